This design comes from an exercise in tuning for small area, a short achievable clock period and few clock cycles per item on the open sky130 flow, not from production work.
The RTL was checked by simulation tests, not by an equivalence proof against the original design.
The runs stand in the order in which they began. Some may have run side by side, so a run need not build on the results above it, and the first need not be the original design.
Some runs may be left out. An edit can pass the tests and still lose a function that they never use.
Power is estimated from default activity; no workload was simulated.

--- design/flow/config.mk ---
export PLATFORM = sky130hd
export DESIGN_NAME = data_memory_ctrl
export DESIGN_NICKNAME = data_memory_ctrl
export VERILOG_FILES = /design/flow/design.v
export SDC_FILE = /design/flow/constraint.sdc
export NUM_CORES = 4
export LEC_CHECK = 0
export CAP_MARGIN = 20
export CORE_MARGIN = 2
export CORE_UTILIZATION = 45
export SLEW_MARGIN = 20
--- design/flow/constraint.sdc ---
create_clock -name core_clock -period 6.5 [get_ports {clk}]
set_input_delay 1.3000 -clock core_clock [delete_from_list [all_inputs] [get_ports {clk}]]
set_output_delay 1.3000 -clock core_clock [all_outputs]
set_load 0.01 [all_outputs]
--- design/flow/design.v ---
package dmem_pkg;
    localparam logic [1:0] SIZE_BYTE = 2'b00;
    localparam logic [1:0] SIZE_HALF = 2'b01;
    localparam logic [1:0] SIZE_WORD = 2'b10;
    localparam logic [1:0] SIZE_RSVD = 2'b11;
    typedef enum logic [1:0] {
        IDLE = 2'd0,
        WAIT = 2'd1,
        RESP = 2'd2
    } state_e;
    function automatic logic [3:0] lane_sel(input logic [1:0] size, input logic [1:0] off);
        case (size)
            SIZE_BYTE: lane_sel = 4'b0001 << off;
            SIZE_HALF: lane_sel = off[1] ? 4'b1100 : 4'b0011;
            SIZE_WORD: lane_sel = 4'b1111;
            default:   lane_sel = 4'b0000;
        endcase
    endfunction
    function automatic logic [2:0] size_bytes(input logic [1:0] size);
        case (size)
            SIZE_BYTE: size_bytes = 3'd1;
            SIZE_HALF: size_bytes = 3'd2;
            SIZE_WORD: size_bytes = 3'd4;
            default:   size_bytes = 3'd0;
        endcase
    endfunction
endpackage
module byte_lane_ram #(
    parameter int ROWS  = 64,
    parameter int ROW_W = 6
) (
    input  logic             clk,
    input  logic [ROW_W-1:0] row_i,
    input  logic [3:0]       we_i,
    input  logic [31:0]      wdata_i,
    output logic [31:0]      rdata_o
);
    logic [ROWS-1:0] row_hit;
    logic [31:0]     rows_q [ROWS];
    always_comb begin
        for (int r = 0; r < ROWS; r++) row_hit[r] = (row_i == ROW_W'(r));
    end
    genvar gr, gl;
    generate
        for (gr = 0; gr < ROWS; gr++) begin : g_row
            for (gl = 0; gl < 4; gl++) begin : g_lane
                always_ff @(posedge clk) begin
                    if (row_hit[gr] && we_i[gl]) begin
                        rows_q[gr][31-8*gl -: 8] <= wdata_i[31-8*gl -: 8];
                    end
                end
            end
        end
    endgenerate
    assign rdata_o = rows_q[row_i];
endmodule
import dmem_pkg::*;
module data_memory_ctrl #(
    parameter int ADDR_W      = 8,
    parameter int DEPTH_BYTES = 256,
    parameter int WAIT_CYCLES = 0
) (
    input  logic              clk,
    input  logic              rst,
    input  logic              req_valid,
    output logic              req_ready,
    input  logic              req_we,
    input  logic [1:0]        req_size,
    input  logic              req_signed,
    input  logic [ADDR_W-1:0] req_addr,
    input  logic [31:0]       req_wdata,
    output logic              rsp_valid,
    output logic [31:0]       rsp_rdata,
    output logic              rsp_err,
    input  logic [31:0]       alu_result,
    input  logic              mem_to_reg,
    output logic [31:0]       wb_data
);
    localparam int ROWS  = DEPTH_BYTES / 4;
    localparam int ROW_W = (ROWS > 1) ? $clog2(ROWS) : 1;
    localparam int SUM_W = ADDR_W + 3;
    logic              a_valid;
    logic              a_we;
    logic              a_signed;
    logic [1:0]        a_size;
    logic [ADDR_W-1:0] a_addr;
    logic [31:0]       a_wdata;
    logic        b_valid;
    logic        b_err;
    logic        b_zero;
    logic        b_signed;
    logic [1:0]  b_size;
    logic [1:0]  b_off;
    logic [31:0] b_rdata;
    logic        rsp_valid_q;
    logic        rsp_err_q;
    logic [31:0] rsp_rdata_q;
    logic [31:0] wb_q;
    logic             a_err;
    logic [SUM_W-1:0] end_addr;
    logic [3:0]       lane_we;
    logic [31:0]      lane_wdata;
    logic [31:0]      ram_rdata;
    logic [7:0]       sel_byte;
    logic [15:0]      sel_half;
    logic [31:0]      ext_data;
    assign req_ready = 1'b1;
    always_ff @(posedge clk or posedge rst) begin
        if (rst) a_valid <= 1'b0;
        else     a_valid <= req_valid;
    end
    always_ff @(posedge clk) begin
        a_we     <= req_we;
        a_signed <= req_signed;
        a_size   <= req_size;
        a_addr   <= req_addr;
        a_wdata  <= req_wdata;
    end
    always_comb begin
        end_addr = SUM_W'(a_addr) + SUM_W'(dmem_pkg::size_bytes(a_size));
        case (a_size)
            SIZE_BYTE: a_err = 1'b0;
            SIZE_HALF: a_err = a_addr[0];
            SIZE_WORD: a_err = (a_addr[1:0] != 2'b00);
            default:   a_err = 1'b1;
        endcase
        if (end_addr > SUM_W'(DEPTH_BYTES)) a_err = 1'b1;
    end
    always_comb begin
        lane_we = 4'b0000;
        if (a_valid && a_we && !a_err) lane_we = dmem_pkg::lane_sel(a_size, a_addr[1:0]);
        case (a_size)
            SIZE_BYTE: lane_wdata = {4{a_wdata[7:0]}};
            SIZE_HALF: lane_wdata = {2{a_wdata[15:0]}};
            default:   lane_wdata = a_wdata;
        endcase
    end
    byte_lane_ram #(
        .ROWS  (ROWS),
        .ROW_W (ROW_W)
    ) u_ram (
        .clk     (clk),
        .row_i   (a_addr[ROW_W+1:2]),
        .we_i    (lane_we),
        .wdata_i (lane_wdata),
        .rdata_o (ram_rdata)
    );
    always_ff @(posedge clk or posedge rst) begin
        if (rst) b_valid <= 1'b0;
        else     b_valid <= a_valid;
    end
    always_ff @(posedge clk) begin
        b_err    <= a_err;
        b_zero   <= a_err || a_we;
        b_signed <= a_signed;
        b_size   <= a_size;
        b_off    <= a_addr[1:0];
        b_rdata  <= ram_rdata;
    end
    always_comb begin
        case (b_off)
            2'd0:    sel_byte = b_rdata[31:24];
            2'd1:    sel_byte = b_rdata[23:16];
            2'd2:    sel_byte = b_rdata[15:8];
            default: sel_byte = b_rdata[7:0];
        endcase
        sel_half = b_off[1] ? b_rdata[15:0] : b_rdata[31:16];
        case (b_size)
            SIZE_BYTE: ext_data = {{24{b_signed & sel_byte[7]}}, sel_byte};
            SIZE_HALF: ext_data = {{16{b_signed & sel_half[15]}}, sel_half};
            default:   ext_data = b_rdata;
        endcase
    end
    always_ff @(posedge clk or posedge rst) begin
        if (rst) begin
            rsp_valid_q <= 1'b0;
            rsp_err_q   <= 1'b0;
            rsp_rdata_q <= 32'd0;
        end else begin
            rsp_valid_q <= b_valid;
            if (b_valid) begin
                rsp_err_q   <= b_err;
                rsp_rdata_q <= b_zero ? 32'd0 : ext_data;
            end
        end
    end
    always_ff @(posedge clk or posedge rst) begin
        if (rst) wb_q <= 32'd0;
        else     wb_q <= mem_to_reg ? rsp_rdata_q : alu_result;
    end
    assign rsp_valid = rsp_valid_q;
    assign rsp_rdata = rsp_rdata_q;
    assign rsp_err   = rsp_err_q;
    assign wb_data   = wb_q;
endmodule
--- design/flow/run.sh ---
#!/bin/bash
# synth_recipe.tcl (not shown) runs the flow's synth.tcl, then flattens the netlist and writes it again
# the make line also repeats each setting of config.mk as NAME=value (left out here)
make -C /OpenROAD-flow-scripts/flow DESIGN_CONFIG=/design/flow/config.mk WORK_HOME=/design/flow/orfs CLKGATE_MAP_FILE= SYNTH_SCRIPT=/design/flow/synth_recipe.tcl finish
==> qor_table.md, run 1 <==
| Quantity | Value |
|---|---|
| Outcome | no timing/DRC/antenna violations |
| Slew at the pin closest to its max-slew limit | 1.363 ns |
| First-pass GRT wire length | 503.9 mm |
| Initial antenna violation count | 55 |
| Highest attainable clock frequency | 179.6 MHz |
| Net switching power | 6.949 mW |
| Pin count of the biggest net entering global routing | 69 |
| Vias in the first global route | 52,400 |
| Number of setup buffers added after CTS | 0 |
| Placeable Area | 0.1807 mm² |
| Hold Vio Cnt, Final | 0 |
| Total via count after detailed routing | 58,910 |
| Share of flip-flops with an asynchronous set or reset | 3.092% |
| Max-slew violation total from the final report | 0 |
| Initial Utilization | 45.24% |
| Type of the worst setup path | flop to flop |
| Critical Path Sink Type | flop |
| Power share of the combinational group | 4.9% |
| Required time of the critical path | 7.03 ns |
| Most used cells in the layout excluding fill and tap cells | 2,048 x sky130_fd_sc_hd__edfxtp_1, 723 x sky130_fd_sc_hd__a22oi_1, 373 x sky130_fd_sc_hd__buf_4, 327 x sky130_fd_sc_hd__nor2_1, 218 x sky130_fd_sc_hd__clkbuf_16 |
| Adder-cell share of the synthesized area | 0.1010% |
| Switching Fraction | 23.13% |
| Area of the mapped netlist | 0.08177 mm² |
| Class of the tightest hold or removal check | flop to flop |
| Per-cell routed wire length | 49.41 µm |
| Chip width | 430.3 µm |
| Simple-Gate Fraction of Synth Area | 6.740% |
| Clk pwr share | 42.3% |
| Final core utilization | 53.00% |
| Combinational family with the most area after synthesis | compound AO/OA/AOI/OAI gates |
| Hold-fix buffers, CTS | 0 |
| Placed Instance Area | 0.08850 mm² |
| DP HPWL | 259.1 mm |
| Post-layout instance area | 0.09580 mm² |
| All-Layer GR Usage | 41.48% |
| Sequential share of power | 52.8% |
| Worst-case setup margin in the final layout | 0.9332 ns |
| Worst setup skew after layout | 0.05745 ns |
| Number of detailed-route iterations in the first pass | 7 |
| Ratio of cells with drive above 1 in the final layout | 16.92% |
| Depth of the CTS H-tree | 4 |
| Worst voltage drop across the vdd grid | 0.0002980 V |
| Share of cell area taken by muxes after synthesis | 2.135% |
| Xor/xnor cell area share of the yosys netlist | 0% |
| Power density normalized to cell area | 313.6 mW/mm² |
| Post-Route WL | 391.7 mm |
| Site Rows | 156 |
| Number of enable-type register cells in the synthesized netlist | 2,048 |
| Share of the synthesized area in compound gates (AO/OA/AOI/OAI) | 9.874% |
| DIE AREA | 0.1851 mm² |
| Count of input and output buffers | 145 |
| Post-Syn Instances | 4,883 |
| Critical Path Source Type | flop |
| Area growth, synth to finish | 17.15% |
| Clock latency on the worst-skew pair | 0.93 ns |
| Placer Congestion | 1.081 |
| Int Pwr | 23.09 mW |
| # IOs | 147 |
| Relative slew slack | 8.899% |
| Synth Flop Type | sky130_fd_sc_hd__edfxtp_1 |
| Most common cell after layout, fill and taps aside | sky130_fd_sc_hd__edfxtp_1 |
| Final clock period utilization by the worst path | 85.64% |
| Drt first-iter violations | 13,800 |
| Root Driver | sky130_fd_sc_hd__clkbuf_16 |
| Setup tns final | 0 ns |
| Number of gates given a new drive strength after cts | 0 |
| Crit-path max FO | 36 |
| Min Clock Period, post-route | 5.567 ns |
| Die span in y | 430.3 µm |
| Sequential area share after synthesis | 79.32% |
| Fin nets | 5,406 |
| RSZ-0062 raised after global routing | no |
| GRT Residual Overflow | 0 |
| Number of fill cells | 14,440 |
| Buffer depth of the longest clock path | 3 |
| # DRC | 0 |
| Data arrival time of the critical path | 6.09 ns |
| Setup slack after placement | 1.262 ns |
| Number of storage elements in the synthesis netlist | 2,199 |
| Vias per cell | 7.433 |
| Inserted Clock Buffers | 212 |
| Sinks on the clock net | 2,199 |
| Static Leak | 31.08 nW |
| Number of nets with antenna violations after detailed routing | 0 |
| Clock-pin slew reported for the worst setup and hold paths after clock tree synthesis | 0.07 ns |
| Number of nets produced by synthesis | 4,969 |
| TritonCTS clock tree | built |
| Count of different cell masters after synthesis | 73 |
| Post-synthesis average cell area | 16.75 µm² |
| Warnings from Yosys | 3 |
| Final setup violation count | 0 |
| Number of max-capacitance violations reported | 0 |
-- registers in the layout, summed over array words and instances, names as in the netlist, 2 cells and up --
signal and cells:
a_addr 8, a_size 2, a_wdata 32, b_off 2, b_rdata 32, b_size 2
rsp_rdata_q 32, u_ram.rows_q 2048, wb_q 32
-- cell families (layout without fill, tap and decap cells) --
family | after synthesis | in the layout
DFF | 2199 | 2199
and+or+nand+nor | 1088 | 1088
AOI/OAI and AO/OA | 1085 | 1085
buffers and inverters | 342 | 968
muxes | 162 | 162
adders and majority gates | 6 | 6
other | 1 | 48
-- power groups by stage --
stage / combinational [mW] / clock, mW / sequential, mW
detailed placement: 1.37 / 0 / 16.1
CTS: 1.37 / 12.6 / 15.8
global placement: 1.36 / 0 / 16.1
floorplan: 0.552 / 0 / 16.1
finish: 1.47 / 12.7 / 15.9
global route: 1.44 / 13.2 / 15.9
-- metal layers --
layer / routed length (µm) / track usage [%] / up-vias
li1: - / - / 20730
met1: 123800 / 49.92 / 29000
met2: 156000 / 56.10 / 7309
met3: 72840 / 21.86 / 1823
met4: 38410 / 30.97 / 56
met5: 583 / 0.4684 / -
-- critical path, stage by stage, from the launching register on --
cell	delay [ns]
sky130_fd_sc_hd__dfxtp_1	0.30
sky130_fd_sc_hd__buf_4	0.21
sky130_fd_sc_hd__nor2_1	0.61
sky130_fd_sc_hd__ha_1	0.31
sky130_fd_sc_hd__inv_1	0.08
sky130_fd_sc_hd__fa_1	0.43
sky130_fd_sc_hd__nor2b_1	0.19
sky130_fd_sc_hd__o31ai_1	0.10
sky130_fd_sc_hd__a211o_1	0.29
sky130_fd_sc_hd__a211oi_2	0.67
sky130_fd_sc_hd__nand2_2	0.91
sky130_fd_sc_hd__nor2_1	1.02
-- final cells by class --
type | instances | area, µm² | share of cell area, %
Inverter | 41 | 153.9 | 0.1607
Antenna cell | 47 | 117.6 | 0.1228
Clock buffer | 275 | 5777 | 6.030
Multi-Input combinational cell | 2342 | 16180 | 16.89
Timing Repair Buffer | 524 | 4352 | 4.543
Clock inverter | 128 | 1354 | 1.413
Sequential cell | 2199 | 64900 | 67.75
Tap cell | 2370 | 2965 | 3.095
-- path summary, 6_finish.rpt --
kind / startpoint / endpoint / slack (ns) / cells after the start
max: a_size[0] / u_ram.rows_q[17][20] / 0.93 / 11
max reg2reg: a_size[0] / u_ram.rows_q[17][20] / 0.93 / 11
min reg2reg: a_signed / b_signed / 0.34 / 0
max in group asynchronous: rst / b_valid / 4.94 / 3
min: a_signed / b_signed / 0.34 / 0
min in group asynchronous: rst / rsp_err_q / 0.97 / 3
-- per-stage QoR --
stage                     instances  hold WS, ns  power, mW
after floorplan                4883       0.3096      16.60
after global placement         7472       0.3146      17.51
after detailed placement       7475       0.3157      17.52
after CTS                      7878       0.3372      29.83
after global routing           7884       0.3416      30.45
final                          7926       0.3357      30.04
-- synth_stat cells, types with 4 or more instances --
| cell | n | area (µm²) |
|---|---|---|
| sky130_fd_sc_hd__o21ai_0 | 41 | 205.2 |
| sky130_fd_sc_hd__and3_1 | 113 | 706.9 |
| sky130_fd_sc_hd__buf_6 | 13 | 146.4 |
| sky130_fd_sc_hd__clkbuf_1 | 191 | 716.9 |
| sky130_fd_sc_hd__buf_1 | 19 | 71.32 |
| sky130_fd_sc_hd__nor4bb_1 | 6 | 60.06 |
| sky130_fd_sc_hd__or4_1 | 5 | 37.54 |
| sky130_fd_sc_hd__o211ai_1 | 14 | 105.1 |
| sky130_fd_sc_hd__nand3_1 | 85 | 425.4 |
| sky130_fd_sc_hd__a32oi_1 | 27 | 236.5 |
| sky130_fd_sc_hd__ha_1 | 5 | 62.56 |
| sky130_fd_sc_hd__o22ai_1 | 10 | 62.56 |
| sky130_fd_sc_hd__nand2_1 | 164 | 615.6 |
| sky130_fd_sc_hd__a221oi_1 | 16 | 140.1 |
| sky130_fd_sc_hd__a22oi_1 | 723 | 5428 |
| sky130_fd_sc_hd__a222oi_1 | 9 | 90.09 |
| sky130_fd_sc_hd__and2_1 | 4 | 25.02 |
| sky130_fd_sc_hd__a22o_1 | 58 | 508.0 |
| sky130_fd_sc_hd__a221o_1 | 4 | 40.04 |
| sky130_fd_sc_hd__a21oi_1 | 86 | 430.4 |
| sky130_fd_sc_hd__dfrtp_1 | 68 | 1702 |
| sky130_fd_sc_hd__a2bb2oi_1 | 6 | 52.55 |
| sky130_fd_sc_hd__nor2_2 | 8 | 50.05 |
| sky130_fd_sc_hd__buf_4 | 5 | 37.54 |
| sky130_fd_sc_hd__and4b_1 | 4 | 40.04 |
| sky130_fd_sc_hd__nor4_1 | 63 | 394.1 |
| sky130_fd_sc_hd__nand2b_1 | 28 | 175.2 |
| sky130_fd_sc_hd__nor3_2 | 14 | 140.1 |
| sky130_fd_sc_hd__dfxtp_1 | 83 | 1662 |
| sky130_fd_sc_hd__o32a_1 | 6 | 60.06 |
| sky130_fd_sc_hd__buf_2 | 73 | 365.4 |
| sky130_fd_sc_hd__edfxtp_1 | 2048 | 61500 |
| sky130_fd_sc_hd__o32ai_1 | 5 | 43.79 |
| sky130_fd_sc_hd__mux2_2 | 89 | 1002 |
| sky130_fd_sc_hd__and4_1 | 8 | 70.07 |
| sky130_fd_sc_hd__inv_1 | 40 | 150.1 |
| sky130_fd_sc_hd__nor2_1 | 361 | 1355 |
| sky130_fd_sc_hd__nor2b_1 | 10 | 62.56 |
| sky130_fd_sc_hd__a211oi_1 | 5 | 37.54 |
| sky130_fd_sc_hd__a2111oi_0 | 35 | 306.5 |
| sky130_fd_sc_hd__nor3_1 | 56 | 280.3 |
| sky130_fd_sc_hd__nand4_1 | 135 | 844.6 |
| sky130_fd_sc_hd__mux2i_1 | 72 | 720.7 |
| sky130_fd_sc_hd__a31oi_1 | 21 | 131.4 |
| sky130_fd_sc_hd__nor4b_1 | 4 | 35.03 |
Testbench counts, summed over its fixed seeds: cycles 24,024, items 24,000.
==> run 2: changes to the inputs <==
--- a/design/flow/design.v
+++ b/design/flow/design.v
@@ -29,30 +29,34 @@
     parameter int ROWS  = 64,
     parameter int ROW_W = 6
 ) (
-    input  logic             clk,
-    input  logic [ROW_W-1:0] row_i,
-    input  logic [3:0]       we_i,
-    input  logic [31:0]      wdata_i,
-    output logic [31:0]      rdata_o
+    input  logic        clk,
+    input  logic [7:0]  row_hi_i,
+    input  logic [7:0]  row_lo_i,
+    input  logic [3:0]  we_i,
+    input  logic [31:0] wdata_i,
+    output logic [31:0] rdata_o
 );
-    logic [ROWS-1:0] row_hit;
-    logic [31:0]     rows_q [ROWS];
-    always_comb begin
-        for (int r = 0; r < ROWS; r++) row_hit[r] = (row_i == ROW_W'(r));
-    end
+    logic [31:0] rows_q [ROWS];
     genvar gr, gl;
     generate
         for (gr = 0; gr < ROWS; gr++) begin : g_row
+            logic hit;
+            assign hit = row_hi_i[gr / 8] & row_lo_i[gr % 8];
             for (gl = 0; gl < 4; gl++) begin : g_lane
                 always_ff @(posedge clk) begin
-                    if (row_hit[gr] && we_i[gl]) begin
+                    if (hit && we_i[gl]) begin
                         rows_q[gr][31-8*gl -: 8] <= wdata_i[31-8*gl -: 8];
                     end
                 end
             end
         end
     endgenerate
-    assign rdata_o = rows_q[row_i];
+    always_comb begin
+        rdata_o = '0;
+        for (int r = 0; r < ROWS; r++) begin
+            if (row_hi_i[r / 8] && row_lo_i[r % 8]) rdata_o = rdata_o | rows_q[r];
+        end
+    end
 endmodule
 import dmem_pkg::*;
 module data_memory_ctrl #(
@@ -79,11 +83,33 @@
     localparam int ROWS  = DEPTH_BYTES / 4;
     localparam int ROW_W = (ROWS > 1) ? $clog2(ROWS) : 1;
     localparam int SUM_W = ADDR_W + 3;
+    logic             req_err;
+    logic [SUM_W-1:0] end_addr;
+    logic [31:0]      req_lane_wdata;
+    always_comb begin
+        end_addr = SUM_W'(req_addr) + SUM_W'(dmem_pkg::size_bytes(req_size));
+        case (req_size)
+            SIZE_BYTE: req_err = 1'b0;
+            SIZE_HALF: req_err = req_addr[0];
+            SIZE_WORD: req_err = (req_addr[1:0] != 2'b00);
+            default:   req_err = 1'b1;
+        endcase
+        if (end_addr > SUM_W'(DEPTH_BYTES)) req_err = 1'b1;
+        case (req_size)
+            SIZE_BYTE: req_lane_wdata = {4{req_wdata[7:0]}};
+            SIZE_HALF: req_lane_wdata = {2{req_wdata[15:0]}};
+            default:   req_lane_wdata = req_wdata;
+        endcase
+    end
     logic              a_valid;
-    logic              a_we;
+    logic [3:0]        a_lane_we;
+    logic              a_err;
+    logic              a_zero;
     logic              a_signed;
     logic [1:0]        a_size;
-    logic [ADDR_W-1:0] a_addr;
+    logic [1:0]        a_off;
+    logic [7:0]        a_row_hi;
+    logic [7:0]        a_row_lo;
     logic [31:0]       a_wdata;
     logic        b_valid;
     logic        b_err;
@@ -96,53 +122,40 @@
     logic        rsp_err_q;
     logic [31:0] rsp_rdata_q;
     logic [31:0] wb_q;
-    logic             a_err;
-    logic [SUM_W-1:0] end_addr;
-    logic [3:0]       lane_we;
-    logic [31:0]      lane_wdata;
-    logic [31:0]      ram_rdata;
-    logic [7:0]       sel_byte;
-    logic [15:0]      sel_half;
-    logic [31:0]      ext_data;
+    logic [31:0] ram_rdata;
+    logic [7:0]  sel_byte;
+    logic [15:0] sel_half;
+    logic [31:0] ext_data;
     assign req_ready = 1'b1;
     always_ff @(posedge clk or posedge rst) begin
-        if (rst) a_valid <= 1'b0;
-        else     a_valid <= req_valid;
+        if (rst) begin
+            a_valid   <= 1'b0;
+            a_lane_we <= 4'b0000;
+        end else begin
+            a_valid   <= req_valid;
+            a_lane_we <= (req_valid && req_we && !req_err) ?
+                         dmem_pkg::lane_sel(req_size, req_addr[1:0]) : 4'b0000;
+        end
     end
     always_ff @(posedge clk) begin
-        a_we     <= req_we;
+        a_err    <= req_err;
+        a_zero   <= req_err || req_we;
         a_signed <= req_signed;
         a_size   <= req_size;
-        a_addr   <= req_addr;
-        a_wdata  <= req_wdata;
-    end
-    always_comb begin
-        end_addr = SUM_W'(a_addr) + SUM_W'(dmem_pkg::size_bytes(a_size));
-        case (a_size)
-            SIZE_BYTE: a_err = 1'b0;
-            SIZE_HALF: a_err = a_addr[0];
-            SIZE_WORD: a_err = (a_addr[1:0] != 2'b00);
-            default:   a_err = 1'b1;
-        endcase
-        if (end_addr > SUM_W'(DEPTH_BYTES)) a_err = 1'b1;
-    end
-    always_comb begin
-        lane_we = 4'b0000;
-        if (a_valid && a_we && !a_err) lane_we = dmem_pkg::lane_sel(a_size, a_addr[1:0]);
-        case (a_size)
-            SIZE_BYTE: lane_wdata = {4{a_wdata[7:0]}};
-            SIZE_HALF: lane_wdata = {2{a_wdata[15:0]}};
-            default:   lane_wdata = a_wdata;
-        endcase
+        a_off    <= req_addr[1:0];
+        a_row_hi <= 8'b1 << req_addr[7:5];
+        a_row_lo <= 8'b1 << req_addr[4:2];
+        a_wdata  <= req_lane_wdata;
     end
     byte_lane_ram #(
         .ROWS  (ROWS),
         .ROW_W (ROW_W)
     ) u_ram (
         .clk     (clk),
-        .row_i   (a_addr[ROW_W+1:2]),
-        .we_i    (lane_we),
-        .wdata_i (lane_wdata),
+        .row_hi_i(a_row_hi),
+        .row_lo_i(a_row_lo),
+        .we_i    (a_lane_we),
+        .wdata_i (a_wdata),
         .rdata_o (ram_rdata)
     );
     always_ff @(posedge clk or posedge rst) begin
@@ -151,10 +164,10 @@
     end
     always_ff @(posedge clk) begin
         b_err    <= a_err;
-        b_zero   <= a_err || a_we;
+        b_zero   <= a_zero;
         b_signed <= a_signed;
         b_size   <= a_size;
-        b_off    <= a_addr[1:0];
+        b_off    <= a_off;
         b_rdata  <= ram_rdata;
     end
     always_comb begin
--- a/design/flow/config.mk
+++ b/design/flow/config.mk
@@ -8,4 +8,5 @@
 export CAP_MARGIN = 20
 export CORE_MARGIN = 2
 export CORE_UTILIZATION = 45
+export SETUP_SLACK_MARGIN = 3.8
 export SLEW_MARGIN = 20
==> run 2 against run 1 <==
Net effect: count of clock-buffer cells in the layout is 11 lower; flip-flop and latch count is 15 higher; worst setup slack better by 2.7 ns; critical endpoint is now b_rdata[12]; critical path depth is 5 lower; combinational power is 5% higher; synthesized cell count is 2.5% lower; clock skew is 0.012 ns lower; clock power hardly changed; power is 0.19% lower; via count is 10% lower.
==> qor_table.md, run 2 <==
| Quantity | Value | Delta |
|---|---|---|
| Max-slew violation total from the final report | 0 | unchanged |
| Length of routed met2 wiring | 137.9 mm | -12% |
| Min Clock Period, post-route | 2.817 ns | -2.749 ns |
| Simple-Gate Fraction of Synth Area | 4.662% | -2.1 points |
| Static Leak | 30.34 nW | -2.4% |
| Outcome | no timing/DRC/antenna violations |  |
| Type of the worst setup path | flop to flop |  |
| Buffer depth of the longest clock path | 3 | unchanged |
| Power density normalized to cell area | 318.1 mW/mm² | +1.5% |
| # DRC | 0 | unchanged |
| Number of nets produced by synthesis | 4,846 | -2.5% |
| Die span in y | 430.9 µm | +0.15% |
| Total via count after detailed routing | 52,900 | -10% |
| Per-cell routed wire length | 41.90 µm | -15% |
| Placer Congestion | 0.9198 | -15% |
| CP peak stage delay | 0.47 ns | -0.55 ns |
| Relative slew slack | 20.93% | +12 points |
| Most used cells in the layout excluding fill and tap cells | 2,048 x sky130_fd_sc_hd__edfxtp_1, 629 x sky130_fd_sc_hd__a22oi_1, 263 x sky130_fd_sc_hd__and3_1, 215 x sky130_fd_sc_hd__clkbuf_16, 180 x sky130_fd_sc_hd__a21oi_1 |  |
| Most common cell after layout, fill and taps aside | sky130_fd_sc_hd__edfxtp_1 |  |
| First-pass GRT wire length | 420.7 mm | -17% |
| Ranking of synthesized cells by instance count | 2,048 x sky130_fd_sc_hd__edfxtp_1, 630 x sky130_fd_sc_hd__a22oi_1, 268 x sky130_fd_sc_hd__and3_1, 238 x sky130_fd_sc_hd__clkbuf_1, 181 x sky130_fd_sc_hd__a21oi_1 |  |
| Top layer reached by signal wires | met5 |  |
| Count of input and output buffers | 145 | unchanged |
| Number of max-capacitance violations reported | 0 | unchanged |
| Area of the mapped netlist | 0.08201 mm² | +0.30% |
| Initial antenna violation count | 12 | -78% |
| Fin nets | 5,002 | -7.5% |
| CP Cell Sequence | inv_2, buf_6, nor2_1, nor4_2, nor4bb_1, nand4_1 |  |
| Highest attainable clock frequency | 354.9 MHz | +98% |
| Number of storage elements in the synthesis netlist | 2,214 | +0.68% |
| Class of the tightest hold or removal check | flop to flop |  |
| Clock latency on the worst-skew pair | 0.88 ns | -0.05 ns |
| Combinational family with the most area after synthesis | compound AO/OA/AOI/OAI gates |  |
| Number of nets with antenna violations after detailed routing | 0 | unchanged |
| Vias per cell | 7.067 | -4.9% |
| Vias in the first global route | 49,190 | -6.1% |
| Data arrival time of the critical path | 3.55 ns | -2.54 ns |
| # IOs | 147 | unchanged |
| Inserted Clock Buffers | 212 | unchanged |
| RSZ-0062 raised after global routing | yes |  |
| Critical Path Sink Type | flop |  |
| DIE AREA | 0.1857 mm² | +0.30% |
| Ratio of cells with drive above 1 in the final layout | 15.50% | -1.4 points |
| TritonCTS clock tree | built |  |
| Tot Pwr | 29.98 mW | -0.19% |
| All-Layer GR Usage | 33.06% | -8.4 points |
| Area growth, synth to finish | 14.90% |  |
| Slowest library cell on the worst path | sky130_fd_sc_hd__nor4_2 |  |
| Initial Utilization | 45.33% | +0.086 points |
| Length of routed met3 wiring | 46.52 mm | -36% |
| Synth Flop Type | sky130_fd_sc_hd__edfxtp_1 |  |
| Adder-cell share of the synthesized area | 0.1007% | -0.00030 points |
| Worst voltage drop across the vdd grid | 0.0002503 V | -16% |
| Xor/xnor cell area share of the yosys netlist | 0% | unchanged |
| Critical Path Source Type | flop |  |
| Post-Syn Instances | 4,760 | -2.5% |
| Final setup violation count | 0 | unchanged |
| Sequential area share after synthesis | 79.48% | +0.15 points |
| Yosys top cell by area | sky130_fd_sc_hd__edfxtp_1 |  |
| Warnings from Yosys | 3 | unchanged |
| Crit-path max FO | 25 | -31% |
| Number of detailed-route iterations in the first pass | 8 | +1 |
| Largest register FFs | 2,048 | unchanged |
| GRT Residual Overflow | 0 | unchanged |
| Required time of the critical path | 7.23 ns | +0.20 ns |
| Share of cell area taken by muxes after synthesis | 0.9382% | -1.2 points |
| Cell with the most instances after synthesis | sky130_fd_sc_hd__edfxtp_1 |  |
| Chip width | 430.9 µm | +0.15% |
| Final clock period utilization by the worst path | 43.34% | -42 points |
| Root Driver | sky130_fd_sc_hd__clkbuf_16 |  |
| Share of the synthesized area in the top cell type | 74.99% | -0.22 points |
| DP HPWL | 178.7 mm | -31% |
| Post-Route WL | 313.7 mm | -20% |
| Pin count of the biggest net entering global routing | 77 | +12% |
| Count of different cell masters after synthesis | 70 | -4.1% |
| Number of enable-type register cells in the synthesized netlist | 2,048 | unchanged |
| Number of fill cells | 14,380 | -0.43% |
| Post-synthesis average cell area | 17.23 µm² | +2.9% |
| Largest register by flop count | u_ram.rows_q |  |
| Site Rows | 156 | unchanged |
| Drt first-iter violations | 11,820 | -14% |
| Setup tns final | 0 ns | unchanged |
| Worst setup skew after layout | 0.04552 ns | -0.01193 ns |
| Most area-consuming cells after synthesis | sky130_fd_sc_hd__edfxtp_1 75%, sky130_fd_sc_hd__a22oi_1 5.8%, sky130_fd_sc_hd__dfxtp_1 2.3%, sky130_fd_sc_hd__dfrtp_1 2.2%, sky130_fd_sc_hd__and3_1 2.0% |  |
| Met1 wire length | 110.8 mm | -10% |
| Share of the synthesized area in compound gates (AO/OA/AOI/OAI) | 12.64% | +2.8 points |
| Hold Vio Cnt, Final | 0 | unchanged |
| Depth of the CTS H-tree | 4 | unchanged |
| Clock-pin slew reported for the worst setup and hold paths after clock tree synthesis | 0.07 ns | about the same |
| Share of flip-flops with an asynchronous set or reset | 3.252% | +0.16 points |
| Placeable Area | 0.1809 mm² | +0.11% |
| Sinks on the clock net | 2,214 | +0.68% |
| Slew at the pin closest to its max-slew limit | 1.186 ns | -0.1772 ns |
-- run 2: cell types whose count changed after synthesis, sizes merged, moves of 38 or more --
cell | previous run | this run
a21oi | 86 | 181
a222oi | 9 | 146
a22oi | 723 | 630
and2 | 5 | 54
and3 | 114 | 268
buf | 110 | 165
clkbuf | 191 | 238
mux2 | 89 | 51
mux2i | 72 | 15
nand2 | 166 | 50
nand3 | 85 | 29
nand4 | 135 | 59
nor2 | 369 | 74
o22ai | 10 | 122
-- run 2: cell families (layout without fill, tap and decap cells) --
logic type	after synthesis	count (layout)
flip-flops	2214	2214
adder cells (fa/ha/maj)	6	6
multiplexers	68	68
buffers and inverters	437	780
AND/OR/NAND/NOR	660	660
AO/OA/AOI/OAI	1374	1374
other	1	14
-- run 2: final timing paths --
path	from	endpoint	slack (ns)	cells after the start
max	a_row_hi[5]	b_rdata[12]	3.68	6
min	a_off[1]	b_off[1]	0.32	0
max reg2reg	a_row_hi[5]	b_rdata[12]	3.68	6
min reg2reg	a_off[1]	b_off[1]	0.32	0
max in group asynchronous	rst	a_lane_we[1]	4.73	3
min in group asynchronous	rst	wb_q[24]	1.09	3
-- run 2: worst max-delay path: cells and delay by family (launching register included) --
kind          cells  cell delay, ns
flops             1            0.42
simple gates      4            1.29
buf+inv           2            0.81
-- run 2: layout make-up --
cell class	count	area, µm²	area share (%)
Antenna cell	13	32.53	0.03452
Clock buffer	264	5664	6.011
Clock inverter	137	1249	1.325
Inverter	34	172.7	0.1832
Multi-Input combinational cell	2109	15340	16.27
Sequential cell	2214	65290	69.28
Tap cell	2370	2965	3.147
Timing Repair Buffer	345	3527	3.743
-- run 2: power by group --
group          switching, mW  total, mW  leakage [nW]  internal [mW]
combinational           1.11       1.55          6.96          0.434
clock                   5.50       12.5          3.40           6.98
sequential             0.201       16.0          20.0           15.8
-- run 2: timing repair --
item,4_1_cts,5_1_grt
gates cloned,12,0
setup buffers,57,14
hold buffers,0,0
hold endpoints to repair,0,0
pin swaps,9,9
gates resized for setup,404,46
endpoints found under the setup margin,452,92
-- run 2: metal layers --
layer,track usage [%],vias up
met3,9.321,751
met4,17.00,6
li1,-,20200
met2,48.62,4860
met1,44.99,27080
met5,0,-
-- run 2: per-stage QoR --
| stage | util (%) | setup slack (ns) | hold slack [ns] | instances | cell area, µm² |
|---|---|---|---|---|---|
| final | 52.08 | 3.683 | 0.3228 | 7486 | 94240 |
| after global routing | 52.06 | 3.731 | 0.3301 | 7473 | 94210 |
| after CTS | 51.89 | 3.704 | 0.3262 | 7459 | 93890 |
| after detailed placement | 47.45 | 2.059 | 0.3121 | 6989 | 85860 |
| after global placement | 47.45 | 2.028 | 0.3155 | 6989 | 85860 |
| after floorplan | - | 3.242 | 0.3096 | 4760 | 82080 |
Testbench counts for the RTL of run 2, summed over its fixed seeds: cycles 24,024, items 24,000.
==> run 3: changes to the inputs <==
--- a/design/flow/design.v
+++ b/design/flow/design.v
@@ -30,8 +30,7 @@
     parameter int ROW_W = 6
 ) (
     input  logic        clk,
-    input  logic [7:0]  row_hi_i,
-    input  logic [7:0]  row_lo_i,
+    input  logic [ROWS-1:0] row_i,
     input  logic [3:0]  we_i,
     input  logic [31:0] wdata_i,
     output logic [31:0] rdata_o
@@ -41,7 +40,7 @@
     generate
         for (gr = 0; gr < ROWS; gr++) begin : g_row
             logic hit;
-            assign hit = row_hi_i[gr / 8] & row_lo_i[gr % 8];
+            assign hit = row_i[gr];
             for (gl = 0; gl < 4; gl++) begin : g_lane
                 always_ff @(posedge clk) begin
                     if (hit && we_i[gl]) begin
@@ -54,7 +53,7 @@
     always_comb begin
         rdata_o = '0;
         for (int r = 0; r < ROWS; r++) begin
-            if (row_hi_i[r / 8] && row_lo_i[r % 8]) rdata_o = rdata_o | rows_q[r];
+            if (row_i[r]) rdata_o = rdata_o | rows_q[r];
         end
     end
 endmodule
@@ -82,19 +81,15 @@
 );
     localparam int ROWS  = DEPTH_BYTES / 4;
     localparam int ROW_W = (ROWS > 1) ? $clog2(ROWS) : 1;
-    localparam int SUM_W = ADDR_W + 3;
     logic             req_err;
-    logic [SUM_W-1:0] end_addr;
     logic [31:0]      req_lane_wdata;
     always_comb begin
-        end_addr = SUM_W'(req_addr) + SUM_W'(dmem_pkg::size_bytes(req_size));
         case (req_size)
             SIZE_BYTE: req_err = 1'b0;
             SIZE_HALF: req_err = req_addr[0];
             SIZE_WORD: req_err = (req_addr[1:0] != 2'b00);
             default:   req_err = 1'b1;
         endcase
-        if (end_addr > SUM_W'(DEPTH_BYTES)) req_err = 1'b1;
         case (req_size)
             SIZE_BYTE: req_lane_wdata = {4{req_wdata[7:0]}};
             SIZE_HALF: req_lane_wdata = {2{req_wdata[15:0]}};
@@ -108,8 +103,7 @@
     logic              a_signed;
     logic [1:0]        a_size;
     logic [1:0]        a_off;
-    logic [7:0]        a_row_hi;
-    logic [7:0]        a_row_lo;
+    logic [ROWS-1:0]   a_row;
     logic [31:0]       a_wdata;
     logic        b_valid;
     logic        b_err;
@@ -143,8 +137,7 @@
         a_signed <= req_signed;
         a_size   <= req_size;
         a_off    <= req_addr[1:0];
-        a_row_hi <= 8'b1 << req_addr[7:5];
-        a_row_lo <= 8'b1 << req_addr[4:2];
+        a_row    <= ROWS'(1) << req_addr[ROW_W+1:2];
         a_wdata  <= req_lane_wdata;
     end
     byte_lane_ram #(
@@ -152,8 +145,7 @@
         .ROW_W (ROW_W)
     ) u_ram (
         .clk     (clk),
-        .row_hi_i(a_row_hi),
-        .row_lo_i(a_row_lo),
+        .row_i   (a_row),
         .we_i    (a_lane_we),
         .wdata_i (a_wdata),
         .rdata_o (ram_rdata)
--- a/design/flow/config.mk
+++ b/design/flow/config.mk
@@ -8,5 +8,7 @@
 export CAP_MARGIN = 20
 export CORE_MARGIN = 2
 export CORE_UTILIZATION = 45
+export CTS_CLUSTER_DIAMETER = 80
+export CTS_CLUSTER_SIZE = 25
 export SETUP_SLACK_MARGIN = 3.8
 export SLEW_MARGIN = 20
==> run 3 against run 2 <==
Net effect: area after synthesis hardly changed; sequential share of layout area grew 5.4 points; maximum frequency about the same; sequential power hardly changed; critical path depth down 1; combinational power is about 40% lower; worst setup slack gained 0.0019 ns; largest power group unchanged; highest routed layer unchanged.
==> qor_table.md, run 3 <==
| Quantity | Value | Delta |
|---|---|---|
| Post-Syn Instances | 4,332 | -9.0% |
| Fin nets | 4,491 | -10% |
| Number of detailed-route iterations in the first pass | 6 | -2 |
| Yosys top cell by area | sky130_fd_sc_hd__edfxtp_1 |  |
| All-Layer GR Usage | 31.14% | -1.9 points |
| Simple-Gate Fraction of Synth Area | 4.117% | -0.55 points |
| Sequential share of power | 64.6% | +11 points |
| Count of different cell masters after synthesis | 43 | -39% |
| Registers with the most flip-flops | u_ram.rows_q x2048, a_row x64 |  |
| Power density normalized to cell area | 283.4 mW/mm² | -11% |
| Combinational family with the most area after synthesis | compound AO/OA/AOI/OAI gates |  |
| Final core utilization | 49.13% | -3.0 points |
| Ranking of synthesized cells by instance count | 2,048 x sky130_fd_sc_hd__edfxtp_1, 512 x sky130_fd_sc_hd__a22o_1, 502 x sky130_fd_sc_hd__a221oi_1, 256 x sky130_fd_sc_hd__and2_1, 142 x sky130_fd_sc_hd__dfxtp_1 |  |
| M3 GR Usage | 7.661% | -1.7 points |
| Share of flip-flops with an asynchronous set or reset | 3.183% | -0.069 points |
| Worst voltage drop across the vdd grid | 0.0002169 V | -13% |
| Number of enable-type register cells in the synthesized netlist | 2,048 | unchanged |
| Number of max-capacitance violations reported | 0 | unchanged |
| Setup tns final | 0 ns | unchanged |
| Required time of the critical path | 7.12 ns | -0.11 ns |
| CP Cell Sequence | buf_4, a22o_1, a221oi_1, nand4_1, or4_1 |  |
| Initial Utilization | 45.33% | about the same |
| Most used cells in the layout excluding fill and tap cells | 2,048 x sky130_fd_sc_hd__edfxtp_1, 512 x sky130_fd_sc_hd__a22o_1, 488 x sky130_fd_sc_hd__a221oi_1, 256 x sky130_fd_sc_hd__and2_1, 131 x sky130_fd_sc_hd__buf_4 |  |
| DP HPWL | 177.0 mm | -0.96% |
| Post-Route WL | 296.1 mm | -5.6% |
| Routing usage on met1 | 44.07% | -0.92 points |
| Most common cell after layout, fill and taps aside | sky130_fd_sc_hd__edfxtp_1 |  |
| Initial antenna violation count | 22 | +10 |
| Layer with the highest usage after global routing | met2 |  |
| First-pass GRT wire length | 390.6 mm | -7.2% |
| Number of nets produced by synthesis | 4,412 | -9.0% |
| Final clock period utilization by the worst path | 43.32% | about the same |
| Outcome | no timing/DRC/antenna violations |  |
| Static Leak | 27.90 nW | -8.0% |
| Total via count after detailed routing | 48,280 | -8.7% |
| Worst setup skew after layout | 0.03366 ns | -0.01186 ns |
| Share of the synthesized area in compound gates (AO/OA/AOI/OAI) | 11.68% | -0.96 points |
| Clock latency on the worst-skew pair | 0.78 ns | -0.10 ns |
| Number of buffers and inverters on the critical path | 1 | -1 |
| DIE AREA | 0.1855 mm² | about the same |
| Area of the multi-input gates | 0.01381 mm² | -10% |
| Vias in the first global route | 44,280 | -10% |
| Warnings from Yosys | 3 | unchanged |
| Most area-consuming cells after synthesis | sky130_fd_sc_hd__edfxtp_1 75%, sky130_fd_sc_hd__a22o_1 5.5%, sky130_fd_sc_hd__a221oi_1 5.4%, sky130_fd_sc_hd__dfxtp_1 3.5%, sky130_fd_sc_hd__dfrtp_1 2.2% |  |
| Cell with the most instances after synthesis | sky130_fd_sc_hd__edfxtp_1 |  |
| Share of cell area taken by muxes after synthesis | 0.9223% | -0.016 points |
| RSZ-0062 raised after global routing | no |  |
| Max-slew violation total from the final report | 0 | unchanged |
| Placer Congestion | 0.8910 | -3.1% |
| Sequential area share after synthesis | 80.72% | +1.2 points |
| Class of the tightest hold or removal check | flop to flop |  |
| Switching Fraction | 21.88% | -0.86 points |
| Largest register by flop count | u_ram.rows_q |  |
| Min Clock Period, post-route | 2.816 ns | -0.001860 ns |
| Root Driver | sky130_fd_sc_hd__clkbuf_16 |  |
| Number of nets with antenna violations after detailed routing | 0 | unchanged |
| CP delay by family, top | simple AND/OR/NAND/NOR gates |  |
| Relative slew slack | 19.31% | -1.6 points |
| Depth of the CTS H-tree | 3 | -1 |
| Type of the worst setup path | flop to flop |  |
| Placed Instance Area | 0.08530 mm² | -0.66% |
| Hold Vio Cnt, Final | 0 | unchanged |
| Sinks on the clock net | 2,262 | +2.2% |
| Post-synthesis average cell area | 18.91 µm² | +9.8% |
| Xor/xnor cell area share of the yosys netlist | 0.01069% | +0.011 points |
| Largest register FFs | 2,048 | unchanged |
| Register area | 0.06631 mm² | +1.6% |
| Area of the mapped netlist | 0.08194 mm² | about the same |
| Count of input and output buffers | 145 | unchanged |
| Synth Flop Type | sky130_fd_sc_hd__edfxtp_1 |  |
| Critical Path Sink Type | flop |  |
| Vias per cell | 7.019 | -0.67% |
| Die span in y | 430.7 µm | about the same |
| Placeable Area | 0.1807 mm² | -0.11% |
| Post-layout instance area | 0.08879 mm² | -5.8% |
| GRT Residual Overflow | 0 | unchanged |
| Slew at the pin closest to its max-slew limit | 1.210 ns | +0.02436 ns |
| Drt first-iter violations | 10,030 | -15% |
| Critical Path Source Type | flop |  |
| Setup slack after placement | 3.068 ns | +1.009 ns |
| Buffer depth of the longest clock path | 3 | unchanged |
| Net switching power | 5.504 mW | -19% |
| Final setup violation count | 0 | unchanged |
| Per-cell routed wire length | 43.05 µm | +2.7% |
| Data arrival time of the critical path | 3.44 ns | -0.11 ns |
| Inserted Clock Buffers | 106 | -50% |
| Crit-path max FO | 16 | -36% |
| # DRC | 0 | unchanged |
| Adder-cell share of the synthesized area | 0% | -0.10 points |
| Int Pwr | 19.66 mW | -15% |
| Site Rows | 156 | unchanged |
| Ratio of cells with drive above 1 in the final layout | 11.82% | -3.7 points |
| CP peak stage delay | 0.65 ns | +0.18 ns |
| Slowest library cell on the worst path | sky130_fd_sc_hd__or4_1 |  |
| TritonCTS clock tree | built |  |
| Global routing met2 resource utilization | 47.23% | -1.4 points |
| Chip width | 430.7 µm | about the same |
| Share of the synthesized area in the top cell type | 75.06% | about the same |
| Pin count of the biggest net entering global routing | 73 | -5.2% |
| Number of fill cells | 14,830 | +3.1% |
| Highest attainable clock frequency | 355.2 MHz | about the same |
| Number of storage elements in the synthesis netlist | 2,262 | +2.2% |
| Clk pwr share | 31.7% | -9.9 points |
| Power share of the combinational group | 3.7% | -1.5 points |
| Worst-case setup margin in the final layout | 3.684 ns | +0.001860 ns |
| # IOs | 147 | unchanged |
| Area growth, synth to finish | 8.365% |  |
| Clock-pin slew reported for the worst setup and hold paths after clock tree synthesis | 0.10 ns | +0.03 ns |
-- run 3: area by class of cell --
| cell class | count | area share, % |
|---|---|---|
| multi-input combinational | 1740 | 15.55 |
| tap | 2370 | 3.340 |
| inverter | 10 | 0.04791 |
| timing repair buffer | 291 | 2.652 |
| sequential | 2262 | 74.68 |
| clock inverter | 28 | 0.3382 |
| clock buffer | 161 | 3.348 |
| antenna | 16 | 0.04509 |
-- run 3: metrics by stage --
| stage | std cells | hold slack, ns | total power [mW] |
|---|---|---|---|
| after floorplan | 4332 | 0.3096 | 16.86 |
| after global placement | 6641 | 0.3107 | 17.47 |
| after detailed placement | 6641 | 0.3132 | 17.49 |
| after CTS | 6862 | 0.3361 | 25.06 |
| after global routing | 6874 | 0.3478 | 25.59 |
| final | 6878 | 0.3388 | 25.16 |
-- run 3: final timing paths --
check | from | end | slack (ns) | depth (start not counted)
hold / removal | a_size[1] | b_size[1] | 0.34 | 0
setup reg to reg | a_row[60] | b_rdata[31] | 3.68 | 5
setup / recovery | a_row[60] | b_rdata[31] | 3.68 | 5
max in group asynchronous | rst | a_lane_we[3] | 4.65 | 3
hold reg to reg | a_size[1] | b_size[1] | 0.34 | 0
min in group asynchronous | rst | wb_q[24] | 1.16 | 3
-- run 3: cell families (layout without fill, tap and decap cells) --
| family | count (synthesis) | count (layout) |
|---|---|---|
| XOR/XNOR | 1 | 1 |
| AND/OR/NAND/NOR | 572 | 572 |
| multiplexers | 68 | 68 |
| flip-flops | 2262 | 2262 |
| other | 1 | 17 |
| buffers and inverters | 330 | 490 |
| AO/OA/AOI/OAI | 1098 | 1098 |
-- run 3: layer usage --
layer	up-vias	part of all wire (%)
li1	18260	-
met1	25260	37
met2	4198	45
met3	557	15
met4	10	4.1
met5	-	0.024
-- run 3: worst register-to-register path: stages, from the launching register on --
cell and delay, ns:
sky130_fd_sc_hd__dfxtp_2 0.58, sky130_fd_sc_hd__buf_4 0.37, sky130_fd_sc_hd__a22o_1 0.25, sky130_fd_sc_hd__a221oi_1 0.42
sky130_fd_sc_hd__nand4_1 0.39, sky130_fd_sc_hd__or4_1 0.65
-- run 3: power groups by stage --
stage,logic (mW),clock network (mW),registers (mW)
global placement,0.882,0,16.6
global route,0.959,8.36,16.3
finish,0.927,7.97,16.3
floorplan,0.304,0,16.6
CTS,0.908,7.90,16.2
detailed placement,0.900,0,16.6
-- run 3: repair_timing --
action	4_1_cts	5_1_grt
gates cloned	0	0
hold buffers	0	0
setup buffers	32	0
pin swaps	2	2
setup endpoints to repair	128	32
gates resized for setup	236	25
Testbench counts for the RTL of run 3, summed over its fixed seeds: cycles 24,024, items 24,000.
==> run 4: changes to the inputs <==
==> design/flow/flow/run.sh (new file) <==
#!/bin/bash
set -o pipefail
cp standard.sh standard_sh_copy.log
export BUFFER_PORTS_ARGS="-buffer_cell sky130_fd_sc_hd__buf_4"
bash standard.sh > standard_flow.log 2>&1
==> design/flow/standard.sh (new file) <==
#!/bin/bash
# synth_recipe.tcl (not shown) runs the flow's synth.tcl, then flattens the netlist and writes it again
# the make line also repeats each setting of config.mk as NAME=value (left out here)
make -C /OpenROAD-flow-scripts/flow DESIGN_CONFIG=/design/flow/config.mk WORK_HOME=/design/flow/orfs CLKGATE_MAP_FILE= SYNTH_SCRIPT=/design/flow/synth_recipe.tcl "${@:-finish}"
removed: design/flow/run.sh
==> run 4 against run 3 <==
Net effect: still clean on timing, DRC and antenna; flip-flop and latch count is the same; area after synthesis is the same; design area shrank 0.26%; global-route usage grew 0.39 points; final cell count shrank 0.28%; worst setup slack gained 0.028 ns; critical endpoint is now u_ram.rows_q[25][18]; highest routed layer unchanged.
==> qor_table.md, run 4 <==
| Quantity | Value | Delta |
|---|---|---|
| Drt first-iter violations | 9,649 | -3.8% |
| Number of detailed-route iterations in the first pass | 6 | unchanged |
| Outcome | no timing/DRC/antenna violations |  |
| Ratio of cells with drive above 1 in the final layout | 13.45% | +1.6 points |
| Min Clock Period, post-route | 2.787 ns | -0.02831 ns |
| Initial Utilization | 45.33% | unchanged |
| Slew at the pin closest to its max-slew limit | 1.136 ns | -0.07426 ns |
| Ranking of synthesized cells by instance count | 2,048 x sky130_fd_sc_hd__edfxtp_1, 512 x sky130_fd_sc_hd__a22o_1, 502 x sky130_fd_sc_hd__a221oi_1, 256 x sky130_fd_sc_hd__and2_1, 142 x sky130_fd_sc_hd__dfxtp_1 |  |
| Final clock period utilization by the worst path | 42.88% | -0.44 points |
| Most common cell after layout, fill and taps aside | sky130_fd_sc_hd__edfxtp_1 |  |
| Number of nets with antenna violations after detailed routing | 0 | unchanged |
| Warnings from Yosys | 3 | unchanged |
| Most used cells in the layout excluding fill and tap cells | 2,048 x sky130_fd_sc_hd__edfxtp_1, 512 x sky130_fd_sc_hd__a22o_1, 488 x sky130_fd_sc_hd__a221oi_1, 266 x sky130_fd_sc_hd__buf_4, 256 x sky130_fd_sc_hd__and2_1 |  |
| Highest attainable clock frequency | 358.8 MHz | +1.0% |
| Initial antenna violation count | 25 | +14% |
| First-pass GRT wire length | 395.4 mm | +1.2% |
| Net switching power | 5.511 mW | +0.12% |
| # DRC | 0 | unchanged |
| Power density normalized to cell area | 284.3 mW/mm² | +0.32% |
| CP Cell Sequence | buf_4, and2_1 |  |
| Buffer depth of the longest clock path | 3 | unchanged |
| Final setup violation count | 0 | unchanged |
| Sequential share of power | 64.7% | about the same |
| Number of storage elements in the synthesis netlist | 2,262 | unchanged |
| Number of max-capacitance violations reported | 0 | unchanged |
| CP peak stage delay | 0.93 ns | +0.28 ns |
| Critical Path Sink Type | flop |  |
| Site Rows | 156 | unchanged |
| Pin count of the biggest net entering global routing | 73 | unchanged |
| Post-Syn Instances | 4,332 | unchanged |
| Total via count after detailed routing | 48,530 | +0.52% |
| Number of fill cells | 14,730 | -0.70% |
| Hold Vio Cnt, Final | 0 | unchanged |
| Sequential area share after synthesis | 80.72% | unchanged |
| Root Driver | sky130_fd_sc_hd__clkbuf_16 |  |
| Int Pwr | 19.66 mW | about the same |
| Class of the tightest hold or removal check | flop to flop |  |
| Clock-pin slew reported for the worst setup and hold paths after clock tree synthesis | 0.10 ns | about the same |
| Per-cell routed wire length | 43.57 µm | +1.2% |
| Registers with the most flip-flops | u_ram.rows_q x2048, a_row x64 |  |
| Crit-path max FO | 19 | +3 |
| Setup slack after placement | 3.573 ns | +0.5053 ns |
| Worst setup skew after layout | 0.02965 ns | -0.004005 ns |
| Most area-consuming cells after synthesis | sky130_fd_sc_hd__edfxtp_1 75%, sky130_fd_sc_hd__a22o_1 5.5%, sky130_fd_sc_hd__a221oi_1 5.4%, sky130_fd_sc_hd__dfxtp_1 3.5%, sky130_fd_sc_hd__dfrtp_1 2.2% |  |
| Share of flip-flops with an asynchronous set or reset | 3.183% | unchanged |
| RSZ-0062 raised after global routing | yes |  |
| Max-slew violation total from the final report | 0 | unchanged |
| Depth of the CTS H-tree | 3 | unchanged |
| Number of nets produced by synthesis | 4,412 | unchanged |
| Required time of the critical path | 6.91 ns | -0.21 ns |
| Placer Congestion | 0.9284 | +4.2% |
| Data arrival time of the critical path | 3.20 ns | -0.24 ns |
| Count of input and output buffers | 145 | unchanged |
| Clock latency on the worst-skew pair | 0.79 ns | about the same |
| Synth Flop Type | sky130_fd_sc_hd__edfxtp_1 |  |
| Sinks on the clock net | 2,262 | unchanged |
| Chip width | 430.7 µm | unchanged |
| Setup tns final | 0 ns | unchanged |
| Fin nets | 4,474 | -0.38% |
| Vias per cell | 7.075 | +0.79% |
| Largest register by flop count | u_ram.rows_q |  |
| Slowest library cell on the worst path | sky130_fd_sc_hd__dfxtp_2 |  |
| DP HPWL | 180.8 mm | +2.2% |
| Static Leak | 27.90 nW | about the same |
| Critical Path Source Type | flop |  |
| Count of different cell masters after synthesis | 43 | unchanged |
| All-Layer GR Usage | 31.53% | +0.39 points |
| Yosys top cell by area | sky130_fd_sc_hd__edfxtp_1 |  |
| Number of enable-type register cells in the synthesized netlist | 2,048 | unchanged |
| Power share of the combinational group | 3.6% | about the same |
| DIE AREA | 0.1855 mm² | unchanged |
| Post-Route WL | 298.8 mm | +0.92% |
| Relative slew slack | 24.26% | +5.0 points |
| TritonCTS clock tree | built |  |
| Tot Pwr | 25.18 mW | about the same |
| Switching Fraction | 21.89% | about the same |
| Worst voltage drop across the vdd grid | 0.0002218 V | +2.3% |
| Reg2Reg Depth | 2 | -3 |
| Vias in the first global route | 44,360 | +0.18% |
| Area growth, synth to finish | 8.084% |  |
| Area of the mapped netlist | 0.08194 mm² | unchanged |
| # IOs | 147 | unchanged |
| Inserted Clock Buffers | 106 | unchanged |
| Clk pwr share | 31.7% | about the same |
| Worst hold margin | 0.3375 ns | -0.001284 ns |
| Largest register FFs | 2,048 | unchanged |
| Share of the synthesized area in the top cell type | 75.06% | unchanged |
| Number of cells on the worst hold path | 0 | unchanged |
| Post-synthesis average cell area | 18.91 µm² | unchanged |
| GRT Residual Overflow | 0 | unchanged |
| Worst-case setup margin in the final layout | 3.713 ns | +0.02831 ns |
| Die span in y | 430.7 µm | unchanged |
| Type of the worst setup path | flop to flop |  |
| Cell with the most instances after synthesis | sky130_fd_sc_hd__edfxtp_1 |  |
| Placeable Area | 0.1807 mm² | unchanged |
-- run 4: worst max-delay path: cells and delay by family, from the launching register on --
family,cells,cell delay [ns]
AND/OR/NAND/NOR,1,0.84
flip-flops,1,0.93
buffers and inverters,1,0.61
-- run 4: cell families (layout without fill, tap and decap cells) --
kind of cell           count (synthesis)  count (layout)  synth area share [%]
AO/OA/AOI/OAI                       1098            1098                 11.68
XOR/XNOR                               1               1               0.01069
other                                  1               8              0.004577
multiplexers                          68              68                0.9223
flip-flops                          2262            2262                 80.72
buffers and inverters                330             480                 2.542
AND/OR/NAND/NOR                      572             572                 4.117
-- run 4: timing repair --
action | 4_1_cts | 5_1_grt
setup buffers | 6 | 5
hold buffers | 0 | 0
pin swaps | 3 | 3
setup endpoints to repair | 33 | 30
resized for setup | 18 | 15
-- run 4: final timing paths --
| path | slack, ns | to | startpoint |
|---|---|---|---|
| max | 3.71 | u_ram.rows_q[25][18] | a_row[25] |
| min | 0.34 | b_off[1] | a_off[1] |
| max reg2reg | 3.71 | u_ram.rows_q[25][18] | a_row[25] |
| min reg2reg | 0.34 | b_off[1] | a_off[1] |
| max in group asynchronous | 5.01 | a_lane_we[2] | rst |
| min in group asynchronous | 0.80 | wb_q[11] | rst |
-- run 4: stage by stage --
| stage | instance area [µm²] | utilization [%] | cells |
|---|---|---|---|
| after floorplan | 81940 | - | 4332 |
| after global placement | 84960 | 47.00 | 6644 |
| after detailed placement | 84990 | 47.02 | 6645 |
| after CTS | 88440 | 48.93 | 6847 |
| after global routing | 88540 | 48.99 | 6852 |
| final | 88560 | 49.00 | 6859 |
-- run 4: power groups by stage --
stage          registers [mW]  logic (mW)  clock network [mW]
2_1_floorplan            16.6       0.304                   0
3_3_place_gp             16.6       0.860                   0
3_5_place_dp             16.6       0.884                   0
4_1_cts                  16.3       0.890                7.95
5_1_grt                  16.3       0.947                8.41
6_report                 16.3       0.915                7.98
-- run 4: area by class of cell --
class / instances / area, µm² / area share [%]
well taps: 2370 / 2965 / 3.348
multi-input cells: 1740 / 13820 / 15.60
diodes: 7 / 17.52 / 0.01978
clock inverters: 23 / 260.3 / 0.2939
repair buffers: 274 / 2103 / 2.375
inverters: 10 / 45.04 / 0.05086
clock buffers: 173 / 3050 / 3.444
flip-flops and latches: 2262 / 66300 / 74.87
-- run 4: layer usage --
metal	vias to the layer above	track usage [%]	part of all wire (%)
li1	18220	-	-
met1	25280	44.00	37
met2	4362	46.56	44
met3	660	8.943	14
met4	8	13.14	4.9
met5	-	0	0.020
==> run 5: changes to the inputs <==
--- a/design/flow/design.v
+++ b/design/flow/design.v
@@ -31,19 +31,19 @@
 ) (
     input  logic        clk,
     input  logic [ROWS-1:0] row_i,
-    input  logic [3:0]  we_i,
+    input  logic [15:0] wsel_hi_i,
+    input  logic [15:0] wsel_lo_i,
     input  logic [31:0] wdata_i,
-    output logic [31:0] rdata_o
+    output logic [31:0] rdata_lo_o,
+    output logic [31:0] rdata_hi_o
 );
     logic [31:0] rows_q [ROWS];
     genvar gr, gl;
     generate
         for (gr = 0; gr < ROWS; gr++) begin : g_row
-            logic hit;
-            assign hit = row_i[gr];
             for (gl = 0; gl < 4; gl++) begin : g_lane
                 always_ff @(posedge clk) begin
-                    if (hit && we_i[gl]) begin
+                    if (wsel_hi_i[gr / 4] && wsel_lo_i[(gr % 4) * 4 + gl]) begin
                         rows_q[gr][31-8*gl -: 8] <= wdata_i[31-8*gl -: 8];
                     end
                 end
@@ -51,9 +51,13 @@
         end
     endgenerate
     always_comb begin
-        rdata_o = '0;
-        for (int r = 0; r < ROWS; r++) begin
-            if (row_i[r]) rdata_o = rdata_o | rows_q[r];
+        rdata_lo_o = '0;
+        rdata_hi_o = '0;
+        for (int r = 0; r < ROWS / 2; r++) begin
+            if (row_i[r]) rdata_lo_o = rdata_lo_o | rows_q[r];
+        end
+        for (int r = ROWS / 2; r < ROWS; r++) begin
+            if (row_i[r]) rdata_hi_o = rdata_hi_o | rows_q[r];
         end
     end
 endmodule
@@ -97,7 +101,8 @@
         endcase
     end
     logic              a_valid;
-    logic [3:0]        a_lane_we;
+    logic [15:0]       a_wsel_hi;    
+    logic [15:0]       a_wsel_lo;    
     logic              a_err;
     logic              a_zero;
     logic              a_signed;
@@ -111,12 +116,15 @@
     logic        b_signed;
     logic [1:0]  b_size;
     logic [1:0]  b_off;
+    logic [31:0] b_rdata_lo;
+    logic [31:0] b_rdata_hi;
     logic [31:0] b_rdata;
     logic        rsp_valid_q;
     logic        rsp_err_q;
     logic [31:0] rsp_rdata_q;
     logic [31:0] wb_q;
-    logic [31:0] ram_rdata;
+    logic [31:0] ram_rdata_lo;
+    logic [31:0] ram_rdata_hi;
     logic [7:0]  sel_byte;
     logic [15:0] sel_half;
     logic [31:0] ext_data;
@@ -124,11 +132,13 @@
     always_ff @(posedge clk or posedge rst) begin
         if (rst) begin
             a_valid   <= 1'b0;
-            a_lane_we <= 4'b0000;
+            a_wsel_lo <= 16'd0;
         end else begin
             a_valid   <= req_valid;
-            a_lane_we <= (req_valid && req_we && !req_err) ?
-                         dmem_pkg::lane_sel(req_size, req_addr[1:0]) : 4'b0000;
+            a_wsel_lo <= 16'd0;
+            if (req_valid && req_we && !req_err) begin
+                a_wsel_lo[4*req_addr[3:2] +: 4] <= dmem_pkg::lane_sel(req_size, req_addr[1:0]);
+            end
         end
     end
     always_ff @(posedge clk) begin
@@ -138,6 +148,7 @@
         a_size   <= req_size;
         a_off    <= req_addr[1:0];
         a_row    <= ROWS'(1) << req_addr[ROW_W+1:2];
+        a_wsel_hi <= 16'(1) << req_addr[ROW_W+1:4];
         a_wdata  <= req_lane_wdata;
     end
     byte_lane_ram #(
@@ -146,9 +157,11 @@
     ) u_ram (
         .clk     (clk),
         .row_i   (a_row),
-        .we_i    (a_lane_we),
+        .wsel_hi_i(a_wsel_hi),
+        .wsel_lo_i(a_wsel_lo),
         .wdata_i (a_wdata),
-        .rdata_o (ram_rdata)
+        .rdata_lo_o(ram_rdata_lo),
+        .rdata_hi_o(ram_rdata_hi)
     );
     always_ff @(posedge clk or posedge rst) begin
         if (rst) b_valid <= 1'b0;
@@ -160,8 +173,10 @@
         b_signed <= a_signed;
         b_size   <= a_size;
         b_off    <= a_off;
-        b_rdata  <= ram_rdata;
-    end
+        b_rdata_lo <= ram_rdata_lo;
+        b_rdata_hi <= ram_rdata_hi;
+    end
+    assign b_rdata = b_rdata_lo | b_rdata_hi;
     always_comb begin
         case (b_off)
             2'd0:    sel_byte = b_rdata[31:24];
==> design/flow/run.sh (new file) <==
#!/bin/bash
# synth_recipe.tcl (not shown) runs the flow's synth.tcl, then flattens the netlist and writes it again
# the make line also repeats each setting of config.mk as NAME=value (left out here)
make -C /OpenROAD-flow-scripts/flow DESIGN_CONFIG=/design/flow/config.mk WORK_HOME=/design/flow/orfs CLKGATE_MAP_FILE= SYNTH_SCRIPT=/design/flow/synth_recipe.tcl finish
--- a/design/flow/config.mk
+++ b/design/flow/config.mk
@@ -10,5 +10,5 @@
 export CORE_UTILIZATION = 45
 export CTS_CLUSTER_DIAMETER = 80
 export CTS_CLUSTER_SIZE = 25
-export SETUP_SLACK_MARGIN = 3.8
+export SETUP_SLACK_MARGIN = 3.9
 export SLEW_MARGIN = 20
removed: design/flow/flow/run.sh
removed: design/flow/standard.sh
==> run 5 against run 4 <==
Net effect: die area is 0.59% higher; flip-flop and latch count is 60 higher; area after synthesis is 0.60% higher; design area is 2.0% higher; highest routed layer unchanged.
==> qor_table.md, run 5 <==
| Quantity | Value | Delta |
|---|---|---|
| Inserted Clock Buffers | 111 | +4.7% |
| Ratio of cells with drive above 1 in the final layout | 10.68% | -2.8 points |
| Initial Utilization | 45.17% | -0.17 points |
| CP delay by family, top | flip-flops |  |
| All-Layer GR Usage | 28.08% | -3.4 points |
| Number of storage elements in the synthesis netlist | 2,322 | +2.7% |
| Most common cell after layout, fill and taps aside | sky130_fd_sc_hd__edfxtp_1 |  |
| RSZ-0062 raised after global routing | yes |  |
| Number of detailed-route iterations in the first pass | 6 | unchanged |
| Fin nets | 4,802 | +7.3% |
| R2R setup slack | 4.15 ns | +0.44 ns |
| Pin count of the biggest net entering global routing | 85 | +16% |
| Synth Flop Type | sky130_fd_sc_hd__edfxtp_1 |  |
| Number of cells on the worst hold path | 0 | unchanged |
| Worst voltage drop across the vdd grid | 0.0002072 V | -6.6% |
| Type of the worst setup path | flop to primary output |  |
| Power share of the combinational group | 4.0% | +0.4 points |
| Required time of the critical path | 5.20 ns | -1.71 ns |
| Number of nets produced by synthesis | 4,662 | +5.7% |
| Worst setup skew after layout | 0.03776 ns | +0.008106 ns |
| Number of nets with antenna violations after detailed routing | 0 | unchanged |
| Reg2Reg Depth | 4 | +2 |
| Post-Route WL | 267.0 mm | -11% |
| Area of the multi-input gates | 0.01389 mm² | +0.50% |
| Setup tns final | 0 ns | unchanged |
| Register area | 0.06753 mm² | +1.9% |
| Sequential area share after synthesis | 81.78% | +1.1 points |
| CP Cell Sequence | buf_6 |  |
| Power density normalized to cell area | 286.2 mW/mm² | +0.68% |
| Registers with the most flip-flops | u_ram.rows_q x2048, a_row x64 |  |
| Static Leak | 28.16 nW | +0.94% |
| Most used cells in the layout excluding fill and tap cells | 2,048 x sky130_fd_sc_hd__edfxtp_1, 1,024 x sky130_fd_sc_hd__a22oi_1, 320 x sky130_fd_sc_hd__and2_1, 257 x sky130_fd_sc_hd__nand4_1, 136 x sky130_fd_sc_hd__buf_4 |  |
| Final clock period utilization by the worst path | 41.43% | -1.4 points |
| # IOs | 147 | unchanged |
| Largest register by flop count | u_ram.rows_q |  |
| Total via count after detailed routing | 47,550 | -2.0% |
| Placed Instance Area | 0.08675 mm² | +2.1% |
| Post-layout instance area | 0.09037 mm² | +2.0% |
| Number of fill cells | 14,990 | +1.8% |
| Placer Congestion | 0.8926 | -3.9% |
| Die span in y | 432.0 µm | +0.30% |
| Placeable Area | 0.1825 mm² | +0.97% |
| Buffer depth of the longest clock path | 3 | unchanged |
| Class of the tightest hold or removal check | flop to flop |  |
| CP peak stage delay | 0.46 ns | -0.47 ns |
| Clk pwr share | 31.9% | +0.2 points |
| Outcome | no timing/DRC/antenna violations |  |
| Int Pwr | 20.22 mW | +2.8% |
| Largest register FFs | 2,048 | unchanged |
| Data arrival time of the critical path | 1.39 ns | -1.81 ns |
| Net switching power | 5.645 mW | +2.4% |
| Critical Path Sink Type | primary output |  |
| Warnings from Yosys | 3 | unchanged |
| Area of the mapped netlist | 0.08243 mm² | +0.60% |
| Worst setup path end | rsp_rdata[12] |  |
| Max-slew violation total from the final report | 0 | unchanged |
| DP HPWL | 156.4 mm | -14% |
| Number of max-capacitance violations reported | 0 | unchanged |
| Per-cell routed wire length | 37.11 µm | -15% |
| DIE AREA | 0.1866 mm² | +0.59% |
| Site Rows | 157 | +0.64% |
| GRT Residual Overflow | 0 | unchanged |
| Ranking of synthesized cells by instance count | 2,048 x sky130_fd_sc_hd__edfxtp_1, 1,024 x sky130_fd_sc_hd__a22oi_1, 320 x sky130_fd_sc_hd__and2_1, 257 x sky130_fd_sc_hd__nand4_1, 244 x sky130_fd_sc_hd__clkbuf_1 |  |
| Sequential share of power | 64.1% | -0.6 points |
| Slew at the pin closest to its max-slew limit | 1.220 ns | +0.08410 ns |
| Cell with the most instances after synthesis | sky130_fd_sc_hd__edfxtp_1 |  |
| Area growth, synth to finish | 9.634% |  |
| Clock-pin slew reported for the worst setup and hold paths after clock tree synthesis | 0.10 ns | about the same |
| Final setup violation count | 0 | unchanged |
| Vias per cell | 6.607 | -6.6% |
| Relative slew slack | 18.54% | -5.7 points |
| Clock latency on the worst-skew pair | 0.78 ns | about the same |
| Share of the synthesized area in the top cell type | 74.61% | -0.45 points |
| FF-to-FF End | b_rdata_hi[25] |  |
| Reg2reg start | a_row[62] |  |
| Hold-fix buffers, CTS | 0 | unchanged |
| Slowest library cell on the worst path | sky130_fd_sc_hd__dfrtp_1 |  |
| Critical path launch point | rsp_rdata_q[12] |  |
| Hold Vio Cnt, Final | 0 | unchanged |
| Most area-consuming cells after synthesis | sky130_fd_sc_hd__edfxtp_1 75%, sky130_fd_sc_hd__a22oi_1 9.3%, sky130_fd_sc_hd__dfxtp_1 4.6%, sky130_fd_sc_hd__dfrtp_1 2.6%, sky130_fd_sc_hd__and2_1 2.4% |  |
| Yosys top cell by area | sky130_fd_sc_hd__edfxtp_1 |  |
| Count of input and output buffers | 145 | unchanged |
| Post-Syn Instances | 4,578 | +5.7% |
| Highest attainable clock frequency | 371.3 MHz | +3.5% |
| Initial antenna violation count | 22 | -12% |
| TritonCTS clock tree | built |  |
| Crit-path max FO | 2 | -17 |
| Share of flip-flops with an asynchronous set or reset | 3.618% | +0.43 points |
| Critical path depth | 1 | -1 |
| Switching Fraction | 21.83% | -0.064 points |
| # DRC | 0 | unchanged |
| Sinks on the clock net | 2,322 | +2.7% |
| Vias in the first global route | 45,330 | +2.2% |
| Min Clock Period, post-route | 2.693 ns | -0.09397 ns |
| Chip width | 432.0 µm | +0.30% |
| Depth of the CTS H-tree | 3 | unchanged |
| Root Driver | sky130_fd_sc_hd__clkbuf_16 |  |
| Number of buffers and inverters on the critical path | 1 | unchanged |
| First-pass GRT wire length | 365.0 mm | -7.7% |
| Number of enable-type register cells in the synthesized netlist | 2,048 | unchanged |
| Count of different cell masters after synthesis | 52 | +21% |
| Post-synthesis average cell area | 18.00 µm² | -4.8% |
| Drt first-iter violations | 7,655 | -21% |
| Critical Path Source Type | flop |  |
==> run 5: worst min-delay path by stage <==
stage               startpoint        end
global route            a_zero     b_zero
CTS                     a_zero     b_zero
global placement     a_size[1]  b_size[1]
detailed placement    a_signed   b_signed
floorplan                a_err      b_err
finish                  a_zero     b_zero
==> run 5: cell type report <==
class | count | share of cell area (%)
Multi-Input combinational cell | 1962 | 15.37
Clock buffer | 161 | 3.398
Clock inverter | 38 | 0.4444
Timing Repair Buffer | 283 | 2.581
Tap cell | 2385 | 3.302
Inverter | 38 | 0.1620
Antenna cell | 7 | 0.01938
Sequential cell | 2322 | 74.73
==> run 5: power groups by stage <==
stage / clock [mW] / combinational, mW / sequential [mW]
2_1_floorplan: 0 / 0.296 / 17.0
3_3_place_gp: 0 / 0.969 / 16.9
3_5_place_dp: 0 / 0.984 / 16.9
4_1_cts: 8.28 / 0.996 / 16.6
5_1_grt: 8.72 / 1.06 / 16.6
6_report: 8.25 / 1.03 / 16.6
==> run 5: through the flow <==
| step | power, mW | worst slack, ns | utilization, % | cells | hold slack [ns] |
|---|---|---|---|---|---|
| after detailed placement | 17.90 | 3.060 | 47.54 | 6954 | 0.3135 |
| final | 25.86 | 3.807 | 49.52 | 7196 | 0.3222 |
| after floorplan | 17.25 | 4.070 | - | 4578 | 0.3096 |
| after CTS | 25.85 | 3.762 | 49.45 | 7182 | 0.3252 |
| after global routing | 26.38 | 3.778 | 49.51 | 7191 | 0.3361 |
| after global placement | 17.88 | 3.059 | 47.54 | 6954 | 0.3129 |
==> run 5: repair_timing <==
action | in CTS | in global routing
gates resized for setup | 289 | 8
setup endpoints to repair | 67 | 67
setup buffers | 29 | 6
==> run 5: routing by layer <==
metal / GRT usage (%) / vias up / share of wire [%]
met3: 4.482 / 542 / 10
li1: - / 18980 / -
met1: 38.16 / 24920 / 38
met4: 11.37 / 6 / 4.7
met5: 0 / - / 0.016
met2: 45.41 / 3096 / 48
==> run 5: cell families (layout without fill, tap and decap cells) <==
kind of cell | after synthesis | count (layout) | synth area share, %
AO/OA/AOI/OAI | 1132 | 1132 | 10.31
adder cells (fa/ha/maj) | 4 | 4 | 0.06072
buffers and inverters | 294 | 520 | 1.381
flip-flops | 2322 | 2322 | 81.78
multiplexers | 57 | 57 | 0.7666
other | 1 | 8 | 0.004550
AND/OR/NAND/NOR | 768 | 768 | 5.703
Testbench counts for the RTL of run 5, summed over its fixed seeds: cycles 24,024, items 24,000.
==> run 6: changes to the inputs <==
--- a/design/flow/design.v
+++ b/design/flow/design.v
@@ -31,8 +31,8 @@
 ) (
     input  logic        clk,
     input  logic [ROWS-1:0] row_i,
-    input  logic [15:0] wsel_hi_i,
-    input  logic [15:0] wsel_lo_i,
+    input  logic [15:0] wsel_hi_n_i,
+    input  logic [15:0] wsel_lo_n_i,
     input  logic [31:0] wdata_i,
     output logic [31:0] rdata_lo_o,
     output logic [31:0] rdata_hi_o
@@ -43,7 +43,7 @@
         for (gr = 0; gr < ROWS; gr++) begin : g_row
             for (gl = 0; gl < 4; gl++) begin : g_lane
                 always_ff @(posedge clk) begin
-                    if (wsel_hi_i[gr / 4] && wsel_lo_i[(gr % 4) * 4 + gl]) begin
+                    if (!(wsel_hi_n_i[gr / 4] || wsel_lo_n_i[(gr % 4) * 4 + gl])) begin
                         rows_q[gr][31-8*gl -: 8] <= wdata_i[31-8*gl -: 8];
                     end
                 end
@@ -101,8 +101,8 @@
         endcase
     end
     logic              a_valid;
-    logic [15:0]       a_wsel_hi;    
-    logic [15:0]       a_wsel_lo;    
+    logic [15:0]       a_wsel_hi_n;  
+    logic [15:0]       a_wsel_lo_n;  
     logic              a_err;
     logic              a_zero;
     logic              a_signed;
@@ -132,12 +132,12 @@
     always_ff @(posedge clk or posedge rst) begin
         if (rst) begin
             a_valid   <= 1'b0;
-            a_wsel_lo <= 16'd0;
+            a_wsel_lo_n <= 16'hFFFF;
         end else begin
-            a_valid   <= req_valid;
-            a_wsel_lo <= 16'd0;
+            a_valid     <= req_valid;
+            a_wsel_lo_n <= 16'hFFFF;
             if (req_valid && req_we && !req_err) begin
-                a_wsel_lo[4*req_addr[3:2] +: 4] <= dmem_pkg::lane_sel(req_size, req_addr[1:0]);
+                a_wsel_lo_n[4*req_addr[3:2] +: 4] <= ~dmem_pkg::lane_sel(req_size, req_addr[1:0]);
             end
         end
     end
@@ -148,7 +148,7 @@
         a_size   <= req_size;
         a_off    <= req_addr[1:0];
         a_row    <= ROWS'(1) << req_addr[ROW_W+1:2];
-        a_wsel_hi <= 16'(1) << req_addr[ROW_W+1:4];
+        a_wsel_hi_n <= ~(16'(1) << req_addr[ROW_W+1:4]);
         a_wdata  <= req_lane_wdata;
     end
     byte_lane_ram #(
@@ -157,8 +157,8 @@
     ) u_ram (
         .clk     (clk),
         .row_i   (a_row),
-        .wsel_hi_i(a_wsel_hi),
-        .wsel_lo_i(a_wsel_lo),
+        .wsel_hi_n_i(a_wsel_hi_n),
+        .wsel_lo_n_i(a_wsel_lo_n),
         .wdata_i (a_wdata),
         .rdata_lo_o(ram_rdata_lo),
         .rdata_hi_o(ram_rdata_hi)
==> run 6 against run 5 <==
Net effect: critical endpoint is now wb_data[24]; maximum frequency increased by 0.65%; critical path type unchanged; sequential share of layout area increased by 0.18 points; clock skew increased by 0.0064 ns; die area decreased by 0.65%; area after synthesis decreased by 0.65%; combinational power increased by 6%; global-route usage decreased by 0.14 points; synthesized cell count increased by 0.28%; flip-flop and latch count unchanged.
==> qor_table.md, run 6 <==
| Quantity | Value | Delta |
|---|---|---|
| Root Driver | sky130_fd_sc_hd__clkbuf_16 |  |
| Yosys top cell by area | sky130_fd_sc_hd__edfxtp_1 |  |
| Post-Syn Instances | 4,591 | +0.28% |
| Setup tns final | 0 ns | unchanged |
| Max-slew violation total from the final report | 0 | unchanged |
| TritonCTS clock tree | built |  |
| Most used cells in the layout excluding fill and tap cells | 2,048 x sky130_fd_sc_hd__edfxtp_1, 1,025 x sky130_fd_sc_hd__a22oi_1, 272 x sky130_fd_sc_hd__nor2_1, 256 x sky130_fd_sc_hd__nand4_1, 189 x sky130_fd_sc_hd__buf_4 |  |
| Depth of the CTS H-tree | 3 | unchanged |
| DIE AREA | 0.1854 mm² | -0.65% |
| Initial Utilization | 45.31% | +0.14 points |
| Worst voltage drop across the vdd grid | 0.0002581 V | +25% |
| Power density normalized to cell area | 286.6 mW/mm² | +0.16% |
| Warnings from Yosys | 3 | unchanged |
| # DRC | 0 | unchanged |
| Inserted Clock Buffers | 110 | -0.90% |
| Worst hold margin | 0.3349 ns | +0.01263 ns |
| Slew at the pin closest to its max-slew limit | 1.210 ns | -0.01050 ns |
| Site Rows | 156 | -0.64% |
| Per-cell routed wire length | 36.52 µm | -1.6% |
| DP HPWL | 156.8 mm | +0.25% |
| Slowest library cell on the worst path | sky130_fd_sc_hd__dfrtp_1 |  |
| Registers with the most flip-flops | u_ram.rows_q x2048, a_row x64 |  |
| Chip width | 430.6 µm | -0.32% |
| Count of different cell masters after synthesis | 46 | -12% |
| Highest attainable clock frequency | 373.7 MHz | +0.65% |
| Class of the tightest hold or removal check | flop to flop |  |
| Clock-pin slew reported for the worst setup and hold paths after clock tree synthesis | 0.10 ns | about the same |
| CP Cell Sequence | buf_6 |  |
| Ratio of cells with drive above 1 in the final layout | 12.62% | +1.9 points |
| Number of nets with antenna violations after detailed routing | 0 | unchanged |
| Buffer depth of the longest clock path | 3 | unchanged |
| Crit-path max FO | 1 | -1 |
| Number of storage elements in the synthesis netlist | 2,322 | unchanged |
| Largest register by flop count | u_ram.rows_q |  |
| Cell with the most instances after synthesis | sky130_fd_sc_hd__edfxtp_1 |  |
| Area growth, synth to finish | 10.12% |  |
| Vias in the first global route | 45,330 | -0.013% |
| Share of flip-flops with an asynchronous set or reset | 3.618% | unchanged |
| Post-Route WL | 263.7 mm | -1.2% |
| Synth Flop Type | sky130_fd_sc_hd__edfxtp_1 |  |
| Hold Vio Cnt, Final | 0 | unchanged |
| Pin count of the biggest net entering global routing | 65 | -24% |
| All-Layer GR Usage | 27.94% | -0.14 points |
| Data arrival time of the critical path | 1.38 ns | about the same |
| Ranking of synthesized cells by instance count | 2,048 x sky130_fd_sc_hd__edfxtp_1, 1,025 x sky130_fd_sc_hd__a22oi_1, 296 x sky130_fd_sc_hd__nor2_1, 279 x sky130_fd_sc_hd__clkbuf_1, 256 x sky130_fd_sc_hd__nand4_1 |  |
| Type of the worst setup path | flop to primary output |  |
| Number of enable-type register cells in the synthesized netlist | 2,048 | unchanged |
| Most common cell after layout, fill and taps aside | sky130_fd_sc_hd__edfxtp_1 |  |
| Relative slew slack | 19.24% | +0.70 points |
| Tot Pwr | 25.85 mW | about the same |
| Critical Path Source Type | flop |  |
| Sequential area share after synthesis | 82.34% | +0.56 points |
| CP peak stage delay | 0.43 ns | -0.03 ns |
| Initial antenna violation count | 24 | +9.1% |
| Die span in y | 430.6 µm | -0.32% |
| CP delay by family, top | flip-flops |  |
| # IOs | 147 | unchanged |
| Post-synthesis average cell area | 17.84 µm² | -0.93% |
| Number of max-capacitance violations reported | 0 | unchanged |
| Drt first-iter violations | 7,716 | +0.80% |
| Placeable Area | 0.1807 mm² | -0.96% |
| Number of nets produced by synthesis | 4,676 | +0.30% |
| RSZ-0062 raised after global routing | yes |  |
| First-pass GRT wire length | 361.4 mm | -0.98% |
| Number of buffers and inverters on the critical path | 1 | unchanged |
| Sinks on the clock net | 2,322 | unchanged |
| Min Clock Period, post-route | 2.676 ns | -0.01739 ns |
| Final clock period utilization by the worst path | 41.17% | -0.27 points |
| Outcome | no timing/DRC/antenna violations |  |
| Share of the synthesized area in the top cell type | 75.10% | +0.49 points |
| R2R setup slack | 3.97 ns | -0.18 ns |
| Setup slack after placement | 3.217 ns | +0.1574 ns |
| Vias per cell | 6.542 | -0.99% |
| Worst-case setup margin in the final layout | 3.824 ns | +0.01739 ns |
| Number of detailed-route iterations in the first pass | 6 | unchanged |
| Total via count after detailed routing | 47,240 | -0.65% |
| Count of input and output buffers | 145 | unchanged |
| Fin nets | 4,839 | +0.77% |
| Placer Congestion | 0.8578 | -3.9% |
| GRT Residual Overflow | 0 | unchanged |
| Critical Path Sink Type | primary output |  |
| Clock latency on the worst-skew pair | 0.81 ns | +0.03 ns |
| Static Leak | 27.74 nW | -1.5% |
| Required time of the critical path | 5.20 ns | about the same |
| Worst setup skew after layout | 0.04413 ns | +0.006371 ns |
| Area of the mapped netlist | 0.08189 mm² | -0.65% |
| Most area-consuming cells after synthesis | sky130_fd_sc_hd__edfxtp_1 75%, sky130_fd_sc_hd__a22oi_1 9.4%, sky130_fd_sc_hd__dfxtp_1 4.6%, sky130_fd_sc_hd__dfrtp_1 2.1%, sky130_fd_sc_hd__nand4_1 2.0% |  |
| Final setup violation count | 0 | unchanged |
| Largest register FFs | 2,048 | unchanged |
-- run 6: cell types whose count changed in the layout (fill, tap and decap cells not counted), sizes merged, moves of 16 or more --
cell	previous run	this run
and2	320	69
buf	205	261
dfrtp	84	68
dfstp	0	16
inv	58	34
nor2	56	296
o22ai	30	0
o2bb2ai	0	16
-- run 6: cell families after synthesis --
family                     after synthesis  synth area share [%]
buffers and inverters                  309                 1.445
AOI/OAI and AO/OA                     1135                 10.42
muxes                                   59                0.7961
adders and majority gates                5               0.07640
and+or+nand+nor                        760                 4.920
other                                    1              0.004579
DFF                                   2322                 82.34
-- run 6: final timing paths --
kind                       startpoint              end  cells past startpoint
setup / recovery             wb_q[24]      wb_data[24]                      1
min in group asynchronous         rst          wb_q[2]                      2
max in group asynchronous         rst  a_wsel_lo_n[12]                      4
setup reg to reg            b_size[0]   rsp_rdata_q[3]                      4
hold reg to reg              a_off[0]         b_off[0]                      0
hold / removal               a_off[0]         b_off[0]                      0
-- run 6: per-stage QoR --
step	util (%)	instance area (µm²)	std cells
after floorplan	-	81890	4591
after global routing	49.88	90160	7215
after CTS	49.79	89990	7202
after global placement	47.79	86390	6960
final	49.89	90170	7221
after detailed placement	47.85	86490	6968
-- run 6: layout make-up --
cell class / instances / area [µm²]
flip-flops and latches: 2322 / 67550
multi-input cells: 1960 / 13340
well taps: 2370 / 2965
repair buffers: 339 / 2775
inverters: 21 / 82.58
clock inverters: 32 / 374.1
clock buffers: 169 / 3067
fillers: 14850 / 90570
diodes: 8 / 20.02
-- run 6: what timing repair did --
item | in CTS | in global routing
hold buffers | 0 | 0
setup buffers | 33 | 6
endpoints found under the setup margin | 66 | 67
resized for setup | 294 | 7
cloned | 0 | 0
hold endpoints to repair | 0 | 0
-- run 6: power breakdown --
group | switching (mW) | leakage [nW] | total (mW) | internal, mW
registers | 0.131 | 20.9 | 16.6 | 16.4
clock network | 4.77 | 1.66 | 8.19 | 3.42
logic | 0.802 | 5.18 | 1.09 | 0.285
-- run 6: layer usage --
| metal | track usage (%) | vias to the layer above | share of wire, % |
|---|---|---|---|
| met2 | 44.37 | 3087 | 47 |
| met4 | 12.82 | 16 | 5.3 |
| met5 | 0 | - | 0.043 |
| li1 | - | 19040 | - |
| met3 | 4.957 | 609 | 10 |
| met1 | 37.78 | 24480 | 38 |
Testbench counts for the RTL of run 6, summed over its fixed seeds: cycles 24,024, items 24,000.
==> run 7: changes to the inputs <==
--- a/design/flow/design.v
+++ b/design/flow/design.v
@@ -167,14 +167,23 @@
         if (rst) b_valid <= 1'b0;
         else     b_valid <= a_valid;
     end
+    always_ff @(posedge clk or posedge rst) begin
+        if (rst) begin
+            b_err  <= 1'b0;
+            b_zero <= 1'b1;
+        end else if (a_valid) begin
+            b_err  <= a_err;
+            b_zero <= a_zero;
+        end
+    end
     always_ff @(posedge clk) begin
-        b_err    <= a_err;
-        b_zero   <= a_zero;
-        b_signed <= a_signed;
-        b_size   <= a_size;
-        b_off    <= a_off;
-        b_rdata_lo <= ram_rdata_lo;
-        b_rdata_hi <= ram_rdata_hi;
+        if (a_valid) begin
+            b_signed   <= a_signed;
+            b_size     <= a_size;
+            b_off      <= a_off;
+            b_rdata_lo <= ram_rdata_lo;
+            b_rdata_hi <= ram_rdata_hi;
+        end
     end
     assign b_rdata = b_rdata_lo | b_rdata_hi;
     always_comb begin
@@ -198,10 +207,8 @@
             rsp_rdata_q <= 32'd0;
         end else begin
             rsp_valid_q <= b_valid;
-            if (b_valid) begin
-                rsp_err_q   <= b_err;
-                rsp_rdata_q <= b_zero ? 32'd0 : ext_data;
-            end
+            rsp_err_q   <= b_err;
+            rsp_rdata_q <= b_zero ? 32'd0 : ext_data;
         end
     end
     always_ff @(posedge clk or posedge rst) begin
==> run 7 against run 6 <==
Net effect: power shrank 0.99%; count of clock-buffer cells in the layout up 7; maximum frequency rose by 0.79%; combinational power fell by 8%; global-route usage grew 0.13 points; highest routed layer unchanged.
==> qor_table.md, run 7 <==
| Quantity | Value | Delta |
|---|---|---|
| Placer Congestion | 0.8669 | +1.1% |
| CP delay by family, top | flip-flops |  |
| Root Driver | sky130_fd_sc_hd__clkbuf_16 |  |
| Share of flip-flops with an asynchronous set or reset | 3.704% | +0.086 points |
| Adder-cell share of the synthesized area | 0.07602% | -0.00037 points |
| RSZ-0062 raised after global routing | yes |  |
| Number of fill cells | 14,920 | +0.44% |
| Static Leak | 27.53 nW | -0.79% |
| CP Cell Sequence | buf_2 |  |
| Reg2Reg Depth | 4 | unchanged |
| Critical Path Source Type | flop |  |
| Critical path depth | 1 | unchanged |
| Number of nets produced by synthesis | 4,636 | -0.86% |
| Clock-pin slew reported for the worst setup and hold paths after clock tree synthesis | 0.09 ns | about the same |
| Clock latency on the worst-skew pair | 0.79 ns | -0.02 ns |
| Min Clock Period, post-route | 2.655 ns | -0.02086 ns |
| # DRC | 0 | unchanged |
| Required time of the critical path | 5.20 ns | about the same |
| Number of detailed-route iterations in the first pass | 12 | +6 |
| Area of the multi-input gates | 0.01308 mm² | -2.0% |
| Worst voltage drop across the vdd grid | 0.0002268 V | -12% |
| Ranking of synthesized cells by instance count | 2,117 x sky130_fd_sc_hd__edfxtp_1, 1,031 x sky130_fd_sc_hd__a22oi_1, 303 x sky130_fd_sc_hd__nor2_1, 272 x sky130_fd_sc_hd__clkbuf_1, 256 x sky130_fd_sc_hd__nand4_1 |  |
| Largest register FFs | 2,048 | unchanged |
| GRT Residual Overflow | 0 | unchanged |
| Pin count of the biggest net entering global routing | 81 | +25% |
| Crit-path max FO | 2 | +1 |
| Depth of the CTS H-tree | 3 | unchanged |
| Cell with the most instances after synthesis | sky130_fd_sc_hd__edfxtp_1 |  |
| All-Layer GR Usage | 28.07% | +0.13 points |
| Clk pwr share | 30.8% | -0.9 points |
| Chip width | 431.6 µm | +0.24% |
| Max-slew violation total from the final report | 0 | unchanged |
| Site Rows | 156 | unchanged |
| Outcome | no timing/DRC/antenna violations |  |
| Share of cell area taken by muxes after synthesis | 0.7922% | -0.0039 points |
| First-pass GRT wire length | 362.9 mm | +0.40% |
| Int Pwr | 20.10 mW | -0.20% |
| CP peak stage delay | 0.43 ns | about the same |
| Sinks on the clock net | 2,322 | unchanged |
| Post-Syn Instances | 4,551 | -0.87% |
| Per-cell routed wire length | 37.18 µm | +1.8% |
| Highest attainable clock frequency | 376.6 MHz | +0.79% |
| Share of the synthesized area in the top cell type | 77.25% | +2.2 points |
| Slowest library cell on the worst path | sky130_fd_sc_hd__dfrtp_1 |  |
| DP HPWL | 158.4 mm | +1.0% |
| Count of different cell masters after synthesis | 42 | -8.7% |
| # IOs | 147 | unchanged |
| Type of the worst setup path | flop to primary output |  |
| Share of the synthesized area in compound gates (AO/OA/AOI/OAI) | 10.15% | -0.27 points |
| Initial antenna violation count | 14 | -42% |
| Largest register by flop count | u_ram.rows_q |  |
| Xor/xnor cell area share of the yosys netlist | 0% | unchanged |
| Class of the tightest hold or removal check | flop to flop |  |
| Vias in the first global route | 44,800 | -1.2% |
| Die span in y | 431.6 µm | +0.24% |
| Area growth, synth to finish | 9.605% |  |
| Yosys top cell by area | sky130_fd_sc_hd__edfxtp_1 |  |
| Total via count after detailed routing | 47,500 | +0.55% |
| Critical Path Sink Type | primary output |  |
| Sequential share of power | 65.2% | +1.1 points |
| Vias per cell | 6.641 | +1.5% |
| Final clock period utilization by the worst path | 40.85% | -0.32 points |
| Inserted Clock Buffers | 106 | -3.6% |
| Tot Pwr | 25.59 mW | -0.99% |
| Worst setup skew after layout | 0.03567 ns | -0.008463 ns |
| Relative slew slack | 15.26% | -4.0 points |
| Registers with the most flip-flops | u_ram.rows_q x2048, a_row x64 |  |
| Buffer depth of the longest clock path | 3 | unchanged |
| Power density normalized to cell area | 283.7 mW/mm² | -1.0% |
| Net switching power | 5.486 mW | -3.8% |
| Hold-fix buffers, CTS | 0 | unchanged |
| Register area | 0.06826 mm² | +1.1% |
| Most used cells in the layout excluding fill and tap cells | 2,117 x sky130_fd_sc_hd__edfxtp_1, 1,031 x sky130_fd_sc_hd__a22oi_1, 271 x sky130_fd_sc_hd__nor2_1, 256 x sky130_fd_sc_hd__nand4_1, 164 x sky130_fd_sc_hd__buf_4 |  |
| Data arrival time of the critical path | 1.36 ns | -0.02 ns |
| Number of storage elements in the synthesis netlist | 2,322 | unchanged |
| Switching Fraction | 21.44% | -0.62 points |
| Most common cell after layout, fill and taps aside | sky130_fd_sc_hd__edfxtp_1 |  |
| Final core utilization | 49.79% | -0.097 points |
| Warnings from Yosys | 3 | unchanged |
| Most area-consuming cells after synthesis | sky130_fd_sc_hd__edfxtp_1 77%, sky130_fd_sc_hd__a22oi_1 9.4%, sky130_fd_sc_hd__dfxtp_1 2.9%, sky130_fd_sc_hd__dfrtp_1 2.1%, sky130_fd_sc_hd__nand4_1 1.9% |  |
| Number of enable-type register cells in the synthesized netlist | 2,117 | +3.4% |
| Number of max-capacitance violations reported | 0 | unchanged |
| Final setup violation count | 0 | unchanged |
| Sequential area share after synthesis | 82.79% | +0.45 points |
| Simple-Gate Fraction of Synth Area | 4.770% | -0.15 points |
| Ratio of cells with drive above 1 in the final layout | 12.17% | -0.45 points |
| Power share of the combinational group | 3.9% | -0.3 points |
| Placeable Area | 0.1811 mm² | +0.22% |
| Number of buffers and inverters on the critical path | 1 | unchanged |
| Drt first-iter violations | 7,897 | +2.3% |
| Combinational family with the most area after synthesis | compound AO/OA/AOI/OAI gates |  |
| Number of cells on the worst hold path | 0 | unchanged |
| Initial Utilization | 45.43% | +0.12 points |
| Post-synthesis average cell area | 18.08 µm² | +1.4% |
| Area of the mapped netlist | 0.08229 mm² | +0.49% |
| DIE AREA | 0.1863 mm² | +0.48% |
| Setup tns final | 0 ns | unchanged |
| Slew at the pin closest to its max-slew limit | 1.269 ns | +0.05962 ns |
| Number of nets with antenna violations after detailed routing | 0 | unchanged |
| Post-Route WL | 265.9 mm | +0.83% |
| TritonCTS clock tree | built |  |
| Worst hold margin | 0.3676 ns | +0.03273 ns |
| Count of input and output buffers | 145 | unchanged |
| Hold Vio Cnt, Final | 0 | unchanged |
| Synth Flop Type | sky130_fd_sc_hd__edfxtp_1 |  |
| Fin nets | 4,777 | -1.3% |
run 7: per-stage QoR:
stage | worst slack [ns] | instance area (µm²) | std cells
after floorplan | 4.165 | 82290 | 4551
after global placement | 3.317 | 86920 | 6940
after detailed placement | 3.273 | 87080 | 6947
after CTS | 3.788 | 90020 | 7140
after global routing | 3.783 | 90190 | 7150
final | 3.845 | 90190 | 7152
run 7: power by group through the flow:
stage                     Sequential [mW]  Combinational (mW)  Clock [mW]
after floorplan                      17.1               0.300           0
after global placement               17.0               0.972           0
after detailed placement             17.0                1.00           0
after CTS                            16.7               0.966        7.91
after global routing                 16.7                1.04        8.39
final                                16.7                1.00        7.89
run 7: logic make-up after synthesis:
logic type	count (synthesis)
flops	2322
compound gates	1120
simple gates	738
buf+inv	306
mux	59
fa+ha+maj	5
other cells	1
run 7: path summary, 6_finish.rpt:
| check | start | endpoint | slack (ns) |
|---|---|---|---|
| hold / removal | b_valid | rsp_valid_q | 0.37 |
| setup reg to reg | a_row[3] | b_rdata_lo[0] | 4.04 |
| setup / recovery | rsp_rdata_q[6] | rsp_rdata[6] | 3.85 |
| hold reg to reg | b_valid | rsp_valid_q | 0.37 |
| max in group asynchronous | rst | a_valid | 4.67 |
| min in group asynchronous | rst | wb_q[23] | 0.77 |
run 7: timing repair:
item                                    CTS  global route
pin swaps                                 0             0
gates resized for setup                 272            11
setup buffers                             2             1
endpoints found under the setup margin   66            79
run 7: layout make-up:
| type | instances | area share (%) |
|---|---|---|
| antenna | 7 | 0.01942 |
| inverter | 22 | 0.09572 |
| tap | 2370 | 3.288 |
| clock buffer | 176 | 3.395 |
| multi-input combinational | 1923 | 14.50 |
| clock inverter | 15 | 0.1803 |
| sequential | 2322 | 75.68 |
| timing repair buffer | 317 | 2.844 |
run 7: metal layers:
metal | GRT usage, % | wire length (µm) | vias up
met5 | 0 | 40 | -
met4 | 11.37 | 12450 | 6
met3 | 5.874 | 30770 | 516
met2 | 43.83 | 121700 | 3321
met1 | 38.65 | 100900 | 24740
li1 | - | - | 18910
Testbench counts for the RTL of run 7, summed over its fixed seeds: cycles 24,024, items 24,000.
==> run 8: changes to the inputs <==
--- a/design/flow/config.mk
+++ b/design/flow/config.mk
@@ -10,5 +10,5 @@
 export CORE_UTILIZATION = 45
 export CTS_CLUSTER_DIAMETER = 80
 export CTS_CLUSTER_SIZE = 25
-export SETUP_SLACK_MARGIN = 3.9
+export SETUP_SLACK_MARGIN = 3.8
 export SLEW_MARGIN = 20
==> run 8 against run 7 <==
Net effect: utilization decreased by 0.054 points; maximum frequency about the same; hold slack improved by 0.0041 ns; sequential share of layout area grew 0.082 points; routed wire length barely moved; critical path type unchanged; highest routed layer unchanged.
==> qor_table.md, run 8 <==
| Quantity | Value | Delta |
|---|---|---|
| Setup tns final | 0 ns | unchanged |
| Ranking of synthesized cells by instance count | 2,117 x sky130_fd_sc_hd__edfxtp_1, 1,031 x sky130_fd_sc_hd__a22oi_1, 303 x sky130_fd_sc_hd__nor2_1, 272 x sky130_fd_sc_hd__clkbuf_1, 256 x sky130_fd_sc_hd__nand4_1 |  |
| Highest attainable clock frequency | 376.8 MHz | about the same |
| Most used cells in the layout excluding fill and tap cells | 2,117 x sky130_fd_sc_hd__edfxtp_1, 1,031 x sky130_fd_sc_hd__a22oi_1, 271 x sky130_fd_sc_hd__nor2_1, 256 x sky130_fd_sc_hd__nand4_1, 164 x sky130_fd_sc_hd__buf_4 |  |
| GRT Residual Overflow | 0 | unchanged |
| Inserted Clock Buffers | 106 | unchanged |
| Worst voltage drop across the vdd grid | 0.0002268 V | about the same |
| Final clock period utilization by the worst path | 40.83% | about the same |
| Worst setup skew after layout | 0.03805 ns | +0.002389 ns |
| Ratio of cells with drive above 1 in the final layout | 12.13% | -0.039 points |
| First-pass GRT wire length | 362.9 mm | about the same |
| TritonCTS clock tree | built |  |
| Yosys top cell by area | sky130_fd_sc_hd__edfxtp_1 |  |
| Number of max-capacitance violations reported | 0 | unchanged |
| DIE AREA | 0.1863 mm² | unchanged |
| Slowest library cell on the worst path | sky130_fd_sc_hd__dfrtp_1 |  |
| Max-slew violation total from the final report | 0 | unchanged |
| Initial Utilization | 45.43% | unchanged |
| Hold path endpoint | rsp_valid_q |  |
| Crit-path max FO | 2 | unchanged |
| Site Rows | 156 | unchanged |
| Critical Path Sink Type | primary output |  |
| Area of the mapped netlist | 0.08229 mm² | unchanged |
| Placeable Area | 0.1811 mm² | unchanged |
| Number of storage elements in the synthesis netlist | 2,322 | unchanged |
| Final setup violation count | 0 | unchanged |
| Post-layout instance area | 0.09010 mm² | -0.11% |
| Placed Instance Area | 0.08708 mm² | unchanged |
| Placer Congestion | 0.8669 | unchanged |
| Number of nets with antenna violations after detailed routing | 0 | unchanged |
| Clock-pin slew reported for the worst setup and hold paths after clock tree synthesis | 0.09 ns | about the same |
| Total placed cells including tap cells | 6,947 | unchanged |
| Static Leak | 27.49 nW | -0.11% |
| Buffer depth of the longest clock path | 3 | unchanged |
| Clock latency on the worst-skew pair | 0.79 ns | about the same |
| Number of cells on the worst hold path | 0 | unchanged |
| Hold path startpoint | b_valid |  |
| Reg2reg start | b_off[1] |  |
| Fin nets | 4,776 | -0.021% |
| Registers with the most flip-flops | u_ram.rows_q x2048, a_row x64 |  |
| Type of the worst setup path | flop to primary output |  |
| All-Layer GR Usage | 28.07% | about the same |
| CP delay by family, top | flip-flops |  |
| Most area-consuming cells after synthesis | sky130_fd_sc_hd__edfxtp_1 77%, sky130_fd_sc_hd__a22oi_1 9.4%, sky130_fd_sc_hd__dfxtp_1 2.9%, sky130_fd_sc_hd__dfrtp_1 2.1%, sky130_fd_sc_hd__nand4_1 1.9% |  |
| Largest register by flop count | u_ram.rows_q |  |
| Share of flip-flops with an asynchronous set or reset | 3.704% | unchanged |
| Vias per cell | 6.672 | +0.46% |
| # IOs | 147 | unchanged |
| Root Driver | sky130_fd_sc_hd__clkbuf_16 |  |
| # DRC | 0 | unchanged |
| Number of nets produced by synthesis | 4,636 | unchanged |
| Count of different cell masters after synthesis | 42 | unchanged |
| Power density normalized to cell area | 283.9 mW/mm² | about the same |
| Drt first-iter violations | 7,790 | -1.4% |
| Post-Route WL | 266.1 mm | about the same |
| Critical Path Source Type | flop |  |
| Post-synthesis average cell area | 18.08 µm² | unchanged |
| Outcome | no timing/DRC/antenna violations |  |
| Area growth, synth to finish | 9.486% |  |
| DP HPWL | 158.4 mm | unchanged |
| Pin count of the biggest net entering global routing | 81 | unchanged |
| Relative slew slack | 15.27% | about the same |
| CP Cell Sequence | buf_2 |  |
| Required time of the critical path | 5.20 ns | about the same |
| Chip width | 431.6 µm | unchanged |
| Number of fill cells | 14,930 | +0.11% |
| Total via count after detailed routing | 47,720 | +0.47% |
| Warnings from Yosys | 3 | unchanged |
| RSZ-0062 raised after global routing | yes |  |
| R2R setup slack | 3.96 ns | -0.08 ns |
| Largest register FFs | 2,048 | unchanged |
| Post-Syn Instances | 4,551 | unchanged |
| Most common cell after layout, fill and taps aside | sky130_fd_sc_hd__edfxtp_1 |  |
| Synth Flop Type | sky130_fd_sc_hd__edfxtp_1 |  |
| Number of buffers and inverters on the critical path | 1 | unchanged |
| Die span in y | 431.6 µm | unchanged |
| Reg2Reg Depth | 4 | unchanged |
| Per-cell routed wire length | 37.21 µm | about the same |
| Depth of the CTS H-tree | 3 | unchanged |
| Sinks on the clock net | 2,322 | unchanged |
| Cell with the most instances after synthesis | sky130_fd_sc_hd__edfxtp_1 |  |
| Vias in the first global route | 44,800 | unchanged |
| Min Clock Period, post-route | 2.654 ns | -0.001220 ns |
| Share of the synthesized area in the top cell type | 77.25% | unchanged |
| Data arrival time of the critical path | 1.35 ns | about the same |
| Slew at the pin closest to its max-slew limit | 1.269 ns | -0.0001767 ns |
| Sequential area share after synthesis | 82.79% | unchanged |
| Hold Vio Cnt, Final | 0 | unchanged |
| Number of enable-type register cells in the synthesized netlist | 2,117 | unchanged |
| Count of input and output buffers | 145 | unchanged |
| FF-to-FF End | rsp_rdata_q[18] |  |
| Final non-filler cell total | 7,153 | +0.014% |
| Number of detailed-route iterations in the first pass | 6 | -6 |
| Class of the tightest hold or removal check | flop to flop |  |
| CP peak stage delay | 0.43 ns | about the same |
| Initial antenna violation count | 14 | unchanged |
[run 8: cell counts after synthesis]
No cell type changed its count.
[run 8: worst max path at each step]
| stage | depth (start not counted) | start | end |
|---|---|---|---|
| final | 1 | rsp_rdata_q[6] | rsp_rdata[6] |
| after global placement | 5 | req_addr[2] | a_wsel_lo_n[12] |
| after floorplan | 3 | req_size[0] | a_wdata[10] |
| after detailed placement | 5 | req_addr[2] | a_wsel_lo_n[15] |
| after global routing | 1 | rsp_rdata_q[6] | rsp_rdata[6] |
| after CTS | 1 | rsp_err_q | rsp_err |
[run 8: logic make-up after synthesis]
| kind of cell | count (synthesis) | share of synthesized area (%) |
|---|---|---|
| muxes | 59 | 0.7922 |
| AOI/OAI and AO/OA | 1120 | 10.15 |
| and+or+nand+nor | 738 | 4.770 |
| adders and majority gates | 5 | 0.07602 |
| other | 1 | 0.004557 |
| DFF | 2322 | 82.79 |
| buffers and inverters | 306 | 1.419 |
[run 8: where the power goes]
| group | internal (mW) | switching [mW] | leakage (nW) |
|---|---|---|---|
| clock | 3.32 | 4.58 | 1.56 |
| combinational | 0.255 | 0.731 | 4.93 |
| sequential | 16.5 | 0.178 | 21.0 |
[run 8: routing by layer]
metal,share of wire [%],GRT usage [%]
met5,0.015,0
met3,12,5.871
met4,4.7,11.37
met1,38,38.66
met2,46,43.83
[run 8: final cells by class]
type | instances | area [µm²] | share of cell area (%)
Multi-Input combinational cell | 1923 | 13080 | 14.51
Sequential cell | 2322 | 68260 | 75.76
Timing Repair Buffer | 316 | 2462 | 2.733
Antenna cell | 9 | 22.52 | 0.02500
Clock inverter | 15 | 162.7 | 0.1805
Inverter | 22 | 86.33 | 0.09582
Tap cell | 2370 | 2965 | 3.291
Clock buffer | 176 | 3062 | 3.398
[run 8: stage by stage]
stage                     total power [mW]  utilization (%)  setup slack [ns]  hold slack [ns]
after floorplan                      17.37                -             4.165           0.3312
after global placement               18.01            47.99             3.317           0.3353
after detailed placement             18.04            48.07             3.273           0.3471
after CTS                            25.56            49.69             3.727           0.3694
after global routing                 26.13            49.73             3.783           0.3744
final                                25.58            49.74             3.846           0.3717
[run 8: what timing repair did]
item | 4_1_cts | 5_1_grt
setup buffers | 2 | 0
hold buffers | 0 | 0
hold endpoints to repair | 0 | 0
setup endpoints to repair | 66 | 3
gates resized for setup | 260 | 3
==> run 9: changes to the inputs <==
--- a/design/flow/design.v
+++ b/design/flow/design.v
@@ -200,18 +200,12 @@
             default:   ext_data = b_rdata;
         endcase
     end
-    always_ff @(posedge clk or posedge rst) begin
-        if (rst) begin
-            rsp_valid_q <= 1'b0;
-            rsp_err_q   <= 1'b0;
-            rsp_rdata_q <= 32'd0;
-        end else begin
-            rsp_valid_q <= b_valid;
-            rsp_err_q   <= b_err;
-            rsp_rdata_q <= b_zero ? 32'd0 : ext_data;
-        end
-    end
-    always_ff @(posedge clk or posedge rst) begin
+    always_ff @(posedge clk) begin
+        rsp_valid_q <= b_valid;
+        rsp_err_q   <= b_err;
+        rsp_rdata_q <= b_zero ? 32'd0 : ext_data;
+    end
+    always_ff @(posedge clk) begin
         if (rst) wb_q <= 32'd0;
         else     wb_q <= mem_to_reg ? rsp_rdata_q : alu_result;
     end
==> run 9 against run 8 <==
Net effect: still clean; area after synthesis down 0.13%; count of clock-buffer cells in the layout shrank 4; global-route usage down 0.19 points; critical path depth stayed put; final cell count up 0.77%; clock power is 2% lower; utilization is essentially flat; maximum frequency down 0.37%; register-to-register slack better by 0.04 ns; worst setup slack got worse by 0.0097 ns; clock skew rose by 0.0045 ns; die area shrank 0.13%; largest power group unchanged.
==> qor_table.md, run 9 <==
| Quantity | Value | Delta |
|---|---|---|
| Outcome | no timing/DRC/antenna violations |  |
| Synth Flop Type | sky130_fd_sc_hd__edfxtp_1 |  |
| Vias in the first global route | 44,450 | -0.78% |
| Final non-filler cell total | 7,208 | +0.77% |
| Slew at the pin closest to its max-slew limit | 1.239 ns | -0.02977 ns |
| Initial Utilization | 45.37% | -0.060 points |
| FF-to-FF End | b_rdata_hi[18] |  |
| CP peak stage delay | 0.36 ns | -0.07 ns |
| Worst voltage drop across the vdd grid | 0.0002206 V | -2.7% |
| Chip width | 431.3 µm | about the same |
| DP HPWL | 157.1 mm | -0.86% |
| Sinks on the clock net | 2,322 | unchanged |
| GRT Residual Overflow | 0 | unchanged |
| Final clock period utilization by the worst path | 40.98% | +0.15 points |
| DIE AREA | 0.1861 mm² | -0.13% |
| Total via count after detailed routing | 47,840 | +0.24% |
| Clock-pin slew reported for the worst setup and hold paths after clock tree synthesis | 0.10 ns | about the same |
| Die span in y | 431.3 µm | about the same |
| Root Driver | sky130_fd_sc_hd__clkbuf_16 |  |
| Buffer depth of the longest clock path | 3 | unchanged |
| Worst setup path end | rsp_rdata[23] |  |
| Relative slew slack | 17.26% | +2.0 points |
| Per-cell routed wire length | 36.72 µm | -1.3% |
| # IOs | 147 | unchanged |
| Vias per cell | 6.636 | -0.53% |
| Area of the mapped netlist | 0.08218 mm² | -0.13% |
| Class of the tightest hold or removal check | flop to flop |  |
| Register area | 0.06797 mm² | -0.43% |
| Data arrival time of the critical path | 1.36 ns | about the same |
| # DRC | 0 | unchanged |
| Placeable Area | 0.1811 mm² | unchanged |
| Area growth, synth to finish | 9.624% |  |
| Crit-path max FO | 2 | unchanged |
| CP delay by family, top | flip-flops |  |
| Largest register FFs | 2,048 | unchanged |
| Inserted Clock Buffers | 104 | -1.9% |
| Total placed cells including tap cells | 7,004 | +0.82% |
| Clock latency on the worst-skew pair | 0.79 ns | about the same |
| Ranking of synthesized cells by instance count | 2,117 x sky130_fd_sc_hd__edfxtp_1, 1,031 x sky130_fd_sc_hd__a22oi_1, 367 x sky130_fd_sc_hd__nor2_1, 275 x sky130_fd_sc_hd__clkbuf_1, 256 x sky130_fd_sc_hd__nand4_1 |  |
| Most used cells in the layout excluding fill and tap cells | 2,117 x sky130_fd_sc_hd__edfxtp_1, 1,031 x sky130_fd_sc_hd__a22oi_1, 322 x sky130_fd_sc_hd__nor2_1, 256 x sky130_fd_sc_hd__nand4_1, 163 x sky130_fd_sc_hd__buf_4 |  |
| Warnings from Yosys | 3 | unchanged |
| Number of storage elements in the synthesis netlist | 2,322 | unchanged |
| Most common cell after layout, fill and taps aside | sky130_fd_sc_hd__edfxtp_1 |  |
| Final setup violation count | 0 | unchanged |
| Tot Pwr | 25.35 mW | -0.90% |
| Area of the multi-input gates | 0.01328 mm² | +1.6% |
| Cell with the most instances after synthesis | sky130_fd_sc_hd__edfxtp_1 |  |
| Depth of the CTS H-tree | 3 | unchanged |
| Min Clock Period, post-route | 2.664 ns | +0.009730 ns |
| Power density normalized to cell area | 281.3 mW/mm² | -0.90% |
| Placer Congestion | 0.8588 | -0.93% |
| RSZ-0062 raised after global routing | no |  |
| Hold-fix buffers, CTS | 0 | unchanged |
| Yosys top cell by area | sky130_fd_sc_hd__edfxtp_1 |  |
| Ratio of cells with drive above 1 in the final layout | 11.66% | -0.46 points |
| Required time of the critical path | 5.20 ns | about the same |
| Registers with the most flip-flops | u_ram.rows_q x2048, a_row x64 |  |
| Largest register by flop count | u_ram.rows_q |  |
| Critical path depth | 1 | unchanged |
| Count of input and output buffers | 145 | unchanged |
| Number of max-capacitance violations reported | 0 | unchanged |
| Highest attainable clock frequency | 375.4 MHz | -0.37% |
| Number of fill cells | 14,790 | -0.99% |
| Share of flip-flops with an asynchronous set or reset | 0.8613% | -2.8 points |
| Critical path launch point | rsp_rdata_q[23] |  |
| Share of the synthesized area in the top cell type | 77.36% | +0.10 points |
| Slowest library cell on the worst path | sky130_fd_sc_hd__dfxtp_2 |  |
| Post-Syn Instances | 4,623 | +1.6% |
| Drt first-iter violations | 8,071 | +3.6% |
| Critical Path Sink Type | primary output |  |
| Static Leak | 27.35 nW | -0.53% |
| Number of detailed-route iterations in the first pass | 7 | +1 |
| TritonCTS clock tree | built |  |
| All-Layer GR Usage | 27.88% | -0.19 points |
| Critical Path Source Type | flop |  |
| R2R setup slack | 4.00 ns | +0.04 ns |
| Reg2reg start | a_row[51] |  |
| Worst setup skew after layout | 0.04254 ns | +0.004484 ns |
| Count of different cell masters after synthesis | 47 | +12% |
| Type of the worst setup path | flop to primary output |  |
| Hold Vio Cnt, Final | 0 | unchanged |
| Pin count of the biggest net entering global routing | 65 | -20% |
| Number of enable-type register cells in the synthesized netlist | 2,117 | unchanged |
| First-pass GRT wire length | 361.5 mm | -0.37% |
| Post-synthesis average cell area | 17.78 µm² | -1.7% |
| Number of nets produced by synthesis | 4,708 | +1.6% |
| Max-slew violation total from the final report | 0 | unchanged |
| CP Cell Sequence | clkdlybuf4s15_2 |  |
| Site Rows | 156 | unchanged |
| Initial antenna violation count | 18 | +4 |
| Setup tns final | 0 ns | unchanged |
| Post-Route WL | 264.6 mm | -0.56% |
| Sequential area share after synthesis | 82.50% | -0.29 points |
| Most area-consuming cells after synthesis | sky130_fd_sc_hd__edfxtp_1 77%, sky130_fd_sc_hd__a22oi_1 9.4%, sky130_fd_sc_hd__dfxtp_1 4.5%, sky130_fd_sc_hd__nand4_1 1.9%, sky130_fd_sc_hd__nor2_1 1.7% |  |
| Fin nets | 4,839 | +1.3% |
| Reg2Reg Depth | 4 | unchanged |
| Number of nets with antenna violations after detailed routing | 0 | unchanged |
| Number of buffers and inverters on the critical path | 1 | unchanged |
==> run 9: cell count changes after synthesis, sizes merged, moves of 14 or more <==
cell | previous run | this run
dfrtp | 69 | 3
dfxtp | 119 | 185
nor2 | 303 | 368
mux2i | 10 | 42
mux2 | 49 | 18
a211oi | 21 | 7
nand2 | 14 | 28
==> run 9: logic make-up (layout without fill, tap and decap cells) <==
| logic type | after synthesis | count (layout) | share of synthesized area [%] |
|---|---|---|---|
| compound gates | 1104 | 1104 | 9.966 |
| flops | 2322 | 2322 | 82.50 |
| mux | 60 | 60 | 0.7582 |
| other cells | 1 | 12 | 0.004563 |
| simple gates | 822 | 822 | 5.212 |
| buf+inv | 309 | 513 | 1.486 |
| fa+ha+maj | 5 | 5 | 0.07613 |
==> run 9: repair_timing <==
item,4_1_cts,5_1_grt
setup buffers,6,0
pin swaps,0,0
gates resized for setup,193,3
gates cloned,0,0
setup endpoints to repair,70,1
==> run 9: where the power goes <==
group / internal, mW / switching, mW
Clock: 3.17 / 4.54
Sequential: 16.5 / 0.139
Combinational: 0.253 / 0.734
==> run 9: worst min-delay path by stage <==
| stage | slack, ns | cells past startpoint | from | to |
|---|---|---|---|---|
| floorplan | 0.32 | 0 | b_valid | rsp_valid_q |
| global placement | 0.33 | 0 | b_valid | rsp_valid_q |
| detailed placement | 0.33 | 0 | b_valid | rsp_valid_q |
| CTS | 0.35 | 0 | b_valid | rsp_valid_q |
| global route | 0.38 | 0 | b_valid | rsp_valid_q |
| finish | 0.35 | 0 | b_valid | rsp_valid_q |
==> run 9: metal layers <==
metal	track usage, %	up-vias	share of wire (%)	routed length, µm
li1	-	19040	-	-
met1	40.21	24920	39	103300
met2	42.75	3455	46	120600
met3	5.531	411	12	32070
met4	9.011	12	3.2	8539
met5	0	-	0.032	85
==> run 9: cell type report <==
type	instances	share of cell area, %
repair buffers	314	3.014
flip-flops and latches	2322	75.45
multi-input cells	1992	14.74
clock inverters	7	0.09166
diodes	11	0.03055
inverters	20	0.08333
well taps	2370	3.292
clock buffers	172	3.300
==> run 9: through the flow <==
| stage | hold slack, ns | cell area [µm²] | util, % | worst slack [ns] |
|---|---|---|---|---|
| 4_1_cts | 0.3458 | 89940 | 49.65 | 3.712 |
| 2_1_floorplan | 0.3242 | 82180 | - | 4.165 |
| 6_report | 0.3450 | 90090 | 49.74 | 3.836 |
| 3_5_place_dp | 0.3293 | 86810 | 47.93 | 3.153 |
| 3_3_place_gp | 0.3321 | 86690 | 47.86 | 3.164 |
| 5_1_grt | 0.3831 | 90070 | 49.73 | 3.802 |
Testbench counts for the RTL of run 9, summed over its fixed seeds: cycles 24,024, items 24,000.
==> run 10: changes to the inputs <==
--- a/design/flow/design.v
+++ b/design/flow/design.v
@@ -129,16 +129,22 @@
     logic [15:0] sel_half;
     logic [31:0] ext_data;
     assign req_ready = 1'b1;
+    logic [15:0] req_wsel_lo_n;
+    logic [3:0]  req_lanes;
+    always_comb begin
+        req_lanes = dmem_pkg::lane_sel(req_size, req_addr[1:0]);
+        for (int j = 0; j < 16; j++) begin
+            req_wsel_lo_n[j] = !(req_valid && req_we && !req_err &&
+                                 (req_addr[3:2] == 2'(j / 4)) && req_lanes[j % 4]);
+        end
+    end
     always_ff @(posedge clk or posedge rst) begin
         if (rst) begin
             a_valid   <= 1'b0;
             a_wsel_lo_n <= 16'hFFFF;
         end else begin
             a_valid     <= req_valid;
-            a_wsel_lo_n <= 16'hFFFF;
-            if (req_valid && req_we && !req_err) begin
-                a_wsel_lo_n[4*req_addr[3:2] +: 4] <= ~dmem_pkg::lane_sel(req_size, req_addr[1:0]);
-            end
+            a_wsel_lo_n <= req_wsel_lo_n;
         end
     end
     always_ff @(posedge clk) begin
@@ -200,12 +206,18 @@
             default:   ext_data = b_rdata;
         endcase
     end
-    always_ff @(posedge clk) begin
-        rsp_valid_q <= b_valid;
-        rsp_err_q   <= b_err;
-        rsp_rdata_q <= b_zero ? 32'd0 : ext_data;
-    end
-    always_ff @(posedge clk) begin
+    always_ff @(posedge clk or posedge rst) begin
+        if (rst) begin
+            rsp_valid_q <= 1'b0;
+            rsp_err_q   <= 1'b0;
+            rsp_rdata_q <= 32'd0;
+        end else begin
+            rsp_valid_q <= b_valid;
+            rsp_err_q   <= b_err;
+            rsp_rdata_q <= b_zero ? 32'd0 : ext_data;
+        end
+    end
+    always_ff @(posedge clk or posedge rst) begin
         if (rst) wb_q <= 32'd0;
         else     wb_q <= mem_to_reg ? rsp_rdata_q : alu_result;
     end
==> run 10 against run 9 <==
Net effect: critical endpoint is now rsp_err; critical path depth did not move; still clean on timing, DRC and antenna; maximum frequency is 2.0% lower; largest power group unchanged; clock skew up 0.018 ns; flip-flop and latch count stayed put; utilization down 0.085 points; die area is 0.14% lower; via count decreased by 0.49%; first-iteration DRC count shrank 3.7%; worst setup slack got worse by 0.054 ns.
==> qor_table.md, run 10 <==
| Quantity | Value | Delta |
|---|---|---|
| Count of input and output buffers | 145 | unchanged |
| Number of nets produced by synthesis | 4,616 | -2.0% |
| Vias per cell | 6.671 | +0.52% |
| Placer Congestion | 0.8830 | +2.8% |
| Site Rows | 156 | unchanged |
| DP HPWL | 158.4 mm | +0.88% |
| Setup tns final | 0 ns | unchanged |
| Pin count of the biggest net entering global routing | 65 | unchanged |
| Most area-consuming cells after synthesis | sky130_fd_sc_hd__edfxtp_1 77%, sky130_fd_sc_hd__a22oi_1 9.4%, sky130_fd_sc_hd__dfxtp_1 2.9%, sky130_fd_sc_hd__dfrtp_1 2.1%, sky130_fd_sc_hd__nand4_1 2.0% |  |
| Vias in the first global route | 44,820 | +0.83% |
| Root Driver | sky130_fd_sc_hd__clkbuf_16 |  |
| Hold Vio Cnt, Final | 0 | unchanged |
| Most used cells in the layout excluding fill and tap cells | 2,117 x sky130_fd_sc_hd__edfxtp_1, 1,024 x sky130_fd_sc_hd__a22oi_1, 314 x sky130_fd_sc_hd__nor2_1, 257 x sky130_fd_sc_hd__nand4_1, 170 x sky130_fd_sc_hd__buf_4 |  |
| Post-Syn Instances | 4,536 | -1.9% |
| All-Layer GR Usage | 28.25% | +0.37 points |
| Min Clock Period, post-route | 2.718 ns | +0.05408 ns |
| Area growth, synth to finish | 9.468% |  |
| Number of detailed-route iterations in the first pass | 8 | +1 |
| CP peak stage delay | 0.49 ns | +0.13 ns |
| Critical Path Source Type | flop |  |
| Post-Route WL | 267.5 mm | +1.1% |
| Static Leak | 27.30 nW | -0.20% |
| Ratio of cells with drive above 1 in the final layout | 12.83% | +1.2 points |
| Fin nets | 4,758 | -1.7% |
| Number of enable-type register cells in the synthesized netlist | 2,117 | unchanged |
| DIE AREA | 0.1858 mm² | -0.14% |
| Buffer depth of the longest clock path | 3 | unchanged |
| Post-synthesis average cell area | 18.09 µm² | +1.8% |
| Ranking of synthesized cells by instance count | 2,117 x sky130_fd_sc_hd__edfxtp_1, 1,024 x sky130_fd_sc_hd__a22oi_1, 363 x sky130_fd_sc_hd__nor2_1, 270 x sky130_fd_sc_hd__clkbuf_1, 257 x sky130_fd_sc_hd__nand4_1 |  |
| Global routing met2 resource utilization | 43.65% | +0.89 points |
| GRT Residual Overflow | 0 | unchanged |
| FF-to-FF End | rsp_rdata_q[18] |  |
| First-pass GRT wire length | 364.4 mm | +0.80% |
| Data arrival time of the critical path | 1.42 ns | +0.06 ns |
| Drt first-iter violations | 7,773 | -3.7% |
| TritonCTS clock tree | built |  |
| Max-slew violation total from the final report | 0 | unchanged |
| Crit-path max FO | 1 | -1 |
| Outcome | no timing/DRC/antenna violations |  |
| Warnings from Yosys | 3 | unchanged |
| Share of the synthesized area in the top cell type | 77.46% | +0.11 points |
| Routing usage on met1 | 39.17% | -1.0 points |
| Registers with the most flip-flops | u_ram.rows_q x2048, a_row x64 |  |
| Sequential area share after synthesis | 83.01% | +0.52 points |
| Slowest library cell on the worst path | sky130_fd_sc_hd__dfrtp_2 |  |
| Chip width | 431.1 µm | about the same |
| CP Cell Sequence | buf_6 |  |
| R2R setup slack | 3.88 ns | -0.12 ns |
| Sinks on the clock net | 2,322 | unchanged |
| Cell with the most instances after synthesis | sky130_fd_sc_hd__edfxtp_1 |  |
| Initial Utilization | 45.36% | about the same |
| Total via count after detailed routing | 47,600 | -0.49% |
| Clock-pin slew reported for the worst setup and hold paths after clock tree synthesis | 0.10 ns | about the same |
| Synth Flop Type | sky130_fd_sc_hd__edfxtp_1 |  |
| Relative slew slack | 19.37% | +2.1 points |
| Number of buffers and inverters on the critical path | 1 | unchanged |
| Tot Pwr | 25.43 mW | +0.34% |
| Type of the worst setup path | flop to primary output |  |
| Number of nets with antenna violations after detailed routing | 0 | unchanged |
| Final clock period utilization by the worst path | 41.81% | +0.83 points |
| Worst voltage drop across the vdd grid | 0.0002100 V | -4.8% |
| Clock latency on the worst-skew pair | 0.79 ns | about the same |
| Worst hold margin | 0.3572 ns | +0.01217 ns |
| CP delay by family, top | flip-flops |  |
| Share of flip-flops with an asynchronous set or reset | 3.704% | +2.8 points |
| M3 GR Usage | 5.489% | -0.042 points |
| Hold path startpoint | b_valid |  |
| Number of fill cells | 14,760 | -0.16% |
| Largest register FFs | 2,048 | unchanged |
| Number of storage elements in the synthesis netlist | 2,322 | unchanged |
| Count of different cell masters after synthesis | 40 | -15% |
| Hold path endpoint | rsp_valid_q |  |
| Inserted Clock Buffers | 106 | +1.9% |
| # DRC | 0 | unchanged |
| Critical Path Sink Type | primary output |  |
| Initial antenna violation count | 18 | unchanged |
| Yosys top cell by area | sky130_fd_sc_hd__edfxtp_1 |  |
| Largest register by flop count | u_ram.rows_q |  |
| Slew at the pin closest to its max-slew limit | 1.208 ns | -0.03170 ns |
| Class of the tightest hold or removal check | flop to flop |  |
| Die span in y | 431.1 µm | about the same |
| Most common cell after layout, fill and taps aside | sky130_fd_sc_hd__edfxtp_1 |  |
| # IOs | 147 | unchanged |
| Worst setup skew after layout | 0.06020 ns | +0.01766 ns |
| Highest attainable clock frequency | 368.0 MHz | -2.0% |
| Reg2reg start | b_rdata_hi[7] |  |
| Layer with the highest usage after global routing | met2 |  |
| Reg2Reg Depth | 4 | unchanged |
| RSZ-0062 raised after global routing | yes |  |
| Final setup violation count | 0 | unchanged |
| Number of max-capacitance violations reported | 0 | unchanged |
| Per-cell routed wire length | 37.48 µm | +2.1% |
| Depth of the CTS H-tree | 3 | unchanged |
| Power density normalized to cell area | 283.1 mW/mm² | +0.62% |
| Hold-fix buffers, CTS | 0 | unchanged |
| Number of cells on the worst hold path | 0 | unchanged |
| Placeable Area | 0.1809 mm² | -0.11% |
| Required time of the critical path | 5.20 ns | about the same |
| Area of the mapped netlist | 0.08207 mm² | -0.14% |
==> run 10: cell count changes in the layout (fill, tap and decap cells not counted), moves of 16 or more <==
cell,before,now
sky130_fd_sc_hd__and2_1,69,0
sky130_fd_sc_hd__dfrtp_1,2,67
sky130_fd_sc_hd__buf_2,9,66
sky130_fd_sc_hd__dfxtp_1,54,17
sky130_fd_sc_hd__mux2i_1,42,10
sky130_fd_sc_hd__mux2_2,18,49
sky130_fd_sc_hd__nand2_1,12,42
sky130_fd_sc_hd__dfxtp_2,129,101
sky130_fd_sc_hd__clkdlybuf4s15_2,27,0
sky130_fd_sc_hd__clkdlybuf4s15_1,19,0
sky130_fd_sc_hd__o21ai_0,31,12
sky130_fd_sc_hd__inv_1,20,2
sky130_fd_sc_hd__nand2_2,16,0
==> run 10: layout make-up <==
class,instances,area [µm²],share of cell area [%]
inverter,3,15.01,0.01671
tap,2370,2965,3.301
clock buffer,167,2947,3.280
antenna,11,27.53,0.03064
clock inverter,18,173.9,0.1936
timing repair buffer,322,2506,2.790
multi-input combinational,1923,12940,14.41
sequential,2322,68260,75.98
==> run 10: cells by family after synthesis <==
| family | Yosys count | share of synthesized area, % |
|---|---|---|
| DFF | 2322 | 83.01 |
| AOI/OAI and AO/OA | 1104 | 10.18 |
| and+or+nand+nor | 759 | 4.641 |
| buffers and inverters | 291 | 1.368 |
| muxes | 59 | 0.7943 |
| other | 1 | 0.004569 |
==> run 10: worst max-delay path by stage <==
stage                 endpoint  slack, ns  cells past startpoint   startpoint
4_1_cts                rsp_err       3.74                      1    rsp_err_q
3_3_place_gp           a_valid       3.45                      3          rst
5_1_grt                rsp_err       3.80                      1    rsp_err_q
6_report               rsp_err       3.78                      1    rsp_err_q
2_1_floorplan      a_wdata[10]       4.18                      3  req_size[0]
3_5_place_dp   a_wsel_lo_n[15]       3.38                      6  req_size[0]
==> run 10: timing repair <==
| item | 4_1_cts | 5_1_grt |
|---|---|---|
| setup buffers | 4 | 0 |
| gates resized for setup | 265 | 1 |
| pin swaps | 0 | 0 |
| setup endpoints to repair | 66 | 1 |
==> run 10: layer usage <==
layer  share of wire [%]  vias up  routed length, µm
li1                    -    18830                  -
met2                  46     3492             122100
met1                  38    24720             101500
met4                 4.9        4              13010
met3                  12      556              30840
met5               0.010        -                 28
==> run 10: through the flow <==
step	area, µm²	std cells	setup WS, ns	utilization [%]
2_1_floorplan	82070	4536	4.175	-
3_3_place_gp	86670	6919	3.449	47.90
3_5_place_dp	86820	6926	3.382	47.98
4_1_cts	89640	7115	3.744	49.54
5_1_grt	89830	7132	3.796	49.65
6_report	89840	7136	3.782	49.65
==> run 10: report_power, final <==
group | total (mW) | switching (mW) | leakage (nW) | internal, mW
Sequential | 16.6 | 0.128 | 21.0 | 16.5
Clock | 7.78 | 4.58 | 1.51 | 3.20
Combinational | 1.02 | 0.766 | 4.77 | 0.253
Testbench counts for the RTL of run 10, summed over its fixed seeds: cycles 24,024, items 24,000.
==> run 11: changes to the inputs <==
--- a/design/flow/config.mk
+++ b/design/flow/config.mk
@@ -10,5 +10,5 @@
 export CORE_UTILIZATION = 45
 export CTS_CLUSTER_DIAMETER = 80
 export CTS_CLUSTER_SIZE = 25
-export SETUP_SLACK_MARGIN = 3.8
+export SETUP_SLACK_MARGIN = 3.9
 export SLEW_MARGIN = 20
==> run 11 against run 10 <==
Net effect: sequential power is essentially flat; design area grew 0.14%; highest routed layer unchanged; flip-flop and latch count unchanged; largest power group unchanged; routed wire length about the same; count of clock-buffer cells in the layout unchanged; clock power barely moved.
==> qor_table.md, run 11 <==
| Quantity | Value | Delta |
|---|---|---|
| Critical Path Source Type | flop |  |
| Crit-path max FO | 1 | unchanged |
| Fin nets | 4,760 | +0.042% |
| Die span in y | 431.1 µm | unchanged |
| Synth Flop Type | sky130_fd_sc_hd__edfxtp_1 |  |
| Clock-pin slew reported for the worst setup and hold paths after clock tree synthesis | 0.10 ns | about the same |
| Vias per cell | 6.669 | about the same |
| Setup tns final | 0 ns | unchanged |
| Min Clock Period, post-route | 2.731 ns | +0.01377 ns |
| Largest register FFs | 2,048 | unchanged |
| Placeable Area | 0.1809 mm² | unchanged |
| GRT Residual Overflow | 0 | unchanged |
| Initial antenna violation count | 18 | unchanged |
| Share of the synthesized area in the top cell type | 77.46% | unchanged |
| Ratio of cells with drive above 1 in the final layout | 12.89% | +0.058 points |
| Chip width | 431.1 µm | unchanged |
| Final clock period utilization by the worst path | 42.02% | +0.21 points |
| Number of detailed-route iterations in the first pass | 8 | unchanged |
| Count of input and output buffers | 145 | unchanged |
| Most used cells in the layout excluding fill and tap cells | 2,117 x sky130_fd_sc_hd__edfxtp_1, 1,024 x sky130_fd_sc_hd__a22oi_1, 313 x sky130_fd_sc_hd__nor2_1, 257 x sky130_fd_sc_hd__nand4_1, 172 x sky130_fd_sc_hd__buf_4 |  |
| Worst hold margin | 0.3573 ns | +0.0001260 ns |
| Sequential area share after synthesis | 83.01% | unchanged |
| Pin count of the biggest net entering global routing | 65 | unchanged |
| Worst voltage drop across the vdd grid | 0.0002107 V | +0.32% |
| Number of buffers and inverters on the critical path | 1 | unchanged |
| Power density normalized to cell area | 282.9 mW/mm² | about the same |
| Worst setup path end | rsp_err |  |
| Post-Syn Instances | 4,536 | unchanged |
| Most common cell after layout, fill and taps aside | sky130_fd_sc_hd__edfxtp_1 |  |
| Post-synthesis average cell area | 18.09 µm² | unchanged |
| Number of nets with antenna violations after detailed routing | 0 | unchanged |
| Drt first-iter violations | 7,649 | -1.6% |
| R2R setup slack | 4.06 ns | +0.18 ns |
| Area of the mapped netlist | 0.08207 mm² | unchanged |
| Buffer depth of the longest clock path | 3 | unchanged |
| Yosys top cell by area | sky130_fd_sc_hd__edfxtp_1 |  |
| Cell with the most instances after synthesis | sky130_fd_sc_hd__edfxtp_1 |  |
| Placed Instance Area | 0.08682 mm² | unchanged |
| Worst setup skew after layout | 0.05956 ns | -0.0006397 ns |
| Area growth, synth to finish | 9.623% |  |
| Ranking of synthesized cells by instance count | 2,117 x sky130_fd_sc_hd__edfxtp_1, 1,024 x sky130_fd_sc_hd__a22oi_1, 363 x sky130_fd_sc_hd__nor2_1, 270 x sky130_fd_sc_hd__clkbuf_1, 257 x sky130_fd_sc_hd__nand4_1 |  |
| Vias in the first global route | 44,820 | unchanged |
| Critical path launch point | rsp_err_q |  |
| Registers with the most flip-flops | u_ram.rows_q x2048, a_row x64 |  |
| Outcome | no timing/DRC/antenna violations |  |
| Relative slew slack | 18.87% | -0.51 points |
| Largest register by flop count | u_ram.rows_q |  |
| Critical path depth | 1 | unchanged |
| Slew at the pin closest to its max-slew limit | 1.215 ns | +0.007570 ns |
| All-Layer GR Usage | 28.25% | about the same |
| Type of the worst setup path | flop to primary output |  |
| Number of nets produced by synthesis | 4,616 | unchanged |
| Reg2reg start | a_row[7] |  |
| CP peak stage delay | 0.49 ns | about the same |
| Share of flip-flops with an asynchronous set or reset | 3.704% | unchanged |
| Slowest library cell on the worst path | sky130_fd_sc_hd__dfrtp_2 |  |
| Reg2Reg Depth | 4 | unchanged |
| Hold Vio Cnt, Final | 0 | unchanged |
| FF-to-FF End | b_rdata_lo[18] |  |
| Post-layout instance area | 0.08997 mm² | +0.14% |
| Count of different cell masters after synthesis | 40 | unchanged |
| Max-slew violation total from the final report | 0 | unchanged |
| Number of max-capacitance violations reported | 0 | unchanged |
| CP delay by family, top | flip-flops |  |
| First-pass GRT wire length | 364.4 mm | about the same |
| Sinks on the clock net | 2,322 | unchanged |
| Inserted Clock Buffers | 106 | unchanged |
| Static Leak | 27.33 nW | +0.13% |
| Warnings from Yosys | 3 | unchanged |
| TritonCTS clock tree | built |  |
| Number of storage elements in the synthesis netlist | 2,322 | unchanged |
| Clock latency on the worst-skew pair | 0.80 ns | about the same |
| Highest attainable clock frequency | 366.1 MHz | -0.50% |
| Post-Route WL | 267.3 mm | about the same |
| Root Driver | sky130_fd_sc_hd__clkbuf_16 |  |
| CP Cell Sequence | buf_6 |  |
| Class of the tightest hold or removal check | flop to flop |  |
| Number of enable-type register cells in the synthesized netlist | 2,117 | unchanged |
| Initial Utilization | 45.36% | unchanged |
| Depth of the CTS H-tree | 3 | unchanged |
| Critical Path Sink Type | primary output |  |
| DP HPWL | 158.4 mm | unchanged |
| Most area-consuming cells after synthesis | sky130_fd_sc_hd__edfxtp_1 77%, sky130_fd_sc_hd__a22oi_1 9.4%, sky130_fd_sc_hd__dfxtp_1 2.9%, sky130_fd_sc_hd__dfrtp_1 2.1%, sky130_fd_sc_hd__nand4_1 2.0% |  |
| DIE AREA | 0.1858 mm² | unchanged |
| # IOs | 147 | unchanged |
| Data arrival time of the critical path | 1.43 ns | about the same |
| Site Rows | 156 | unchanged |
| Required time of the critical path | 5.20 ns | about the same |
| Placer Congestion | 0.8830 | unchanged |
| # DRC | 0 | unchanged |
| Final setup violation count | 0 | unchanged |
| RSZ-0062 raised after global routing | yes |  |
| Total via count after detailed routing | 47,600 | -0.0063% |
| Per-cell routed wire length | 37.46 µm | about the same |
-- run 11: cell count changes in the layout (fill, tap and decap cells not counted), sizes merged --
cell   before  now
diode      11   10
buf       244  246
-- run 11: where the power goes --
| part | total (mW) | internal (mW) | switching, mW | leakage [nW] |
|---|---|---|---|---|
| clock network | 7.79 | 3.20 | 4.59 | 1.51 |
| registers | 16.6 | 16.5 | 0.131 | 21.0 |
| logic | 1.03 | 0.269 | 0.765 | 4.80 |
| total | 25.5 | 20.0 | 5.49 | 27.3 |
-- run 11: cell type report --
class                           instances  area [µm²]
Timing Repair Buffer                  324        2634
Sequential cell                      2322       68260
Clock inverter                         18       173.9
Clock buffer                          167        2947
Fill cell                           14740       90970
Multi-Input combinational cell       1923       12940
Tap cell                             2370        2965
Inverter                                3       15.01
Antenna cell                           10       25.02
-- run 11: how the worst min path moves through the flow --
stage                  from           to  slack, ns  cells after the start
global placement    b_valid  rsp_valid_q       0.33                      0
finish              b_valid  rsp_valid_q       0.36                      0
detailed placement  b_valid  rsp_valid_q       0.34                      0
CTS                 b_valid  rsp_valid_q       0.36                      0
floorplan           b_valid  rsp_valid_q       0.33                      0
global route        b_valid  rsp_valid_q       0.36                      0
-- run 11: worst reg2reg max path: stages, from the launching register on --
cell and delay, ns:
sky130_fd_sc_hd__dfxtp_2 0.54, sky130_fd_sc_hd__buf_4 0.37, sky130_fd_sc_hd__a22oi_1 0.25, sky130_fd_sc_hd__nand4_1 0.27
sky130_fd_sc_hd__or4_1 0.71
-- run 11: kinds of logic (layout without fill, tap and decap cells) --
logic type	after synthesis	after routing	share of synthesized area (%)
buffers and inverters	291	512	1.368
multiplexers	59	59	0.7943
flip-flops	2322	2322	83.01
AND/OR/NAND/NOR	759	759	4.641
other	1	11	0.004569
AO/OA/AOI/OAI	1104	1104	10.18
-- run 11: repair_timing --
action,4_1_cts,5_1_grt
hold buffers,0,0
gates resized for setup,270,16
setup buffers,4,2
endpoints found under the setup margin,66,64
pin swaps,0,0
cloned,0,0
-- run 11: per-stage QoR --
| stage | util (%) | std cells | power (mW) | setup slack (ns) |
|---|---|---|---|---|
| after global placement | 47.90 | 6919 | 17.98 | 3.449 |
| final | 49.72 | 7137 | 25.45 | 3.769 |
| after floorplan | - | 4536 | 17.35 | 4.175 |
| after global routing | 49.72 | 7134 | 25.98 | 3.796 |
| after detailed placement | 47.98 | 6926 | 18.01 | 3.382 |
| after CTS | 49.55 | 7115 | 25.41 | 3.755 |
-- run 11: layer usage --
metal / vias up / wire length, µm / share of wire [%] / track usage (%)
met5: - / 28 / 0.010 / 0
met2: 3460 / 122300 / 46 / 43.65
met1: 24740 / 101600 / 38 / 39.17
met3: 554 / 30570 / 11 / 5.489
met4: 4 / 12780 / 4.8 / 12.48
li1: 18840 / - / - / -
==> run 12: changes to the inputs <==
--- a/design/flow/design.v
+++ b/design/flow/design.v
@@ -112,10 +112,12 @@
     logic [31:0]       a_wdata;
     logic        b_valid;
     logic        b_err;
-    logic        b_zero;
-    logic        b_signed;
-    logic [1:0]  b_size;
-    logic [1:0]  b_off;
+    logic [3:0]  b_s0;
+    logic [1:0]  b_s1;
+    logic        b_sw;
+    logic        b_f1;
+    logic        b_f2;
+    logic [3:0]  b_m;
     logic [31:0] b_rdata_lo;
     logic [31:0] b_rdata_hi;
     logic [31:0] b_rdata;
@@ -125,9 +127,13 @@
     logic [31:0] wb_q;
     logic [31:0] ram_rdata_lo;
     logic [31:0] ram_rdata_hi;
-    logic [7:0]  sel_byte;
-    logic [15:0] sel_half;
-    logic [31:0] ext_data;
+    logic [3:0]  a_s0;
+    logic [1:0]  a_s1;
+    logic        a_sw;
+    logic        a_f1;
+    logic        a_f2;
+    logic        b_sign;
+    logic [31:0] rsp_next;
     assign req_ready = 1'b1;
     logic [15:0] req_wsel_lo_n;
     logic [3:0]  req_lanes;
@@ -173,38 +179,54 @@
         if (rst) b_valid <= 1'b0;
         else     b_valid <= a_valid;
     end
+    always_comb begin
+        logic is_b, is_h, is_w;
+        is_b = !a_zero && (a_size == SIZE_BYTE);
+        is_h = !a_zero && (a_size == SIZE_HALF);
+        is_w = !a_zero && (a_size == SIZE_WORD);
+        a_s0[0] = is_b && (a_off == 2'd0);
+        a_s0[1] = (is_b && (a_off == 2'd1)) || (is_h && (a_off == 2'd0));
+        a_s0[2] = is_b && (a_off == 2'd2);
+        a_s0[3] = (is_b && (a_off == 2'd3)) || (is_h && (a_off == 2'd2)) || is_w;
+        a_s1[0] = is_h && (a_off == 2'd0);
+        a_s1[1] = (is_h && (a_off == 2'd2)) || is_w;
+        a_sw    = is_w;
+        a_f1    = is_b && a_signed;
+        a_f2    = (is_b || is_h) && a_signed;
+    end
     always_ff @(posedge clk or posedge rst) begin
         if (rst) begin
-            b_err  <= 1'b0;
-            b_zero <= 1'b1;
+            b_err <= 1'b0;
+            b_s0  <= 4'b0000;
+            b_s1  <= 2'b00;
+            b_sw  <= 1'b0;
+            b_f1  <= 1'b0;
+            b_f2  <= 1'b0;
         end else if (a_valid) begin
-            b_err  <= a_err;
-            b_zero <= a_zero;
+            b_err <= a_err;
+            b_s0  <= a_s0;
+            b_s1  <= a_s1;
+            b_sw  <= a_sw;
+            b_f1  <= a_f1;
+            b_f2  <= a_f2;
         end
     end
     always_ff @(posedge clk) begin
         if (a_valid) begin
-            b_signed   <= a_signed;
-            b_size     <= a_size;
-            b_off      <= a_off;
+            b_m        <= 4'b0001 << a_off;
             b_rdata_lo <= ram_rdata_lo;
             b_rdata_hi <= ram_rdata_hi;
         end
     end
     assign b_rdata = b_rdata_lo | b_rdata_hi;
     always_comb begin
-        case (b_off)
-            2'd0:    sel_byte = b_rdata[31:24];
-            2'd1:    sel_byte = b_rdata[23:16];
-            2'd2:    sel_byte = b_rdata[15:8];
-            default: sel_byte = b_rdata[7:0];
-        endcase
-        sel_half = b_off[1] ? b_rdata[15:0] : b_rdata[31:16];
-        case (b_size)
-            SIZE_BYTE: ext_data = {{24{b_signed & sel_byte[7]}}, sel_byte};
-            SIZE_HALF: ext_data = {{16{b_signed & sel_half[15]}}, sel_half};
-            default:   ext_data = b_rdata;
-        endcase
+        b_sign = |(b_m & {b_rdata[7], b_rdata[15], b_rdata[23], b_rdata[31]});
+        rsp_next[7:0]   = ({8{b_s0[0]}} & b_rdata[31:24]) | ({8{b_s0[1]}} & b_rdata[23:16])
+                        | ({8{b_s0[2]}} & b_rdata[15:8])  | ({8{b_s0[3]}} & b_rdata[7:0]);
+        rsp_next[15:8]  = ({8{b_s1[0]}} & b_rdata[31:24]) | ({8{b_s1[1]}} & b_rdata[15:8])
+                        | {8{b_f1 & b_sign}};
+        rsp_next[23:16] = ({8{b_sw}} & b_rdata[23:16]) | {8{b_f2 & b_sign}};
+        rsp_next[31:24] = ({8{b_sw}} & b_rdata[31:24]) | {8{b_f2 & b_sign}};
     end
     always_ff @(posedge clk or posedge rst) begin
         if (rst) begin
@@ -214,7 +236,7 @@
         end else begin
             rsp_valid_q <= b_valid;
             rsp_err_q   <= b_err;
-            rsp_rdata_q <= b_zero ? 32'd0 : ext_data;
+            rsp_rdata_q <= rsp_next;
         end
     end
     always_ff @(posedge clk or posedge rst) begin
--- a/design/flow/config.mk
+++ b/design/flow/config.mk
@@ -10,5 +10,5 @@
 export CORE_UTILIZATION = 45
 export CTS_CLUSTER_DIAMETER = 80
 export CTS_CLUSTER_SIZE = 25
-export SETUP_SLACK_MARGIN = 3.9
+export SETUP_SLACK_MARGIN = 3.8
 export SLEW_MARGIN = 20
==> run 12 against run 11 <==
Net effect: power about the same; final cell count down 0.20%; flip-flop and latch count increased by 7; combinational power decreased by 11%; clock skew shrank 0.018 ns; hold slack barely moved; area after synthesis up 0.38%; die area up 0.38%; largest cell class unchanged; largest power group unchanged; highest routed layer unchanged.
==> qor_table.md, run 12 <==
| Quantity | Value | Delta |
|---|---|---|
| Inserted Clock Buffers | 105 | -0.94% |
| Share of the synthesized area in the top cell type | 77.13% | -0.33 points |
| RSZ-0062 raised after global routing | no |  |
| Root Driver | sky130_fd_sc_hd__clkbuf_16 |  |
| Reg2reg start | a_row[2] |  |
| Max-slew violation total from the final report | 0 | unchanged |
| Count of input and output buffers | 145 | unchanged |
| Net switching power | 5.389 mW | -1.8% |
| Post-Route WL | 252.7 mm | -5.5% |
| DP HPWL | 151.9 mm | -4.2% |
| Vias per cell | 6.497 | -2.6% |
| Total placed cells including tap cells | 6,908 | -0.26% |
| Buffer depth of the longest clock path | 3 | unchanged |
| Initial antenna violation count | 20 | +2 |
| Number of buffers and inverters on the critical path | 1 | unchanged |
| Clk pwr share | 31.0% | +0.4 points |
| # IOs | 147 | unchanged |
| Min Clock Period, post-route | 2.687 ns | -0.04405 ns |
| Crit-path max FO | 1 | unchanged |
| Vias in the first global route | 44,160 | -1.5% |
| Power density normalized to cell area | 284.0 mW/mm² | +0.37% |
| Register area | 0.06841 mm² | +0.22% |
| Switching Fraction | 21.17% | -0.39 points |
| Clock-pin slew reported for the worst setup and hold paths after clock tree synthesis | 0.10 ns | about the same |
| Number of nets with antenna violations after detailed routing | 0 | unchanged |
| Slowest library cell on the worst path | sky130_fd_sc_hd__dfrtp_2 |  |
| Most used cells in the layout excluding fill and tap cells | 2,116 x sky130_fd_sc_hd__edfxtp_1, 1,021 x sky130_fd_sc_hd__a22oi_1, 308 x sky130_fd_sc_hd__nor2_1, 265 x sky130_fd_sc_hd__nand4_1, 128 x sky130_fd_sc_hd__buf_4 |  |
| Cell with the most instances after synthesis | sky130_fd_sc_hd__edfxtp_1 |  |
| CP Cell Sequence | buf_2 |  |
| Number of cells on the worst hold path | 0 | unchanged |
| Chip width | 431.9 µm | +0.19% |
| Final clock period utilization by the worst path | 41.34% | -0.68 points |
| Outcome | no timing/DRC/antenna violations |  |
| TritonCTS clock tree | built |  |
| Sequential share of power | 65.4% | about the same |
| Final non-filler cell total | 7,123 | -0.20% |
| Site Rows | 157 | +0.64% |
| Reg2Reg Depth | 3 | -1 |
| DIE AREA | 0.1865 mm² | +0.38% |
| Power share of the combinational group | 3.6% | -0.5 points |
| Sequential area share after synthesis | 82.90% | -0.11 points |
| Ranking of synthesized cells by instance count | 2,116 x sky130_fd_sc_hd__edfxtp_1, 1,021 x sky130_fd_sc_hd__a22oi_1, 325 x sky130_fd_sc_hd__nor2_1, 265 x sky130_fd_sc_hd__nand4_1, 135 x sky130_fd_sc_hd__clkbuf_1 |  |
| # DRC | 0 | unchanged |
| Final setup violation count | 0 | unchanged |
| Synth Flop Type | sky130_fd_sc_hd__edfxtp_1 |  |
| Area growth, synth to finish | 8.830% |  |
| Number of max-capacitance violations reported | 0 | unchanged |
| Most area-consuming cells after synthesis | sky130_fd_sc_hd__edfxtp_1 77%, sky130_fd_sc_hd__a22oi_1 9.3%, sky130_fd_sc_hd__dfxtp_1 2.9%, sky130_fd_sc_hd__dfrtp_1 2.4%, sky130_fd_sc_hd__nand4_1 2.0% |  |
| Static Leak | 27.24 nW | -0.33% |
| CP delay by family, top | flip-flops |  |
| Worst setup skew after layout | 0.04179 ns | -0.01778 ns |
| Area of the multi-input gates | 0.01282 mm² | -0.96% |
| Placer Congestion | 0.8767 | -0.71% |
| Final core utilization | 49.13% | -0.59 points |
| Per-cell routed wire length | 35.48 µm | -5.3% |
| Count of different cell masters after synthesis | 45 | +13% |
| R2R setup slack | 4.06 ns | about the same |
| Number of storage elements in the synthesis netlist | 2,329 | +0.30% |
| Required time of the critical path | 5.20 ns | about the same |
| Clock latency on the worst-skew pair | 0.78 ns | -0.02 ns |
| Most common cell after layout, fill and taps aside | sky130_fd_sc_hd__edfxtp_1 |  |
| Class of the tightest hold or removal check | flop to flop |  |
| Initial Utilization | 45.14% | -0.21 points |
| Depth of the CTS H-tree | 3 | unchanged |
| Slew at the pin closest to its max-slew limit | 1.246 ns | +0.03080 ns |
| Sinks on the clock net | 2,329 | +0.30% |
| First-pass GRT wire length | 348.0 mm | -4.5% |
| Worst voltage drop across the vdd grid | 0.0001807 V | -14% |
| CP peak stage delay | 0.46 ns | -0.03 ns |
| Largest register by flop count | u_ram.rows_q |  |
| Int Pwr | 20.07 mW | +0.52% |
| Number of nets produced by synthesis | 4,620 | +0.087% |
| Area of the mapped netlist | 0.08238 mm² | +0.38% |
| Number of fill cells | 14,900 | +1.1% |
| Setup tns final | 0 ns | unchanged |
| Critical Path Sink Type | primary output |  |
| Registers with the most flip-flops | u_ram.rows_q x2048, a_row x64 |  |
| Post-Syn Instances | 4,540 | +0.088% |
| Largest register FFs | 2,048 | unchanged |
| Total via count after detailed routing | 46,280 | -2.8% |
| Type of the worst setup path | flop to primary output |  |
| Highest attainable clock frequency | 372.1 MHz | +1.6% |
| Hold Vio Cnt, Final | 0 | unchanged |
| Ratio of cells with drive above 1 in the final layout | 10.32% | -2.6 points |
| Data arrival time of the critical path | 1.39 ns | -0.04 ns |
| Number of detailed-route iterations in the first pass | 6 | -2 |
| Post-synthesis average cell area | 18.15 µm² | +0.29% |
| Hold path endpoint | rsp_valid_q |  |
| Critical Path Source Type | flop |  |
| Share of flip-flops with an asynchronous set or reset | 4.036% | +0.33 points |
| Critical path depth | 1 | unchanged |
| Drt first-iter violations | 7,086 | -7.4% |
| Pin count of the biggest net entering global routing | 77 | +18% |
| GRT Residual Overflow | 0 | unchanged |
| Placeable Area | 0.1825 mm² | +0.86% |
| Die span in y | 431.9 µm | +0.19% |
| FF-to-FF End | b_rdata_lo[13] |  |
| Yosys top cell by area | sky130_fd_sc_hd__edfxtp_1 |  |
| Hold path startpoint | b_valid |  |
| Relative slew slack | 16.62% | -2.2 points |
| All-Layer GR Usage | 26.58% | -1.7 points |
| Number of enable-type register cells in the synthesized netlist | 2,116 | -0.047% |
| Warnings from Yosys | 3 | unchanged |
| Fin nets | 4,724 | -0.76% |
-- run 12: cell types whose count changed after synthesis, moves of 9 or more --
| cell | change |
|---|---|
| sky130_fd_sc_hd__clkbuf_1 | -135 |
| sky130_fd_sc_hd__buf_2 | +124 |
| sky130_fd_sc_hd__o21ai_0 | +61 |
| sky130_fd_sc_hd__nor2_1 | -38 |
| sky130_fd_sc_hd__a221oi_1 | -15 |
| sky130_fd_sc_hd__mux2_1 | +15 |
| sky130_fd_sc_hd__a211oi_1 | -13 |
| sky130_fd_sc_hd__mux2_2 | -12 |
| sky130_fd_sc_hd__a21oi_1 | -11 |
| sky130_fd_sc_hd__dfrtp_1 | +9 |
| sky130_fd_sc_hd__nand3_1 | +9 |
| sky130_fd_sc_hd__nor3_1 | -9 |
-- run 12: per-stage QoR --
stage                     power, mW  instance area, µm²  setup WS, ns  hold slack [ns]
after floorplan               17.31               82380         3.898           0.3312
after global placement        17.88               86490         3.298           0.3330
after detailed placement      17.91               86520         3.262           0.3364
after CTS                     25.45               89560         3.775           0.3587
after global routing          26.02               89650         3.804           0.3612
final                         25.46               89650         3.813           0.3573
-- run 12: kinds of logic (layout without fill, tap and decap cells) --
logic type | count (synthesis) | count (layout) | synth area share, %
AO/OA/AOI/OAI | 1120 | 1120 | 10.05
buffers and inverters | 284 | 472 | 1.587
XOR/XNOR | 1 | 1 | 0.01063
multiplexers | 62 | 62 | 0.8323
other | 1 | 11 | 0.004552
flip-flops | 2329 | 2329 | 82.90
AND/OR/NAND/NOR | 743 | 743 | 4.611
-- run 12: how the worst max path moves through the flow --
stage	endpoint	startpoint	slack, ns
2_1_floorplan	b_f2	a_valid	3.90
3_3_place_gp	a_valid	rst	3.30
3_5_place_dp	a_valid	rst	3.26
4_1_cts	rsp_err	rsp_err_q	3.77
5_1_grt	wb_data[24]	wb_q[24]	3.80
6_report	rsp_err	rsp_err_q	3.81
-- run 12: timing repair --
action | CTS | global route
endpoints found under the setup margin | 66 | 1
setup buffers | 10 | 0
gates resized for setup | 241 | 1
hold buffers | 0 | 0
-- run 12: final cells by class --
class,count,share of cell area (%)
inverters,7,0.03349
clock inverters,11,0.1326
flip-flops and latches,2329,76.30
diodes,10,0.02791
well taps,2385,3.328
multi-input cells,1927,14.30
repair buffers,274,2.437
clock buffers,180,3.437
-- run 12: power groups by stage --
stage                     clock network, mW  registers (mW)  logic [mW]
after detailed placement                  0            17.0       0.923
after floorplan                           0            17.1       0.239
final                                  7.90            16.6       0.915
after CTS                              7.90            16.6       0.905
after global placement                    0            17.0       0.901
after global routing                   8.42            16.7       0.952
-- run 12: layer usage --
metal | wire [µm] | share of wire (%) | global-route usage [%] | vias up
met5 | 115 | 0.046 | 0 | -
met4 | 9530 | 3.8 | 9.779 | 16
met3 | 26960 | 11 | 4.938 | 426
met2 | 119200 | 47 | 42.55 | 2965
met1 | 96970 | 38 | 36.47 | 24080
li1 | - | - | - | 18790
Testbench counts for the RTL of run 12, summed over its fixed seeds: cycles 24,024, items 24,000.

[afterwards: timing with drivers on the ports]
The flow's constraints put no driver on any port. The routed layouts listed below were extracted and timed again, unchanged, in two steps.
Step 1 (the two cells are an assumption about what drives the block):
set clk [get_ports {clk}]
set_driving_cell -lib_cell sky130_fd_sc_hd__clkbuf_16 $clk
set_driving_cell -lib_cell sky130_fd_sc_hd__buf_2 [delete_from_list [all_inputs] $clk]
Step 2 times the ports against the registers' clock, not the clock port: input delays grow and output delays shrink by t, the midpoint of the rising clock arrivals with the driver on.
Three values: ideal, step 1, step 2; two values: the first two.
run	t (ns)	setup WS [ns]	worst setup path after step 2
run 1	0.994	0.933 / 0.933 / 0.933	register to register
run 2	0.955	3.683 / 3.668 / 2.979	input to register
run 3	0.846	3.684 / 3.684 / 3.149	input to register
run 4	0.852	3.713 / 3.713 / 3.693	input to register
run 5	0.853	3.807 / 3.715 / 3.225	input to register
run 6	0.879	3.824 / 3.738 / 3.159	input to register
run 7	0.863	3.845 / 3.750 / 3.151	input to register
run 8	0.866	3.846 / 3.751 / 3.158	input to register
run 9	0.853	3.836 / 3.752 / 3.025	input to register
run 10	0.848	3.782 / 3.702 / 3.427	input to register
run 11	0.855	3.769 / 3.688 / 3.420	input to register
run 12	0.853	3.813 / 3.721 / 3.369	input to register
After both steps every run listed still meets setup and hold. The setup slack of run 9, which loses most, moves by -0.084 ns with the drivers and by -0.811 ns with both steps.
